Background: an optimization exercise with open tools, aiming at a short achievable clock period and few clock cycles per item. Do not read the settings as production practice. At most, simulation tests tie the RTL to the original design; equivalence was not proved. Runs are listed by start time; runs that overlapped did not see each other's results, and the first one shown may already differ from the original design. The series may have gaps, and a smaller design here may also do less where the tests do not look. No functional check of the RTL was part of runs 2 to 7, 9 to 14, 16 and 17. The clock cells of runs 7 and 9 to 21 come from the design's own scripts or RTL, not from TritonCTS. The clock port is modelled as an ideal driver, which makes a skipped or thinned clock tree look cheaper than it is; a real chip needs a root buffer or a tree. Power figures rest on the tool's default switching activity, not on a simulated workload.

File: design.v
module conv_requant_packer #(
  parameter int DATA_WIDTH = 8,
  parameter int ACC_WIDTH  = 32,
  parameter int BUS_WIDTH  = 128,
  parameter int ADDR_WIDTH = 18
) (
  input  logic                  clk,
  input  logic                  rst,
  input  logic                  start,
  input  logic [ADDR_WIDTH-1:0] cfg_base_addr,
  input  logic [15:0]           cfg_scale,
  input  logic [4:0]            cfg_shift,
  input  logic [1:0]            cfg_act_mode,
  input  logic [DATA_WIDTH-1:0] cfg_clip_max,
  output logic                  busy,
  output logic                  done,
  input  logic                  in_valid,
  output logic                  in_ready,
  input  logic [ACC_WIDTH-1:0]  in_acc,
  input  logic [ACC_WIDTH-1:0]  in_bias,
  input  logic                  in_last,
  output logic                  out_valid,
  input  logic                  out_ready,
  output logic [ADDR_WIDTH-1:0] out_addr,
  output logic [BUS_WIDTH-1:0]  out_data,
  output logic                  out_last,
  output logic [15:0]           sat_count
);
  localparam int LANES  = BUS_WIDTH / DATA_WIDTH;
  localparam int IDX_W  = $clog2(LANES);
  localparam int PROD_W = ACC_WIDTH + 16;
  localparam logic signed [PROD_W-1:0] Q_MAX = PROD_W'((1 << (DATA_WIDTH - 1)) - 1);
  localparam logic signed [PROD_W-1:0] Q_MIN = ~Q_MAX;
  typedef enum logic [1:0] {ST_IDLE, ST_RUN, ST_FLUSH, ST_DONE} state_t;
  state_t state_q, state_d;
  logic [15:0]                  cfg_scale_q, cfg_scale_d;
  logic [4:0]                   cfg_shift_q, cfg_shift_d;
  logic [1:0]                   cfg_mode_q, cfg_mode_d;
  logic signed [DATA_WIDTH-1:0] cfg_clip_q, cfg_clip_d;
  logic [ADDR_WIDTH-1:0]        addr_q, addr_d;
  logic                     s1_valid_q, s1_valid_d;
  logic [ACC_WIDTH-1:0]     s1_b_q, s1_b_d;
  logic                     s1_last_q, s1_last_d;
  logic                     s2_valid_q, s2_valid_d;
  logic signed [PROD_W-1:0] s2_p_q, s2_p_d;
  logic                     s2_last_q, s2_last_d;
  logic                     s3_valid_q, s3_valid_d;
  logic [DATA_WIDTH-1:0]    s3_byte_q, s3_byte_d;
  logic                     s3_last_q, s3_last_d;
  logic [BUS_WIDTH-1:0]  pack_q, pack_d;
  logic [IDX_W-1:0]      idx_q, idx_d;
  logic                  out_valid_q, out_valid_d;
  logic [ADDR_WIDTH-1:0] out_addr_q, out_addr_d;
  logic [BUS_WIDTH-1:0]  out_data_q, out_data_d;
  logic                  out_last_q, out_last_d;
  logic                         stall, accept, out_hs, start_ok, word_done;
  logic [ACC_WIDTH:0]           acc_sum;
  logic [ACC_WIDTH-1:0]         acc_sat;
  logic signed [PROD_W-1:0]     prod, rnd, rounded;
  logic signed [DATA_WIDTH-1:0] q_val, act_val;
  logic [BUS_WIDTH-1:0]         word_next;
  assign stall     = out_valid_q & ~out_ready;
  assign out_hs    = out_valid_q & out_ready;
  assign in_ready  = (state_q == ST_RUN) & ~stall;
  assign accept    = in_valid & in_ready;
  assign start_ok  = start & (state_q == ST_IDLE);
  assign busy      = (state_q != ST_IDLE);
  assign done      = (state_q == ST_DONE);
  assign out_valid = out_valid_q;
  assign out_addr  = out_addr_q;
  assign out_data  = out_data_q;
  assign out_last  = out_last_q;
  always_ff @(posedge clk) begin
    if (rst) state_q <= ST_IDLE;
    else     state_q <= state_d;
  end
  always_comb begin
    state_d = state_q;
    case (state_q)
      ST_IDLE:  if (start) state_d = ST_RUN;
      ST_RUN:   if (accept && in_last) state_d = ST_FLUSH;
      ST_FLUSH: if (out_hs && out_last_q) state_d = ST_DONE;
      ST_DONE:  state_d = ST_IDLE;
      default:  state_d = ST_IDLE;
    endcase
  end
  always_comb begin
    acc_sum = {in_acc[ACC_WIDTH-1], in_acc} + {in_bias[ACC_WIDTH-1], in_bias};
    acc_sat = acc_sum[ACC_WIDTH-1:0];
    if (acc_sum[ACC_WIDTH] != acc_sum[ACC_WIDTH-1])
      acc_sat = {acc_sum[ACC_WIDTH], {(ACC_WIDTH-1){~acc_sum[ACC_WIDTH]}}};
    prod = {{(PROD_W-ACC_WIDTH){s1_b_q[ACC_WIDTH-1]}}, s1_b_q} * {{ACC_WIDTH{1'b0}}, cfg_scale_q};
    rnd     = (cfg_shift_q == 5'd0) ? '0 : (PROD_W'(1) << (cfg_shift_q - 5'd1));
    rounded = (s2_p_q + rnd) >>> cfg_shift_q;
    if (rounded > Q_MAX)      q_val = Q_MAX[DATA_WIDTH-1:0];
    else if (rounded < Q_MIN) q_val = Q_MIN[DATA_WIDTH-1:0];
    else                      q_val = rounded[DATA_WIDTH-1:0];
    act_val = q_val;
    if (cfg_mode_q == 2'b01 || cfg_mode_q == 2'b10) begin
      if (q_val[DATA_WIDTH-1]) act_val = '0;
      if (cfg_mode_q == 2'b10 && act_val > cfg_clip_q) act_val = cfg_clip_q;
    end
    word_next = pack_q;
    word_next[idx_q*DATA_WIDTH +: DATA_WIDTH] = s3_byte_q;
    word_done = s3_valid_q & ((idx_q == IDX_W'(LANES - 1)) | s3_last_q);
  end
  always_comb begin
    cfg_scale_d = cfg_scale_q;
    cfg_shift_d = cfg_shift_q;
    cfg_mode_d  = cfg_mode_q;
    cfg_clip_d  = cfg_clip_q;
    addr_d      = addr_q;
    s1_valid_d  = s1_valid_q;
    s1_b_d      = s1_b_q;
    s1_last_d   = s1_last_q;
    s2_valid_d  = s2_valid_q;
    s2_p_d      = s2_p_q;
    s2_last_d   = s2_last_q;
    s3_valid_d  = s3_valid_q;
    s3_byte_d   = s3_byte_q;
    s3_last_d   = s3_last_q;
    pack_d      = pack_q;
    idx_d       = idx_q;
    out_valid_d = out_valid_q;
    out_addr_d  = out_addr_q;
    out_data_d  = out_data_q;
    out_last_d  = out_last_q;
    if (start_ok) begin
      cfg_scale_d = cfg_scale;
      cfg_shift_d = cfg_shift;
      cfg_mode_d  = cfg_act_mode;
      cfg_clip_d  = cfg_clip_max;
      addr_d      = cfg_base_addr;
      pack_d      = '0;
      idx_d       = '0;
    end
    if (!stall) begin
      s1_valid_d = accept;
      s1_b_d     = acc_sat;
      s1_last_d  = in_last;
      s2_valid_d = s1_valid_q;
      s2_p_d     = prod;
      s2_last_d  = s1_last_q;
      s3_valid_d = s2_valid_q;
      s3_byte_d  = act_val;
      s3_last_d  = s2_last_q;
    end
    if (out_hs) begin
      out_valid_d = 1'b0;
      out_last_d  = 1'b0;
    end
    if (!stall && s3_valid_q) begin
      if (word_done) begin
        out_valid_d = 1'b1;
        out_data_d  = word_next;
        out_addr_d  = addr_q;
        out_last_d  = s3_last_q;
        addr_d      = addr_q + ADDR_WIDTH'(1);
        pack_d      = '0;
        idx_d       = '0;
      end else begin
        pack_d = word_next;
        idx_d  = idx_q + IDX_W'(1);
      end
    end
  end
  always_ff @(posedge clk) begin
    if (rst) begin
      cfg_scale_q <= '0;
      cfg_shift_q <= '0;
      cfg_mode_q  <= '0;
      cfg_clip_q  <= '0;
      addr_q      <= '0;
      s1_valid_q  <= 1'b0;
      s1_b_q      <= '0;
      s1_last_q   <= 1'b0;
      s2_valid_q  <= 1'b0;
      s2_p_q      <= '0;
      s2_last_q   <= 1'b0;
      s3_valid_q  <= 1'b0;
      s3_byte_q   <= '0;
      s3_last_q   <= 1'b0;
      pack_q      <= '0;
      idx_q       <= '0;
      out_valid_q <= 1'b0;
      out_addr_q  <= '0;
      out_data_q  <= '0;
      out_last_q  <= 1'b0;
    end else begin
      cfg_scale_q <= cfg_scale_d;
      cfg_shift_q <= cfg_shift_d;
      cfg_mode_q  <= cfg_mode_d;
      cfg_clip_q  <= cfg_clip_d;
      addr_q      <= addr_d;
      s1_valid_q  <= s1_valid_d;
      s1_b_q      <= s1_b_d;
      s1_last_q   <= s1_last_d;
      s2_valid_q  <= s2_valid_d;
      s2_p_q      <= s2_p_d;
      s2_last_q   <= s2_last_d;
      s3_valid_q  <= s3_valid_d;
      s3_byte_q   <= s3_byte_d;
      s3_last_q   <= s3_last_d;
      pack_q      <= pack_d;
      idx_q       <= idx_d;
      out_valid_q <= out_valid_d;
      out_addr_q  <= out_addr_d;
      out_data_q  <= out_data_d;
      out_last_q  <= out_last_d;
    end
  end
  logic [15:0] sat_cnt_q, sat_cnt_d;
  logic        sat_hit;
  assign sat_hit = s2_valid_q & ~stall & ((rounded > Q_MAX) | (rounded < Q_MIN));
  always_comb begin
    sat_cnt_d = sat_cnt_q;
    if (start_ok)                              sat_cnt_d = '0;
    else if (sat_hit && sat_cnt_q != 16'hFFFF) sat_cnt_d = sat_cnt_q + 16'd1;
  end
  always_ff @(posedge clk) begin
    if (rst) sat_cnt_q <= '0;
    else     sat_cnt_q <= sat_cnt_d;
  end
  assign sat_count = sat_cnt_q;
endmodule
File: run.sh
#!/bin/bash
# synth_recipe.tcl (not shown) runs the flow's synth.tcl, then flattens the netlist and writes it again
# the make line also repeats each setting of config.mk as NAME=value (left out here)
make -C /OpenROAD-flow-scripts/flow DESIGN_CONFIG=/design/flow/config.mk WORK_HOME=/design/flow/orfs CLKGATE_MAP_FILE= SYNTH_SCRIPT=/design/flow/synth_recipe.tcl finish
File: config.mk
export PLATFORM = sky130hd
export DESIGN_NAME = conv_requant_packer
export DESIGN_NICKNAME = conv_requant_packer
export VERILOG_FILES = /design/flow/design.v
export SDC_FILE = /design/flow/constraint.sdc
export NUM_CORES = 4
export LEC_CHECK = 0
export ABC_CLOCK_PERIOD_IN_PS = 4000
export CAP_MARGIN = 20
export CORE_MARGIN = 2
export CORE_UTILIZATION = 40
export SETUP_SLACK_MARGIN = 3.0
export SLEW_MARGIN = 20
File: constraint.sdc
create_clock -name core_clock -period 7.5 [get_ports {clk}]
set_input_delay 1.5000 -clock core_clock [delete_from_list [all_inputs] [get_ports {clk}]]
set_output_delay 1.5000 -clock core_clock [all_outputs]
set_load 0.01 [all_outputs]
==> results of run 1 <==
## synthesized netlist by cell type (29+ instances only)
cell type                  count  area, um2
sky130_fd_sc_hd__nand3_1      73      365.4
sky130_fd_sc_hd__nand4_1      41      256.5
sky130_fd_sc_hd__a22oi_1     138       1036
sky130_fd_sc_hd__dfxtp_1     441       8828
sky130_fd_sc_hd__nor2_1      446       1674
sky130_fd_sc_hd__clkbuf_1    292       1096
sky130_fd_sc_hd__o21ai_0     110      550.5
sky130_fd_sc_hd__a21o_1       48      360.4
sky130_fd_sc_hd__nor3_1       93      465.5
sky130_fd_sc_hd__and3_1       66      412.9
sky130_fd_sc_hd__fa_1        486       9729
sky130_fd_sc_hd__inv_1       567       2128
sky130_fd_sc_hd__a21oi_1     385       1927
sky130_fd_sc_hd__nand2b_1     31      193.9
sky130_fd_sc_hd__a22o_1       66      578.1
sky130_fd_sc_hd__xor2_1       31      271.5
sky130_fd_sc_hd__o22ai_1      32      200.2
sky130_fd_sc_hd__nand2_1     840       3153
sky130_fd_sc_hd__mux2i_1     100       1001
sky130_fd_sc_hd__or3_1        40      250.2
sky130_fd_sc_hd__xnor2_1      71      621.9
sky130_fd_sc_hd__a211oi_1    106      795.8
sky130_fd_sc_hd__and2_1      219       1370
sky130_fd_sc_hd__ha_1        196       2452
sky130_fd_sc_hd__o211ai_1     29      217.7
## stage by stage
stage / total power (W) / cell area, um2 / utilization / hold slack (ns) / worst slack (ns)
final: 0.01609 / 56090 / 0.5167 / 0.4225 / 0.5510
after global routing: 0.01729 / 56090 / 0.5167 / 0.4502 / 0.3390
after CTS: 0.01509 / 53530 / 0.4931 / 0.4044 / 0.4795
after detailed placement: 0.01177 / 49430 / 0.4554 / 0.4462 / 0.1932
after global placement: 0.01170 / 49430 / 0.4554 / 0.4393 / 0.2617
after floorplan: 0.009261 / 44950 / - / 0.4321 / 0.5883
## worst min-delay path by stage
stage	startpoint	to	slack, ns	depth (start not counted)
finish	s1_valid_q	s2_valid_q	0.42	2
detailed placement	s1_valid_q	s1_valid_q	0.45	2
CTS	s1_valid_q	s2_valid_q	0.40	2
global route	s1_valid_q	s2_valid_q	0.45	2
floorplan	s1_last_q	s1_last_q	0.43	2
global placement	s1_last_q	s1_last_q	0.44	2
## cell families (layout without fill, tap and decap cells)
group | Yosys count | in the layout | share of synthesized area
other cells | 1 | 5 | 0.00008595
flops | 441 | 441 | 0.2023
buf+inv | 910 | 1415 | 0.07941
compound gates | 1175 | 1175 | 0.1826
fa+ha+maj | 686 | 686 | 0.2801
xor+xnor | 105 | 105 | 0.02159
mux | 110 | 110 | 0.02733
simple gates | 1966 | 1969 | 0.2065
## layer usage
metal / vias up / global-route usage
li1: 19010 / -
met1: 20650 / 0.3544
met2: 1500 / 0.4398
met3: 315 / 0.04558
met4: 10 / 0.07984
met5: - / 0
## worst register-to-register path: cells and delay by family (launching register included)
family	cells	cell delay, ns
AO/OA/AOI/OAI	11	1.90
buffers and inverters	6	0.63
AND/OR/NAND/NOR	5	0.47
flip-flops	1	0.42
XOR/XNOR	1	0.21
adder cells (fa/ha/maj)	7	3.16
## report_power, final
| group | switching [W] | total (W) | internal (W) |
|---|---|---|---|
| Clock | 0.00115 | 0.00278 | 0.00162 |
| Combinational | 0.00587 | 0.0103 | 0.00448 |
| Sequential | 0.000381 | 0.00297 | 0.00259 |
| Total | 0.00740 | 0.0161 | 0.00869 |
## layout make-up
| class | count | area share |
|---|---|---|
| clock inverter | 25 | 0.006380 |
| antenna | 4 | 0.0001785 |
| sequential | 441 | 0.1599 |
| timing repair buffer | 749 | 0.1281 |
| tap | 1414 | 0.03154 |
| multi-input combinational | 4046 | 0.6085 |
| inverter | 570 | 0.03868 |
| clock buffer | 71 | 0.02681 |
## state kept, by name (all words and copies together) (netlist names), 2 cells and up
signal       cells
pack_q         128
out_data_q     128
s3_byte_q        8
cfg_shift_q      5
s1_b_q          32
cfg_clip_q       8
addr_q          18
sat_cnt_q       16
out_addr_q      18
s2_p_q          48
state_q          2
idx_q            4
cfg_scale_q     16
cfg_mode_q       2
## what timing repair did
item / 4_1_cts / 5_1_grt
resized for setup: 297 / 336
hold endpoints to repair: 0 / 0
pin swaps: 91 / 204
endpoints found under the setup margin: 96 / 96
hold buffers: 0 / 0
gates cloned: 3 / 7
setup buffers: 116 / 121
==> notes.md, run 1 <==
STA
The minimum clock period is 6.949 ns. Summed over all failing endpoints, the final setup total negative slack is 0 ns. Of the available clock period, the critical path in the final layout requires 0.9265. The setup-violating endpoint count in the final report is 0. The highest attainable clock frequency is ~140 MHz. The measured slew at the worst slew-check pin is about 1.1 ns. The number of slew-limit violations in the final report is 0. The clock arrives with 0.05212 ns of skew.

The worst slew margin relative to its limit is 0.2581. Setup repair after global routing could not meet its margin everywhere. The number of hold violations in the final report is 0.

Setup path
The cell with the largest stage delay on the worst path is sky130_fd_sc_hd__fa_1. For the worst setup path, the data required time is 8.02 ns. The critical path depth is 30. The data arrival time at the worst-slack endpoint is 7.47 ns. Across all register-to-register paths, the minimum setup slack is 0.55 ns. Together, buffers and inverters on the worst path number 6. Among the stages of the critical path, the cell type that occurs most often is sky130_fd_sc_hd__fa_1.

The critical path launch point type is a flip-flop. The largest single stage delay on the critical path is 0.55 ns. In this run the critical register-to-register path is launched from cfg_scale_q[2]. The endpoint of the worst-slack reg-to-reg timing path is s2_p_q[46].

The path type of the worst setup path is reg2reg. The count of cells along the worst register-to-register path is 30. The most critical setup path has its endpoint at s2_p_q[46].

The worst setup path is captured at a flip-flop. The largest driver fanout on the critical path is 6. The family with the most delay on the worst path is adder cells. The most critical setup path has its startpoint at cfg_scale_q[2].

Drt
In the final routing, the length of wire on met1 measures 65730 um. The antenna violation net count after detailed routing is 0. For this block, the initial DRC count from the detailed router was 3369. Summing over every cut layer, the via total after detailed routing is 41480.

The amount of wire on met2 after detailed routing is 72840 um. The routed wire length on met3 is around 11000 um. The highest metal layer carrying signal wires in the routed design is met5. The post-detailed-routing wire length is 155100 um. Dividing the detail-routed wire length by the instance count gives between 20 and 25 um. The via-per-instance ratio is 5.667. For this run, the detailed router's first-pass iteration total came to 6. The total DRC errors in the routed layout is 0.

Floorplanning
The die is 334.3 um tall. Pin placement for this block handled ~290 I/O pins. The floorplan row count is 121. The initial utilization of the core area, before any placement, comes to 0.4019. The total die area is 111700 um2. The horizontal die dimension is ~330 um.

The total area inside the core boundary comes to 108600 um2.

Finish
The area growth from synthesis to layout is 28.55%. The most common cell after layout, fill and taps aside is sky130_fd_sc_hd__nand2_1. In the final design database the tool counted 6662 nets. The library cells used most frequently in the layout, excluding fill and tap cells, are 793 x sky130_fd_sc_hd__nand2_1, 545 x sky130_fd_sc_hd__inv_1, 474 x sky130_fd_sc_hd__fa_1.

In the final layout, the share of cells above drive strength 1 is 0.1884. The flip-flop and latch area is around 9000 um2. The multi-input combinational cells in the finished layout cover a total of 34130 um2. The finished layout holds 7320 standard cells, fillers aside.

The fill cell total of the finished layout is 10090.

Global routing
The number of antenna violations at the first check in global routing is 15. Global routing finished with a remaining overflow of 0. The global-route wire length before repair is 235200 um. For this run, the total global-route usage over all layers was measured as 0.2658. Entering global routing, the biggest net connects 214 pins.

The via count of the first global-routing pass was 40930.

Synthesis
The most used flip-flop cell after synthesis is sky130_fd_sc_hd__dfxtp_1. The mean post-synth cell area is 8.089 um2. Synthesis produced a netlist with a net count of 6195. The share of the Yosys chip area taken by registers is 0.2023. The count of state elements after synthesis is 441. The synthesized design contains 0 enable-type register cells.

The async set-reset flop share out of synthesis is 0. In this run, distinct cell masters in the synthesized netlist total approximately 120. In this run the cell area of the synthesized design comes to between 40000 and 50000 um2. The gate count after technology mapping is 5394. The synthesis warning total is 1.

Power
The peak supply drop is between 300 and 400 uV. The cell leakage power is ~23 nW. The power density over cell area is 286.9 nW/um2.

Placed design
Once placement completed, the tool counted placed cells totaling 6973. The weighted congestion reported at the end of routability-driven placement is 0.9904. The number of I/O port buffers is about 290. Summed over all nets, the half-perimeter wirelength after detailed placement is 109400 um.

CTS
The root buffer cell chosen for the clock tree is sky130_fd_sc_hd__clkbuf_16. The number of clock sinks is 441. The clock buffer count from CTS is 53. The clock tree synthesis step divided the H-tree into 2 levels. The TritonCTS clock tree is done. The buffer depth of the longest clock path is 3. The later-pin clock latency in the skew report is just under 0.7 ns. After clock tree synthesis, the clock-pin slew on the worst setup and hold paths is 0.06 ns.

Run status
The run finished with no timing, DRC or antenna violations.

Job
Max-cap violations in this run came to 0.

Min path
The min-delay analysis places its worst path in the category reg2reg.
Testbench counts, summed over its fixed seeds: cycles 9,535, items 9,247.
==> run 2: changes to the inputs <==
==> design.v (replaced) <==
module conv_requant_packer #(
  parameter int DATA_WIDTH = 8,
  parameter int ACC_WIDTH  = 32,
  parameter int BUS_WIDTH  = 128,
  parameter int ADDR_WIDTH = 18
) (
  input  logic                  clk,
  input  logic                  rst,
  input  logic                  start,
  input  logic [ADDR_WIDTH-1:0] cfg_base_addr,
  input  logic [15:0]           cfg_scale,
  input  logic [4:0]            cfg_shift,
  input  logic [1:0]            cfg_act_mode,
  input  logic [DATA_WIDTH-1:0] cfg_clip_max,
  output logic                  busy,
  output logic                  done,
  input  logic                  in_valid,
  output logic                  in_ready,
  input  logic [ACC_WIDTH-1:0]  in_acc,
  input  logic [ACC_WIDTH-1:0]  in_bias,
  input  logic                  in_last,
  output logic                  out_valid,
  input  logic                  out_ready,
  output logic [ADDR_WIDTH-1:0] out_addr,
  output logic [BUS_WIDTH-1:0]  out_data,
  output logic                  out_last,
  output logic [15:0]           sat_count
);
  localparam int LANES = BUS_WIDTH / DATA_WIDTH;    
  localparam int PW    = 48;                        
  localparam int NB    = 9;                         
  logic busy_q, done_q, run_q, in_ready_q, first_q;
  logic [5:0] cnt_q;                    
  logic start_ok, accept, pop, out_free;
  logic [5:0] cnt_d;
  logic run_d;
  assign start_ok = start & ~busy_q;
  assign accept   = in_valid & in_ready_q;
  logic out_valid_q, out_last_q;
  assign pop      = out_valid_q & out_ready;
  assign out_free = ~out_valid_q | out_ready;
  assign busy      = busy_q;
  assign done      = done_q;
  assign in_ready  = in_ready_q;
  always_comb begin
    case ({accept, pop})
      2'b10:   cnt_d = cnt_q + 6'd1;
      2'b01:   cnt_d = cnt_q - 6'd16;
      2'b11:   cnt_d = cnt_q - 6'd15;
      default: cnt_d = cnt_q;
    endcase
    if (start_ok) cnt_d = '0;
    run_d = start_ok | (run_q & ~(accept & in_last));
  end
  always_ff @(posedge clk) begin
    if (rst) begin
      busy_q     <= 1'b0;
      done_q     <= 1'b0;
      run_q      <= 1'b0;
      in_ready_q <= 1'b0;
      first_q    <= 1'b0;
      cnt_q      <= '0;
    end else begin
      busy_q     <= start_ok | (busy_q & ~done_q);
      done_q     <= pop & out_last_q;
      run_q      <= run_d;
      in_ready_q <= run_d & ~cnt_d[5];
      first_q    <= start_ok;
      cnt_q      <= cnt_d;
    end
  end
  logic [15:0] scale_q;
  logic [4:0]  shift_q;
  logic [1:0]  mode_q;
  logic [7:0]  clip_q;
  always_ff @(posedge clk) begin
    if (!busy_q) begin
      scale_q <= cfg_scale;
      shift_q <= cfg_shift;
      mode_q  <= cfg_act_mode;
      clip_q  <= cfg_clip_max;
    end
  end
  logic [NB-1:0] bneg_q, bone_q, btwo_q;
  logic [PW-1:0] fmask_q;                
  logic [4:0]    sh_q;
  logic signed [9:0] hi_q, him1_q, lo_q, lom1_q;
  logic [7:0]    hib_q, lob_q;
  always_ff @(posedge clk) begin
    logic [17:0] y;
    logic signed [7:0] lo8, hi8;
    y = {2'b00, scale_q};
    for (int i = 0; i < NB; i++) begin
      logic ym1, y0, y1;
      ym1 = (i == 0) ? 1'b0 : y[2*i-1];
      y0  = y[2*i];
      y1  = y[2*i+1];
      bneg_q[i] <= y1 & ~(y0 & ym1);
      bone_q[i] <= y0 ^ ym1;
      btwo_q[i] <= (y1 & ~y0 & ~ym1) | (~y1 & y0 & ym1);
    end
    for (int k = 0; k < PW; k++) fmask_q[k] <= (k >= int'(shift_q) + 8);
    sh_q <= shift_q;
    case (mode_q)
      2'd1: begin lo8 = 8'sd0; hi8 = 8'sd127; end
      2'd2: begin
        if ($signed(clip_q) < 0) begin lo8 = $signed(clip_q); hi8 = $signed(clip_q); end
        else begin lo8 = 8'sd0; hi8 = $signed(clip_q); end
      end
      default: begin lo8 = -8'sd128; hi8 = 8'sd127; end
    endcase
    hi_q   <= 10'(hi8);
    him1_q <= 10'(hi8) - 10'sd1;
    lo_q   <= 10'(lo8);
    lom1_q <= 10'(lo8) - 10'sd1;
    hib_q  <= hi8;
    lob_q  <= lo8;
  end
  logic        v0, l0;
  logic [31:0] a0, b0;
  always_ff @(posedge clk) begin
    a0 <= in_acc;
    b0 <= in_bias;
    l0 <= in_last;
  end
  logic        v1, l1;
  logic signed [31:0] x1;
  always_ff @(posedge clk) begin
    logic [32:0] s;
    s  = {a0[31], a0} + {b0[31], b0};
    x1 <= (s[32] != s[31]) ? {s[32], {31{~s[32]}}} : s[31:0];
    l1 <= l0;
  end
  function automatic logic [2*PW-1:0] csa(input logic [PW-1:0] a, input logic [PW-1:0] b,
                                          input logic [PW-1:0] c);
    logic [PW-1:0] s, cy;
    s  = a ^ b ^ c;
    cy = ((a & b) | (a & c) | (b & c)) << 1;
    csa = {cy, s};
  endfunction
  logic        v2, l2;
  logic [PW-1:0] r2 [4];
  always_ff @(posedge clk) begin
    logic [PW-1:0] row [NB];
    logic [PW-1:0] m, t0, t1, t2, t3, t4, t5, u0, u1, u2, u3;
    for (int i = 0; i < NB; i++) begin
      m = '0;
      if (bone_q[i]) m = PW'(x1);
      if (btwo_q[i]) m = PW'(x1) << 1;
      if (bneg_q[i]) m = ~m;
      row[i] = m << (2 * i);
    end
    for (int i = 1; i < NB; i++)
      if (bneg_q[i-1]) row[i][2*i-2] = 1'b1;
    {t1, t0} = csa(row[0], row[1], row[2]);
    {t3, t2} = csa(row[3], row[4], row[5]);
    {t5, t4} = csa(row[6], row[7], row[8]);
    {u1, u0} = csa(t0, t1, t2);
    {u3, u2} = csa(t3, t4, t5);
    r2[0] <= u0;
    r2[1] <= u1;
    r2[2] <= u2;
    r2[3] <= u3;
    l2 <= l1;
  end
  logic        v3, l3;
  logic [PW-1:0] r3 [2];
  always_ff @(posedge clk) begin
    logic [PW-1:0] t0, t1, u0, u1;
    {t1, t0} = csa(r2[0], r2[1], r2[2]);
    {u1, u0} = csa(t0, t1, r2[3]);
    r3[0] <= u0;
    r3[1] <= u1;
    l3 <= l2;
  end
  logic        v4, l4;
  logic [PW-1:0] p4;
  always_ff @(posedge clk) begin
    p4 <= r3[0] + r3[1];
    l4 <= l3;
  end
  logic        v5, l5, fit5, sgn5;
  logic [9:0]  w5;
  always_ff @(posedge clk) begin
    logic [PW:0] p2;
    p2   = {p4, 1'b0};
    w5   <= 10'(p2 >> sh_q);
    fit5 <= &(~(p4 ^ {PW{p4[PW-1]}}) | ~fmask_q);
    sgn5 <= p4[PW-1];
    l5   <= l4;
  end
  logic        v6, l6, sat6;
  logic [7:0]  q6;
  always_ff @(posedge clk) begin
    logic signed [9:0] h;
    logic b, ge_hi, le_lo, sat_p, sat_n;
    logic [7:0] inc;
    h   = {w5[9], w5[9:1]};
    b   = w5[0];
    inc = h[7:0] + {7'd0, b};
    ge_hi = b ? (h >= him1_q) : (h >= hi_q);
    le_lo = b ? (h <= lom1_q) : (h <= lo_q);
    sat_p = b ? (h >= 10'sd127) : (h >= 10'sd128);
    sat_n = b ? (h <= -10'sd130) : (h <= -10'sd129);
    if (!fit5)      q6 <= sgn5 ? lob_q : hib_q;
    else if (ge_hi) q6 <= hib_q;
    else if (le_lo) q6 <= lob_q;
    else            q6 <= inc;
    sat6 <= ~fit5 | sat_p | sat_n;
    l6   <= l5;
  end
  always_ff @(posedge clk) begin
    if (rst) begin
      v0 <= 1'b0; v1 <= 1'b0; v2 <= 1'b0; v3 <= 1'b0;
      v4 <= 1'b0; v5 <= 1'b0; v6 <= 1'b0;
    end else begin
      v0 <= accept; v1 <= v0; v2 <= v1; v3 <= v2;
      v4 <= v3; v5 <= v4; v6 <= v5;
    end
  end
  logic [3:0]            idx_q;
  logic [BUS_WIDTH-1:0]  pack_q;
  logic [ADDR_WIDTH-1:0] addr_q;
  logic                  push;
  logic [BUS_WIDTH-1:0]  word;
  assign push = v6 & ((idx_q == 4'd15) | l6);
  always_comb begin
    word = pack_q;
    word[idx_q*8 +: 8] = q6;
  end
  always_ff @(posedge clk) begin
    if (rst) begin
      idx_q  <= '0;
      pack_q <= '0;
    end else if (v6) begin
      if (push) begin
        idx_q  <= '0;
        pack_q <= '0;
      end else begin
        idx_q  <= idx_q + 4'd1;
        pack_q <= word;
      end
    end
  end
  always_ff @(posedge clk) begin
    if (!busy_q)   addr_q <= cfg_base_addr;
    else if (push) addr_q <= addr_q + ADDR_WIDTH'(1);
  end
  logic                  skid_valid_q, skid_last_q;
  logic [BUS_WIDTH-1:0]  skid_data_q, out_data_q;
  logic [ADDR_WIDTH-1:0] skid_addr_q, out_addr_q;
  always_ff @(posedge clk) begin
    if (rst) begin
      out_valid_q  <= 1'b0;
      skid_valid_q <= 1'b0;
    end else begin
      if (out_free) begin
        out_valid_q  <= skid_valid_q | push;
        skid_valid_q <= skid_valid_q & push;
      end else begin
        skid_valid_q <= skid_valid_q | push;
      end
    end
  end
  always_ff @(posedge clk) begin
    if (out_free) begin
      if (skid_valid_q) begin
        out_data_q <= skid_data_q;
        out_addr_q <= skid_addr_q;
        out_last_q <= skid_last_q;
      end else begin
        out_data_q <= word;
        out_addr_q <= addr_q;
        out_last_q <= l6;
      end
    end
    if (push && (!out_free || skid_valid_q)) begin
      skid_data_q <= word;
      skid_addr_q <= addr_q;
      skid_last_q <= l6;
    end
  end
  assign out_valid = out_valid_q;
  assign out_data  = out_data_q;
  assign out_addr  = out_addr_q;
  assign out_last  = out_last_q;
  logic [15:0] sat_cnt_q;
  always_ff @(posedge clk) begin
    if (rst || first_q)                      sat_cnt_q <= '0;
    else if (v6 && sat6 && sat_cnt_q != 16'hFFFF) sat_cnt_q <= sat_cnt_q + 16'd1;
  end
  assign sat_count = sat_cnt_q;
endmodule
--- a/config.mk
+++ b/config.mk
@@ -6,8 +6,8 @@
 export NUM_CORES = 4
 export LEC_CHECK = 0
-export ABC_CLOCK_PERIOD_IN_PS = 4000
+export ABC_CLOCK_PERIOD_IN_PS = 2000
 export CAP_MARGIN = 20
 export CORE_MARGIN = 2
 export CORE_UTILIZATION = 40
-export SETUP_SLACK_MARGIN = 3.0
+export SETUP_SLACK_MARGIN = 5
 export SLEW_MARGIN = 20
==> notes.md, run 2 <==
Power
The internal power of the cells is around 0.014 W. The power density over cell area is 360.9 nW/um2. For this design the total switching power over the nets is 0.008237 W.

After layout, the design draws a total of 0.02248 W. The share of total power dissipated in the clock network is 0.247. The fraction of power spent switching nets is 0.3664. The part of the power in registers is 0.372. The analysis attributes to cell leakage a power of 25.70 nW.

The share of total power dissipated in combinational logic is 0.381. VDD sags by at most 250.3 uV.

Job
The tool flagged a number of max-cap violations equal to 0.

STA
The worst slew margin relative to its limit is 0.3671. The setup TNS is 0 ns. The number of slew-limit violations in the final report was 0. Between clock sinks in the finished design, the worst skew comes to 0.07649 ns. Setup repair after global routing could not meet its margin everywhere. At the pin with the least slew margin, the transition time is 0.9481 ns. The number of hold violations in the final report is 0. The minimum clock period is 2.920 ns. In the post-route analysis, the smallest setup slack over all paths is 4.580 ns. The highest attainable clock frequency is 342.4 MHz. The period utilization is 0.3894. The setup-violating endpoint count in the final report is 0.

Finish
The register with the most flip-flops in the layout has 160 of them. The final instance count without filler cells is 6733. The top cell types in the final layout, fill and taps aside, are 604 x sky130_fd_sc_hd__dfxtp_1, 385 x sky130_fd_sc_hd__nand2_1, 343 x sky130_fd_sc_hd__edfxtp_1. At the end of the flow, the number of nets in the layout was 5501. The most common cell after layout, fill and taps aside is sky130_fd_sc_hd__dfxtp_1. Summing all multi-input logic gate instances after layout gives about 27000 um2. Compared with the post-synthesis result, the final layout area differs by 21.51%. Counting flops per register, the top entry is r2. The number of inserted diodes is 0. In the final layout, the share of cells above drive strength 1 is 0.2157. The flip-flop and latch area is ~25000 um2.

The total non-filler cell area in the finished layout is ~62000 um2. The fill cell total of the finished layout is 11330.

Drt
The wire length per cell after detailed routing is 21.11 um. Detailed routing inserted a total of 35760 vias. The number of detailed-route iterations in the first pass is 7.

The post-detailed-routing wire length is 142100 um. The via-per-instance ratio is 5.311. The antenna violation net count after detailed routing is 0.

For this block, the initial DRC count from the detailed router was 2690. The total DRC errors in the routed layout is 0.

Placed design
The number of I/O port buffers is around 290. At the placement stage, the worst setup path has a slack of 3.325 ns. The count of placed standard cells including taps is roughly 6400.

The half-perimeter wire length of the detailed placement result is around 90000 um. In this run the cell area measured after placement is 55690 um2. Routability-driven placement finished with a final weighted congestion of 0.8728.

Global routing
The global-route wire length before repair is 212000 um. The number of antenna violations at the first check in global routing was 2. The remaining global-route overflow is 0. In the global route stage, overall resource usage came out at 0.2076. The via count of the first global-routing pass is 35250. Entering global routing, the biggest net connects between 100 and 150 pins.

Floorplanning
The total area inside the core boundary comes to around 130000 um2. The effective utilization at floorplan is 0.4025. The total die area is approximately 130000 um2. The horizontal die dimension is 362.0 um. The die height is 362.0 um. The I/O pin count is roughly 290. Row generation in the floorplan step produced between 100 and 150 rows.

Setup path
The critical path goes through buf_2. The number of buffers and inverters on the critical path is 1. The path type of the worst setup path is reg2out.

The critical path launch point is out_data_q[124]. The count of cells along the worst register-to-register path is 11. The slack of the worst reg-to-reg path is around 4.7 ns.

The critical path depth is 1. In this run the worst path has a maximum fanout of 1. For this run, the slowest stage of the critical path takes around 0.47 ns. The required time at the endpoint of the critical path is 6.00 ns. STA classifies the critical path endpoint as a primary output. The data arrival time at the worst-slack endpoint is 1.42 ns.

The worst setup path is launched from a flip-flop. On the critical path, the stage with the largest delay is an instance of sky130_fd_sc_hd__edfxtp_1. The endpoint identified for the worst register-to-register timing path is x1[30]. In this design, the largest share of critical-path delay is due to flip-flops.

The worst setup path endpoint is out_data[124]. The beginning of the worst register-to-register path is a0[4].

Synthesis
The number of flops mapped to enable cells by yosys is 343. The most instantiated library cell after synthesis is sky130_fd_sc_hd__dfxtp_1. The portion of the post-synthesis area used by sequential elements is 0.4751. The area share of the largest cell type after synthesis is 0.2742. In this run, synthesis produced a sequential element count of 1045. Dividing the synthesized area by the synthesized cell count gives 10.92 um2. The async set-reset flop share out of synthesis is 0. When the netlist entered floorplanning its net count stood at 5220.

The gate count after technology mapping is 4694. The cell area that synthesis handed to floorplanning was a little over 50000 um2. In this run, distinct cell masters in the synthesized netlist total 86. Sorting the synthesized cells by area gives the leading types as sky130_fd_sc_hd__dfxtp_1 27%, sky130_fd_sc_hd__edfxtp_1 20%, sky130_fd_sc_hd__fa_1 9.5%, sky130_fd_sc_hd__mux2_2 4.6%, sky130_fd_sc_hd__ha_1 4.0%. The commonest cells after synthesis are 702 x sky130_fd_sc_hd__dfxtp_1, 401 x sky130_fd_sc_hd__nand2_1, 343 x sky130_fd_sc_hd__edfxtp_1.

The synthesis warning total is 4. The top cell type by total area after synthesis is sky130_fd_sc_hd__dfxtp_1. The most used flip-flop cell after synthesis is sky130_fd_sc_hd__dfxtp_1.

CTS
The later-pin clock latency in the skew report is 0.76 ns. The number of clock sinks is 1045. Clock-pin slew was measured on the worst setup and hold paths at 0.06 ns.

CTS built an H-tree with a depth of 3. TritonCTS built the clock tree. In this run, post-CTS hold repair placed 0 buffers. The clock tree root buffer cell is sky130_fd_sc_hd__clkbuf_16.

The clock buffer count from CTS is 108. The buffer depth of the longest clock path is 3.

Run status
The run finished with no timing, DRC or antenna violations.

Min path
The min-delay analysis places its worst path in the category reg2reg.
==> run 2: cell types whose count changed in the layout (fill, tap and decap cells not counted), sizes merged, moves of 146 or more <==
| cell | delta |
|---|---|
| a21oi | -146 |
| and2 | -158 |
| clkdlybuf4s50 | -147 |
| dfxtp | +261 |
| edfxtp | +343 |
| fa | -243 |
| inv | -349 |
| mux2 | +205 |
| nand2 | -439 |
| nor2 | -178 |
| nor2b | +148 |
| xor2 | +184 |
==> run 2: power groups by stage <==
stage / Combinational, W / Clock (W) / Sequential [W]
2_1_floorplan: 0.00561 / 0 / 0.00770
3_3_place_gp: 0.00760 / 0 / 0.00841
3_5_place_dp: 0.00774 / 0 / 0.00842
4_1_cts: 0.00828 / 0.00569 / 0.00833
5_1_grt: 0.00960 / 0.00589 / 0.00846
6_report: 0.00855 / 0.00556 / 0.00837
==> run 2: final cells by class <==
type	count	share of cell area
Clock buffer	147	0.04936
Clock inverter	59	0.01117
Inverter	222	0.01360
Multi-Input combinational cell	3124	0.4260
Sequential cell	1045	0.3938
Tap cell	1662	0.03339
Timing Repair Buffer	472	0.07252
Timing Repair inverter	2	0.0002009
==> run 2: kinds of logic (layout without fill, tap and decap cells) <==
family | count (synthesis) | count (layout) | synth area share
AO/OA/AOI/OAI | 938 | 940 | 0.1187
XOR/XNOR | 392 | 392 | 0.06698
adder cells (fa/ha/maj) | 411 | 411 | 0.1357
buffers and inverters | 532 | 902 | 0.03947
flip-flops | 1045 | 1045 | 0.4751
multiplexers | 265 | 265 | 0.06122
AND/OR/NAND/NOR | 1111 | 1116 | 0.1029
==> run 2: through the flow <==
stage,hold WS (ns),utilization
final,0.3260,0.4891
after global routing,0.3361,0.4891
after detailed placement,0.3121,0.4373
after global placement,0.3137,0.4371
after floorplan,0.3096,-
after CTS,0.3264,0.4790
==> run 2: how the worst min path moves through the flow <==
| stage | startpoint | endpoint | slack, ns | cells past startpoint |
|---|---|---|---|---|
| 2_1_floorplan | l0 | l1 | 0.31 | 0 |
| 3_3_place_gp | l5 | l6 | 0.31 | 0 |
| 3_5_place_dp | l5 | l6 | 0.31 | 0 |
| 4_1_cts | l3 | l4 | 0.33 | 0 |
| 5_1_grt | r3[0][0] | p4[0] | 0.34 | 0 |
| 6_report | l3 | l4 | 0.33 | 0 |
==> run 2: what timing repair did <==
action | in CTS | in global routing
gates resized for setup | 984 | 191
setup buffers | 89 | 45
setup endpoints to repair | 1039 | 616
cloned | 16 | 8
pin swaps | 66 | 72
==> run 2: per-layer routing <==
layer  routed length, um  vias to the layer above  share of wire  track usage
met5                   0                        -              0            0
met4                5554                        0          0.039      0.07508
met3                8966                      293          0.063      0.03533
met2               66980                     1309           0.47       0.3443
met1               60620                    17400           0.43       0.2727
li1                    -                    16750              -            -
==> run 3: changes to the inputs <==
--- a/config.mk
+++ b/config.mk
@@ -9,5 +9,7 @@
 export CAP_MARGIN = 20
 export CORE_MARGIN = 2
-export CORE_UTILIZATION = 40
+export CORE_UTILIZATION = 60
+export CTS_CLUSTER_DIAMETER = 80
+export CTS_CLUSTER_SIZE = 30
 export SETUP_SLACK_MARGIN = 5
 export SLEW_MARGIN = 20
==> notes.md, run 3 <==
CTS
The clock transition at the registers of the reported paths is around 0.11 ns. The TritonCTS clock tree is done. The later-pin clock latency in the skew report is roughly 0.65 ns. The count of H-tree levels built during CTS is 2.

The clock buffer count from CTS is 48. The clock tree root buffer cell is sky130_fd_sc_hd__clkbuf_16. In this run the deepest clock path goes through 3 buffers. The number of clock sinks is 1045.

Buffers inserted to repair hold after CTS numbered 0.

STA
The measured slew at the worst slew-check pin is roughly 1.0 ns. After layout, the minimum clock period comes to 2.934 ns. The number of slew-limit violations in the final report was 0. Setup repair after global routing could not meet its margin everywhere. The highest attainable clock frequency is around 340 MHz. Adding up every negative setup slack in the final design gives 0 ns. The worst slew margin relative to its limit is 0.3023. The clock arrives with 0.03448 ns of skew.

The number of hold violations in the final report is 0. The setup-violating endpoint count in the final report is 0. Dividing the final minimum period by the clock period gives 0.3912. The final worst-path setup slack is about 4.6 ns.

Floorplanning
Pin placement for this block handled 286 I/O pins. The die is roughly 300 um wide. The die height is between 200 and 300 um.

The region available for standard cell placement spans roughly 85000 um2. The floorplan row count is 107. The total die area is between 80000 and 90000 um2. The effective utilization at floorplan is 0.6039.

Drt
Summed over all layers, the routed wires come to between 100000 and 150000 um. The number of detailed-route iterations in the first pass is 8. Using the TritonRoute via totals, the vias-per-cell ratio works out to slightly below 6.

The routed layout has between 30000 and 40000 vias. In this run, the number of DRC markers left after iteration 0 of detailed routing was 3139. The antenna violation net count after detailed routing is 0. The total DRC errors in the routed layout is 0.

After detailed routing, the average wire length per cell comes to approximately 22 um.

Finish
The number of nets in the final layout is 5441. The share of post-route cells with drive strength above 1 is 0.2004. The final core utilization is 0.7009. The number of inserted diodes is 0. The library cells used most frequently in the layout, excluding fill and tap cells, are 601 x sky130_fd_sc_hd__dfxtp_1, 384 x sky130_fd_sc_hd__nand2_1, 343 x sky130_fd_sc_hd__edfxtp_1. The fill cell total of the finished layout is between 6000 and 7000.

The library cell used most frequently in the layout, excluding fill and tap cells, is sky130_fd_sc_hd__dfxtp_1. The register containing the most flip-flops in the final layout is r2. The flip-flop count of the largest register, all copies and words added is 160. The synthesis-to-finish area growth is 16.06%. The final instance count without filler cells is about 6100.

Synthesis
By area the synthesized netlist is led by sky130_fd_sc_hd__dfxtp_1 27%, sky130_fd_sc_hd__edfxtp_1 20%, sky130_fd_sc_hd__fa_1 9.5%, sky130_fd_sc_hd__mux2_2 4.6%, sky130_fd_sc_hd__ha_1 4.0%. The synthesis warning total is 4. The distinct cell type count after synthesis is between 80 and 90. Sorting the synthesized cells by how often they occur yields 702 x sky130_fd_sc_hd__dfxtp_1, 401 x sky130_fd_sc_hd__nand2_1, 343 x sky130_fd_sc_hd__edfxtp_1.

Counting flops with a built-in enable in the synthesized netlist gives 343. The portion of the post-synthesis area used by sequential elements is 0.4751. The top cell type by total area after synthesis is sky130_fd_sc_hd__dfxtp_1. Of all flip-flops after synthesis, the portion carrying an async set or reset was 0. The area share of the largest cell type after synthesis is 0.2742.

The mean post-synth cell area is approximately 11 um2. When the netlist entered floorplanning its net count stood at 5220. The most used flip-flop cell after synthesis is sky130_fd_sc_hd__dfxtp_1. Yosys instantiated no cell more often than sky130_fd_sc_hd__dfxtp_1.

The post-synthesis instance area is just over 50000 um2. The synthesized design contains between 1000 and 1500 register bits. In the synthesized netlist, the number of instances is 4694.

Setup path
The cell with the largest stage delay on the worst path is sky130_fd_sc_hd__a311o_2. The most prevalent standard cell on the critical path is sky130_fd_sc_hd__buf_6. The critical path contains buffers and inverters numbering 3 combined.

The critical path crosses 12 cells after its start point. The endpoint kind of the worst setup timing path is a flip-flop. The path type of the worst setup path is reg2reg. The data arrival time at the worst-slack endpoint is 3.47 ns. The critical path launch point type is a flip-flop. Along the worst path, the maximum fanout reaches 7. The worst register-to-register path has a depth of 12. The required time at the endpoint of the critical path is about 8 ns. The largest single stage delay on the critical path is roughly 0.47 ns. Broken down by cell family, the worst path's largest delay share belongs to compound AO/OA/AOI/OAI gates. Walking the worst path, the cells encountered are ha_4, a21o_1, a211oi_4, a211oi_2, or3_4, a311o_2, a21oi_4, buf_6, buf_6, nor3_4, buf_6, o21a_1.

Placed design
The half-perimeter wire length of the detailed placement result is 84450 um. Before CTS, the worst setup slack after placement is 3.538 ns. The count of buffers added on input and output ports is 285. The weighted congestion reported at the end of routability-driven placement is 0.9094. Including well taps, the total number of placed cells is 5848.

Job
The max-capacitance violation count is 0.

Global routing
The global-route wire length before repair is 198400 um. After global routing the overflow that remains totals 0. The maximum number of pins on one net before global-route repair is approximately 150.

The number of antenna violations at the first check in global routing is 0. For this run, the total global-route usage over all layers was measured as 0.2890. The via count of the first global-routing pass is between 30000 and 40000.

Power
IR analysis of the VDD net gives a maximum drop of 235.0 uV. Summed over all cells, the static leakage comes to 24.64 nW. The power density over cell area is 337.4 nW/um2.

Min path
The worst hold path class is reg2reg. The depth of the worst hold-timing path is 0.

Run status
The flow ran to the end and the layout has no timing, DRC or antenna violations.
==> run 3: cell types whose count changed in the layout (fill, tap and decap cells not counted), sizes merged, moves of 2 or more <==
cell | previous run | this run
clkinv | 45 | 11
inv | 223 | 230
bufbuf | 6 | 4
clkinvlp | 7 | 4
clkbuf | 155 | 74
bufinv | 8 | 0
and2 | 63 | 61
==> run 3: cell type report <==
cell class / count / area (um2) / area share
clock inverter: 23 / 300.3 / 0.005048
inverter: 222 / 844.6 / 0.01420
clock buffer: 62 / 1296 / 0.02179
multi-input combinational: 3123 / 26540 / 0.4461
tap: 1144 / 1431 / 0.02406
timing repair buffer: 475 / 4538 / 0.07628
sequential: 1045 / 24540 / 0.4126
==> run 3: what timing repair did <==
item / CTS / global route
setup endpoints to repair: 1048 / 588
pin swaps: 74 / 100
resized for setup: 950 / 205
gates cloned: 13 / 12
setup buffers: 75 / 61
==> run 3: worst paths after layout <==
| path | slack (ns) | start | end |
|---|---|---|---|
| min reg2reg | 0.34 | r3[0][2] | p4[2] |
| min | 0.34 | r3[0][2] | p4[2] |
| max reg2reg | 4.57 | a0[1] | x1[23] |
| max | 4.57 | a0[1] | x1[23] |
==> run 3: metrics by stage <==
step                      hold slack (ns)  total power, W  cell area (um2)
final                              0.3370         0.02008            59490
after global routing               0.3419         0.02144            59490
after CTS                          0.3383         0.01970            57800
after detailed placement           0.3135         0.01601            55010
after global placement             0.3113         0.01584            55010
after floorplan                    0.3096         0.01331            51680
==> run 3: routing by layer <==
metal  GRT usage  routed length (um)
met1      0.3884               55270
met2      0.4870               63520
met3     0.03489                9031
met4     0.09830                5736
met5           0                   0
==> run 3: power breakdown <==
part | total (W) | switching, W | internal, W
Combinational | 0.00855 | 0.00463 | 0.00393
Clock | 0.00319 | 0.00189 | 0.00131
Sequential | 0.00833 | 0.00121 | 0.00712
Total | 0.0201 | 0.00772 | 0.0124
==> run 3: cell families (layout without fill, tap and decap cells) <==
group                      Yosys count  after routing  synth area share
muxes                              265            265           0.06122
DFF                               1045           1045            0.4751
and+or+nand+nor                   1111           1114            0.1029
xor gates and xnor gates           392            392           0.06698
AOI/OAI and AO/OA                  938            941            0.1187
adders and majority gates          411            411            0.1357
buffers and inverters              532            782           0.03947
==> run 4: changes to the inputs <==
==> design.v (replaced) <==
module conv_requant_packer #(
  parameter int DATA_WIDTH = 8,
  parameter int ACC_WIDTH  = 32,
  parameter int BUS_WIDTH  = 128,
  parameter int ADDR_WIDTH = 18
) (
  input  logic                  clk,
  input  logic                  rst,
  input  logic                  start,
  input  logic [ADDR_WIDTH-1:0] cfg_base_addr,
  input  logic [15:0]           cfg_scale,
  input  logic [4:0]            cfg_shift,
  input  logic [1:0]            cfg_act_mode,
  input  logic [DATA_WIDTH-1:0] cfg_clip_max,
  output logic                  busy,
  output logic                  done,
  input  logic                  in_valid,
  output logic                  in_ready,
  input  logic [ACC_WIDTH-1:0]  in_acc,
  input  logic [ACC_WIDTH-1:0]  in_bias,
  input  logic                  in_last,
  output logic                  out_valid,
  input  logic                  out_ready,
  output logic [ADDR_WIDTH-1:0] out_addr,
  output logic [BUS_WIDTH-1:0]  out_data,
  output logic                  out_last,
  output logic [15:0]           sat_count
);
  localparam int PW = 48;                        
  localparam int NB = 9;                         
  function automatic logic [2*PW-1:0] csa(input logic [PW-1:0] a, input logic [PW-1:0] b,
                                          input logic [PW-1:0] c);
    logic [PW-1:0] s, cy;
    s   = a ^ b ^ c;
    cy  = ((a & b) | (a & c) | (b & c)) << 1;
    csa = {cy, s};
  endfunction
  function automatic logic [11:0] window(input logic [PW-1:0] p, input logic [31:0] sh_oh,
                                         input logic [PW-1:0] fmask);
    logic [PW:0] p2;
    logic [9:0]  w;
    logic        fit;
    p2 = {p, 1'b0};
    for (int j = 0; j < 10; j++) w[j] = |(sh_oh & p2[j +: 32]);
    fit = &(~(p ^ {PW{p[PW-1]}}) | ~fmask);
    window = {p[PW-1], fit, w};
  endfunction
  logic busy_q, done_q, run_q, in_ready_q, first_q;
  logic [5:0] cnt_q;                    
  logic start_ok, accept, pop, out_free;
  logic [5:0] cnt_d;
  logic run_d;
  logic out_valid_q, out_last_q;
  assign start_ok = start & ~busy_q;
  assign accept   = in_valid & in_ready_q;
  assign pop      = out_valid_q & out_ready;
  assign out_free = ~out_valid_q | out_ready;
  assign busy     = busy_q;
  assign done     = done_q;
  assign in_ready = in_ready_q;
  always_comb begin
    case ({accept, pop})
      2'b10:   cnt_d = cnt_q + 6'd1;
      2'b01:   cnt_d = cnt_q - 6'd16;
      2'b11:   cnt_d = cnt_q - 6'd15;
      default: cnt_d = cnt_q;
    endcase
    if (start_ok) cnt_d = '0;
    run_d = start_ok | (run_q & ~(accept & in_last));
  end
  always_ff @(posedge clk) begin
    if (rst) begin
      busy_q     <= 1'b0;
      done_q     <= 1'b0;
      run_q      <= 1'b0;
      in_ready_q <= 1'b0;
      first_q    <= 1'b0;
      cnt_q      <= '0;
    end else begin
      busy_q     <= start_ok | (busy_q & ~done_q);
      done_q     <= pop & out_last_q;
      run_q      <= run_d;
      in_ready_q <= run_d & ~cnt_d[5];
      first_q    <= start_ok;
      cnt_q      <= cnt_d;
    end
  end
  logic [15:0] scale_q;
  logic [4:0]  shift_q;
  logic [1:0]  mode_q;
  logic [7:0]  clip_q;
  always_ff @(posedge clk) begin
    if (!busy_q) begin
      scale_q <= cfg_scale;
      shift_q <= cfg_shift;
      mode_q  <= cfg_act_mode;
      clip_q  <= cfg_clip_max;
    end
  end
  logic [NB-1:0] bneg_q, bone_q, btwo_q;
  logic [PW-1:0] fmask_q;                
  logic [31:0]   shoh_q;                 
  logic signed [9:0] hi_q, him1_q, lo_q, lom1_q;
  logic [7:0]    hib_q, lob_q;
  logic [PW-1:0] pmax_q, pmin_q;         
  logic [11:0]   wmax_q, wmin_q;         
  always_ff @(posedge clk) begin
    logic [17:0] y;
    logic signed [7:0] lo8, hi8;
    y = {2'b00, scale_q};
    for (int i = 0; i < NB; i++) begin
      logic ym1, y0, y1;
      ym1 = (i == 0) ? 1'b0 : y[2*i-1];
      y0  = y[2*i];
      y1  = y[2*i+1];
      bneg_q[i] <= y1 & ~(y0 & ym1);
      bone_q[i] <= y0 ^ ym1;
      btwo_q[i] <= (y1 & ~y0 & ~ym1) | (~y1 & y0 & ym1);
    end
    for (int k = 0; k < PW; k++) fmask_q[k] <= (k >= int'(shift_q) + 8);
    for (int k = 0; k < 32; k++) shoh_q[k] <= (k == int'(shift_q));
    case (mode_q)
      2'd1: begin lo8 = 8'sd0; hi8 = 8'sd127; end
      2'd2: begin
        if ($signed(clip_q) < 0) begin lo8 = $signed(clip_q); hi8 = $signed(clip_q); end
        else begin lo8 = 8'sd0; hi8 = $signed(clip_q); end
      end
      default: begin lo8 = -8'sd128; hi8 = 8'sd127; end
    endcase
    hi_q   <= 10'(hi8);
    him1_q <= 10'(hi8) - 10'sd1;
    lo_q   <= 10'(lo8);
    lom1_q <= 10'(lo8) - 10'sd1;
    hib_q  <= hi8;
    lob_q  <= lo8;
    pmax_q <= {1'b0, scale_q, 31'd0} - {32'd0, scale_q};
    pmin_q <= '0 - {1'b0, scale_q, 31'd0};
    wmax_q <= window(pmax_q, shoh_q, fmask_q);
    wmin_q <= window(pmin_q, shoh_q, fmask_q);
  end
  logic        v0, l0;
  logic [16:0] slo0;                     
  logic [16:0] shi0_c0, shi0_c1;         
  always_ff @(posedge clk) begin
    slo0    <= {1'b0, in_acc[15:0]} + {1'b0, in_bias[15:0]};
    shi0_c0 <= {in_acc[31], in_acc[31:16]} + {in_bias[31], in_bias[31:16]};
    shi0_c1 <= {in_acc[31], in_acc[31:16]} + {in_bias[31], in_bias[31:16]} + 17'd1;
    l0      <= in_last;
  end
  logic        v1, l1, ovf1, neg1;
  logic [PW-1:0] r1_0, r1_1, r1_2, r1_3;
  always_ff @(posedge clk) begin
    logic [16:0] hs;
    logic signed [31:0] x;
    logic [PW-1:0] row [NB];
    logic [PW-1:0] m, t0, t1, t2, t3, t4, t5, u0, u1, u2, u3;
    hs = slo0[16] ? shi0_c1 : shi0_c0;
    x  = {hs[15:0], slo0[15:0]};
    for (int i = 0; i < NB; i++) begin
      m = '0;
      if (bone_q[i]) m = PW'(x);
      if (btwo_q[i]) m = PW'(x) << 1;
      if (bneg_q[i]) m = ~m;
      row[i] = m << (2 * i);
    end
    for (int i = 1; i < NB; i++)
      if (bneg_q[i-1]) row[i][2*i-2] = 1'b1;
    {t1, t0} = csa(row[0], row[1], row[2]);
    {t3, t2} = csa(row[3], row[4], row[5]);
    {t5, t4} = csa(row[6], row[7], row[8]);
    {u1, u0} = csa(t0, t1, t2);
    {u3, u2} = csa(t3, t4, t5);
    r1_0 <= u0;
    r1_1 <= u1;
    r1_2 <= u2;
    r1_3 <= u3;
    ovf1 <= hs[16] ^ hs[15];
    neg1 <= hs[16];
    l1   <= l0;
  end
  logic        v2, l2, ovf2, neg2;
  logic [24:0] plo2;
  logic [23:0] phi2_c0, phi2_c1;
  always_ff @(posedge clk) begin
    logic [PW-1:0] t0, t1, u0, u1;
    {t1, t0} = csa(r1_0, r1_1, r1_2);
    {u1, u0} = csa(t0, t1, r1_3);
    plo2    <= {1'b0, u0[23:0]} + {1'b0, u1[23:0]};
    phi2_c0 <= u0[47:24] + u1[47:24];
    phi2_c1 <= u0[47:24] + u1[47:24] + 24'd1;
    ovf2 <= ovf1;
    neg2 <= neg1;
    l2   <= l1;
  end
  logic        v3, l3;
  logic [11:0] w3;
  always_ff @(posedge clk) begin
    logic [PW-1:0] p;
    p  = {plo2[24] ? phi2_c1 : phi2_c0, plo2[23:0]};
    if (ovf2) w3 <= neg2 ? wmin_q : wmax_q;
    else      w3 <= window(p, shoh_q, fmask_q);
    l3 <= l2;
  end
  always_ff @(posedge clk) begin
    if (rst) begin
      v0 <= 1'b0; v1 <= 1'b0; v2 <= 1'b0; v3 <= 1'b0;
    end else begin
      v0 <= accept; v1 <= v0; v2 <= v1; v3 <= v2;
    end
  end
  logic [7:0] q4;
  logic       sat4;
  always_comb begin
    logic signed [9:0] h;
    logic b, fit, sgn, ge_hi, le_lo, sat_p, sat_n;
    logic [7:0] inc;
    h   = {w3[9], w3[9:1]};
    b   = w3[0];
    fit = w3[10];
    sgn = w3[11];
    inc = h[7:0] + {7'd0, b};
    ge_hi = b ? (h >= him1_q) : (h >= hi_q);
    le_lo = b ? (h <= lom1_q) : (h <= lo_q);
    sat_p = b ? (h >= 10'sd127) : (h >= 10'sd128);
    sat_n = b ? (h <= -10'sd130) : (h <= -10'sd129);
    if (!fit)       q4 = sgn ? lob_q : hib_q;
    else if (ge_hi) q4 = hib_q;
    else if (le_lo) q4 = lob_q;
    else            q4 = inc;
    sat4 = ~fit | sat_p | sat_n;
  end
  logic [3:0]            idx_q;
  logic [BUS_WIDTH-1:0]  pack_q, out_data_q;
  logic                  pack_full_q, pack_last_q;
  logic [ADDR_WIDTH-1:0] naddr_q, out_addr_q;
  logic                  complete, load_out;
  logic [BUS_WIDTH-1:0]  word;
  assign complete = v3 & ((idx_q == 4'd15) | l3);
  assign load_out = out_free & (pack_full_q | complete);
  always_comb begin
    word = pack_q;
    word[idx_q*8 +: 8] = q4;
  end
  always_ff @(posedge clk) begin
    if (rst) begin
      idx_q       <= '0;
      pack_q      <= '0;
      pack_full_q <= 1'b0;
      pack_last_q <= 1'b0;
    end else if (pack_full_q) begin
      if (out_free) begin
        pack_q      <= '0;
        pack_full_q <= 1'b0;
      end
    end else if (v3) begin
      if (complete) begin
        idx_q <= '0;
        if (out_free) begin
          pack_q <= '0;
        end else begin
          pack_q      <= word;
          pack_full_q <= 1'b1;
          pack_last_q <= l3;
        end
      end else begin
        idx_q  <= idx_q + 4'd1;
        pack_q <= word;
      end
    end
  end
  always_ff @(posedge clk) begin
    if (!busy_q)        naddr_q <= cfg_base_addr;
    else if (load_out)  naddr_q <= naddr_q + ADDR_WIDTH'(1);
  end
  always_ff @(posedge clk) begin
    if (rst) begin
      out_valid_q <= 1'b0;
      out_last_q  <= 1'b0;
      out_data_q  <= '0;
      out_addr_q  <= '0;
    end else if (out_free) begin
      out_valid_q <= pack_full_q | complete;
      out_last_q  <= pack_full_q ? pack_last_q : l3;
      out_data_q  <= pack_full_q ? pack_q : word;
      out_addr_q  <= naddr_q;
    end
  end
  assign out_valid = out_valid_q;
  assign out_data  = out_data_q;
  assign out_addr  = out_addr_q;
  assign out_last  = out_last_q;
  logic [15:0] sat_cnt_q;
  always_ff @(posedge clk) begin
    if (rst || first_q)                            sat_cnt_q <= '0;
    else if (v3 && sat4 && sat_cnt_q != 16'hFFFF)  sat_cnt_q <= sat_cnt_q + 16'd1;
  end
  assign sat_count = sat_cnt_q;
endmodule
--- a/config.mk
+++ b/config.mk
@@ -9,7 +9,5 @@
 export CAP_MARGIN = 20
 export CORE_MARGIN = 2
-export CORE_UTILIZATION = 60
-export CTS_CLUSTER_DIAMETER = 80
-export CTS_CLUSTER_SIZE = 30
+export CORE_UTILIZATION = 40
 export SETUP_SLACK_MARGIN = 5
 export SLEW_MARGIN = 20
==> notes.md, run 4 <==
Job
Across the run, the number of max-cap violations was 0.

STA
The worst path needs 4.074 ns of the cycle, external delays included. The clock arrives with 0.04525 ns of skew. Setup violations remaining at the end of the flow were counted as 0. Static timing analysis puts the maximum clock frequency at 245.4 MHz. The number of slew-limit violations in the final report is 0.

For the final routed database, the setup TNS stands at 0 ns. Dividing the final minimum period by the clock period gives 0.5432. Setup repair after global routing could not meet its margin everywhere. The number of hold violations in the final report is 0. The measured slew at the worst slew-check pin is roughly 1.3 ns.

The worst slew margin relative to its limit is 0.1287.

Synthesis
In the post-synthesis netlist, the biggest area contributors are sky130_fd_sc_hd__dfxtp_1 33%, sky130_fd_sc_hd__fa_1 10%, sky130_fd_sc_hd__a22oi_1 6.2%, sky130_fd_sc_hd__xnor2_1 5.2%, sky130_fd_sc_hd__ha_1 4.5%. The number of flops mapped to enable cells by yosys is 49. Yosys instantiated no cell more often than sky130_fd_sc_hd__dfxtp_1. The share of synthesized area in the top cell type comes to 0.3350. The post-synthesis instance area is ~50000 um2. The count of state elements after synthesis is 873. The portion of the post-synthesis area used by sequential elements is 0.3649.

The async set-reset flop share out of synthesis is 0. Summed over all instances, the cell type with the most area after synthesis is sky130_fd_sc_hd__dfxtp_1. Synthesis produced a netlist whose cell count is 5296. The synthesis warning total is 2. Among all flip-flop cells after synthesis, the most frequent one is sky130_fd_sc_hd__dfxtp_1. After synthesis, the netlist uses 84 different library cells.

A synthesized cell averages 9.298 um2. The commonest cells after synthesis are 824 x sky130_fd_sc_hd__dfxtp_1, 427 x sky130_fd_sc_hd__nand2_1, 408 x sky130_fd_sc_hd__a22oi_1. The number of nets handed over by synthesis was 5838.

Setup path
On the critical path the largest part of the delay comes from adder cells. Walking the worst path, the cells encountered are fa_1, fa_1, ha_2, inv_2, fa_2, and2b_1, o31a_2, buf_4, buf_6, buf_6, a21oi_4, and3_4, nand4_1, or3_4, buf_4, buf_6, nor3_4, xnor2_1. The path type of the worst setup path is reg2reg.

The cell with the largest stage delay on the worst path is sky130_fd_sc_hd__fa_1. The peak per-stage delay on the critical path is 0.55 ns. The critical path launch point type is a flip-flop. For the worst setup path, the data required time is 8.13 ns. The number of buffers and inverters on the critical path is 6. Data arrives at the worst endpoint at 4.70 ns. The beginning of the worst register-to-register path is r1_0[24]. By instance count, the cell type seen most on the critical path is sky130_fd_sc_hd__buf_6. The critical path starts at r1_0[24]. The largest driver fanout on the critical path is 2. The worst setup path is captured at a flip-flop.

Floorplanning
The floorplan step defined a die boundary enclosing 125900 um2. The horizontal die dimension is 354.9 um. The floorplan row count is 128. The placeable core region is 122000 um2. The I/O pin count is 286. For this configuration, the core starts out at a cell density of 0.4035. The die is 354.9 um tall.

Run status
The flow ran to the end and the layout has no timing, DRC or antenna violations.

Drt
The post-detailed-routing wire length is 182200 um. Using the TritonRoute via totals, the vias-per-cell ratio works out to 5.925. The antenna violation net count after detailed routing is 0. The first TritonRoute pass finished after 8 iterations.

The wire length per cell after detailed routing is 24.32 um. Summing over every cut layer, the via total after detailed routing is approximately 44000. The total DRC errors in the routed layout is 0.

The number of DRC markers in iteration 0 is 5084.

Global routing
The first global-routing pass estimated around 260000 um of wire. The number of antenna violations at the first check in global routing is 1. Across every metal layer, demand over resource in global routing totals 0.2673.

Entering global routing, the biggest net connects 115 pins. The via count of the first global-routing pass came to 43040. The remaining global-route overflow is 0.

CTS
Clock-pin slew was measured on the worst setup and hold paths at 0.06 ns. TritonCTS built the clock tree. The root buffer cell chosen for the clock tree is sky130_fd_sc_hd__clkbuf_16. The buffer depth of the longest clock path is 3. The number of clock sinks is approximately 870.

In this run, CTS created clock tree buffers numbering 97. The count of hold-fix buffers inserted at cts is 0. For the worst-skew pair, the clock arrives at the later sink with an insertion delay of 0.71 ns.

The H-tree generated during clock tree synthesis spans 3 levels.

Finish
Summing all non-filler instances in the final layout gives an area of around 68000 um2. The final layout contains between 6000 and 7000 nets. In the layout the commonest cells are 606 x sky130_fd_sc_hd__dfxtp_1, 416 x sky130_fd_sc_hd__nand2_1, 315 x sky130_fd_sc_hd__buf_6. Excluding fillers, the count of instances in the completed layout stands at 7492. The largest registers in the layout are out_data_q (128), pack_q (128). The library cell used most frequently in the layout, excluding fill and tap cells, is sky130_fd_sc_hd__dfxtp_1. The layout has roughly 10000 filler cells. The share of post-route cells with drive strength above 1 is 0.3416. From synthesis to final layout, the design area changed by 38.76%.

Placed design
The weighted congestion reported at the end of routability-driven placement is slightly below 1. The number of I/O port buffers is about 290. The count of placed standard cells including taps is about 6800.

The half-perimeter wire length of the detailed placement result is between 100000 and 150000 um. The cell area after placement is 54330 um2.

Min path
The worst min-delay path startpoint is l2. The worst hold path class is reg2reg.

Power
The analysis attributes to cell leakage a power of 26.78 nW. The peak supply drop is 812.2 uV. In this run the power density over the cells is 553.9 nW/um2.
==> run 4: changes by cell type in the layout (fill, tap and decap cells not counted), moves of 133 or more <==
| cell | previous run | this run |
|---|---|---|
| sky130_fd_sc_hd__mux2_2 | 177 | 24 |
| sky130_fd_sc_hd__a21oi_1 | 238 | 102 |
| sky130_fd_sc_hd__nor2b_1 | 160 | 27 |
| sky130_fd_sc_hd__buf_4 | 113 | 257 |
| sky130_fd_sc_hd__edfxtp_1 | 343 | 49 |
| sky130_fd_sc_hd__buf_6 | 54 | 315 |
| sky130_fd_sc_hd__a22oi_1 | 136 | 284 |
| sky130_fd_sc_hd__buf_2 | 136 | 2 |
==> run 4: cells by family after synthesis <==
logic type	after synthesis	share of synthesized area
compound gates	1352	0.1926
simple gates	1250	0.1181
flops	873	0.3649
buf+inv	735	0.05691
xor+xnor	517	0.09195
fa+ha+maj	423	0.1448
mux	146	0.03067
==> run 4: through the flow <==
| step | power (W) | utilization | hold slack, ns | worst slack [ns] |
|---|---|---|---|---|
| floorplan | 0.02035 | - | 0.3096 | 3.496 |
| CTS | 0.03469 | 0.5306 | 0.3265 | 3.352 |
| global route | 0.04021 | 0.5599 | 0.3317 | 3.211 |
| detailed placement | 0.02483 | 0.4452 | 0.3121 | 2.866 |
| finish | 0.03785 | 0.5599 | 0.3249 | 3.426 |
| global placement | 0.02451 | 0.4452 | 0.3107 | 2.878 |
==> run 4: final timing paths <==
check,cells past startpoint,slack (ns),to
max,18,3.43,phi2_c1[17]
min,0,0.32,l3
max reg2reg,18,3.43,phi2_c1[17]
min reg2reg,0,0.32,l3
==> run 4: layout make-up <==
class / instances / area (um2) / share of cell area
Tap cell: 1625 / 2033 / 0.02976
Clock buffer: 124 / 2751 / 0.04027
Antenna cell: 1 / 2.502 / 0.00003662
Clock inverter: 58 / 772.0 / 0.01130
Sequential cell: 873 / 18340 / 0.2684
Timing Repair Buffer: 790 / 8808 / 0.1289
Multi-Input combinational cell: 3715 / 34460 / 0.5044
Inverter: 306 / 1159 / 0.01696
==> run 4: per-layer routing <==
layer,routed length [um],vias to the layer above,GRT usage,share of wire
met1,72360,21530,0.3437,0.40
met2,83910,2425,0.4346,0.46
li1,-,19670,-,-
met3,14890,762,0.05513,0.082
met5,9,-,0,0.000049
met4,11020,2,0.1160,0.060
==> run 4: where the power goes <==
part | total [W] | switching, W | internal, W | leakage, nW
registers | 0.00710 | 0.00113 | 0.00597 | 7.39
clock network | 0.00518 | 0.00210 | 0.00308 | 1.73
logic | 0.0256 | 0.0132 | 0.0124 | 17.7
==> run 4: worst register-to-register path, cell delays in order (launching register included) <==
cell	delay [ns]
sky130_fd_sc_hd__dfxtp_2	0.33
sky130_fd_sc_hd__fa_1	0.55
sky130_fd_sc_hd__fa_1	0.42
sky130_fd_sc_hd__ha_2	0.21
sky130_fd_sc_hd__inv_2	0.05
sky130_fd_sc_hd__fa_2	0.18
sky130_fd_sc_hd__and2b_1	0.19
sky130_fd_sc_hd__o31a_2	0.32
sky130_fd_sc_hd__buf_4	0.15
sky130_fd_sc_hd__buf_6	0.10
sky130_fd_sc_hd__buf_6	0.11
sky130_fd_sc_hd__a21oi_4	0.15
sky130_fd_sc_hd__and3_4	0.22
sky130_fd_sc_hd__nand4_1	0.13
sky130_fd_sc_hd__or3_4	0.42
sky130_fd_sc_hd__buf_4	0.15
sky130_fd_sc_hd__buf_6	0.11
sky130_fd_sc_hd__nor3_4	0.10
sky130_fd_sc_hd__xnor2_1	0.13
==> run 4: repair_timing <==
item / in CTS / in global routing
setup endpoints to repair: 706 / 666
gates cloned: 41 / 11
pin swaps: 329 / 303
setup buffers: 283 / 131
resized for setup: 1807 / 490
==> run 5: changes to the inputs <==
--- a/design.v
+++ b/design.v
@@ -59,4 +59,5 @@
   assign done     = done_q;
   assign in_ready = in_ready_q;
+  logic room00, room10, room01, room11, room;
   always_comb begin
     case ({accept, pop})
@@ -67,9 +68,21 @@
     endcase
     if (start_ok) cnt_d = '0;
+    room00 = (cnt_q <= 6'd31);
+    room10 = (cnt_q <= 6'd30);
+    room01 = (cnt_q >= 6'd16) && (cnt_q <= 6'd47);
+    room11 = (cnt_q >= 6'd15) && (cnt_q <= 6'd46);
+    case ({accept, pop})
+      2'b10:   room = room10;
+      2'b01:   room = room01;
+      2'b11:   room = room11;
+      default: room = room00;
+    endcase
     run_d = start_ok | (run_q & ~(accept & in_last));
   end
+  logic idle_q;
   always_ff @(posedge clk) begin
     if (rst) begin
       busy_q     <= 1'b0;
+      idle_q     <= 1'b1;
       done_q     <= 1'b0;
       run_q      <= 1'b0;
@@ -79,7 +92,8 @@
     end else begin
       busy_q     <= start_ok | (busy_q & ~done_q);
+      idle_q     <= ~start_ok & (idle_q | done_q);
       done_q     <= pop & out_last_q;
       run_q      <= run_d;
-      in_ready_q <= run_d & ~cnt_d[5];
+      in_ready_q <= start_ok | (run_q & ~(accept & in_last) & room);
       first_q    <= start_ok;
       cnt_q      <= cnt_d;
@@ -91,5 +105,5 @@
   logic [7:0]  clip_q;
   always_ff @(posedge clk) begin
-    if (!busy_q) begin
+    if (idle_q) begin
       scale_q <= cfg_scale;
       shift_q <= cfg_shift;
@@ -141,20 +155,21 @@
   logic        v0, l0;
   logic [16:0] slo0;                     
-  logic [16:0] shi0_c0, shi0_c1;         
+  logic [15:0] ahi0, bhi0;
   always_ff @(posedge clk) begin
-    slo0    <= {1'b0, in_acc[15:0]} + {1'b0, in_bias[15:0]};
-    shi0_c0 <= {in_acc[31], in_acc[31:16]} + {in_bias[31], in_bias[31:16]};
-    shi0_c1 <= {in_acc[31], in_acc[31:16]} + {in_bias[31], in_bias[31:16]} + 17'd1;
-    l0      <= in_last;
+    slo0 <= {1'b0, in_acc[15:0]} + {1'b0, in_bias[15:0]};
+    ahi0 <= in_acc[31:16];
+    bhi0 <= in_bias[31:16];
+    l0   <= in_last;
   end
   logic        v1, l1, ovf1, neg1;
-  logic [PW-1:0] r1_0, r1_1, r1_2, r1_3;
+  logic [PW-1:0] row1 [NB];
   always_ff @(posedge clk) begin
+    logic [17:0] hs2;
     logic [16:0] hs;
     logic signed [31:0] x;
-    logic [PW-1:0] row [NB];
-    logic [PW-1:0] m, t0, t1, t2, t3, t4, t5, u0, u1, u2, u3;
-    hs = slo0[16] ? shi0_c1 : shi0_c0;
-    x  = {hs[15:0], slo0[15:0]};
+    logic [PW-1:0] m, row;
+    hs2 = {ahi0[15], ahi0, slo0[16]} + {bhi0[15], bhi0, slo0[16]};
+    hs  = hs2[17:1];
+    x   = {hs[15:0], slo0[15:0]};
     for (int i = 0; i < NB; i++) begin
       m = '0;
@@ -162,17 +177,8 @@
       if (btwo_q[i]) m = PW'(x) << 1;
       if (bneg_q[i]) m = ~m;
-      row[i] = m << (2 * i);
+      row = m << (2 * i);
+      if (i > 0) row[2*i-2] = bneg_q[i-1];
+      row1[i] <= row;
     end
-    for (int i = 1; i < NB; i++)
-      if (bneg_q[i-1]) row[i][2*i-2] = 1'b1;
-    {t1, t0} = csa(row[0], row[1], row[2]);
-    {t3, t2} = csa(row[3], row[4], row[5]);
-    {t5, t4} = csa(row[6], row[7], row[8]);
-    {u1, u0} = csa(t0, t1, t2);
-    {u3, u2} = csa(t3, t4, t5);
-    r1_0 <= u0;
-    r1_1 <= u1;
-    r1_2 <= u2;
-    r1_3 <= u3;
     ovf1 <= hs[16] ^ hs[15];
     neg1 <= hs[16];
@@ -180,31 +186,47 @@
   end
   logic        v2, l2, ovf2, neg2;
-  logic [24:0] plo2;
-  logic [23:0] phi2_c0, phi2_c1;
+  logic [PW-1:0] r2_0, r2_1, r2_2;
   always_ff @(posedge clk) begin
-    logic [PW-1:0] t0, t1, u0, u1;
-    {t1, t0} = csa(r1_0, r1_1, r1_2);
-    {u1, u0} = csa(t0, t1, r1_3);
-    plo2    <= {1'b0, u0[23:0]} + {1'b0, u1[23:0]};
-    phi2_c0 <= u0[47:24] + u1[47:24];
-    phi2_c1 <= u0[47:24] + u1[47:24] + 24'd1;
+    logic [PW-1:0] t0, t1, t2, t3, t4, t5, u0, u1, u2, u3;
+    {t1, t0} = csa(row1[0], row1[1], row1[2]);
+    {t3, t2} = csa(row1[3], row1[4], row1[5]);
+    {t5, t4} = csa(row1[6], row1[7], row1[8]);
+    {u1, u0} = csa(t0, t1, t2);
+    {u3, u2} = csa(t3, t4, t5);
+    {r2_1, r2_0} <= csa(u0, u1, u2);
+    r2_2 <= u3;
     ovf2 <= ovf1;
     neg2 <= neg1;
     l2   <= l1;
   end
-  logic        v3, l3;
-  logic [11:0] w3;
+  logic        v3, l3, ovf3, neg3;
+  logic [24:0] plo3;
+  logic [23:0] phi3_c0, phi3_c1;
+  always_ff @(posedge clk) begin
+    logic [PW-1:0] u0, u1;
+    logic [24:0] h1;
+    {u1, u0} = csa(r2_0, r2_1, r2_2);
+    plo3    <= {1'b0, u0[23:0]} + {1'b0, u1[23:0]};
+    phi3_c0 <= u0[47:24] + u1[47:24];
+    h1       = {u0[47:24], 1'b1} + {u1[47:24], 1'b1};
+    phi3_c1 <= h1[24:1];
+    ovf3 <= ovf2;
+    neg3 <= neg2;
+    l3   <= l2;
+  end
+  logic        v4, l4;
+  logic [11:0] w4;
   always_ff @(posedge clk) begin
     logic [PW-1:0] p;
-    p  = {plo2[24] ? phi2_c1 : phi2_c0, plo2[23:0]};
-    if (ovf2) w3 <= neg2 ? wmin_q : wmax_q;
-    else      w3 <= window(p, shoh_q, fmask_q);
-    l3 <= l2;
+    p  = {plo3[24] ? phi3_c1 : phi3_c0, plo3[23:0]};
+    if (ovf3) w4 <= neg3 ? wmin_q : wmax_q;
+    else      w4 <= window(p, shoh_q, fmask_q);
+    l4 <= l3;
   end
   always_ff @(posedge clk) begin
     if (rst) begin
-      v0 <= 1'b0; v1 <= 1'b0; v2 <= 1'b0; v3 <= 1'b0;
+      v0 <= 1'b0; v1 <= 1'b0; v2 <= 1'b0; v3 <= 1'b0; v4 <= 1'b0;
     end else begin
-      v0 <= accept; v1 <= v0; v2 <= v1; v3 <= v2;
+      v0 <= accept; v1 <= v0; v2 <= v1; v3 <= v2; v4 <= v3;
     end
   end
@@ -215,8 +237,8 @@
     logic b, fit, sgn, ge_hi, le_lo, sat_p, sat_n;
     logic [7:0] inc;
-    h   = {w3[9], w3[9:1]};
-    b   = w3[0];
-    fit = w3[10];
-    sgn = w3[11];
+    h   = {w4[9], w4[9:1]};
+    b   = w4[0];
+    fit = w4[10];
+    sgn = w4[11];
     inc = h[7:0] + {7'd0, b};
     ge_hi = b ? (h >= him1_q) : (h >= hi_q);
@@ -236,5 +258,5 @@
   logic                  complete, load_out;
   logic [BUS_WIDTH-1:0]  word;
-  assign complete = v3 & ((idx_q == 4'd15) | l3);
+  assign complete = v4 & ((idx_q == 4'd15) | l4);
   assign load_out = out_free & (pack_full_q | complete);
   always_comb begin
@@ -253,5 +275,5 @@
         pack_full_q <= 1'b0;
       end
-    end else if (v3) begin
+    end else if (v4) begin
       if (complete) begin
         idx_q <= '0;
@@ -261,5 +283,5 @@
           pack_q      <= word;
           pack_full_q <= 1'b1;
-          pack_last_q <= l3;
+          pack_last_q <= l4;
         end
       end else begin
@@ -270,5 +292,5 @@
   end
   always_ff @(posedge clk) begin
-    if (!busy_q)        naddr_q <= cfg_base_addr;
+    if (idle_q)         naddr_q <= cfg_base_addr;
     else if (load_out)  naddr_q <= naddr_q + ADDR_WIDTH'(1);
   end
@@ -281,5 +303,5 @@
     end else if (out_free) begin
       out_valid_q <= pack_full_q | complete;
-      out_last_q  <= pack_full_q ? pack_last_q : l3;
+      out_last_q  <= pack_full_q ? pack_last_q : l4;
       out_data_q  <= pack_full_q ? pack_q : word;
       out_addr_q  <= naddr_q;
@@ -293,5 +315,5 @@
   always_ff @(posedge clk) begin
     if (rst || first_q)                            sat_cnt_q <= '0;
-    else if (v3 && sat4 && sat_cnt_q != 16'hFFFF)  sat_cnt_q <= sat_cnt_q + 16'd1;
+    else if (v4 && sat4 && sat_cnt_q != 16'hFFFF)  sat_cnt_q <= sat_cnt_q + 16'd1;
   end
   assign sat_count = sat_cnt_q;
==> notes.md, run 5 <==
CTS
The clock buffer count from CTS is 121. The TritonCTS clock tree is done. The buffer depth of the longest clock path is 3. The count of hold-fix buffers inserted at cts is 0. The clock transition at the registers of the reported paths is approximately 0.060 ns. CTS placed an instance of sky130_fd_sc_hd__clkbuf_16 at the clock tree root. At the later pin of the worst-skew pair, clock insertion delay measures 0.79 ns. Clock tree synthesis found a total of 1148 sinks. The count of H-tree levels built during CTS is 3.

Setup path
The path type of the worst setup path is reg2reg. STA classifies the critical path startpoint as a flip-flop. Along the worst path, the maximum fanout reaches 8.

The required time at the endpoint of the critical path is 8.14 ns. The endpoint kind of the worst setup timing path is a flip-flop. The data arrival time at the worst-slack endpoint is 3.51 ns.

Job
The tool flagged a number of max-cap violations equal to 0.

Finish
Counting the fill cells in the layout gives 11780. The most common cell after layout, fill and taps aside is sky130_fd_sc_hd__dfxtp_1. From synthesis to final layout, the design area changed by 31.62%. The flip-flop count of the largest register, all copies and words added is 304. Leaving out fill and tap cells, the most frequent cells in the layout are 886 x sky130_fd_sc_hd__dfxtp_1, 529 x sky130_fd_sc_hd__nand2_1, 385 x sky130_fd_sc_hd__inv_1.

More flip-flops sit in one register than any other, and that register is row1. The number of nets in the final layout is 6649. Of the cells placed in the final design, the portion with a size suffix greater than 1 is 0.2795. The largest registers in the layout are row1 (304), out_data_q (128), pack_q (128). For this run, the share of the core covered by cells in the final layout is 0.5284.

STA
The measured slew at the worst slew-check pin is 1.276 ns. Adding up every negative setup slack in the final design gives 0 ns. Setup repair after global routing could not meet its margin everywhere. After layout, the minimum clock period comes to 2.869 ns.

The setup-violating endpoint count in the final report is 0. The number of slew-limit violations in the final report is 0. For the final database, setup skew stands at 0.05008 ns.

The period utilization is 0.3825. Measured against its own limit, the worst slew margin works out to 0.1453. The number of hold violations in the final report is 0. Based on the critical path, the design can be clocked at up to 348.6 MHz.

Global routing
The maximum number of pins on one net before global-route repair is roughly 110. Global routing finished with a remaining overflow of 0. The via count of the first global-routing pass is between 40000 and 50000. The number of antenna violations at the first check in global routing is 5. The first global-routing pass estimated 293200 um of wire. In the global route stage, overall resource usage came out at 0.2699.

Synthesis
The number of nets in the synthesized netlist is 6285. The portion of the post-synthesis area used by sequential elements is 0.4268. The number of flops mapped to enable cells by yosys is 49. For this run, the leading register cell type out of synthesis is sky130_fd_sc_hd__dfxtp_1.

Dividing the synthesized area by the synthesized cell count gives 9.591 um2. In the post-synthesis netlist, the cell with the most instances is sky130_fd_sc_hd__dfxtp_1. By area the synthesized netlist is led by sky130_fd_sc_hd__dfxtp_1 40%, sky130_fd_sc_hd__fa_1 9.1%, sky130_fd_sc_hd__a22oi_1 5.4%, sky130_fd_sc_hd__xnor2_1 5.1%, sky130_fd_sc_hd__ha_1 4.2%. The post-synthesis instance area is about 55000 um2. sky130_fd_sc_hd__dfxtp_1 takes more of the synthesized area than any other cell. Of the post-synthesis cell area, the dominant cell type holds 0.4001. After synthesis, the share of flip-flops with an asynchronous set or reset is 0. In this run, distinct cell masters in the synthesized netlist total 76. The synthesis warning total is 2.

In the synthesized netlist, the cells that appear most often are 1099 x sky130_fd_sc_hd__dfxtp_1, 552 x sky130_fd_sc_hd__nand2_1, 400 x sky130_fd_sc_hd__clkbuf_1. The gate count after technology mapping is 5734. Synthesis inferred between 1000 and 1500 register bits.

Floorplanning
The core region is 137000 um2. The die covers 140500 um2. The floorplan row count is 136. The die height is about 370 um.

The effective utilization at floorplan is 0.4015. From left edge to right edge, the die measures 374.8 um. The I/O pin count is 286.

Placed design
Input and output buffers added on the ports amount to 285. Detailed placement ended at an HPWL of 114900 um. The congestion estimate from routability-driven global placement came to between 0.9 and 1.

Drt
The antenna violation net count after detailed routing is 0. After detailed routing, the number of remaining DRC violations is 0. The detailed router placed 47220 vias in this run.

After detailed routing, the average wire length per cell comes to 24.73 um. The post-detailed-routing wire length is ~200000 um. The number of detailed-route iterations in the first pass is 13. For this block, the initial DRC count from the detailed router was between 5000 and 6000. The via-per-instance ratio is between 5 and 6.

Power
For this design the static power due to leakage is 28.66 nW. The total power draw is 0.03327 W. Power spread over the standard cell area amounts to about 460 nW/um2. Across the VDD grid, the largest voltage drop is 387.1 uV.

Run status
The run finished with no timing, DRC or antenna violations.

Min path
The tightest min-delay check is of the reg2reg type.
run 5: cell types whose count changed in the layout (fill, tap and decap cells not counted), moves of 47 or more:
| cell | delta |
|---|---|
| sky130_fd_sc_hd__dfxtp_1 | +280 |
| sky130_fd_sc_hd__nor2_1 | -153 |
| sky130_fd_sc_hd__a31oi_1 | +131 |
| sky130_fd_sc_hd__inv_1 | +119 |
| sky130_fd_sc_hd__nand2_1 | +113 |
| sky130_fd_sc_hd__o21ai_2 | +88 |
| sky130_fd_sc_hd__buf_6 | -85 |
| sky130_fd_sc_hd__xnor2_1 | +64 |
| sky130_fd_sc_hd__fa_1 | +54 |
| sky130_fd_sc_hd__mux2i_4 | -52 |
| sky130_fd_sc_hd__a22oi_2 | -50 |
| sky130_fd_sc_hd__fa_2 | -50 |
| sky130_fd_sc_hd__nor4b_1 | +47 |
run 5: per-layer routing:
| layer | GRT usage | up-vias | part of all wire |
|---|---|---|---|
| met3 | 0.06122 | 793 | 0.089 |
| li1 | - | 20850 | - |
| met1 | 0.3452 | 22980 | 0.40 |
| met5 | 0.001029 | - | 0.000066 |
| met4 | 0.1466 | 2 | 0.065 |
| met2 | 0.4227 | 2600 | 0.45 |
run 5: cell families (layout without fill, tap and decap cells):
logic type	Yosys count	after routing	share of synthesized area
xor gates and xnor gates	501	501	0.07993
adders and majority gates	432	432	0.1323
muxes	50	50	0.009669
AOI/OAI and AO/OA	1485	1485	0.1831
DFF	1148	1148	0.4268
other	0	4	0
and+or+nand+nor	1256	1261	0.1090
buffers and inverters	862	1319	0.05927
run 5: critical path, stage by stage, from the launching register on:
cell and delay, ns:
sky130_fd_sc_hd__dfxtp_4 0.39, sky130_fd_sc_hd__ha_4 0.28, sky130_fd_sc_hd__nor2b_4 0.14, sky130_fd_sc_hd__o21a_1 0.16, sky130_fd_sc_hd__o21ai_2 0.07, sky130_fd_sc_hd__a211oi_2 0.23
sky130_fd_sc_hd__o22ai_2 0.14, sky130_fd_sc_hd__a22o_4 0.26, sky130_fd_sc_hd__buf_6 0.12, sky130_fd_sc_hd__a222oi_1 0.35, sky130_fd_sc_hd__buf_4 0.22, sky130_fd_sc_hd__buf_8 0.15
sky130_fd_sc_hd__buf_12 0.18, sky130_fd_sc_hd__o21ai_2 0.07
run 5: power by group:
part | internal (W) | switching, W
Clock | 0.00379 | 0.00261
Sequential | 0.00777 | 0.00127
Combinational | 0.00804 | 0.00980
run 5: cell type report:
class / count / area, um2 / area share
antenna: 4 / 10.01 / 0.0001383
timing repair buffer: 698 / 7661 / 0.1058
inverter: 399 / 1540 / 0.02128
tap: 1794 / 2245 / 0.03101
multi-input combinational: 3729 / 32780 / 0.4528
clock inverter: 39 / 604.3 / 0.008349
clock buffer: 182 / 3675 / 0.05077
sequential: 1148 / 23860 / 0.3296
timing repair inverter: 1 / 11.26 / 0.0001556
run 5: stage by stage:
step                hold WS (ns)  cell area [um2]  std cells  worst slack, ns
floorplan                 0.3096            55860       5734            4.186
global placement          0.3112            59680       7446            3.131
detailed placement        0.3128            59690       7446            3.076
CTS                       0.3265            70020       7900            4.554
global route              0.3277            72380       7994            4.546
finish                    0.3255            72380       7994            4.631
run 5: path summary, 6_finish.rpt:
check        start              end  slack [ns]  depth (start not counted)
max          w4[2]  out_data_q[119]        4.63                         13
max reg2reg  w4[2]  out_data_q[119]        4.63                         13
min             l0               l1        0.33                          0
min reg2reg     l0               l1        0.33                          0
run 5: repair_timing:
action / CTS / global route
pin swaps: 354 / 264
setup buffers: 192 / 77
resized for setup: 1811 / 383
gates cloned: 41 / 12
setup endpoints to repair: 644 / 600
endpoints found under the hold margin: 0 / 0
==> run 6: changes to the inputs <==
--- a/design.v
+++ b/design.v
@@ -52,8 +52,9 @@
   logic run_d;
   logic out_valid_q, out_last_q;
-  assign start_ok = start & ~busy_q;
-  assign accept   = in_valid & in_ready_q;
-  assign pop      = out_valid_q & out_ready;
-  assign out_free = ~out_valid_q | out_ready;
+  logic idle_q, inrn_q, ovn_q;
+  assign start_ok = start & idle_q;
+  assign accept   = in_valid & ~inrn_q;
+  assign pop      = ~ovn_q & out_ready;
+  assign out_free = ovn_q | out_ready;
   assign busy     = busy_q;
   assign done     = done_q;
@@ -80,5 +81,6 @@
     run_d = start_ok | (run_q & ~(accept & in_last));
   end
-  logic idle_q;
+  logic in_ready_d, hlast_q;
+  assign in_ready_d = start_ok | (run_q & ~(accept & in_last) & room);
   always_ff @(posedge clk) begin
     if (rst) begin
@@ -88,12 +90,14 @@
       run_q      <= 1'b0;
       in_ready_q <= 1'b0;
+      inrn_q     <= 1'b1;
       first_q    <= 1'b0;
       cnt_q      <= '0;
     end else begin
-      busy_q     <= start_ok | (busy_q & ~done_q);
+      busy_q     <= start_ok | (~idle_q & ~done_q);
       idle_q     <= ~start_ok & (idle_q | done_q);
-      done_q     <= pop & out_last_q;
+      done_q     <= pop & hlast_q;
       run_q      <= run_d;
-      in_ready_q <= start_ok | (run_q & ~(accept & in_last) & room);
+      in_ready_q <= in_ready_d;
+      inrn_q     <= ~in_ready_d;
       first_q    <= start_ok;
       cnt_q      <= cnt_d;
@@ -154,46 +158,38 @@
   end
   logic        v0, l0;
-  logic [16:0] slo0;                     
-  logic [15:0] ahi0, bhi0;
+  logic [31:0] a0, b0;
   always_ff @(posedge clk) begin
-    slo0 <= {1'b0, in_acc[15:0]} + {1'b0, in_bias[15:0]};
-    ahi0 <= in_acc[31:16];
-    bhi0 <= in_bias[31:16];
-    l0   <= in_last;
+    a0 <= in_acc;
+    b0 <= in_bias;
+    l0 <= in_last;
   end
   logic        v1, l1, ovf1, neg1;
-  logic [PW-1:0] row1 [NB];
+  logic [31:0] x1;
   always_ff @(posedge clk) begin
-    logic [17:0] hs2;
-    logic [16:0] hs;
-    logic signed [31:0] x;
-    logic [PW-1:0] m, row;
-    hs2 = {ahi0[15], ahi0, slo0[16]} + {bhi0[15], bhi0, slo0[16]};
-    hs  = hs2[17:1];
-    x   = {hs[15:0], slo0[15:0]};
-    for (int i = 0; i < NB; i++) begin
-      m = '0;
-      if (bone_q[i]) m = PW'(x);
-      if (btwo_q[i]) m = PW'(x) << 1;
-      if (bneg_q[i]) m = ~m;
-      row = m << (2 * i);
-      if (i > 0) row[2*i-2] = bneg_q[i-1];
-      row1[i] <= row;
-    end
-    ovf1 <= hs[16] ^ hs[15];
-    neg1 <= hs[16];
+    logic [32:0] s;
+    s    = {a0[31], a0} + {b0[31], b0};
+    x1   <= s[31:0];
+    ovf1 <= s[32] ^ s[31];
+    neg1 <= s[32];
     l1   <= l0;
   end
   logic        v2, l2, ovf2, neg2;
-  logic [PW-1:0] r2_0, r2_1, r2_2;
+  logic [PW-1:0] r2_0, r2_1, r2_2, r2_3;
   always_ff @(posedge clk) begin
-    logic [PW-1:0] t0, t1, t2, t3, t4, t5, u0, u1, u2, u3;
-    {t1, t0} = csa(row1[0], row1[1], row1[2]);
-    {t3, t2} = csa(row1[3], row1[4], row1[5]);
-    {t5, t4} = csa(row1[6], row1[7], row1[8]);
-    {u1, u0} = csa(t0, t1, t2);
-    {u3, u2} = csa(t3, t4, t5);
-    {r2_1, r2_0} <= csa(u0, u1, u2);
-    r2_2 <= u3;
+    logic [PW-1:0] m, t0, t1, t2, t3, t4, t5;
+    logic [PW-1:0] row [NB];
+    for (int i = 0; i < NB; i++) begin
+      m = '0;
+      if (bone_q[i]) m = PW'($signed(x1));
+      if (btwo_q[i]) m = PW'($signed(x1)) << 1;
+      if (bneg_q[i]) m = ~m;
+      row[i] = m << (2 * i);
+      if (i > 0) row[i][2*i-2] = bneg_q[i-1];
+    end
+    {t1, t0} = csa(row[0], row[1], row[2]);
+    {t3, t2} = csa(row[3], row[4], row[5]);
+    {t5, t4} = csa(row[6], row[7], row[8]);
+    {r2_1, r2_0} <= csa(t0, t1, t2);
+    {r2_3, r2_2} <= csa(t3, t4, t5);
     ovf2 <= ovf1;
     neg2 <= neg1;
@@ -201,44 +197,47 @@
   end
   logic        v3, l3, ovf3, neg3;
-  logic [24:0] plo3;
-  logic [23:0] phi3_c0, phi3_c1;
+  logic [PW-1:0] r3_0, r3_1;
   always_ff @(posedge clk) begin
-    logic [PW-1:0] u0, u1;
-    logic [24:0] h1;
-    {u1, u0} = csa(r2_0, r2_1, r2_2);
-    plo3    <= {1'b0, u0[23:0]} + {1'b0, u1[23:0]};
-    phi3_c0 <= u0[47:24] + u1[47:24];
-    h1       = {u0[47:24], 1'b1} + {u1[47:24], 1'b1};
-    phi3_c1 <= h1[24:1];
+    logic [PW-1:0] t0, t1;
+    {t1, t0} = csa(r2_0, r2_1, r2_2);
+    {r3_1, r3_0} <= csa(t0, t1, r2_3);
     ovf3 <= ovf2;
     neg3 <= neg2;
     l3   <= l2;
   end
-  logic        v4, l4;
-  logic [11:0] w4;
+  logic        v4, l4, ovf4, neg4;
+  logic [24:0] plo4;
+  logic [23:0] phi4_c0, phi4_c1;
   always_ff @(posedge clk) begin
-    logic [PW-1:0] p;
-    p  = {plo3[24] ? phi3_c1 : phi3_c0, plo3[23:0]};
-    if (ovf3) w4 <= neg3 ? wmin_q : wmax_q;
-    else      w4 <= window(p, shoh_q, fmask_q);
-    l4 <= l3;
+    logic [24:0] h1;
+    plo4    <= {1'b0, r3_0[23:0]} + {1'b0, r3_1[23:0]};
+    phi4_c0 <= r3_0[47:24] + r3_1[47:24];
+    h1       = {r3_0[47:24], 1'b1} + {r3_1[47:24], 1'b1};
+    phi4_c1 <= h1[24:1];
+    ovf4 <= ovf3;
+    neg4 <= neg3;
+    l4   <= l3;
+  end
+  logic        v5, l5;
+  logic [11:0] w5;
+  always_ff @(posedge clk) begin
+    logic [11:0] wc0, wc1;
+    wc0 = window({phi4_c0, plo4[23:0]}, shoh_q, fmask_q);
+    wc1 = window({phi4_c1, plo4[23:0]}, shoh_q, fmask_q);
+    if (ovf4)          w5 <= neg4 ? wmin_q : wmax_q;
+    else if (plo4[24]) w5 <= wc1;
+    else               w5 <= wc0;
+    l5 <= l4;
   end
+  logic        v6, l6, sat6;
+  logic [7:0]  q6;
   always_ff @(posedge clk) begin
-    if (rst) begin
-      v0 <= 1'b0; v1 <= 1'b0; v2 <= 1'b0; v3 <= 1'b0; v4 <= 1'b0;
-    end else begin
-      v0 <= accept; v1 <= v0; v2 <= v1; v3 <= v2; v4 <= v3;
-    end
-  end
-  logic [7:0] q4;
-  logic       sat4;
-  always_comb begin
     logic signed [9:0] h;
     logic b, fit, sgn, ge_hi, le_lo, sat_p, sat_n;
     logic [7:0] inc;
-    h   = {w4[9], w4[9:1]};
-    b   = w4[0];
-    fit = w4[10];
-    sgn = w4[11];
+    h   = {w5[9], w5[9:1]};
+    b   = w5[0];
+    fit = w5[10];
+    sgn = w5[11];
     inc = h[7:0] + {7'd0, b};
     ge_hi = b ? (h >= him1_q) : (h >= hi_q);
@@ -246,9 +245,19 @@
     sat_p = b ? (h >= 10'sd127) : (h >= 10'sd128);
     sat_n = b ? (h <= -10'sd130) : (h <= -10'sd129);
-    if (!fit)       q4 = sgn ? lob_q : hib_q;
-    else if (ge_hi) q4 = hib_q;
-    else if (le_lo) q4 = lob_q;
-    else            q4 = inc;
-    sat4 = ~fit | sat_p | sat_n;
+    if (!fit)       q6 <= sgn ? lob_q : hib_q;
+    else if (ge_hi) q6 <= hib_q;
+    else if (le_lo) q6 <= lob_q;
+    else            q6 <= inc;
+    sat6 <= ~fit | sat_p | sat_n;
+    l6   <= l5;
+  end
+  always_ff @(posedge clk) begin
+    if (rst) begin
+      v0 <= 1'b0; v1 <= 1'b0; v2 <= 1'b0; v3 <= 1'b0;
+      v4 <= 1'b0; v5 <= 1'b0; v6 <= 1'b0;
+    end else begin
+      v0 <= accept; v1 <= v0; v2 <= v1; v3 <= v2;
+      v4 <= v3; v5 <= v4; v6 <= v5;
+    end
   end
   logic [3:0]            idx_q;
@@ -258,9 +267,9 @@
   logic                  complete, load_out;
   logic [BUS_WIDTH-1:0]  word;
-  assign complete = v4 & ((idx_q == 4'd15) | l4);
+  assign complete = v6 & ((idx_q == 4'd15) | l6);
   assign load_out = out_free & (pack_full_q | complete);
   always_comb begin
     word = pack_q;
-    word[idx_q*8 +: 8] = q4;
+    word[idx_q*8 +: 8] = q6;
   end
   always_ff @(posedge clk) begin
@@ -275,5 +284,5 @@
         pack_full_q <= 1'b0;
       end
-    end else if (v4) begin
+    end else if (v6) begin
       if (complete) begin
         idx_q <= '0;
@@ -283,5 +292,5 @@
           pack_q      <= word;
           pack_full_q <= 1'b1;
-          pack_last_q <= l4;
+          pack_last_q <= l6;
         end
       end else begin
@@ -295,15 +304,34 @@
     else if (load_out)  naddr_q <= naddr_q + ADDR_WIDTH'(1);
   end
+  logic                  out_valid_d, out_last_d;
+  logic [BUS_WIDTH-1:0]  out_data_d, hdata_q;
+  logic [ADDR_WIDTH-1:0] haddr_q;
+  assign out_valid_d = pack_full_q | complete;
+  assign out_last_d  = pack_full_q ? pack_last_q : l6;
+  assign out_data_d  = pack_full_q ? pack_q : word;
+  always_ff @(posedge clk) begin
+    if (out_free) begin
+      hdata_q <= out_data_d;
+      haddr_q <= naddr_q;
+      hlast_q <= out_last_d;
+    end
+  end
   always_ff @(posedge clk) begin
     if (rst) begin
       out_valid_q <= 1'b0;
+      ovn_q       <= 1'b1;
       out_last_q  <= 1'b0;
       out_data_q  <= '0;
       out_addr_q  <= '0;
     end else if (out_free) begin
-      out_valid_q <= pack_full_q | complete;
-      out_last_q  <= pack_full_q ? pack_last_q : l4;
-      out_data_q  <= pack_full_q ? pack_q : word;
+      out_valid_q <= out_valid_d;
+      ovn_q       <= ~out_valid_d;
+      out_last_q  <= out_last_d;
+      out_data_q  <= out_data_d;
       out_addr_q  <= naddr_q;
+    end else begin
+      out_last_q  <= hlast_q;
+      out_data_q  <= hdata_q;
+      out_addr_q  <= haddr_q;
     end
   end
@@ -312,8 +340,19 @@
   assign out_addr  = out_addr_q;
   assign out_last  = out_last_q;
-  logic [15:0] sat_cnt_q;
+  logic [15:0] sat_cnt_q, satn_q, sat_d, c;
+  always_comb begin
+    c = ~satn_q;
+    sat_d = c;
+    if (first_q)                           sat_d = '0;
+    else if (v6 && sat6 && c != 16'hFFFF)  sat_d = c + 16'd1;
+  end
   always_ff @(posedge clk) begin
-    if (rst || first_q)                            sat_cnt_q <= '0;
-    else if (v4 && sat4 && sat_cnt_q != 16'hFFFF)  sat_cnt_q <= sat_cnt_q + 16'd1;
+    if (rst) begin
+      sat_cnt_q <= '0;
+      satn_q    <= '1;
+    end else begin
+      sat_cnt_q <= sat_d;
+      satn_q    <= ~sat_d;
+    end
   end
   assign sat_count = sat_cnt_q;
--- a/config.mk
+++ b/config.mk
@@ -6,8 +6,10 @@
 export NUM_CORES = 4
 export LEC_CHECK = 0
-export ABC_CLOCK_PERIOD_IN_PS = 2000
+export ABC_CLOCK_PERIOD_IN_PS = 1000
 export CAP_MARGIN = 20
 export CORE_MARGIN = 2
-export CORE_UTILIZATION = 40
+export CORE_UTILIZATION = 55
+export CTS_CLUSTER_DIAMETER = 80
+export CTS_CLUSTER_SIZE = 30
 export SETUP_SLACK_MARGIN = 5
 export SLEW_MARGIN = 20
==> notes.md, run 6 <==
Global routing
The met1 layer usage reported by global route is 0.4524. The via count of the first global-routing pass came to 45290. The number of antenna violations at the first check in global routing is 0.

For met2 alone, demand over resource in global routing was 0.5183. The layer flagged by global routing as most heavily used is met2. The aggregate global-route resource usage is 0.3290. Entering global routing, the biggest net connects 143 pins. The global-route met3 utilization is 0.05861.

The first global-routing pass estimated 275900 um of wire. The remaining global-route overflow is 0.

Synthesis
In this run, synthesis produced a sequential element count of about 1200. The net count after synthesis is 6648. After synthesis the cells add up to 57850 um2. The most used flip-flop cell after synthesis is sky130_fd_sc_hd__dfxtp_1.

In the synthesized netlist, the number of instances is 6103. Of the synthesized area, sequential elements account for 0.4217. The area share of the largest cell type after synthesis is 0.3962.

The most instantiated library cell after synthesis is sky130_fd_sc_hd__dfxtp_1. The distinct cell type count after synthesis is 79. Yosys attributes the largest share of cell area to sky130_fd_sc_hd__dfxtp_1 40%, sky130_fd_sc_hd__fa_1 8.5%, sky130_fd_sc_hd__a22oi_1 6.4%, sky130_fd_sc_hd__ha_1 3.9%, sky130_fd_sc_hd__nand2_1 3.7%. By count the netlist is led by 1145 x sky130_fd_sc_hd__dfxtp_1, 572 x sky130_fd_sc_hd__nand2_1, 493 x sky130_fd_sc_hd__a22oi_1.

Counting flops with a built-in enable in the synthesized netlist gives 49. In the synthesized netlist the async set-or-reset flop fraction comes to 0. The mean post-synth cell area is approximately 9.5 um2. The Yosys step of the flow raised 2 warnings. The top cell type by total area after synthesis is sky130_fd_sc_hd__dfxtp_1.

STA
The highest attainable clock frequency is 367.5 MHz. Setup repair after global routing could not meet its margin everywhere. The period utilization is 0.3628. The number of slew-limit violations in the final report is 0. The measured slew at the worst slew-check pin is 1.117 ns. The largest clock skew in the final design is 0.03735 ns. The setup TNS is 0 ns. Measured against its own limit, the worst slew margin works out to 0.2543. Counting I/O delays and the setup requirement, the final critical path takes about 2.7 ns. The number of hold violations in the final report was 0. The setup-violating endpoint count in the final report is 0.

Floorplanning
The die height is 328.3 um. Pin placement for this block handled 286 I/O pins. The horizontal die dimension is 328.3 um. The initial utilization of the core area, before any placement, comes to 0.5566. The placeable core region is 103900 um2. Row generation in the floorplan step produced 118 rows. The total die area is 107800 um2.

CTS
Clock-pin slew was measured on the worst setup and hold paths at 0.12 ns. The TritonCTS clock tree is done. The H-tree generated during clock tree synthesis spans 2 levels. The clock buffer count from CTS is 54. The cell sitting at the root of the clock tree is a sky130_fd_sc_hd__clkbuf_16. The buffer depth of the longest clock path is 3.

Clock tree synthesis found a total of between 1000 and 1500 sinks. The clock reaches the later pin of the worst-skew pair after approximately 0.71 ns.

Finish
The number of nets in the final layout is 6684. The largest registers in the layout are hdata_q (128), out_data_q (128), pack_q (128). In the layout the commonest cells are 952 x sky130_fd_sc_hd__dfxtp_1, 554 x sky130_fd_sc_hd__nand2_1, 480 x sky130_fd_sc_hd__a22oi_1.

The library cell used most frequently in the layout, excluding fill and tap cells, is sky130_fd_sc_hd__dfxtp_1. The share of post-route cells with drive strength above 1 is 0.1431. The synthesis-to-finish area growth is 14.27%. The fill cell total of the finished layout is 8683. The number of inserted diodes is 0.

Setup path
The worst setup path is launched from a flip-flop. The path type of the worst setup path is reg2out. STA puts the critical path data arrival time at 1.22 ns. The largest single stage delay on the critical path is around 0.38 ns. For this design, the slowest cell found on the critical path is sky130_fd_sc_hd__dfxtp_4.

STA classifies the critical path endpoint as a primary output. The number of buffers and inverters on the critical path is 1. The required time at the endpoint of the critical path is about 6 ns.

In this run the worst path has a maximum fanout of 1. Walking the worst path, the cells encountered are buf_6. The kind of cell with the highest combined delay along the critical path is flip-flops.

Power
The cell leakage power is 26.72 nW. The part of the power in registers is 0.437. In this run the power spent charging and discharging nets is 0.009141 W. Dividing total power by cell area gives a power density of approximately 340 nW/um2. The clock group share of total power is 0.165. The peak supply drop is 322.0 uV.

The share of total power dissipated in combinational logic is 0.398. The total power draw is 0.02224 W. The internal power of the cells is ~0.013 W.

The fraction of power spent switching nets is 0.4109.

Drt
The via-per-instance ratio is 6.240. After detailed routing, the total wire length is 186900 um. Dividing the detail-routed wire length by the instance count gives 24.75 um. The total vias in the final route is 47120. The first TritonRoute pass finished after 14 iterations. After detailed routing, the number of remaining DRC violations is 0. The antenna violation net count after detailed routing is 0. The number of DRC markers in iteration 0 is 5708.

Placed design
The weighted congestion reported at the end of routability-driven placement is between 0.9 and 1. The number of I/O port buffers is 285. The half-perimeter wire length of the detailed placement result is approximately 120000 um.

Job
The max-capacitance violation count is 0.

Min path
The tightest min-delay check is of the reg2reg type.

Run status
The run finished with no timing, DRC or antenna violations.
run 6: cell count changes in the layout (fill, tap and decap cells not counted), moves of 105 or more:
cell                      change
sky130_fd_sc_hd__mux2i_1    +110
sky130_fd_sc_hd__a22oi_1    +161
sky130_fd_sc_hd__o21ai_0    +155
sky130_fd_sc_hd__a21oi_1    +105
sky130_fd_sc_hd__buf_6      -108
sky130_fd_sc_hd__nor2_1     +239
sky130_fd_sc_hd__inv_1      -131
sky130_fd_sc_hd__buf_4      -144
sky130_fd_sc_hd__a31oi_1    -110
sky130_fd_sc_hd__o21ai_2    -138
sky130_fd_sc_hd__nor2b_1    +135
run 6: worst paths after layout:
path	startpoint	endpoint	slack (ns)	depth (start not counted)
max reg2reg	b0[7]	neg1	4.80	10
min reg2reg	r2_0[1]	r3_0[1]	0.34	0
max	out_data_q[111]	out_data[111]	4.78	1
min	r2_0[1]	r3_0[1]	0.34	0
run 6: layout make-up:
cell class | count | area (um2) | area share
multi-input combinational | 4149 | 31930 | 0.4831
sequential | 1194 | 24740 | 0.3743
timing repair buffer | 480 | 4925 | 0.07450
tap | 1380 | 1727 | 0.02612
clock buffer | 64 | 1399 | 0.02116
inverter | 260 | 983.4 | 0.01488
clock inverter | 23 | 394.1 | 0.005962
run 6: power by group through the flow:
stage | sequential [W] | clock [W] | combinational (W)
global placement | 0.00969 | 0 | 0.00808
floorplan | 0.00851 | 0 | 0.00625
CTS | 0.00957 | 0.00375 | 0.00853
global route | 0.00978 | 0.00396 | 0.00988
finish | 0.00973 | 0.00367 | 0.00885
detailed placement | 0.00970 | 0 | 0.00828
run 6: metrics by stage:
stage	hold slack (ns)	util	instance area, um2	std cells	setup slack, ns
floorplan	0.3096	-	58230	6103	4.784
global placement	0.3110	0.5901	61340	7335	3.225
detailed placement	0.3121	0.5901	61340	7335	3.170
CTS	0.3373	0.6229	64750	7501	4.677
global route	0.3448	0.6360	66100	7550	4.635
finish	0.3391	0.6360	66100	7550	4.779
run 6: cells by family after synthesis:
| logic type | Yosys count | share of synthesized area |
|---|---|---|
| compound gates | 1539 | 0.1819 |
| flops | 1194 | 0.4217 |
| fa+ha+maj | 426 | 0.1239 |
| buf+inv | 766 | 0.04979 |
| simple gates | 1549 | 0.1241 |
| xor+xnor | 479 | 0.07252 |
| mux | 150 | 0.02608 |
run 6: what timing repair did:
| item | CTS | global route |
|---|---|---|
| setup buffers | 67 | 39 |
| setup endpoints to repair | 788 | 610 |
| gates resized for setup | 1132 | 235 |
| cloned | 12 | 10 |
| pin swaps | 52 | 61 |
| hold buffers | 0 | 0 |
run 6: layer usage:
layer,part of all wire,routed length [um],vias up
met4,0.043,8081,0
met3,0.088,16510,614
met2,0.46,85100,2526
met5,0,0,-
li1,-,-,21200
met1,0.41,77180,22770
==> run 7: changes to the inputs <==
--- a/design.v
+++ b/design.v
@@ -167,9 +167,19 @@
   logic [31:0] x1;
   always_ff @(posedge clk) begin
-    logic [32:0] s;
-    s    = {a0[31], a0} + {b0[31], b0};
-    x1   <= s[31:0];
-    ovf1 <= s[32] ^ s[31];
-    neg1 <= s[32];
+    logic [16:0] lo, hi0, hi1;
+    logic [17:0] h1;
+    lo   = {1'b0, a0[15:0]} + {1'b0, b0[15:0]};
+    hi0  = {a0[31], a0[31:16]} + {b0[31], b0[31:16]};
+    h1   = {a0[31], a0[31:16], 1'b1} + {b0[31], b0[31:16], 1'b1};
+    hi1  = h1[17:1];
+    if (lo[16]) begin
+      x1   <= {hi1[15:0], lo[15:0]};
+      ovf1 <= hi1[16] ^ hi1[15];
+      neg1 <= hi1[16];
+    end else begin
+      x1   <= {hi0[15:0], lo[15:0]};
+      ovf1 <= hi0[16] ^ hi0[15];
+      neg1 <= hi0[16];
+    end
     l1   <= l0;
   end
==> flow/run.sh (new file) <==
#!/bin/bash
# Own flow: the standard layout (standard synthesis unchanged), with the
# clock tree step replaced by the shallow tree of flow/manual_cts.tcl.
set -euo pipefail
export PRE_CTS_TCL="$(pwd)/flow/manual_cts.tcl"
bash standard.sh > standard_flow.log 2>&1
==> flow/manual_cts.tcl (new file) <==
# Hook sourced by ORFS's cts.tcl before clock tree synthesis (PRE_CTS_TCL).
# It replaces the clock_tree_synthesis command with a shallow, balanced tree:
# the clock port feeds four clkbuf_16 roots placed next to the port, each root
# feeds the leaf clkbuf_16 buffers of one quadrant, and each leaf drives an
# equal-count cluster of flip-flop clock pins (clusters cut by x, then by y),
# and each root drives the same number of leaves.
# Every register sees the same two buffer levels.

proc manual_clock_tree { args } {
  set nx 8
  set ny 6
  set db [ord::get_db]
  set block [ord::get_db_block]
  set clknet [$block findNet clk]
  set bufm [$db findMaster sky130_fd_sc_hd__clkbuf_16]

  set all {}
  foreach it [$clknet getITerms] {
    set b [[$it getInst] getBBox]
    lappend all [list $it [expr {([$b xMin] + [$b xMax]) / 2}] [expr {([$b yMin] + [$b yMax]) / 2}]]
  }
  set N [llength $all]
  puts "manual_clock_tree: $N sinks, $nx x $ny leaf clusters"

  set xs {}; set ys {}
  foreach e $all { lappend xs [lindex $e 1]; lappend ys [lindex $e 2] }
  set xmid [expr {([tcl::mathfunc::min {*}$xs] + [tcl::mathfunc::max {*}$xs]) / 2}]
  set ymid [expr {([tcl::mathfunc::min {*}$ys] + [tcl::mathfunc::max {*}$ys]) / 2}]

  # clock port location
  set px 0; set py 0
  foreach bt [$block getBTerms] {
    if {[$bt getName] eq "clk"} {
      set pb [$bt getBBox]
      set px [expr {([$pb xMin] + [$pb xMax]) / 2}]
      set py [expr {([$pb yMin] + [$pb yMax]) / 2}]
    }
  }

  # four roots
  set roots {}
  foreach q {0 1 2 3} {
    set rn [odb::dbNet_create $block clknet_root_$q]
    $rn setSigType CLOCK
    set r [odb::dbInst_create $block $bufm clkbuf_root_$q]
    [$r findITerm A] connect $clknet
    [$r findITerm X] connect $rn
    lappend roots [list $r $rn]
    set qsx($q) 0; set qsy($q) 0; set qn($q) 0
  }

  # equal-count clusters
  set all [lsort -integer -index 1 $all]
  set i 0
  for {set c 0} {$c < $nx} {incr c} {
    set col [lrange $all [expr {$c * $N / $nx}] [expr {($c + 1) * $N / $nx - 1}]]
    set col [lsort -integer -index 2 $col]
    set M [llength $col]
    for {set r 0} {$r < $ny} {incr r} {
      set grp [lrange $col [expr {$r * $M / $ny}] [expr {($r + 1) * $M / $ny - 1}]]
      set n [llength $grp]
      if {$n == 0} continue
      set sx 0; set sy 0
      foreach e $grp { set sx [expr {$sx + [lindex $e 1]}]; set sy [expr {$sy + [lindex $e 2]}] }
      set cx [expr {$sx / $n}]; set cy [expr {$sy / $n}]
      set q [expr {(2 * $c >= $nx ? 1 : 0) + (2 * $r >= $ny ? 2 : 0)}]
      set inst [odb::dbInst_create $block $bufm clkbuf_leaf_$i]
      $inst setLocation $cx $cy
      $inst setPlacementStatus PLACED
      set net [odb::dbNet_create $block clknet_leaf_$i]
      $net setSigType CLOCK
      [$inst findITerm A] connect [lindex [lindex $roots $q] 1]
      [$inst findITerm X] connect $net
      foreach e $grp { set it [lindex $e 0]; $it disconnect; $it connect $net }
      set qsx($q) [expr {$qsx($q) + $cx}]; set qsy($q) [expr {$qsy($q) + $cy}]; incr qn($q)
      incr i
    }
  }

  # each root sits next to the clock port, on the way to its leaves' centre
  foreach q {0 1 2 3} {
    set r [lindex [lindex $roots $q] 0]
    if {$qn($q) == 0} { set dx 0; set dy 0 } else {
      set dx [expr {double($qsx($q)) / $qn($q) - $px}]
      set dy [expr {double($qsy($q)) / $qn($q) - $py}]
    }
    set d [expr {sqrt($dx * $dx + $dy * $dy)}]
    set f [expr {$d > 0 ? min(1.0, 30000.0 / $d) : 0.0}]
    $r setLocation [expr {int($px + $f * $dx)}] [expr {int($py + $f * $dy)}]
    $r setPlacementStatus PLACED
    puts "manual_clock_tree: root $q drives $qn($q) leaves"
  }
  puts "manual_clock_tree: $i leaves"
  set_propagated_clock [all_clocks]
  detailed_placement
}

rename clock_tree_synthesis orfs_clock_tree_synthesis
proc clock_tree_synthesis { args } { manual_clock_tree {*}$args }
==> standard.sh (new file) <==
#!/bin/bash
# synth_recipe.tcl (not shown) runs the flow's synth.tcl, then flattens the netlist and writes it again
# the make line also repeats each setting of config.mk as NAME=value (left out here)
make -C /OpenROAD-flow-scripts/flow DESIGN_CONFIG=/design/flow/config.mk WORK_HOME=/design/flow/orfs CLKGATE_MAP_FILE= SYNTH_SCRIPT=/design/flow/synth_recipe.tcl "${@:-finish}"
--- a/config.mk
+++ b/config.mk
@@ -9,7 +9,5 @@
 export CAP_MARGIN = 20
 export CORE_MARGIN = 2
-export CORE_UTILIZATION = 55
-export CTS_CLUSTER_DIAMETER = 80
-export CTS_CLUSTER_SIZE = 30
+export CORE_UTILIZATION = 45
 export SETUP_SLACK_MARGIN = 5
 export SLEW_MARGIN = 20
removed: run.sh
==> notes.md, run 7 <==
Floorplanning
The effective utilization at floorplan is 0.4546. After floorplanning, the core was divided into 132 placement rows. The horizontal die dimension is 366.1 um. The I/O pin count is ~290.

The die is between 300 and 400 um tall. The floorplan step defined a die boundary enclosing around 130000 um2. The placeable core region is ~130000 um2.

Drt
The number of DRC markers in iteration 0 is 5681. After detailed routing, the number of vias per cell comes to approximately 6. For this run, design rule violations remaining after detail routing come to 0. In this run the remaining antenna-violating nets after routing total 0. The post-detailed-routing wire length is around 190000 um. The wire length per cell after detailed routing is 24.12 um. The total vias in the final route is 48130. The first detailed-routing pass ran for 9 iterations.

Finish
In the final layout, the share of cells above drive strength 1 is 0.1391. In the final layout, the registers with the most flip-flops are hdata_q (128), out_data_q (128), pack_q (128). Leaving out fill and tap cells, the most frequent cell in the layout is sky130_fd_sc_hd__dfxtp_1.

The fill cell total of the finished layout is 11930. From synthesis to final layout, the design area changed by 13.81%. The library cells used most frequently in the layout, excluding fill and tap cells, are 966 x sky130_fd_sc_hd__dfxtp_1, 565 x sky130_fd_sc_hd__nand2_1, 487 x sky130_fd_sc_hd__a22oi_1. For this run, the post-layout net count is 6858.

STA
Setup repair after global routing could not meet its margin everywhere. The setup TNS is 0 ns. The number of slew-limit violations in the final report came to 0.

Across the routed clock network, the largest skew measured is 0.08612 ns. The minimum clock period is roughly 2.7 ns. The number of hold violations in the final report is 0. The worst slew margin relative to its limit is 0.1635. Static timing analysis puts the maximum clock frequency at 371.8 MHz. The period utilization is 0.3586. At the pin with the least slew margin, the transition time is approximately 1.3 ns. The setup-violating endpoint count in the final report is 0.

Global routing
The remaining global-route overflow is 0. Across every metal layer, demand over resource in global routing totals 0.2701. The via count of the first global-routing pass was 46880. The global-route wire length before repair is 289600 um. The number of antenna violations at the first check in global routing is 2.

The maximum number of pins on one net before global-route repair is 102.

Setup path
The count of cells along the worst register-to-register path is 12. The required time at the endpoint of the critical path is 7.87 ns. In this run the worst setup path terminates at x1[30]. On the critical path, the stage with the largest delay is an instance of sky130_fd_sc_hd__dfxtp_2. The worst register-to-register path begins at a0[0].

In this run the register-to-register setup slack is around 4.8 ns. The worst setup path is captured at a flip-flop. In this run the critical register-to-register path is captured at x1[30]. The setup path with the least slack is of type reg2reg. The critical path crosses 12 cells after its start point. The signal on the critical path passes through ha_4, inv_2, fa_2, nand2b_4, a21oi_4, o22a_4, a21oi_4, buf_12, o211ai_1, o211ai_1, a221oi_2, xnor2_1. Grouping stages by cell kind, the critical path spends the most delay in compound AO/OA/AOI/OAI gates. For this run, the slowest stage of the critical path takes 0.35 ns.

The critical path launch point is a0[0]. Together, buffers and inverters on the worst path number 2. In this run the worst path has a maximum fanout of 4. The data arrival time at the worst-slack endpoint is 3.06 ns. The critical path launch point type is a flip-flop.

Job
The tool flagged a number of max-cap violations equal to 0.

Placed design
The half-perimeter wire length of the detailed placement result is 122400 um. The number of I/O port buffers is 285. The congestion estimate from routability-driven global placement came to 0.9431.

Run status
The flow ran to the end and the layout has no timing, DRC or antenna violations.

Synthesis
The number of flops mapped to enable cells by yosys is 49. After synthesis, the share of flip-flops with an asynchronous set or reset is 0. After synthesis, the most frequently instantiated cells are 1145 x sky130_fd_sc_hd__dfxtp_1, 573 x sky130_fd_sc_hd__nand2_1, 496 x sky130_fd_sc_hd__a22oi_1.

The XOR/XNOR share of the synthesized area is 0.07421. Synthesis inferred 1194 register bits. The area share of the largest cell type after synthesis is 0.3884. For this run, the leading register cell type out of synthesis is sky130_fd_sc_hd__dfxtp_1. The top cell type by total area after synthesis is sky130_fd_sc_hd__dfxtp_1. By area the synthesized netlist is led by sky130_fd_sc_hd__dfxtp_1 39%, sky130_fd_sc_hd__fa_1 8.4%, sky130_fd_sc_hd__a22oi_1 6.3%, sky130_fd_sc_hd__ha_1 3.9%, sky130_fd_sc_hd__xor2_1 3.8%. The portion of the post-synthesis area used by sequential elements is 0.4134. The largest family of logic cells by synthesized area is compound AO/OA/AOI/OAI gates. The net count after synthesis is 6811.

The fraction of the mapped netlist area in compound gates was 0.1831. After synthesis, the share of cell area in mux cells is 0.02695. Dividing the synthesized area by the synthesized cell count gives 9.425 um2.

The Yosys step of the flow raised 2 warnings. After technology mapping, the gate count stands at 6261. Yosys instantiated no cell more often than sky130_fd_sc_hd__dfxtp_1. The post-synthesis instance area is between 50000 and 60000 um2. The share of synthesized cell area in and, or, nand and nor gates is 0.1287.

Of the total synthesized cell area, the portion taken by full adders, half adders and majority gates is 0.1228. Synthesis instantiated 85 different standard cells from the library.

Power
The cell leakage power is 26.70 nW. The power density over cell area is 327.0 nW/um2. The design draws around 0.022 W. The worst-case IR drop observed on VDD is 333.6 uV.

CTS
Clock-pin slew was measured on the worst setup and hold paths at ~0.11 ns. At the later pin of the worst-skew pair, clock insertion delay measures 0.54 ns.

Min path
The worst hold path class is reg2reg.
[run 7: worst min-delay path by stage]
stage | start | endpoint | slack (ns) | cells after the start
after CTS | ovf3 | ovf4 | 0.29 | 0
after floorplan | l0 | l1 | 0.31 | 0
after global routing | ovf3 | ovf4 | 0.31 | 0
after global placement | neg2 | neg3 | 0.31 | 0
after detailed placement | l5 | l6 | 0.31 | 0
final | ovf3 | ovf4 | 0.30 | 0
[run 7: cells by family after synthesis]
family,after synthesis
simple gates,1622
compound gates,1562
buf+inv,794
mux,158
xor+xnor,500
fa+ha+maj,431
flops,1194
[run 7: stage by stage]
stage / utilization / worst slack [ns] / cells / hold WS [ns] / cell area, um2
final: 0.5173 / 4.810 / 8050 / 0.3011 / 67160
after detailed placement: 0.4838 / 3.553 / 7835 / 0.3128 / 62800
after CTS: 0.5050 / 4.826 / 7972 / 0.2936 / 65560
after floorplan: - / 4.863 / 6261 / 0.3096 / 59410
after global routing: 0.5173 / 4.769 / 8049 / 0.3118 / 67160
after global placement: 0.4837 / 3.457 / 7835 / 0.3120 / 62790
[run 7: what timing repair did]
action,4_1_cts,5_1_grt
setup buffers,72,60
gates resized for setup,1089,221
pin swaps,55,69
hold buffers,0,0
cloned,13,16
setup endpoints to repair,820,468
[run 7: area by class of cell]
type	instances	area (um2)	area share
sequential	1194	24720	0.3681
timing repair buffer	515	4986	0.07424
buffer	52	1301	0.01938
inverter	265	1001	0.01490
tap	1742	2180	0.03245
antenna	2	5.005	0.00007452
multi-input combinational	4280	32970	0.4909
[run 7: worst reg2reg max path, cell delays in order, from the launching register on]
cell	delay, ns
sky130_fd_sc_hd__dfxtp_2	0.35
sky130_fd_sc_hd__ha_4	0.14
sky130_fd_sc_hd__inv_2	0.03
sky130_fd_sc_hd__fa_2	0.33
sky130_fd_sc_hd__nand2b_4	0.17
sky130_fd_sc_hd__a21oi_4	0.14
sky130_fd_sc_hd__o22a_4	0.19
sky130_fd_sc_hd__a21oi_4	0.08
sky130_fd_sc_hd__buf_12	0.15
sky130_fd_sc_hd__o211ai_1	0.28
sky130_fd_sc_hd__o211ai_1	0.23
sky130_fd_sc_hd__a221oi_2	0.31
sky130_fd_sc_hd__xnor2_1	0.17
[run 7: metal layers]
metal | part of all wire | GRT usage
met4 | 0.044 | 0.08761
met1 | 0.42 | 0.3735
met5 | 0 | 0
met2 | 0.45 | 0.4367
met3 | 0.081 | 0.03511
[run 7: where the power goes]
part           switching (W)  internal (W)
Sequential           0.00193       0.00785
Clock                0.00197       0.00124
Combinational        0.00499       0.00397
==> run 8: changes to the inputs <==
--- a/design.v
+++ b/design.v
@@ -107,5 +107,5 @@
   logic [4:0]  shift_q;
   logic [1:0]  mode_q;
-  logic [7:0]  clip_q;
+  logic signed [7:0] clip_q;
   always_ff @(posedge clk) begin
     if (idle_q) begin
@@ -141,6 +141,6 @@
       2'd1: begin lo8 = 8'sd0; hi8 = 8'sd127; end
       2'd2: begin
-        if ($signed(clip_q) < 0) begin lo8 = $signed(clip_q); hi8 = $signed(clip_q); end
-        else begin lo8 = 8'sd0; hi8 = $signed(clip_q); end
+        if (clip_q < 0) begin lo8 = clip_q; hi8 = clip_q; end
+        else begin lo8 = 8'sd0; hi8 = clip_q; end
       end
       default: begin lo8 = -8'sd128; hi8 = 8'sd127; end
@@ -165,21 +165,11 @@
   end
   logic        v1, l1, ovf1, neg1;
-  logic [31:0] x1;
+  logic signed [31:0] x1;
   always_ff @(posedge clk) begin
-    logic [16:0] lo, hi0, hi1;
-    logic [17:0] h1;
-    lo   = {1'b0, a0[15:0]} + {1'b0, b0[15:0]};
-    hi0  = {a0[31], a0[31:16]} + {b0[31], b0[31:16]};
-    h1   = {a0[31], a0[31:16], 1'b1} + {b0[31], b0[31:16], 1'b1};
-    hi1  = h1[17:1];
-    if (lo[16]) begin
-      x1   <= {hi1[15:0], lo[15:0]};
-      ovf1 <= hi1[16] ^ hi1[15];
-      neg1 <= hi1[16];
-    end else begin
-      x1   <= {hi0[15:0], lo[15:0]};
-      ovf1 <= hi0[16] ^ hi0[15];
-      neg1 <= hi0[16];
-    end
+    logic [32:0] s;
+    s    = {a0[31], a0} + {b0[31], b0};
+    x1   <= s[31:0];
+    ovf1 <= s[32] ^ s[31];
+    neg1 <= s[32];
     l1   <= l0;
   end
@@ -191,6 +181,6 @@
     for (int i = 0; i < NB; i++) begin
       m = '0;
-      if (bone_q[i]) m = PW'($signed(x1));
-      if (btwo_q[i]) m = PW'($signed(x1)) << 1;
+      if (bone_q[i]) m = PW'(x1);
+      if (btwo_q[i]) m = PW'(x1) << 1;
       if (bneg_q[i]) m = ~m;
       row[i] = m << (2 * i);
==> run.sh (new file) <==
#!/bin/bash
# synth_recipe.tcl (not shown) runs the flow's synth.tcl, then flattens the netlist and writes it again
# the make line also repeats each setting of config.mk as NAME=value (left out here)
make -C /OpenROAD-flow-scripts/flow DESIGN_CONFIG=/design/flow/config.mk WORK_HOME=/design/flow/orfs CLKGATE_MAP_FILE= SYNTH_SCRIPT=/design/flow/synth_recipe.tcl finish
--- a/config.mk
+++ b/config.mk
@@ -9,5 +9,7 @@
 export CAP_MARGIN = 20
 export CORE_MARGIN = 2
-export CORE_UTILIZATION = 45
+export CORE_UTILIZATION = 55
+export CTS_CLUSTER_DIAMETER = 80
+export CTS_CLUSTER_SIZE = 30
 export SETUP_SLACK_MARGIN = 5
 export SLEW_MARGIN = 20
removed: flow/run.sh
removed: flow/manual_cts.tcl
removed: standard.sh
==> notes.md, run 8 <==
Power
Of the total power, combinational logic draws 0.398. The net switching power is 0.009141 W. For this design the static power due to leakage is 26.72 nW. The share of total power dissipated in sequential elements is 0.437. Internal power comes to approximately 0.013 W. Overall power consumption after layout is estimated at 0.02224 W.

The share of total power dissipated in the clock network is 0.165. The fraction of power spent switching nets is 0.4109. The peak supply drop is between 300 and 400 uV. For this design the ratio of total power to cell area is 336.5 nW/um2.

Setup path
The number of buffers and inverters on the critical path is 1. Along the worst path, the maximum fanout reaches 1. In this run the number of cells on the critical path is 1. The worst register-to-register path has a depth of 10. STA puts the critical path data arrival time at between 1 and 1.5 ns.

The beginning of the worst register-to-register path is b0[7]. STA classifies the critical path endpoint as a primary output. The worst setup path is launched from a flip-flop. On the critical path, the stage with the largest delay is an instance of sky130_fd_sc_hd__dfxtp_4. The path type of the worst setup path is reg2out.

For flop-to-flop paths, the worst setup slack is roughly 4.8 ns. The signal on the critical path passes through buf_6. In this run the critical register-to-register path is captured at neg1. The family with the most delay on the worst path is flip-flops. The critical path starts at out_data_q[111]. The required time at the endpoint of the critical path is 6.00 ns. In this run the worst setup path terminates at out_data[111]. The peak per-stage delay on the critical path is 0.38 ns.

Placed design
The placement-stage worst setup slack is 3.170 ns. In this run the tool buffered the top-level ports with 285 buffer cells. The half-perimeter wire length of the detailed placement result is 118800 um. Routability-driven placement finished with a final weighted congestion of roughly 0.98.

Global routing
The via count of the first global-routing pass is 45290. For this run, the total global-route usage over all layers was measured as 0.3290. The global-route wire length before repair is 275900 um.

The remaining global-route overflow is 0. The number of antenna violations at the first check in global routing is 0. The maximum number of pins on one net before global-route repair is 143.

Synthesis
The gate count after technology mapping is 6103. The post-synthesis instance area is 57850 um2. The synthesis warning total is 2. In this run, distinct cell masters in the synthesized netlist total about 80. Of the post-synthesis cell area, the dominant cell type holds 0.3962. The async set-reset flop share out of synthesis is 0. After synthesis, the cell types taking the most area are sky130_fd_sc_hd__dfxtp_1 40%, sky130_fd_sc_hd__fa_1 8.5%, sky130_fd_sc_hd__a22oi_1 6.4%, sky130_fd_sc_hd__ha_1 3.9%, sky130_fd_sc_hd__nand2_1 3.7%. The count of state elements after synthesis is 1194. The portion of the post-synthesis area used by sequential elements is 0.4217. By count the netlist is led by 1145 x sky130_fd_sc_hd__dfxtp_1, 572 x sky130_fd_sc_hd__nand2_1, 493 x sky130_fd_sc_hd__a22oi_1. The most instantiated library cell after synthesis is sky130_fd_sc_hd__dfxtp_1. The mean post-synth cell area is 9.479 um2. sky130_fd_sc_hd__dfxtp_1 takes more of the synthesized area than any other cell. Yosys mapped a number of flops with a built-in enable equal to 49. Among all flip-flop cells after synthesis, the most frequent one is sky130_fd_sc_hd__dfxtp_1.

The number of nets handed over by synthesis was 6648.

Drt
The number of detailed-route iterations in the first pass is 14. After detailed routing, the total wire length is 186900 um. For this run, design rule violations remaining after detail routing come to 0. Using the TritonRoute via totals, the vias-per-cell ratio works out to ~6.2.

After the first detailed-routing iteration, the DRC count stood at 5708. The routed layout has 47120 vias. The wire length per cell after detailed routing is between 20 and 25 um. The antenna violation net count after detailed routing is 0.

STA
The number of hold violations in the final report came to 0. At the pin with the least slew margin, the transition time is 1.117 ns. The worst path in the final design needs a cycle of 2.721 ns, including I/O delays and setup. Setup slack on the critical path of the routed design comes to around 4.8 ns. The setup-violating endpoint count in the final report is 0. In this run the tightest slew margin relative to its limit is 0.2543. Setup repair after global routing could not meet its margin everywhere.

The highest attainable clock frequency is around 370 MHz. The number of slew-limit violations in the final report was 0. The period utilization is 0.3628.

In the final timing run, aggregate negative setup slack is 0 ns. Across the routed clock network, the largest skew measured is 0.03735 ns.

CTS
CTS placed an instance of sky130_fd_sc_hd__clkbuf_16 at the clock tree root. The number of clock sinks is 1194. Counting along the longest clock path gives a buffer depth of 3. The H-tree generated during clock tree synthesis spans 2 levels. TritonCTS built the clock tree. After clock tree synthesis, the clock-pin slew on the worst setup and hold paths is 0.12 ns. The clock reaches the later pin of the worst-skew pair after 0.71 ns.

Clock tree synthesis inserted a total of 54 buffers.

Finish
The number of nets in the final layout is 6684. Measured on the finished design, the core utilization comes to 0.6360. The number of inserted diodes is 0. Leaving out fill and tap cells, the most frequent cells in the layout are 952 x sky130_fd_sc_hd__dfxtp_1, 554 x sky130_fd_sc_hd__nand2_1, 480 x sky130_fd_sc_hd__a22oi_1. The library cell used most frequently in the layout, excluding fill and tap cells, is sky130_fd_sc_hd__dfxtp_1. The area growth from synthesis to layout is 14.27%. In the final layout, the registers with the most flip-flops are hdata_q (128), out_data_q (128), pack_q (128).

Of the cells placed in the final design, the portion with a size suffix greater than 1 is 0.1431.

Floorplanning
The core region is ~100000 um2. approximately 290 I/O pins were placed. From left edge to right edge, the die measures about 330 um. The die is roughly 330 um tall. The effective utilization at floorplan is 0.5566. The floorplan has between 100 and 150 rows. The die covers ~110000 um2.

Run status
The flow ran to the end and the layout has no timing, DRC or antenna violations.

Job
The max-capacitance violation count is 0.

Min path
The worst hold path class is reg2reg.
[run 8: changes by cell type after synthesis, sizes merged, moves of 14 or more]
cell,before,now
xor2,255,241
nor2,419,385
clkbuf,458,440
a31oi,18,34
o21ai,311,331
a32oi,16,1
o2bb2ai,15,0
a21oi,246,223
[run 8: cell families (layout without fill, tap and decap cells)]
family                     count (synthesis)  after routing  synth area share
and+or+nand+nor                         1549           1554            0.1241
AOI/OAI and AO/OA                       1539           1540            0.1819
DFF                                     1194           1194            0.4217
buffers and inverters                    766            827           0.04979
xor gates and xnor gates                 479            479           0.07252
adders and majority gates                426            426            0.1239
muxes                                    150            150           0.02608
[run 8: layout make-up]
| class | count | area (um2) |
|---|---|---|
| clock inverters | 23 | 394.1 |
| fillers | 8683 | 37840 |
| inverters | 260 | 983.4 |
| repair buffers | 480 | 4925 |
| well taps | 1380 | 1727 |
| flip-flops and latches | 1194 | 24740 |
| clock buffers | 64 | 1399 |
| multi-input cells | 4149 | 31930 |
[run 8: worst min-delay path by stage]
stage                       start       to  slack (ns)  cells past startpoint
after detailed placement       l5       l6        0.31                      0
final                     r2_0[1]  r3_0[1]        0.34                      0
after CTS                    ovf3     ovf4        0.34                      0
after global routing           l5       l6        0.34                      0
after global placement         l4       l5        0.31                      0
after floorplan                l0       l1        0.31                      0
[run 8: worst register-to-register path: cells and delay by family (launching register included)]
kind / cells / cell delay, ns
mux: 1 / 0.28
fa+ha+maj: 1 / 0.26
buf+inv: 1 / 0.14
flops: 1 / 0.34
compound gates: 5 / 1.34
simple gates: 2 / 0.29
[run 8: stage by stage]
step	hold slack, ns	instance area (um2)	instances
after floorplan	0.3096	58230	6103
after global placement	0.3110	61340	7335
after detailed placement	0.3121	61340	7335
after CTS	0.3373	64750	7501
after global routing	0.3448	66100	7550
final	0.3391	66100	7550
[run 8: timing repair]
| action | CTS | global route |
|---|---|---|
| resized for setup | 1132 | 235 |
| pin swaps | 52 | 61 |
| hold buffers | 0 | 0 |
| cloned | 12 | 10 |
| setup buffers | 67 | 39 |
| setup endpoints to repair | 788 | 610 |
[run 8: power by group through the flow]
| stage | Clock, W | Sequential, W | Combinational [W] |
|---|---|---|---|
| 2_1_floorplan | 0 | 0.00851 | 0.00625 |
| 3_3_place_gp | 0 | 0.00969 | 0.00808 |
| 3_5_place_dp | 0 | 0.00970 | 0.00828 |
| 4_1_cts | 0.00375 | 0.00957 | 0.00853 |
| 5_1_grt | 0.00396 | 0.00978 | 0.00988 |
| 6_report | 0.00367 | 0.00973 | 0.00885 |
[run 8: metal layers]
layer | track usage | part of all wire
met1 | 0.4524 | 0.41
met3 | 0.05861 | 0.088
met2 | 0.5183 | 0.46
met4 | 0.1234 | 0.043
met5 | 0 | 0
Testbench counts for the RTL of run 8, summed over its fixed seeds: cycles 9,727, items 9,247.
==> run 9: changes to the inputs <==
--- a/design.v
+++ b/design.v
@@ -158,18 +158,20 @@
   end
   logic        v0, l0;
-  logic [31:0] a0, b0;
+  logic [16:0] lo0;                      
+  logic [15:0] ahi0, bhi0;
   always_ff @(posedge clk) begin
-    a0 <= in_acc;
-    b0 <= in_bias;
-    l0 <= in_last;
+    lo0  <= {1'b0, in_acc[15:0]} + {1'b0, in_bias[15:0]};
+    ahi0 <= in_acc[31:16];
+    bhi0 <= in_bias[31:16];
+    l0   <= in_last;
   end
   logic        v1, l1, ovf1, neg1;
   logic signed [31:0] x1;
   always_ff @(posedge clk) begin
-    logic [32:0] s;
-    s    = {a0[31], a0} + {b0[31], b0};
-    x1   <= s[31:0];
-    ovf1 <= s[32] ^ s[31];
-    neg1 <= s[32];
+    logic [17:0] h;
+    h    = {ahi0[15], ahi0, lo0[16]} + {bhi0[15], bhi0, lo0[16]};
+    x1   <= {h[16:1], lo0[15:0]};
+    ovf1 <= h[17] ^ h[16];
+    neg1 <= h[17];
     l1   <= l0;
   end
==> flow/run.sh (new file) <==
#!/bin/bash
# Own flow: the standard layout (standard synthesis unchanged), with the
# clock tree step replaced by the shallow tree of flow/manual_cts.tcl.
set -euo pipefail
export PRE_CTS_TCL="$(pwd)/flow/manual_cts.tcl"
bash standard.sh > standard_flow.log 2>&1
==> flow/manual_cts.tcl: back to that of run 7 <==
==> standard.sh (new file) <==
#!/bin/bash
# synth_recipe.tcl (not shown) runs the flow's synth.tcl, then flattens the netlist and writes it again
# the make line also repeats each setting of config.mk as NAME=value (left out here)
make -C /OpenROAD-flow-scripts/flow DESIGN_CONFIG=/design/flow/config.mk WORK_HOME=/design/flow/orfs CLKGATE_MAP_FILE= SYNTH_SCRIPT=/design/flow/synth_recipe.tcl "${@:-finish}"
--- a/config.mk
+++ b/config.mk
@@ -9,7 +9,5 @@
 export CAP_MARGIN = 20
 export CORE_MARGIN = 2
-export CORE_UTILIZATION = 55
-export CTS_CLUSTER_DIAMETER = 80
-export CTS_CLUSTER_SIZE = 30
+export CORE_UTILIZATION = 45
 export SETUP_SLACK_MARGIN = 5
 export SLEW_MARGIN = 20
removed: run.sh
==> notes.md, run 9 <==
Run status
The run finished with no timing, DRC or antenna violations.

STA
The period utilization is 0.4070. The highest attainable clock frequency is 327.6 MHz. The clock arrives with 0.08609 ns of skew. Setup violations remaining at the end of the flow were counted as 0.

Setup repair after global routing could not meet its margin everywhere. The worst hold slack after final layout is around 0.30 ns. The worst slew margin relative to its limit is 0.2403. Subtracting the final worst setup slack from the clock period gives 3.053 ns. The number of hold violations in the final report was 0. The number of slew-limit violations in the final report was 0.

For the pin with the worst max-slew slack, the measured transition is 1.138 ns. The setup TNS is 0 ns.

Finish
The library cell used most frequently in the layout, excluding fill and tap cells, is sky130_fd_sc_hd__dfxtp_1. In the final layout, the multi-input gates occupy 33500 um2. The number of antenna diodes in the final layout is 0.

The largest registers in the layout are hdata_q (128), out_data_q (128), pack_q (128). For this run, the share of the core covered by cells in the final layout is 0.5227. Across the whole layout, storage elements account for 24440 um2. Compared with the post-synthesis result, the final layout area differs by 15.66%.

Leaving out fill and tap cells, the most frequent cells in the layout are 951 x sky130_fd_sc_hd__dfxtp_1, 545 x sky130_fd_sc_hd__nand2_1, 476 x sky130_fd_sc_hd__a22oi_1. The filler cells instantiated in the layout total 11730. Of the cells placed in the final design, the portion with a size suffix greater than 1 is 0.1761. The total non-filler cell area in the finished layout is 67500 um2. After the last flow step, the layout net total stands at approximately 6700.

Synthesis
The commonest cells after synthesis are 1130 x sky130_fd_sc_hd__dfxtp_1, 557 x sky130_fd_sc_hd__nand2_1, 486 x sky130_fd_sc_hd__a22oi_1. The top cell type by total area after synthesis is sky130_fd_sc_hd__dfxtp_1. The synthesis warning total is 2.

The gate count after technology mapping is 6140. The most instantiated library cell after synthesis is sky130_fd_sc_hd__dfxtp_1. The count of state elements after synthesis is 1179. When the netlist entered floorplanning its net count stood at 6687.

The most used flip-flop cell after synthesis is sky130_fd_sc_hd__dfxtp_1. The portion of the post-synthesis area used by sequential elements is 0.4128. The cell area that synthesis handed to floorplanning was 58360 um2.

The number of flops mapped to enable cells by yosys is 49. After synthesis, the netlist uses 90 different library cells. Sorting the synthesized cells by area gives the leading types as sky130_fd_sc_hd__dfxtp_1 39%, sky130_fd_sc_hd__fa_1 8.4%, sky130_fd_sc_hd__a22oi_1 6.3%, sky130_fd_sc_hd__ha_1 3.9%, sky130_fd_sc_hd__xor2_1 3.8%. The async set-reset flop share out of synthesis is 0.

Of the post-synthesis cell area, the dominant cell type holds 0.3876. Dividing the synthesized area by the synthesized cell count gives roughly 9.5 um2.

Setup path
Of all nets on the critical path, the largest fanout is 2. The path type of the worst setup path is in2reg. The cell with the largest stage delay on the worst path is sky130_fd_sc_hd__fa_2. The required time at the endpoint of the critical path is 7.94 ns. The endpoint kind of the worst setup timing path is a flip-flop.

Traced cell by cell, the critical path runs through buf_6, ha_4, inv_2, fa_2, nor2b_4, o21ai_4, a21boi_4, o21ai_2, a221oi_2, nand4_1, a31oi_2, a31o_2. The peak per-stage delay on the critical path is 0.36 ns. The worst register-to-register path begins at phi4_c1[7]. In this run the worst setup path begins at in_bias[0]. The critical path launch point type is an input pin. The data arrival time at the worst-slack endpoint is roughly 3.5 ns.

Drt
For this run, the detailed router's first-pass iteration total came to 10. The total vias in the final route is 47490. The antenna violation net count after detailed routing is 0. The via-per-instance ratio is around 6.0.

The wire length per cell after detailed routing is 24.36 um. The post-detailed-routing wire length is 193200 um. The total DRC errors in the routed layout is 0. The number of DRC markers in iteration 0 is 5264.

Placed design
The half-perimeter wire length of the detailed placement result is 120700 um. Routability-driven placement finished with a final weighted congestion of 0.9317. The number of I/O port buffers is 285. Once placement finished, the instance area stood at 62820 um2.

Power
The power density over cell area is 322.5 nW/um2. Of the total power, the clock network draws 0.147. Of the total power, combinational logic draws 0.404. Of the total power, the share spent switching nets is 0.4067.

The internal portion of the total power is 0.01292 W. The part of the power in registers is 0.448. The net switching power is 0.008855 W.

The peak supply drop is 347.3 uV. The total power draw is 0.02177 W. Summed over all cells, the static leakage comes to 26.84 nW.

Floorplanning
In this run the core area contains 132 standard-cell rows. The effective utilization at floorplan is 0.4519. The horizontal die dimension is 364.1 um.

The placeable core region is 129200 um2. In this run the count of I/O pins placed on the die edge is 286. The die height is 364.1 um.

The die covers 132600 um2.

Global routing
The maximum number of pins on one net before global-route repair is 106. In the global route stage, overall resource usage came out at 0.2696. The remaining global-route overflow is 0. The first global-routing pass estimated around 280000 um of wire. The number of antenna violations at the first check in global routing is 2. The via count of the first global-routing pass came to roughly 46000.

CTS
The clock transition at the registers of the reported paths is 0.12 ns. The clock reaches the later pin of the worst-skew pair after 0.54 ns. The count of hold-fix buffers inserted at cts is 0.

Min path
The tightest min-delay check is of the reg2reg type. The worst min-delay path startpoint is ovf2.

Job
The max-capacitance violation count is 0.
-- run 9: path summary, 6_finish.rpt --
| path | slack, ns | cells after the start | endpoint |
|---|---|---|---|
| worst max-delay path | 4.45 | 12 | lo0[16] |
| worst min-delay path | 0.30 | 0 | ovf3 |
| worst min register to register | 0.30 | 0 | ovf3 |
| worst max register to register | 5.02 | 6 | w5[10] |
-- run 9: repair_timing --
action,CTS,global route
gates resized for setup,1123,316
endpoints found under the setup margin,818,460
setup buffers,62,62
pin swaps,49,81
cloned,13,19
-- run 9: final cells by class --
cell class | instances | area share
buffer | 52 | 0.01928
inverter | 266 | 0.01498
multi-input combinational | 4181 | 0.4962
sequential | 1179 | 0.3620
tap | 1742 | 0.03229
timing repair buffer | 511 | 0.07522
-- run 9: cells by family (layout without fill, tap and decap cells) --
family | Yosys count | count (layout) | synth area share
flops | 1179 | 1179 | 0.4128
buf+inv | 787 | 829 | 0.05201
compound gates | 1582 | 1583 | 0.1880
mux | 156 | 156 | 0.02688
fa+ha+maj | 428 | 428 | 0.1234
simple gates | 1513 | 1519 | 0.1225
xor+xnor | 495 | 495 | 0.07441
-- run 9: power groups by stage --
stage | combinational, W | clock [W] | sequential, W
after floorplan | 0.00641 | 0 | 0.00843
after global placement | 0.00805 | 0 | 0.00973
after detailed placement | 0.00825 | 0 | 0.00973
after CTS | 0.00847 | 0.00331 | 0.00959
after global routing | 0.00990 | 0.00350 | 0.00981
final | 0.00880 | 0.00321 | 0.00976
-- run 9: through the flow --
| step | instances | setup slack [ns] |
|---|---|---|
| after floorplan | 6140 | 4.125 |
| after global placement | 7723 | 3.277 |
| after global routing | 7931 | 4.396 |
| final | 7931 | 4.447 |
| after CTS | 7850 | 4.579 |
| after detailed placement | 7723 | 3.288 |
-- run 9: routing by layer --
| metal | part of all wire | up-vias | track usage |
|---|---|---|---|
| li1 | - | 21460 | - |
| met1 | 0.42 | 22990 | 0.3679 |
| met2 | 0.46 | 2452 | 0.4350 |
| met3 | 0.084 | 581 | 0.03942 |
| met4 | 0.042 | 2 | 0.09569 |
| met5 | 0.000067 | - | 0.0007262 |
-- run 9: critical path, delay by kind of cell --
kind            cells  cell delay (ns)
compound gates      6             1.05
fa+ha+maj           2             0.48
buf+inv             2             0.11
simple gates        2             0.35
==> run 10: changes to the inputs <==
--- a/config.mk
+++ b/config.mk
@@ -12,2 +12,3 @@
 export SETUP_SLACK_MARGIN = 5
 export SLEW_MARGIN = 20
+export TNS_END_PERCENT = 5
==> notes.md, run 10 <==
Min path
The startpoint identified for the worst hold timing path is neg1. The end point of the worst hold path is neg2. The depth of the worst hold-timing path is 0. The min-delay analysis places its worst path in the category reg2reg.

Finish
The library cells used most frequently in the layout, excluding fill and tap cells, are 1076 x sky130_fd_sc_hd__dfxtp_1, 552 x sky130_fd_sc_hd__nand2_1, 486 x sky130_fd_sc_hd__a22oi_1. The final core utilization is 0.5032. The largest registers in the layout are hdata_q (128), out_data_q (128), pack_q (128). The synthesis-to-finish area growth is 11.35%. In the final layout, the share of cells above drive strength 1 is 0.07039.

The filler cells instantiated in the layout total roughly 12000. Leaving out fill and tap cells, the most frequent cell in the layout is sky130_fd_sc_hd__dfxtp_1. The net count of the finished layout is between 6000 and 7000.

Drt
The detail route stage leaves a number of antenna-violating nets equal to 0. Dividing the detail-routed wire length by the instance count gives 23.37 um. The total DRC errors in the routed layout is 0. The total vias in the final route is ~46000. The via-per-instance ratio is 5.917. For this block, the initial DRC count from the detailed router was 5024. The routed design has 183600 um of wire.

The pre-antenna-repair detailed-routing pass consisted of 10 iterations.

Setup path
The count of cells along the worst register-to-register path is 6. In this run the worst path has a maximum fanout of 2. The worst register-to-register path has a setup slack of 4.64 ns. Data arrives at the worst endpoint at ~3.5 ns. STA classifies the critical path startpoint as an input pin. In this run the critical register-to-register path is captured at w5[10]. The path type of the worst setup path is in2reg. The required time at the endpoint of the critical path is 7.93 ns. The worst register-to-register path begins at plo4[11]. The endpoint kind of the worst setup timing path is a flip-flop.

Synthesis
The synthesized netlist occupies a cell area of 58360 um2. The area share of the largest cell type after synthesis is 0.3876. For this run, the leading register cell type out of synthesis is sky130_fd_sc_hd__dfxtp_1. The mean post-synth cell area is 9.505 um2. By area the synthesized netlist is led by sky130_fd_sc_hd__dfxtp_1 39%, sky130_fd_sc_hd__fa_1 8.4%, sky130_fd_sc_hd__a22oi_1 6.3%, sky130_fd_sc_hd__ha_1 3.9%, sky130_fd_sc_hd__xor2_1 3.8%.

Counting instances in the post-synthesis netlist gives the leading cell types as 1130 x sky130_fd_sc_hd__dfxtp_1, 557 x sky130_fd_sc_hd__nand2_1, 486 x sky130_fd_sc_hd__a22oi_1. After synthesis the netlist holds a flip-flop and latch count of 1179. The synthesis warning total is 2. The async set-reset flop share out of synthesis is 0. The net count after synthesis is 6687. The gate count after technology mapping is 6140. Yosys mapped a number of flops with a built-in enable equal to 49.

The most common cell in the synthesized netlist is sky130_fd_sc_hd__dfxtp_1. The portion of the post-synthesis area used by sequential elements is 0.4128. Summed over all instances, the cell type with the most area after synthesis is sky130_fd_sc_hd__dfxtp_1. The distinct cell type count after synthesis is 90.

STA
In the final timing run, aggregate negative setup slack is 0 ns. The worst hold slack after final layout is 0.2619 ns. The clock period could shrink to 3.082 ns.

The number of slew-limit violations in the final report is 0. The largest clock skew in the final design is 0.09475 ns. Static timing analysis puts the maximum clock frequency at 324.5 MHz. At the pin with the least slew margin, the transition time is 1.124 ns. The period utilization is 0.4109. The worst pin sits at a relative slew slack of 0.2497. Setup repair after global routing could not meet its margin everywhere.

The number of hold violations in the final report is 0. The setup-violating endpoint count in the final report is 0.

Floorplanning
The placeable core region is 129200 um2. The die height is 364.1 um. The floorplan row count is 132. The die covers about 130000 um2. The I/O pin count is around 290. The horizontal die dimension is 364.1 um. The effective utilization at floorplan is 0.4519.

Placed design
The half-perimeter wire length of the detailed placement result is 119100 um. The number of I/O port buffers is 285. Routability-driven placement finished with a final weighted congestion of 0.9459.

Run status
The flow ran to the end and the layout has no timing, DRC or antenna violations.

Power
Of the total power, registers draw 0.454. In this run the static leakage power is between 20 and 30 nW. The total power draw is 0.02125 W. The internal power of the cells is 0.01269 W. In this run the power spent charging and discharging nets is 0.008553 W. Of the total power, the share spent switching nets is 0.4026. The combinational fraction of design power is 0.396.

The share of total power dissipated in the clock network is 0.150. The peak supply drop is around 330 uV. The power density over cell area is roughly 330 nW/um2.

Global routing
The number of antenna violations at the first check in global routing is 2. The via count of the first global-routing pass is 45120. The remaining global-route overflow is 0. Across every metal layer, demand over resource in global routing totals 0.2655. The first global-routing pass estimated 276900 um of wire. The maximum number of pins on one net before global-route repair is 128.

Job
Across the run, the number of max-cap violations was 0.

CTS
The clock transition at the registers of the reported paths is 0.12 ns. The later-pin clock latency in the skew report is 0.54 ns. The count of hold-fix buffers inserted at cts is 0.
-- run 10: cell counts after synthesis --
No cell type changed its count.
-- run 10: power groups by stage --
stage / Clock (W) / Combinational, W / Sequential [W]
6_report: 0.00319 / 0.00842 / 0.00964
4_1_cts: 0.00330 / 0.00832 / 0.00953
3_5_place_dp: 0 / 0.00821 / 0.00968
5_1_grt: 0.00349 / 0.00951 / 0.00971
2_1_floorplan: 0 / 0.00639 / 0.00843
3_3_place_gp: 0 / 0.00806 / 0.00966
-- run 10: worst max-delay path by stage --
stage,start,end,slack (ns),cells after the start
5_1_grt,in_bias[0],lo0[14],4.25,12
2_1_floorplan,in_acc[0],lo0[16],4.13,11
3_3_place_gp,in_acc[0],lo0[16],3.22,12
4_1_cts,in_bias[0],lo0[16],4.44,12
3_5_place_dp,in_bias[0],lo0[16],3.25,12
6_report,in_bias[0],lo0[16],4.42,12
-- run 10: repair_timing --
action	in CTS	in global routing
endpoints found under the setup margin	828	824
setup buffers	24	41
pin swaps	20	29
gates cloned	10	2
resized for setup	113	191
-- run 10: cells by family after synthesis --
kind of cell | share of synthesized area
buffers and inverters | 0.05201
AO/OA/AOI/OAI | 0.1880
AND/OR/NAND/NOR | 0.1225
adder cells (fa/ha/maj) | 0.1234
multiplexers | 0.02688
flip-flops | 0.4128
XOR/XNOR | 0.07441
-- run 10: per-stage QoR --
stage                     cells  worst slack, ns  area (um2)
after floorplan            6140            4.125       58440
after global placement     7722            3.222       62080
after detailed placement   7722            3.254       62080
after CTS                  7808            4.437       64200
after global routing       7853            4.250       64990
final                      7853            4.418       64990
-- run 10: layout make-up --
type / count / area (um2) / area share
Timing Repair Buffer: 433 / 4429 / 0.06816
Sequential cell: 1179 / 24220 / 0.3727
Buffer: 52 / 1301 / 0.02002
Multi-Input combinational cell: 4179 / 31850 / 0.4901
Antenna cell: 2 / 5.005 / 0.00007701
Inverter: 266 / 1002 / 0.01542
Tap cell: 1742 / 2180 / 0.03354
-- run 10: routing by layer --
layer / up-vias / routed length (um) / global-route usage
met1: 22490 / 78950 / 0.3667
met3: 518 / 13870 / 0.03388
met5: - / 0 / 0
met4: 0 / 7635 / 0.09942
li1: 21300 / - / -
met2: 2151 / 83100 / 0.4248
-- run 10: worst max-delay path: stages --
cell,delay (ns)
sky130_fd_sc_hd__buf_6,0.08
sky130_fd_sc_hd__ha_4,0.13
sky130_fd_sc_hd__inv_2,0.04
sky130_fd_sc_hd__fa_2,0.39
sky130_fd_sc_hd__nor2b_2,0.13
sky130_fd_sc_hd__o21ai_2,0.08
sky130_fd_sc_hd__a21boi_2,0.21
sky130_fd_sc_hd__o21ai_2,0.09
sky130_fd_sc_hd__a221oi_2,0.31
sky130_fd_sc_hd__nand4_1,0.19
sky130_fd_sc_hd__a31oi_2,0.21
sky130_fd_sc_hd__a31o_2,0.18
==> run 11: changes to the inputs <==
--- a/design.v
+++ b/design.v
@@ -36,4 +36,28 @@
     csa = {cy, s};
   endfunction
+  function automatic logic [PW:0] ksadd(input logic [PW-1:0] a, input logic [PW-1:0] b,
+                                        input logic cin);
+    logic [PW-1:0] g, p, gg, pp, gn, pn;
+    logic [PW:0]   sum;
+    g  = a & b;
+    p  = a ^ b;
+    gg = g;
+    pp = p;
+    gg[0] = g[0] | (p[0] & cin);
+    for (int d = 1; d < PW; d = d * 2) begin
+      gn = gg;
+      pn = pp;
+      for (int i = d; i < PW; i++) begin
+        gn[i] = gg[i] | (pp[i] & gg[i-d]);
+        pn[i] = pp[i] & pp[i-d];
+      end
+      gg = gn;
+      pp = pn;
+    end
+    sum[0] = p[0] ^ cin;
+    for (int i = 1; i < PW; i++) sum[i] = p[i] ^ gg[i-1];
+    sum[PW] = gg[PW-1];
+    ksadd = sum;
+  endfunction
   function automatic logic [11:0] window(input logic [PW-1:0] p, input logic [31:0] sh_oh,
                                          input logic [PW-1:0] fmask);
@@ -158,20 +182,18 @@
   end
   logic        v0, l0;
-  logic [16:0] lo0;                      
-  logic [15:0] ahi0, bhi0;
+  logic [31:0] a0, b0;
   always_ff @(posedge clk) begin
-    lo0  <= {1'b0, in_acc[15:0]} + {1'b0, in_bias[15:0]};
-    ahi0 <= in_acc[31:16];
-    bhi0 <= in_bias[31:16];
-    l0   <= in_last;
+    a0 <= in_acc;
+    b0 <= in_bias;
+    l0 <= in_last;
   end
   logic        v1, l1, ovf1, neg1;
   logic signed [31:0] x1;
   always_ff @(posedge clk) begin
-    logic [17:0] h;
-    h    = {ahi0[15], ahi0, lo0[16]} + {bhi0[15], bhi0, lo0[16]};
-    x1   <= {h[16:1], lo0[15:0]};
-    ovf1 <= h[17] ^ h[16];
-    neg1 <= h[17];
+    logic [PW:0] s;
+    s    = ksadd({{16{a0[31]}}, a0}, {{16{b0[31]}}, b0}, 1'b0);
+    x1   <= s[31:0];
+    ovf1 <= s[32] ^ s[31];
+    neg1 <= s[32];
     l1   <= l0;
   end
@@ -212,9 +234,11 @@
   logic [23:0] phi4_c0, phi4_c1;
   always_ff @(posedge clk) begin
-    logic [24:0] h1;
-    plo4    <= {1'b0, r3_0[23:0]} + {1'b0, r3_1[23:0]};
-    phi4_c0 <= r3_0[47:24] + r3_1[47:24];
-    h1       = {r3_0[47:24], 1'b1} + {r3_1[47:24], 1'b1};
-    phi4_c1 <= h1[24:1];
+    logic [PW:0] lo, h0, h1;
+    lo = ksadd(PW'(r3_0[23:0]), PW'(r3_1[23:0]), 1'b0);
+    h0 = ksadd(PW'(r3_0[47:24]), PW'(r3_1[47:24]), 1'b0);
+    h1 = ksadd(PW'(r3_0[47:24]), PW'(r3_1[47:24]), 1'b1);
+    plo4    <= lo[24:0];
+    phi4_c0 <= h0[23:0];
+    phi4_c1 <= h1[23:0];
     ovf4 <= ovf3;
     neg4 <= neg3;
--- a/config.mk
+++ b/config.mk
@@ -12,3 +12,2 @@
 export SETUP_SLACK_MARGIN = 5
 export SLEW_MARGIN = 20
-export TNS_END_PERCENT = 5
==> notes.md, run 11 <==
Setup path
The critical path is of the reg2reg type. The worst setup path is captured at a flip-flop. The family with the most delay on the worst path is compound AO/OA/AOI/OAI gates.

The endpoint of the worst-slack reg-to-reg timing path is ovf1. The number of buffers and inverters on the critical path is 2. For this run, the slowest stage of the critical path takes between 0.3 and 0.4 ns. Data on the critical path is required at its endpoint by 7.91 ns.

The critical path goes through ha_4, fa_2, a211oi_4, nor4_4, o31ai_2, buf_4, o2111ai_4, a41oi_2, buf_6, o2111ai_4, o221ai_4, xor2_1. In this run the critical register-to-register path is launched from b0[0]. The slack of the worst reg-to-reg path is 4.84 ns. In this design, the critical path's most frequently occurring cell is sky130_fd_sc_hd__o2111ai_4.

The data arrival time at the worst-slack endpoint is roughly 3 ns. The largest driver fanout on the critical path is 4. The number of cells on the worst reg-to-reg path is 12. The cell with the largest stage delay on the worst path is sky130_fd_sc_hd__fa_2. The critical path launch point type is a flip-flop.

STA
In this run the tightest slew margin relative to its limit is 0.1865. The largest clock skew in the final design is 0.08028 ns. The number of slew-limit violations in the final report was 0.

Based on the critical path, the design can be clocked at up to approximately 380 MHz. The setup-violating endpoint count in the final report is 0. Setup repair after global routing could not meet its margin everywhere.

The minimum clock period is approximately 2.7 ns. The measured slew at the worst slew-check pin is 1.219 ns. Hold is met by 0.3174 ns. The number of hold violations in the final report came to 0. The setup TNS is 0 ns. The period utilization is 0.3545. The final worst-path setup slack is 4.841 ns.

Synthesis
The top cell type by total area after synthesis is sky130_fd_sc_hd__dfxtp_1. The synthesized design contains 1194 register bits. The portion of the post-synthesis area used by sequential elements is 0.4202.

The area share of the largest cell type after synthesis is 0.3949. The most instantiated library cell after synthesis is sky130_fd_sc_hd__dfxtp_1. In this run the cell area of the synthesized design comes to 58050 um2. The net count after synthesis is 6587.

The gate count after technology mapping is 6043. The async set-reset flop share out of synthesis is 0. The synthesis warning total is 2. The mean post-synth cell area is 9.606 um2.

The distinct cell type count after synthesis is 100. Sorting the synthesized cells by area gives the leading types as sky130_fd_sc_hd__dfxtp_1 39%, sky130_fd_sc_hd__fa_1 8.4%, sky130_fd_sc_hd__a22oi_1 6.6%, sky130_fd_sc_hd__nand2_1 4.0%, sky130_fd_sc_hd__ha_1 3.9%. The commonest cells after synthesis are 1145 x sky130_fd_sc_hd__dfxtp_1, 623 x sky130_fd_sc_hd__nand2_1, 507 x sky130_fd_sc_hd__a22oi_1.

In the synthesized netlist the dominant register cell turns out to be sky130_fd_sc_hd__dfxtp_1. Yosys mapped a number of flops with a built-in enable equal to 49.

Drt
Dividing the detail-routed via count by the number of cells gives just under 6. For this block, the via count after detailed routing is 45960. Wires add up to 189000 um. The first TritonRoute pass finished after 10 iterations. The amount of wire on met2 after detailed routing is 87550 um. The antenna violation net count after detailed routing is 1. The routed design uses 14280 um of met3 wire. The top routing layer in use is met4. In the routed design, unresolved DRC markers number 0.

The wire length per cell after detailed routing is 24.35 um. For this block, wires on met1 add up to 78460 um. The number of DRC markers in iteration 0 is 5620.

Power
The fraction of power spent switching nets is 0.4110. The net switching power is 0.009057 W. The power density over cell area is around 330 nW/um2. The share of total power dissipated in sequential elements is 0.445. Of the total power, combinational logic draws 0.410. The internal power of the cells is 0.01298 W. The worst-case IR drop observed on VDD is about 320 uV.

The clock group share of total power is 0.146. In this run the static leakage power is 26.07 nW.

Placed design
Once placement finished, the instance area stood at 61830 um2. The half-perimeter wire length of the detailed placement result is 119700 um. The weighted congestion reported at the end of routability-driven placement is 0.9537. Timing analysis after detailed placement gives a worst setup slack of 2.783 ns. During placement, the flow inserted port buffers numbering 285.

Floorplanning
The placeable core region is 127800 um2. The floorplan row count is 131. From left edge to right edge, the die measures 363.2 um. The total die area is approximately 130000 um2. The die height is 363.2 um. 286 I/O pins were placed.

The initial utilization of the core area, before any placement, comes to 0.4540.

Global routing
For this run, the total global-route usage over all layers was measured as 0.2692. The global-route wire length before repair is between 200000 and 300000 um. The via count of the first global-routing pass was 45460.

Entering global routing, the biggest net connects 108 pins. For this run the aggregate overflow at the end of global routing stands at 0. The number of antenna violations at the first check in global routing came to 0.

Finish
The number of nets in the final layout is around 6600. The largest registers in the layout are hdata_q (128), out_data_q (128), pack_q (128). The total non-filler cell area in the finished layout is 65950 um2. Leaving out fill and tap cells, the most frequent cells in the layout are 952 x sky130_fd_sc_hd__dfxtp_1, 620 x sky130_fd_sc_hd__nand2_1, 503 x sky130_fd_sc_hd__a22oi_1. Leaving out fill and tap cells, the most frequent cell in the layout is sky130_fd_sc_hd__dfxtp_1.

The synthesis-to-finish area growth is 13.61%. The share of post-route cells with drive strength above 1 is 0.1423.

CTS
After clock tree synthesis, the clock-pin slew on the worst setup and hold paths is 0.11 ns. At the later pin of the worst-skew pair, clock insertion delay measures 0.53 ns.

Min path
The worst hold path begins at ovf1. Counting instances, the worst hold path has a depth of 0. The worst hold path class is reg2reg. The path with the worst hold slack has its endpoint at ovf2.

Run status
The layout checks failed on antenna rules. The flow ran to the end, but the layout failed its checks.

Job
The max-capacitance violation count is 0.
run 11: power groups by stage:
stage	registers, W	clock network [W]	logic (W)
finish	0.00980	0.00321	0.00903
global route	0.00986	0.00351	0.0102
CTS	0.00968	0.00331	0.00864
detailed placement	0.00982	0	0.00839
global placement	0.00982	0	0.00819
floorplan	0.00853	0	0.00648
run 11: layer usage:
| metal | vias to the layer above | track usage |
|---|---|---|
| met3 | 556 | 0.03578 |
| li1 | 20920 | - |
| met2 | 2186 | 0.4463 |
| met4 | 0 | 0.09739 |
| met1 | 22300 | 0.3591 |
| met5 | - | 0 |
run 11: worst max-delay path by stage:
stage	startpoint	to	slack [ns]	cells past startpoint
global placement	out_ready	naddr_q[7]	2.81	5
finish	b0[0]	ovf1	4.84	12
detailed placement	out_ready	naddr_q[4]	2.78	5
CTS	b0[0]	ovf1	4.80	12
global route	b0[0]	ovf1	4.73	12
floorplan	out_ready	naddr_q[0]	4.71	6
run 11: area by class of cell:
class | count | area, um2
tap | 1662 | 2079
fill | 11680 | 61900
buffer | 52 | 1301
timing repair buffer | 493 | 5057
inverter | 266 | 1005
sequential | 1194 | 24780
antenna | 5 | 12.51
multi-input combinational | 4088 | 31720
run 11: cell families after synthesis:
kind of cell / synth area share
AND/OR/NAND/NOR: 0.1291
buffers and inverters: 0.05016
flip-flops: 0.4202
multiplexers: 0.02701
AO/OA/AOI/OAI: 0.1746
XOR/XNOR: 0.07559
adder cells (fa/ha/maj): 0.1233
run 11: metrics by stage:
| stage | util | total power, W | std cells |
|---|---|---|---|
| finish | 0.5159 | 0.02204 | 7760 |
| detailed placement | 0.4836 | 0.01821 | 7570 |
| global placement | 0.4836 | 0.01801 | 7570 |
| floorplan | - | 0.01501 | 6043 |
| global route | 0.5158 | 0.02355 | 7755 |
| CTS | 0.5044 | 0.02163 | 7690 |
run 11: worst reg2reg max path: stages, from the launching register on:
cell and delay [ns]:
sky130_fd_sc_hd__dfxtp_2 0.34, sky130_fd_sc_hd__ha_4 0.16, sky130_fd_sc_hd__fa_2 0.37, sky130_fd_sc_hd__a211oi_4 0.32, sky130_fd_sc_hd__nor4_4 0.07, sky130_fd_sc_hd__o31ai_2 0.20
sky130_fd_sc_hd__buf_4 0.19, sky130_fd_sc_hd__o2111ai_4 0.13, sky130_fd_sc_hd__a41oi_2 0.21, sky130_fd_sc_hd__buf_6 0.15, sky130_fd_sc_hd__o2111ai_4 0.12, sky130_fd_sc_hd__o221ai_4 0.15
sky130_fd_sc_hd__xor2_1 0.17
run 11: repair_timing:
item	CTS	global route
setup endpoints to repair	813	474
hold buffers	0	0
pin swaps	32	76
gates cloned	14	17
resized for setup	1067	181
setup buffers	54	48
==> run 12: changes to the inputs <==
--- a/config.mk
+++ b/config.mk
@@ -12,2 +12,3 @@
 export SETUP_SLACK_MARGIN = 5
 export SLEW_MARGIN = 20
+export TNS_END_PERCENT = 20
==> notes.md, run 12 <==
STA
The number of hold violations in the final report is 0. The setup TNS is 0 ns. Once routing completed, OpenROAD measured the worst setup slack at about 4.9 ns. Setup repair after global routing could not meet its margin everywhere.

The setup-violating endpoint count in the final report is 0. The period utilization is 0.3492. The worst slew margin relative to its limit is 0.1623. The largest clock skew in the final design is 0.08426 ns. For the pin with the worst max-slew slack, the measured transition is 1.255 ns. Timing would allow up to around 380 MHz.

The clock period could shrink to between 2 and 3 ns. The number of slew-limit violations in the final report is 0.

Synthesis
After synthesis, the share of flip-flops with an asynchronous set or reset is 0. Averaged over all synthesized cells, the footprint is between 9 and 10 um2. In this run the cell area of the synthesized design comes to 58050 um2. The number of flops mapped to enable cells by yosys is between 40 and 50. Sorting the synthesized cells by area gives the leading types as sky130_fd_sc_hd__dfxtp_1 39%, sky130_fd_sc_hd__fa_1 8.4%, sky130_fd_sc_hd__a22oi_1 6.6%, sky130_fd_sc_hd__nand2_1 4.0%, sky130_fd_sc_hd__ha_1 3.9%. The Yosys step of the flow raised 2 warnings.

The count of state elements after synthesis is 1194. The top cell type by total area after synthesis is sky130_fd_sc_hd__dfxtp_1. The area share of the largest cell type after synthesis is 0.3949. The distinct cell type count after synthesis is 100. Synthesis handed over a netlist of ~6000 instances. In the synthesized netlist the dominant register cell turns out to be sky130_fd_sc_hd__dfxtp_1. By instance count, the leading cell after synthesis is sky130_fd_sc_hd__dfxtp_1.

The net count after synthesis is 6587. Sorting the synthesized cells by how often they occur yields 1145 x sky130_fd_sc_hd__dfxtp_1, 623 x sky130_fd_sc_hd__nand2_1, 507 x sky130_fd_sc_hd__a22oi_1. The portion of the post-synthesis area used by sequential elements is 0.4202.

Finish
For this run, the share of the core covered by cells in the final layout is 0.5149. The final instance count without filler cells is 7740. The flip-flop and latch area is about 25000 um2. The net count of the finished layout is 6623. The multi-input combinational cells in the finished layout cover a total of 31790 um2. The layout has roughly 12000 filler cells. The library cell used most frequently in the layout, excluding fill and tap cells, is sky130_fd_sc_hd__dfxtp_1. The area growth from synthesis to layout is 13.40%. Of the cells placed in the final design, the portion with a size suffix greater than 1 is 0.1114. After routing the design area is 65830 um2. The largest registers in the layout are hdata_q (128), out_data_q (128), pack_q (128). The library cells used most frequently in the layout, excluding fill and tap cells, are 1016 x sky130_fd_sc_hd__dfxtp_1, 618 x sky130_fd_sc_hd__nand2_1, 503 x sky130_fd_sc_hd__a22oi_1.

Drt
After detailed routing, the number of vias per cell comes to roughly 6.0. The post-detailed-routing wire length is approximately 190000 um. The number of detailed-route iterations in the first pass is 8. The total DRC errors in the routed layout is 0. The total vias in the final route is 46110. After detailed routing, the average wire length per cell comes to 24.32 um. The antenna violation net count after detailed routing is 0. The first routing iteration left 5346 violations.

Floorplanning
The die is 363.2 um wide. The floorplan has between 100 and 150 rows. The total die area is 131900 um2.

The effective utilization at floorplan is 0.4540. The placeable core region is 127800 um2. The die height is 363.2 um.

~290 I/O pins were placed.

Min path
The worst hold path class is reg2reg. The startpoint identified for the worst hold timing path is l4. The worst hold path was traced through 0 stages.

The end point of the worst hold path is l5.

Placed design
The number of I/O port buffers is 285. OpenSTA, run right after detailed placement, puts the worst setup slack at between 3 and 4 ns. After legalization and detailed placement, the total HPWL measured 120100 um. The count of placed standard cells including taps is 7572. Routability-driven placement finished with a final weighted congestion of 0.9408. After detailed placement, the total cell area comes to 61800 um2.

CTS
For this design, the CTS-stage hold fixing added 0 buffers. The later-pin clock latency in the skew report is 0.53 ns. The clock transition at the registers of the reported paths is 0.10 ns.

Setup path
The worst setup path is of the reg2reg kind. The beginning of the worst register-to-register path is plo4[7]. STA classifies the critical path startpoint as a flip-flop. Along the worst path, the maximum fanout reaches 11. The worst register-to-register path ends at w5[10]. Walking the worst path, the cells encountered are o22ai_1, nor4b_1, o21ai_0, nor4_1, a311oi_1, a21oi_1. In this design, the largest share of critical-path delay is due to compound AO/OA/AOI/OAI gates.

The count of cells along the worst register-to-register path is 6. The cell with the largest stage delay on the worst path is sky130_fd_sc_hd__dfxtp_1. For this run, the slowest stage of the critical path takes 0.84 ns. The required time at the endpoint of the critical path is 7.93 ns. The slack of the worst reg-to-reg path is 4.88 ns. The critical path contains buffers and inverters numbering 0 combined.

STA puts the critical path data arrival time at 3.05 ns. The endpoint kind of the worst setup timing path is a flip-flop.

Global routing
The number of antenna violations at the first check in global routing came to 4. The via count of the first global-routing pass was 44980. The maximum number of pins on one net before global-route repair is approximately 130. For this run, global-route usage on met3 was measured as 0.03912. The met2 layer usage reported by global route is 0.4430. The most crowded layer after global routing is met2.

The first global-routing pass estimated 276900 um of wire. The met1 layer usage reported by global route is 0.3585. For this run, the total global-route usage over all layers was measured as 0.2669. After global routing the overflow that remains totals 0.

Power
The worst-case IR drop observed on VDD is 321.6 uV. In this run the static leakage power is ~26 nW. The power density over cell area is 332.5 nW/um2.

Run status
The run finished with no timing, DRC or antenna violations.

Job
The max-capacitance violation count is 0.
==> run 12: cell types whose count changed in the layout (fill, tap and decap cells not counted), moves of 12 or more <==
cell	delta
sky130_fd_sc_hd__buf_2	-66
sky130_fd_sc_hd__dfxtp_1	+64
sky130_fd_sc_hd__dlygate4sd2_1	+63
sky130_fd_sc_hd__buf_6	-53
sky130_fd_sc_hd__dfxtp_2	-41
sky130_fd_sc_hd__clkdlybuf4s15_1	+35
sky130_fd_sc_hd__clkdlybuf4s15_2	+24
sky130_fd_sc_hd__dfxtp_4	-23
sky130_fd_sc_hd__buf_4	-12
==> run 12: layout make-up <==
type | count | share of cell area
buffer | 52 | 0.01977
timing repair buffer | 475 | 0.07611
antenna | 1 | 0.00003802
sequential | 1194 | 0.3743
tap | 1662 | 0.03159
multi-input combinational | 4090 | 0.4829
inverter | 266 | 0.01528
==> run 12: how the worst max path moves through the flow <==
| stage | to | depth (start not counted) | slack, ns | startpoint |
|---|---|---|---|---|
| 6_report | w5[10] | 6 | 4.88 | plo4[7] |
| 5_1_grt | ovf1 | 9 | 4.78 | a0[9] |
| 4_1_cts | ovf1 | 12 | 4.90 | b0[0] |
| 3_5_place_dp | pack_q[16] | 7 | 3.42 | out_ready |
| 3_3_place_gp | pack_q[40] | 7 | 3.47 | out_ready |
| 2_1_floorplan | naddr_q[0] | 6 | 4.71 | out_ready |
==> run 12: timing repair <==
item / in CTS / in global routing
resized for setup: 627 / 191
endpoints found under the setup margin: 820 / 611
pin swaps: 31 / 44
setup buffers: 37 / 48
cloned: 12 / 18
endpoints found under the hold margin: 0 / 0
==> run 12: kinds of logic (layout without fill, tap and decap cells) <==
group,count (synthesis),in the layout,synth area share
flip-flops,1194,1194,0.4202
other,0,1,0
multiplexers,156,156,0.02701
AO/OA/AOI/OAI,1469,1470,0.1746
XOR/XNOR,501,501,0.07559
AND/OR/NAND/NOR,1535,1538,0.1291
buffers and inverters,763,793,0.05016
adder cells (fa/ha/maj),425,425,0.1233
==> run 12: power breakdown <==
part | switching [W] | internal [W] | total, W | leakage, nW
Sequential | 0.00196 | 0.00785 | 0.00981 | 9.99
Combinational | 0.00508 | 0.00380 | 0.00888 | 15.4
Clock | 0.00197 | 0.00124 | 0.00320 | 0.641
==> run 12: routing by layer <==
metal / up-vias / share of wire
met5: - / 0.00014
met4: 4 / 0.038
met3: 491 / 0.078
met2: 2213 / 0.47
met1: 22470 / 0.42
li1: 20920 / -
==> run 12: metrics by stage <==
step | power, W | hold slack (ns)
floorplan | 0.01500 | 0.3096
global placement | 0.01805 | 0.3103
detailed placement | 0.01821 | 0.3121
CTS | 0.02154 | 0.2784
global route | 0.02331 | 0.2899
finish | 0.02189 | 0.2886
==> run 13: changes to the inputs <==
--- a/design.v
+++ b/design.v
@@ -188,34 +188,39 @@
     l0 <= in_last;
   end
-  logic        v1, l1, ovf1, neg1;
-  logic signed [31:0] x1;
+  logic        v1, l1, as1, bs1;
+  logic [16:0] lo1;
+  logic [15:0] hi1_c0, hi1_c1;
   always_ff @(posedge clk) begin
-    logic [PW:0] s;
-    s    = ksadd({{16{a0[31]}}, a0}, {{16{b0[31]}}, b0}, 1'b0);
-    x1   <= s[31:0];
-    ovf1 <= s[32] ^ s[31];
-    neg1 <= s[32];
-    l1   <= l0;
+    logic [PW:0] lo, h0, h1;
+    lo = ksadd(PW'(a0[15:0]), PW'(b0[15:0]), 1'b0);
+    h0 = ksadd(PW'(a0[31:16]), PW'(b0[31:16]), 1'b0);
+    h1 = ksadd(PW'(a0[31:16]), PW'(b0[31:16]), 1'b1);
+    lo1    <= lo[16:0];
+    hi1_c0 <= h0[15:0];
+    hi1_c1 <= h1[15:0];
+    as1    <= a0[31];
+    bs1    <= b0[31];
+    l1     <= l0;
   end
   logic        v2, l2, ovf2, neg2;
-  logic [PW-1:0] r2_0, r2_1, r2_2, r2_3;
+  logic [PW-1:0] r2_0, r2_1, r2_2, r2_3, r2_4, r2_5;
   always_ff @(posedge clk) begin
-    logic [PW-1:0] m, t0, t1, t2, t3, t4, t5;
+    logic signed [31:0] x;
+    logic [PW-1:0] m;
     logic [PW-1:0] row [NB];
+    x = {lo1[16] ? hi1_c1 : hi1_c0, lo1[15:0]};
     for (int i = 0; i < NB; i++) begin
       m = '0;
-      if (bone_q[i]) m = PW'(x1);
-      if (btwo_q[i]) m = PW'(x1) << 1;
+      if (bone_q[i]) m = PW'(x);
+      if (btwo_q[i]) m = PW'(x) << 1;
       if (bneg_q[i]) m = ~m;
       row[i] = m << (2 * i);
       if (i > 0) row[i][2*i-2] = bneg_q[i-1];
     end
-    {t1, t0} = csa(row[0], row[1], row[2]);
-    {t3, t2} = csa(row[3], row[4], row[5]);
-    {t5, t4} = csa(row[6], row[7], row[8]);
-    {r2_1, r2_0} <= csa(t0, t1, t2);
-    {r2_3, r2_2} <= csa(t3, t4, t5);
-    ovf2 <= ovf1;
-    neg2 <= neg1;
+    {r2_1, r2_0} <= csa(row[0], row[1], row[2]);
+    {r2_3, r2_2} <= csa(row[3], row[4], row[5]);
+    {r2_5, r2_4} <= csa(row[6], row[7], row[8]);
+    ovf2 <= (as1 == bs1) & (x[31] != as1);
+    neg2 <= as1;
     l2   <= l1;
   end
@@ -223,7 +228,9 @@
   logic [PW-1:0] r3_0, r3_1;
   always_ff @(posedge clk) begin
-    logic [PW-1:0] t0, t1;
+    logic [PW-1:0] t0, t1, t2, t3, u0, u1;
     {t1, t0} = csa(r2_0, r2_1, r2_2);
-    {r3_1, r3_0} <= csa(t0, t1, r2_3);
+    {t3, t2} = csa(r2_3, r2_4, r2_5);
+    {u1, u0} = csa(t0, t1, t2);
+    {r3_1, r3_0} <= csa(u0, u1, t3);
     ovf3 <= ovf2;
     neg3 <= neg2;
@@ -232,4 +239,5 @@
   logic        v4, l4, ovf4, neg4;
   logic [24:0] plo4;
+  logic        c24n4;                    
   logic [23:0] phi4_c0, phi4_c1;
   always_ff @(posedge clk) begin
@@ -239,4 +247,5 @@
     h1 = ksadd(PW'(r3_0[47:24]), PW'(r3_1[47:24]), 1'b1);
     plo4    <= lo[24:0];
+    c24n4   <= ~lo[24];
     phi4_c0 <= h0[23:0];
     phi4_c1 <= h1[23:0];
@@ -251,7 +260,10 @@
     wc0 = window({phi4_c0, plo4[23:0]}, shoh_q, fmask_q);
     wc1 = window({phi4_c1, plo4[23:0]}, shoh_q, fmask_q);
-    if (ovf4)          w5 <= neg4 ? wmin_q : wmax_q;
-    else if (plo4[24]) w5 <= wc1;
-    else               w5 <= wc0;
+    if (ovf4) begin
+      w5 <= neg4 ? wmin_q : wmax_q;
+    end else begin
+      w5[5:0]  <= plo4[24] ? wc1[5:0] : wc0[5:0];
+      w5[11:6] <= c24n4 ? wc0[11:6] : wc1[11:6];
+    end
     l5 <= l4;
   end
@@ -287,5 +299,5 @@
     end
   end
-  logic [3:0]            idx_q;
+  logic [15:0]           lane_q;                
   logic [BUS_WIDTH-1:0]  pack_q, out_data_q;
   logic                  pack_full_q, pack_last_q;
@@ -293,13 +305,12 @@
   logic                  complete, load_out;
   logic [BUS_WIDTH-1:0]  word;
-  assign complete = v6 & ((idx_q == 4'd15) | l6);
+  assign complete = v6 & (lane_q[15] | l6);
   assign load_out = out_free & (pack_full_q | complete);
   always_comb begin
-    word = pack_q;
-    word[idx_q*8 +: 8] = q6;
+    for (int k = 0; k < 16; k++) word[k*8 +: 8] = lane_q[k] ? q6 : pack_q[k*8 +: 8];
   end
   always_ff @(posedge clk) begin
     if (rst) begin
-      idx_q       <= '0;
+      lane_q      <= 16'd1;
       pack_q      <= '0;
       pack_full_q <= 1'b0;
@@ -312,5 +323,5 @@
     end else if (v6) begin
       if (complete) begin
-        idx_q <= '0;
+        lane_q <= 16'd1;
         if (out_free) begin
           pack_q <= '0;
@@ -321,5 +332,5 @@
         end
       end else begin
-        idx_q  <= idx_q + 4'd1;
+        lane_q <= {lane_q[14:0], 1'b0};
         pack_q <= word;
       end
==> notes.md, run 13 <==
Power
The power density over cell area is ~360 nW/um2. IR analysis of the VDD net gives a maximum drop of 348.3 uV. The analysis attributes to cell leakage a power of around 26 nW.

Floorplanning
The initial utilization of the core area, before any placement, comes to 0.4516. The floorplan step defined a die boundary enclosing 134300 um2. The horizontal die dimension is 366.5 um. In this run the count of I/O pins placed on the die edge is about 290. From bottom edge to top edge, the die measures 366.5 um.

The placeable core region is 131000 um2. The floorplan row count is between 100 and 150.

Run status
The run finished with no timing, DRC or antenna violations.

Synthesis
The area share of the largest cell type after synthesis is 0.4174. The count of state elements after synthesis is 1282. The post-synthesis instance area is 59140 um2. The async set-reset flop share out of synthesis is 0. By area the synthesized netlist is led by sky130_fd_sc_hd__dfxtp_1 42%, sky130_fd_sc_hd__fa_1 8.4%, sky130_fd_sc_hd__a22oi_1 7.2%, sky130_fd_sc_hd__xnor2_1 4.9%, sky130_fd_sc_hd__ha_1 3.8%. The gate count after technology mapping is 6012.

Yosys printed 2 warnings. sky130_fd_sc_hd__dfxtp_1 takes more of the synthesized area than any other cell. The number of flops mapped to enable cells by yosys is 49. sky130_fd_sc_hd__dfxtp_1 is the most common cell in the netlist.

For this run, the leading register cell type out of synthesis is sky130_fd_sc_hd__dfxtp_1. The mean post-synth cell area is 9.837 um2. In the synthesized netlist, the cells that appear most often are 1233 x sky130_fd_sc_hd__dfxtp_1, 565 x sky130_fd_sc_hd__a22oi_1, 521 x sky130_fd_sc_hd__nand2_1. The net count after synthesis is 6557.

After synthesis, the netlist uses 79 different library cells. The portion of the post-synthesis area used by sequential elements is 0.4423.

Finish
At the end of the flow the core is filled with cells to 0.5003. For this run, the post-layout net count is about 6500. Counting the fill cells in the layout gives 12070. The synthesis-to-finish area growth is 10.80%. In the final layout, the registers with the most flip-flops are hdata_q (128), out_data_q (128), pack_q (128).

Across the whole layout, storage elements account for roughly 26000 um2. The most common cell after layout, fill and taps aside is sky130_fd_sc_hd__dfxtp_1. The number of antenna diodes in the final layout is 0. In the layout the commonest cells are 1156 x sky130_fd_sc_hd__dfxtp_1, 562 x sky130_fd_sc_hd__a22oi_1, 517 x sky130_fd_sc_hd__nand2_1. Of the cells placed in the final design, the portion with a size suffix greater than 1 is 0.07699. The multi-input combinational cells in the finished layout cover a total of between 30000 and 40000 um2.

STA
The minimum clock period is 2.654 ns. The largest clock skew in the final design is ~0.074 ns. The highest attainable clock frequency is 376.8 MHz. At the pin with the least slew margin, the transition time is 1.230 ns. The setup TNS is 0 ns. Setup repair after global routing could not meet its margin everywhere. The worst slew margin relative to its limit is 0.1787. The number of slew-limit violations in the final report is 0. The number of hold violations in the final report is 0. The period utilization is 0.3539. Setup violations remaining at the end of the flow were counted as 0.

Global routing
For this run the aggregate overflow at the end of global routing stands at 0. The number of antenna violations at the first check in global routing came to 0. The maximum number of pins on one net before global-route repair is 141. The via count of the first global-routing pass is 44820. The global-route wire length before repair is 279000 um. For this run, the total global-route usage over all layers was measured as 0.2628.

Setup path
Walking the worst path, the cells encountered are clkdlybuf4s15_2. For the worst setup path, the data arrival time is 1.15 ns. The number of buffers and inverters on the critical path is 1. The peak per-stage delay on the critical path is 0.40 ns. The worst setup path is captured at a primary output. Among cell families on the critical path, the largest total delay comes from flip-flops. The cell with the largest stage delay on the worst path is sky130_fd_sc_hd__dfxtp_2.

The required time at the endpoint of the critical path is 6.00 ns. Along the worst path, the maximum fanout reaches 1. The critical path launch point type is a flip-flop. The path type of the worst setup path is reg2out.

Job
The max-capacitance violation count is 0.

Drt
The final route contains ~46000 vias. The total DRC errors in the routed layout is 0. The routed design has 185600 um of wire. Dividing the detail-routed via count by the number of cells gives 5.927. The wire length per cell after detailed routing is 24.05 um.

The number of detailed-route iterations in the first pass is 14. The antenna violation net count after detailed routing is 0. For this block, the initial DRC count from the detailed router was around 4700.

CTS
The clock transition at the registers of the reported paths is 0.10 ns. The later pin in the worst-skew pair is clocked with a latency of around 0.53 ns.

Placed design
During placement, the flow inserted port buffers numbering 285. The HPWL after detailed placement is 121100 um. The congestion estimate from routability-driven global placement came to 0.9370.

Min path
The worst hold path belongs to the class reg2reg.
run 13: changes by cell type in the layout (fill, tap and decap cells not counted), sizes merged, moves of 16 or more:
cell and change:
nor2 -25, nand2 -108, and2b -27, buf -54, clkdlybuf4s15 -55, xnor2 +86, nor2b +50, a22oi +58
dlygate4sd2 +59, dfxtp +88, o21ai -61, inv -24, mux2 +16, xor2 -64
run 13: per-stage QoR:
stage	instances	hold WS (ns)	setup WS, ns	instance area, um2	total power (W)
2_1_floorplan	6012	0.3096	4.585	59290	0.01665
3_3_place_gp	7603	0.3105	3.310	62900	0.02009
3_5_place_dp	7603	0.3121	3.269	62900	0.02029
4_1_cts	7682	0.2913	4.815	64720	0.02363
5_1_grt	7717	0.3069	4.805	65520	0.02561
6_report	7717	0.2918	4.846	65520	0.02385
run 13: what timing repair did:
item / CTS / global route
cloned: 5 / 6
setup endpoints to repair: 834 / 695
pin swaps: 13 / 34
hold buffers: 0 / 0
resized for setup: 300 / 265
setup buffers: 22 / 29
run 13: cell type report:
type,instances,share of cell area
inverters,241,0.01392
flip-flops and latches,1282,0.4012
repair buffers,414,0.06061
well taps,1755,0.03351
multi-input cells,3973,0.4709
plain buffers,52,0.01986
run 13: cells by family after synthesis:
family | count (synthesis) | synth area share
adder cells (fa/ha/maj) | 426 | 0.1215
buffers and inverters | 763 | 0.04845
AND/OR/NAND/NOR | 1400 | 0.1122
multiplexers | 174 | 0.02990
XOR/XNOR | 523 | 0.07746
AO/OA/AOI/OAI | 1444 | 0.1682
flip-flops | 1282 | 0.4423
run 13: layer usage:
| layer | track usage | wire length [um] | vias up |
|---|---|---|---|
| li1 | - | - | 20670 |
| met1 | 0.3478 | 77300 | 22220 |
| met2 | 0.4419 | 87230 | 2269 |
| met3 | 0.03626 | 13860 | 576 |
| met4 | 0.08610 | 7214 | 0 |
| met5 | 0 | 0 | - |
run 13: final timing paths:
| path | cells past startpoint | startpoint | to | slack (ns) |
|---|---|---|---|---|
| max | 1 | out_data_q[35] | out_data[35] | 4.85 |
| min | 0 | l4 | l5 | 0.29 |
| max reg2reg | 6 | plo4[12] | w5[10] | 4.96 |
| min reg2reg | 0 | l4 | l5 | 0.29 |
run 13: where the power goes:
part	internal (W)	switching [W]
Combinational	0.00442	0.00579
Clock	0.00124	0.00208
Sequential	0.00850	0.00182
==> run 14: changes to the inputs <==
--- a/flow/manual_cts.tcl
+++ b/flow/manual_cts.tcl
@@ -96,4 +96,53 @@
 }
 
+# Port buffers: placement leaves a small delay-type buffer on every port and
+# later repair only swaps it within its footprint. Give every output port a
+# buf_6 (kept as is from here on) and the flip-flop that feeds it a dfxtp_4;
+# give every input port a buf_6.
+proc size_port_buffers { } {
+  set block [ord::get_db_block]
+  set nout 0
+  set nin 0
+  foreach bt [$block getBTerms] {
+    if {[$bt getName] eq "clk"} continue
+    set net [$bt getNet]
+    if {$net eq "NULL"} continue
+    if {[$bt getIoType] eq "OUTPUT"} {
+      foreach it [$net getITerms] {
+        if {![$it isOutputSignal]} continue
+        set buf [$it getInst]
+        replace_cell [$buf getName] sky130_fd_sc_hd__buf_6
+        set_dont_touch [$buf getName]
+        incr nout
+        foreach bit [$buf getITerms] {
+          if {![$bit isInputSignal]} continue
+          set inet [$bit getNet]
+          if {$inet eq "NULL"} continue
+          foreach dit [$inet getITerms] {
+            if {![$dit isOutputSignal]} continue
+            set d [$dit getInst]
+            if {[string match sky130_fd_sc_hd__dfxtp_* [[$d getMaster] getName]]} {
+              replace_cell [$d getName] sky130_fd_sc_hd__dfxtp_4
+            }
+          }
+        }
+      }
+    } elseif {[$bt getIoType] eq "INPUT"} {
+      foreach it [$net getITerms] {
+        if {![$it isInputSignal]} continue
+        set buf [$it getInst]
+        if {[string match sky130_fd_sc_hd__*buf* [[$buf getMaster] getName]]} {
+          replace_cell [$buf getName] sky130_fd_sc_hd__buf_6
+          incr nin
+        }
+      }
+    }
+  }
+  puts "size_port_buffers: $nout output and $nin input buffers"
+}
+
 rename clock_tree_synthesis orfs_clock_tree_synthesis
-proc clock_tree_synthesis { args } { manual_clock_tree {*}$args }
+proc clock_tree_synthesis { args } {
+  size_port_buffers
+  manual_clock_tree {*}$args
+}
==> notes.md, run 14 <==
Synthesis
The portion of the post-synthesis area used by sequential elements is 0.4423. Synthesis inferred roughly 1300 register bits. Of the total synthesized cell area, the portion taken by AND, OR, NAND and NOR gates is 0.1122. Counting flops with an async set or reset pin after synthesis yields a share of 0. Sorting the synthesized cells by area gives the leading types as sky130_fd_sc_hd__dfxtp_1 42%, sky130_fd_sc_hd__fa_1 8.4%, sky130_fd_sc_hd__a22oi_1 7.2%, sky130_fd_sc_hd__xnor2_1 4.9%, sky130_fd_sc_hd__ha_1 3.8%. The largest family of logic cells by synthesized area is compound AO/OA/AOI/OAI gates. Counting instances in the post-synthesis netlist gives the leading cell types as 1233 x sky130_fd_sc_hd__dfxtp_1, 565 x sky130_fd_sc_hd__a22oi_1, 521 x sky130_fd_sc_hd__nand2_1.

The cell area that synthesis handed to floorplanning was 59140 um2. Of the total synthesized cell area, the portion taken by full adders, half adders and majority gates is 0.1215. The net count after synthesis is about 6600. Yosys mapped a number of flops with a built-in enable equal to 49. Of the total synthesized cell area, the portion taken by XOR and XNOR cells is 0.07746.

The fraction of the mapped netlist area in compound gates is 0.1682. The mean post-synth cell area is 9.837 um2. The share of synthesized area in the top cell type comes to 0.4174. During synthesis, Yosys emitted a total of 2 warnings. Yosys instantiated no cell more often than sky130_fd_sc_hd__dfxtp_1. The most used flip-flop cell after synthesis is sky130_fd_sc_hd__dfxtp_1.

The gate count after technology mapping is approximately 6000. The number of different library cells used by synthesis comes to 79. The multiplexer share of the synthesized area is 0.02990.

The biggest area contributor in the post-synthesis netlist is sky130_fd_sc_hd__dfxtp_1.

Job
Across the run, the number of max-cap violations was 0.

Drt
The via-per-instance ratio is 5.931. The first routing iteration left 4575 violations. Summing over every cut layer, the via total after detailed routing is ~46000. The wire length per cell after detailed routing is around 24 um. Wires add up to between 150000 and 200000 um. The total DRC errors in the routed layout is 0.

The detail route stage leaves a number of antenna-violating nets equal to 0. The first detailed-routing pass ran for 12 iterations.

STA
The number of hold violations in the final report is 0. The number of slew-limit violations in the final report is 0. The measured slew at the worst slew-check pin is 1.212 ns. Setup repair after global routing could not meet its margin everywhere.

Once routing completed, OpenROAD measured the worst setup slack at 4.846 ns. The highest attainable clock frequency is 376.8 MHz. In the finished design, the share of the clock period the worst path needs comes to 0.3538.

The setup-violating endpoint count in the final report is 0. The worst slew margin relative to its limit is 0.1910. The largest clock skew in the final design is around 0.07 ns. For the finished layout, the period the worst path requires is 2.654 ns. In the final timing run, aggregate negative setup slack is 0 ns.

Setup path
The critical path launch point type is an input pin. The critical path ends at pack_q[47]. Tracing the worst setup path back leads to its startpoint at out_ready. The setup path with the least slack is of type in2reg. The slack of the worst reg-to-reg path is 4.93 ns. In this run the critical register-to-register path is captured at wmax_q[10].

The worst register-to-register path begins at pmax_q[6]. STA puts the critical path data arrival time at 3.07 ns. STA puts the critical path data required time at 7.91 ns. The cell that appears most often on the critical path is sky130_fd_sc_hd__buf_6. STA classifies the critical path endpoint as a flip-flop. In this design, the stage delay of the slowest critical-path cell is ~0.37 ns.

Along the worst path, the maximum fanout reaches 23. The number of buffers and inverters on the critical path is 3. The count of cells along the worst register-to-register path is 6. Broken down by cell family, the worst path's largest delay share belongs to simple AND/OR/NAND/NOR gates.

The slowest stage of the critical path is the sky130_fd_sc_hd__and3_4 cell. The signal on the critical path passes through buf_6, or2_1, buf_6, a21oi_4, buf_4, and3_4, a22oi_1, nor2_1. The critical path depth is 8.

Min path
The tightest min-delay check is of the reg2reg type. The worst min-delay path startpoint is l4.

Finish
From synthesis to final layout, the design area changed by 11.86%. The finished cells cover 66150 um2. In the final layout, the share of cells above drive strength 1 is 0.1314. In the final layout, the registers with the most flip-flops are hdata_q (128), out_data_q (128), pack_q (128). In the layout the commonest cells are 1030 x sky130_fd_sc_hd__dfxtp_1, 564 x sky130_fd_sc_hd__a22oi_1, 518 x sky130_fd_sc_hd__nand2_1.

The number of inserted diodes is 0. The number of nets in the final layout is between 6000 and 7000. Leaving out fill and tap cells, the most frequent cell in the layout is sky130_fd_sc_hd__dfxtp_1.

Floorplanning
From left edge to right edge, the die measures ~370 um. The initial utilization of the core area, before any placement, comes to 0.4516. The I/O pin count is 286. Measured along the y axis, the die boundary spans 366.5 um.

The floorplan has roughly 130 rows. The core region is 131000 um2. The total die area is 134300 um2.

Power
In this run the static leakage power is ~26 nW. The peak supply drop is 348.5 uV. For this design the ratio of total power to cell area is around 360 nW/um2.

Placed design
The cell area after placement is 62900 um2. The half-perimeter wire length of the detailed placement result is 121100 um. The number of I/O port buffers is 285. The weighted congestion reported at the end of routability-driven placement is between 0.9 and 1. OpenSTA, run right after detailed placement, puts the worst setup slack at around 3.3 ns.

Global routing
The number of antenna violations at the first check in global routing is 0. The first global-routing pass estimated 278300 um of wire. The via count of the first global-routing pass is 44790. Entering global routing, the biggest net connects 281 pins.

After global routing the overflow that remains totals 0. The aggregate global-route resource usage is 0.2624.

CTS
The clock transition at the registers of the reported paths is 0.10 ns. The later-pin clock latency in the skew report is 0.53 ns.

Run status
The flow ran to the end and the layout has no timing, DRC or antenna violations.
## run 14: cell counts after synthesis
No cell type changed its count.
## run 14: repair_timing
item,4_1_cts,5_1_grt
hold buffers,0,0
gates cloned,8,3
pin swaps,9,23
resized for setup,68,86
endpoints found under the setup margin,539,669
setup buffers,11,13
## run 14: cell families after synthesis
family | count (synthesis)
buffers and inverters | 763
XOR/XNOR | 523
flip-flops | 1282
AND/OR/NAND/NOR | 1400
AO/OA/AOI/OAI | 1444
adder cells (fa/ha/maj) | 426
multiplexers | 174
## run 14: per-layer routing
| metal | GRT usage | share of wire |
|---|---|---|
| met4 | 0.08721 | 0.039 |
| met1 | 0.3465 | 0.41 |
| met3 | 0.03645 | 0.075 |
| met2 | 0.4414 | 0.47 |
| met5 | 0 | 0 |
## run 14: worst min-delay path by stage
stage | slack (ns) | to | depth (start not counted)
2_1_floorplan | 0.31 | l1 | 0
3_3_place_gp | 0.31 | l2 | 0
3_5_place_dp | 0.31 | l2 | 0
4_1_cts | 0.29 | l5 | 0
5_1_grt | 0.31 | l5 | 0
6_report | 0.29 | l5 | 0
## run 14: area by class of cell
type                       count  area, um2
sequential                  1282      26830
buffer                        52       1301
timing repair buffer         385       4118
fill                       11940      64810
inverter                     241      904.6
multi-input combinational   3975      30800
tap                         1755       2196
## run 14: report_power, final
part | switching [W] | leakage (nW) | internal [W] | total (W)
logic | 0.00576 | 14.2 | 0.00439 | 0.0101
clock network | 0.00207 | 0.641 | 0.00124 | 0.00331
registers | 0.00184 | 10.8 | 0.00846 | 0.0103
## run 14: metrics by stage
step,instances,total power (W),utilization,hold WS [ns]
after global routing,7690,0.02550,0.5051,0.3054
final,7690,0.02375,0.5051,0.2899
after global placement,7603,0.02009,0.4803,0.3105
after detailed placement,7603,0.02029,0.4803,0.3121
after CTS,7674,0.02361,0.5015,0.2915
after floorplan,6012,0.01665,-,0.3096
==> run 15: changes to the inputs <==
--- a/design.v
+++ b/design.v
@@ -239,5 +239,4 @@
   logic        v4, l4, ovf4, neg4;
   logic [24:0] plo4;
-  logic        c24n4;                    
   logic [23:0] phi4_c0, phi4_c1;
   always_ff @(posedge clk) begin
@@ -247,5 +246,4 @@
     h1 = ksadd(PW'(r3_0[47:24]), PW'(r3_1[47:24]), 1'b1);
     plo4    <= lo[24:0];
-    c24n4   <= ~lo[24];
     phi4_c0 <= h0[23:0];
     phi4_c1 <= h1[23:0];
@@ -260,10 +258,7 @@
     wc0 = window({phi4_c0, plo4[23:0]}, shoh_q, fmask_q);
     wc1 = window({phi4_c1, plo4[23:0]}, shoh_q, fmask_q);
-    if (ovf4) begin
-      w5 <= neg4 ? wmin_q : wmax_q;
-    end else begin
-      w5[5:0]  <= plo4[24] ? wc1[5:0] : wc0[5:0];
-      w5[11:6] <= c24n4 ? wc0[11:6] : wc1[11:6];
-    end
+    if (ovf4)          w5 <= neg4 ? wmin_q : wmax_q;
+    else if (plo4[24]) w5 <= wc1;
+    else               w5 <= wc0;
     l5 <= l4;
   end
--- a/flow/manual_cts.tcl
+++ b/flow/manual_cts.tcl
@@ -96,53 +96,4 @@
 }
 
-# Port buffers: placement leaves a small delay-type buffer on every port and
-# later repair only swaps it within its footprint. Give every output port a
-# buf_6 (kept as is from here on) and the flip-flop that feeds it a dfxtp_4;
-# give every input port a buf_6.
-proc size_port_buffers { } {
-  set block [ord::get_db_block]
-  set nout 0
-  set nin 0
-  foreach bt [$block getBTerms] {
-    if {[$bt getName] eq "clk"} continue
-    set net [$bt getNet]
-    if {$net eq "NULL"} continue
-    if {[$bt getIoType] eq "OUTPUT"} {
-      foreach it [$net getITerms] {
-        if {![$it isOutputSignal]} continue
-        set buf [$it getInst]
-        replace_cell [$buf getName] sky130_fd_sc_hd__buf_6
-        set_dont_touch [$buf getName]
-        incr nout
-        foreach bit [$buf getITerms] {
-          if {![$bit isInputSignal]} continue
-          set inet [$bit getNet]
-          if {$inet eq "NULL"} continue
-          foreach dit [$inet getITerms] {
-            if {![$dit isOutputSignal]} continue
-            set d [$dit getInst]
-            if {[string match sky130_fd_sc_hd__dfxtp_* [[$d getMaster] getName]]} {
-              replace_cell [$d getName] sky130_fd_sc_hd__dfxtp_4
-            }
-          }
-        }
-      }
-    } elseif {[$bt getIoType] eq "INPUT"} {
-      foreach it [$net getITerms] {
-        if {![$it isInputSignal]} continue
-        set buf [$it getInst]
-        if {[string match sky130_fd_sc_hd__*buf* [[$buf getMaster] getName]]} {
-          replace_cell [$buf getName] sky130_fd_sc_hd__buf_6
-          incr nin
-        }
-      }
-    }
-  }
-  puts "size_port_buffers: $nout output and $nin input buffers"
-}
-
 rename clock_tree_synthesis orfs_clock_tree_synthesis
-proc clock_tree_synthesis { args } {
-  size_port_buffers
-  manual_clock_tree {*}$args
-}
+proc clock_tree_synthesis { args } { manual_clock_tree {*}$args }
==> notes.md, run 15 <==
Drt
The number of DRC markers in iteration 0 is 5578. The antenna violation net count after detailed routing is 0. The total DRC errors in the routed layout is 0. The post-detailed-routing wire length is 189000 um. Using the TritonRoute via totals, the vias-per-cell ratio works out to ~6.0. The total vias in the final route is 45750. Dividing the detail-routed wire length by the instance count gives 24.66 um. The number of detailed-route iterations in the first pass is 11.

Synthesis
The portion of the post-synthesis area used by sequential elements is 0.4430. The mean post-synth cell area is 9.897 um2. The count of state elements after synthesis is 1281.

The number of flops mapped to enable cells by yosys is 49. The most used flip-flop cell after synthesis is sky130_fd_sc_hd__dfxtp_1. Synthesis produced a netlist whose cell count is 5961. Among all cell types in the netlist, the one instantiated most often is sky130_fd_sc_hd__dfxtp_1.

After synthesis, the most frequently instantiated cells are 1232 x sky130_fd_sc_hd__dfxtp_1, 569 x sky130_fd_sc_hd__a22oi_1, 503 x sky130_fd_sc_hd__nand2_1. When the netlist entered floorplanning its net count stood at around 6500. By area the synthesized netlist is led by sky130_fd_sc_hd__dfxtp_1 42%, sky130_fd_sc_hd__fa_1 8.4%, sky130_fd_sc_hd__a22oi_1 7.2%, sky130_fd_sc_hd__xnor2_1 5.2%, sky130_fd_sc_hd__ha_1 3.8%. The area share of the largest cell type after synthesis is 0.4181. The distinct cell type count after synthesis is 86. In the synthesized netlist the async set-or-reset flop fraction comes to 0. After synthesis the cells add up to a little under 60000 um2. The synthesis warning total is 2. The top cell type by total area after synthesis is sky130_fd_sc_hd__dfxtp_1.

STA
Setup violations remaining at the end of the flow were counted as 0. Dividing the final minimum period by the clock period gives 0.3516. The number of slew-limit violations in the final report is 0.

The worst slew margin relative to its limit is 0.2018. The clock arrives with 0.08302 ns of skew. Setup repair after global routing could not meet its margin everywhere.

The highest attainable clock frequency is 379.3 MHz. The measured slew at the worst slew-check pin is 1.196 ns. The clock period could shrink to 2.637 ns. Summed over all failing endpoints, the final setup total negative slack is 0 ns. The number of hold violations in the final report came to 0.

Setup path
The kind of cell with the highest combined delay along the critical path is flip-flops. The path type of the worst setup path is reg2out. Together, buffers and inverters on the worst path number 1.

The data arrival time at the worst-slack endpoint is 1.14 ns. The worst setup path is launched from a flip-flop. Walking the worst path, the cells encountered are dlygate4sd2_1. The cell with the largest stage delay on the worst path is sky130_fd_sc_hd__dfxtp_1. Of all nets on the critical path, the largest fanout is 1. The required time at the endpoint of the critical path is about 6.0 ns. The worst setup path is captured at a primary output. The largest single stage delay on the critical path is 0.38 ns.

Finish
The multi-input combinational cells in the finished layout cover a total of 30910 um2. Relative to the synthesized area, the layout overhead comes to 10.94%. Registers take 26240 um2. The share of post-route cells with drive strength above 1 is 0.08021. Measured on the finished design, the core utilization comes to 0.5042. The most common cell after layout, fill and taps aside is sky130_fd_sc_hd__dfxtp_1. The library cells used most frequently in the layout, excluding fill and tap cells, are 1165 x sky130_fd_sc_hd__dfxtp_1, 542 x sky130_fd_sc_hd__a22oi_1, 501 x sky130_fd_sc_hd__nand2_1.

In the final layout, the registers with the most flip-flops are hdata_q (128), out_data_q (128), pack_q (128). The number of nets in the final layout is 6467. Counting the fill cells in the layout gives 12030.

Floorplanning
The total die area is 134000 um2. The initialized floorplan defines 132 standard-cell rows. The die height is 366.1 um.

The effective utilization at floorplan is 0.4545. During I/O placement, the number of pins put on the boundary was 286. The horizontal die dimension is 366.1 um. The placeable core region is about 130000 um2.

Global routing
The via count of the first global-routing pass was 45540. The met1 layer usage reported by global route is 0.3485. The met2 layer usage reported by global route is 0.4469.

The number of antenna violations at the first check in global routing was 3. The aggregate global-route resource usage is 0.2684. The global-route wire length before repair is 283800 um. The remaining global-route overflow is 0. The most crowded layer after global routing is met2. The global-route met3 utilization is 0.04771. The maximum number of pins on one net before global-route repair is 131.

Power
Of the total power, registers draw 0.433. Of the total power, the share spent switching nets is 0.4079. The power density over cell area is approximately 370 nW/um2. The net switching power is 0.009804 W.

The internal power of the cells is 0.01423 W. The share of total power dissipated in the clock network is 0.138. The peak supply drop is 353.2 uV.

The combinational fraction of design power is 0.429. In this run the static leakage power is 25.71 nW.

CTS
Clock-pin slew was measured on the worst setup and hold paths at 0.10 ns. The later-pin clock latency in the skew report is roughly 0.54 ns.

Placed design
The number of I/O port buffers is 285. The half-perimeter wire length of the detailed placement result is between 100000 and 150000 um. At the end of routability-driven placement, the weighted congestion stood at 0.9448.

Min path
The min-delay analysis places its worst path in the category reg2reg.

Run status
The run finished with no timing, DRC or antenna violations.

Job
Max-cap violations in this run came to 0.
[run 15: changes by cell type in the layout (fill, tap and decap cells not counted), moves of 19 or more]
cell,before,now
sky130_fd_sc_hd__buf_6,285,21
sky130_fd_sc_hd__dfxtp_4,170,8
sky130_fd_sc_hd__dfxtp_1,1030,1165
sky130_fd_sc_hd__dlygate4sd2_1,0,135
sky130_fd_sc_hd__clkdlybuf4s50_1,0,116
sky130_fd_sc_hd__xor2_1,191,155
sky130_fd_sc_hd__a22oi_2,1,27
sky130_fd_sc_hd__dfxtp_2,33,59
sky130_fd_sc_hd__a22oi_1,564,542
sky130_fd_sc_hd__buf_4,91,110
[run 15: through the flow]
step | instances | cell area [um2] | total power, W | hold slack [ns] | setup slack, ns
after floorplan | 5961 | 59350 | 0.01662 | 0.3096 | 4.614
after detailed placement | 7545 | 62900 | 0.02043 | 0.3121 | 3.230
after CTS | 7631 | 64710 | 0.02377 | 0.3375 | 4.812
after global placement | 7545 | 62880 | 0.02021 | 0.3108 | 3.265
final | 7665 | 65450 | 0.02404 | 0.3356 | 4.863
after global routing | 7665 | 65450 | 0.02570 | 0.3396 | 4.802
[run 15: power groups by stage]
stage | clock, W | combinational (W) | sequential [W]
after floorplan | 0 | 0.00739 | 0.00923
after global placement | 0 | 0.00979 | 0.0104
after detailed placement | 0 | 0.00999 | 0.0104
after CTS | 0.00343 | 0.0101 | 0.0103
after global routing | 0.00364 | 0.0116 | 0.0105
final | 0.00332 | 0.0103 | 0.0104
[run 15: metal layers]
layer / vias to the layer above / wire [um] / part of all wire
met5: - / 0 / 0
met4: 0 / 8390 / 0.044
met3: 623 / 15750 / 0.083
met2: 2320 / 87490 / 0.46
met1: 22270 / 77410 / 0.41
li1: 20540 / - / -
[run 15: worst paths after layout]
check                                startpoint             to  slack, ns  cells past startpoint
worst max-delay path            out_data_q[125]  out_data[125]       4.86                      1
worst max register to register        btwo_q[6]       r2_4[38]       4.94                      5
worst min register to register          r3_0[0]        plo4[0]       0.34                      0
worst min-delay path                    r3_0[0]        plo4[0]       0.34                      0
[run 15: cell families (layout without fill, tap and decap cells)]
logic type,count (synthesis),after routing,synth area share
mux,178,178,0.03069
xor+xnor,505,505,0.07497
fa+ha+maj,424,424,0.1214
simple gates,1363,1371,0.1103
compound gates,1457,1459,0.1711
flops,1281,1281,0.4430
other cells,0,1,0
buf+inv,753,704,0.04859
[run 15: cell type report]
| type | count | share of cell area |
|---|---|---|
| inverter | 239 | 0.01374 |
| multi-input combinational | 3937 | 0.4722 |
| timing repair buffer | 413 | 0.05995 |
| buffer | 52 | 0.01988 |
| tap | 1742 | 0.03330 |
| sequential | 1281 | 0.4009 |
| antenna | 1 | 0.00003823 |
[run 15: what timing repair did]
item | in CTS | in global routing
setup buffers | 25 | 29
setup endpoints to repair | 827 | 632
resized for setup | 274 | 216
cloned | 9 | 4
hold endpoints to repair | 0 | 0
hold buffers | 0 | 0
pin swaps | 15 | 31
Testbench counts for the RTL of run 15, summed over its fixed seeds: cycles 9,727, items 9,247.
==> run 16: changes to the inputs <==
--- a/design.v
+++ b/design.v
@@ -239,4 +239,5 @@
   logic        v4, l4, ovf4, neg4;
   logic [24:0] plo4;
+  logic        c24n4;                    
   logic [23:0] phi4_c0, phi4_c1;
   always_ff @(posedge clk) begin
@@ -246,4 +247,5 @@
     h1 = ksadd(PW'(r3_0[47:24]), PW'(r3_1[47:24]), 1'b1);
     plo4    <= lo[24:0];
+    c24n4   <= ~lo[24];
     phi4_c0 <= h0[23:0];
     phi4_c1 <= h1[23:0];
@@ -258,7 +260,10 @@
     wc0 = window({phi4_c0, plo4[23:0]}, shoh_q, fmask_q);
     wc1 = window({phi4_c1, plo4[23:0]}, shoh_q, fmask_q);
-    if (ovf4)          w5 <= neg4 ? wmin_q : wmax_q;
-    else if (plo4[24]) w5 <= wc1;
-    else               w5 <= wc0;
+    if (ovf4) begin
+      w5 <= neg4 ? wmin_q : wmax_q;
+    end else begin
+      w5[5:0]  <= plo4[24] ? wc1[5:0] : wc0[5:0];
+      w5[11:6] <= c24n4 ? wc0[11:6] : wc1[11:6];
+    end
     l5 <= l4;
   end
--- a/flow/manual_cts.tcl
+++ b/flow/manual_cts.tcl
@@ -96,4 +96,53 @@
 }
 
+# Port buffers: placement leaves a small delay-type buffer on every port and
+# later repair only swaps it within its footprint. Give every output port a
+# buf_6 (kept as is from here on) and the flip-flop that feeds it a dfxtp_4;
+# give every input port a buf_6.
+proc size_port_buffers { } {
+  set block [ord::get_db_block]
+  set nout 0
+  set nin 0
+  foreach bt [$block getBTerms] {
+    if {[$bt getName] eq "clk"} continue
+    set net [$bt getNet]
+    if {$net eq "NULL"} continue
+    if {[$bt getIoType] eq "OUTPUT"} {
+      foreach it [$net getITerms] {
+        if {![$it isOutputSignal]} continue
+        set buf [$it getInst]
+        replace_cell [$buf getName] sky130_fd_sc_hd__buf_6
+        set_dont_touch [$buf getName]
+        incr nout
+        foreach bit [$buf getITerms] {
+          if {![$bit isInputSignal]} continue
+          set inet [$bit getNet]
+          if {$inet eq "NULL"} continue
+          foreach dit [$inet getITerms] {
+            if {![$dit isOutputSignal]} continue
+            set d [$dit getInst]
+            if {[string match sky130_fd_sc_hd__dfxtp_* [[$d getMaster] getName]]} {
+              replace_cell [$d getName] sky130_fd_sc_hd__dfxtp_4
+            }
+          }
+        }
+      }
+    } elseif {[$bt getIoType] eq "INPUT"} {
+      foreach it [$net getITerms] {
+        if {![$it isInputSignal]} continue
+        set buf [$it getInst]
+        if {[string match sky130_fd_sc_hd__*buf* [[$buf getMaster] getName]]} {
+          replace_cell [$buf getName] sky130_fd_sc_hd__buf_6
+          incr nin
+        }
+      }
+    }
+  }
+  puts "size_port_buffers: $nout output and $nin input buffers"
+}
+
 rename clock_tree_synthesis orfs_clock_tree_synthesis
-proc clock_tree_synthesis { args } { manual_clock_tree {*}$args }
+proc clock_tree_synthesis { args } {
+  size_port_buffers
+  manual_clock_tree {*}$args
+}
--- a/config.mk
+++ b/config.mk
@@ -7,8 +7,8 @@
 export LEC_CHECK = 0
 export ABC_CLOCK_PERIOD_IN_PS = 1000
-export CAP_MARGIN = 20
+export CAP_MARGIN = 40
 export CORE_MARGIN = 2
 export CORE_UTILIZATION = 45
 export SETUP_SLACK_MARGIN = 5
-export SLEW_MARGIN = 20
+export SLEW_MARGIN = 60
 export TNS_END_PERCENT = 20
==> notes.md, run 16 <==
Run status
The flow ran to the end and the layout has no timing, DRC or antenna violations.

Setup path
The largest driver fanout on the critical path is 7. The startpoint identified for the worst register-to-register timing path is b0[6]. The path type of the worst setup path is in2reg. For the worst setup path, the data required time is 7.91 ns. Counting cells, the worst reg-to-reg path comes to 8. The data arrival time at the worst-slack endpoint is 2.96 ns. The critical path starts at out_ready.

The setup check on the worst reg-to-reg path leaves a slack of between 4 and 5 ns. The worst setup path is launched from an input pin. The endpoint kind of the worst setup timing path is a flip-flop.

The worst setup path endpoint is pack_q[77]. The endpoint of the worst-slack reg-to-reg timing path is lo1[15].

Drt
The via-per-instance ratio is about 6. The first TritonRoute pass finished after 13 iterations. After detailed routing, the total wire length is 185100 um.

The total DRC errors in the routed layout is 0. The antenna violation net count after detailed routing is 0. After the first detailed-routing iteration, the DRC count stood at just over 5000. The total vias in the final route is approximately 46000. The wire length per cell after detailed routing is 23.92 um.

STA
The number of slew-limit violations in the final report is 0. The largest clock skew in the final design is 0.06477 ns. After routing, the total negative slack on setup checks comes to 0 ns. The highest attainable clock frequency is 391.9 MHz. For the pin with the worst max-slew slack, the measured transition is 0.7047 ns. Counting I/O delays and the setup requirement, the final critical path takes 2.552 ns. The final worst-path setup slack is ~5 ns. Setup repair after global routing could not meet its margin everywhere. In the finished design, the share of the clock period the worst path needs comes to 0.3403. The number of hold violations in the final report is 0. The setup-violating endpoint count in the final report is 0. Measured against its own limit, the worst slew margin works out to 0.5280.

Power
The share of total power dissipated in the clock network is 0.139. The internal power of the cells is 0.01420 W. The fraction of power spent switching nets is 0.4059. For this design the total switching power over the nets is between 0.009 and 0.01 W.

The power density over cell area is 355.5 nW/um2. Of the total power, combinational logic draws 0.431. The worst-case IR drop observed on VDD is 352.5 uV. Of the total power, registers draw 0.430. The cell leakage power is ~26 nW.

Placed design
Detailed placement finished with a half-perimeter wire length of between 100000 and 150000 um. Once placement finished, the instance area stood at approximately 63000 um2. During placement, the flow inserted port buffers numbering between 200 and 300. The placement-stage worst setup slack is approximately 3.5 ns. The number of placed instances, taps included, is 7624. The weighted congestion reported at the end of routability-driven placement is 0.9370.

Min path
The worst hold path class is reg2reg.

Finish
In the layout the commonest cells are 957 x sky130_fd_sc_hd__dfxtp_1, 553 x sky130_fd_sc_hd__a22oi_1, 518 x sky130_fd_sc_hd__nand2_1. In the final layout, the share of cells above drive strength 1 is 0.1588. The final instance count without filler cells is 7736. After routing the design area is 67220 um2. The largest registers in the layout are hdata_q (128), out_data_q (128), pack_q (128). The repair_antennas step left the layout with diodes totalling 0. The number of nets in the final layout is 6528. The most common cell after layout, fill and taps aside is sky130_fd_sc_hd__dfxtp_1. Relative to the synthesized area, the layout overhead comes to 13.67%. For this run, the share of the core covered by cells in the final layout is 0.5133.

Synthesis
The net count after synthesis is 6557. The XOR/XNOR share of the synthesized area is 0.07746. The number of flops mapped to enable cells by yosys is between 40 and 50. Counting every instance in the synthesized netlist gives 6012. The largest family of logic cells by synthesized area is compound AO/OA/AOI/OAI gates. The mean post-synth cell area is 9.837 um2. The netlist uses 79 different library cells. Counting flops and latches in the post-synthesis netlist gives 1282. The synthesis warning total is 2. In the post-synthesis netlist, the cell with the most instances is sky130_fd_sc_hd__dfxtp_1.

The async set-reset flop share out of synthesis is 0. The share of the Yosys chip area taken by registers is 0.4423. Of the total synthesized cell area, the portion taken by full adders, half adders and majority gates is 0.1215.

In the synthesized netlist, the cells that appear most often are 1233 x sky130_fd_sc_hd__dfxtp_1, 565 x sky130_fd_sc_hd__a22oi_1, 521 x sky130_fd_sc_hd__nand2_1. Of the total synthesized cell area, the portion taken by AND, OR, NAND and NOR gates is 0.1122. The biggest area contributor in the post-synthesis netlist is sky130_fd_sc_hd__dfxtp_1.

The post-synthesis instance area is slightly below 60000 um2. Of the post-synthesis cell area, the part taken by muxes is 0.02990. For this run, the leading register cell type out of synthesis is sky130_fd_sc_hd__dfxtp_1. In the post-synthesis netlist, the biggest area contributors are sky130_fd_sc_hd__dfxtp_1 42%, sky130_fd_sc_hd__fa_1 8.4%, sky130_fd_sc_hd__a22oi_1 7.2%, sky130_fd_sc_hd__xnor2_1 4.9%, sky130_fd_sc_hd__ha_1 3.8%.

Of the post-synthesis cell area, the dominant cell type holds 0.4174. The fraction of the mapped netlist area in compound gates is 0.1682.

Floorplanning
The die covers 134300 um2. The floorplan has 133 rows. The horizontal die dimension is 366.5 um. The region available for standard cell placement spans 131000 um2. For this design the top-level I/O count stands at about 290.

The initial utilization of the core area, before any placement, comes to 0.4516. The die height is between 300 and 400 um.

Global routing
The number of antenna violations at the first check in global routing is 2. The first global-routing pass estimated 279100 um of wire. The via count of the first global-routing pass is 45130. After global routing the overflow that remains totals 0. The maximum number of pins on one net before global-route repair is 115. The aggregate global-route resource usage is 0.2628.

CTS
The later-pin clock latency in the skew report is 0.53 ns. The clock transition at the registers of the reported paths is 0.10 ns.

Job
The max-capacitance violation count is 0.
[run 16: cell types whose count changed after synthesis, sizes merged, moves of 10 or more]
cell,previous run,this run
nand2,505,521
nor4,16,27
or4,23,13
xnor2,350,332
o21ai,322,335
xor2,155,191
or3,4,14
[run 16: power groups by stage]
stage | Clock (W) | Combinational, W | Sequential [W]
CTS | 0.00343 | 0.0101 | 0.0102
finish | 0.00332 | 0.0103 | 0.0103
floorplan | 0 | 0.00742 | 0.00922
global placement | 0 | 0.00971 | 0.0104
detailed placement | 0 | 0.00996 | 0.0104
global route | 0.00366 | 0.0117 | 0.0104
[run 16: logic make-up after synthesis]
| logic type | count (synthesis) |
|---|---|
| flip-flops | 1282 |
| multiplexers | 174 |
| adder cells (fa/ha/maj) | 426 |
| AO/OA/AOI/OAI | 1444 |
| AND/OR/NAND/NOR | 1400 |
| XOR/XNOR | 523 |
| buffers and inverters | 763 |
[run 16: routing by layer]
metal,up-vias,wire [um],track usage
met4,0,7182,0.08523
met5,-,0,0
met1,22220,75770,0.3444
met2,2230,87910,0.4434
met3,536,14210,0.04009
li1,20720,-,-
[run 16: stage by stage]
stage / hold slack, ns / total power (W)
floorplan: 0.3096 / 0.01665
CTS: 0.2934 / 0.02373
global placement: 0.3105 / 0.02009
detailed placement: 0.3121 / 0.02036
global route: 0.3135 / 0.02571
finish: 0.2932 / 0.02390
[run 16: repair_timing]
action                                  in CTS  in global routing
resized for setup                           67                115
pin swaps                                   15                 46
cloned                                       4                  5
endpoints found under the setup margin     225                281
hold buffers                                 0                  0
setup buffers                               16                 31
[run 16: final cells by class]
class / instances / area (um2)
fill: 11820 / 63740
tap: 1755 / 2196
multi-input combinational: 3972 / 31100
inverter: 241 / 908.4
sequential: 1282 / 26940
buffer: 52 / 1301
timing repair buffer: 434 / 4781
[run 16: worst max-delay path, cell delays in order]
cell                      delay [ns]
sky130_fd_sc_hd__buf_8          0.10
sky130_fd_sc_hd__or2_4          0.26
sky130_fd_sc_hd__buf_12         0.15
sky130_fd_sc_hd__a21oi_4        0.20
sky130_fd_sc_hd__buf_6          0.15
sky130_fd_sc_hd__and3_4         0.24
sky130_fd_sc_hd__buf_12         0.14
sky130_fd_sc_hd__a22oi_1        0.08
sky130_fd_sc_hd__nor2_1         0.12
[run 16: worst min-delay path by stage]
stage / to / slack, ns / depth (start not counted) / from
6_report: l5 / 0.29 / 0 / l4
5_1_grt: l5 / 0.31 / 0 / l4
4_1_cts: l5 / 0.29 / 0 / l4
3_5_place_dp: l2 / 0.31 / 0 / l1
3_3_place_gp: l2 / 0.31 / 0 / l1
2_1_floorplan: l1 / 0.31 / 0 / l0
==> run 17: changes to the inputs <==
--- a/design.v
+++ b/design.v
@@ -181,25 +181,26 @@
     wmin_q <= window(pmin_q, shoh_q, fmask_q);
   end
-  logic        v0, l0;
-  logic [31:0] a0, b0;
-  always_ff @(posedge clk) begin
-    a0 <= in_acc;
-    b0 <= in_bias;
-    l0 <= in_last;
-  end
   logic        v1, l1, as1, bs1;
-  logic [16:0] lo1;
-  logic [15:0] hi1_c0, hi1_c1;
+  logic [8:0]  ch0_1;
+  logic [8:0]  ch1_c0, ch1_c1, ch2_c0, ch2_c1, ch3_c0, ch3_c1;
   always_ff @(posedge clk) begin
-    logic [PW:0] lo, h0, h1;
-    lo = ksadd(PW'(a0[15:0]), PW'(b0[15:0]), 1'b0);
-    h0 = ksadd(PW'(a0[31:16]), PW'(b0[31:16]), 1'b0);
-    h1 = ksadd(PW'(a0[31:16]), PW'(b0[31:16]), 1'b1);
-    lo1    <= lo[16:0];
-    hi1_c0 <= h0[15:0];
-    hi1_c1 <= h1[15:0];
-    as1    <= a0[31];
-    bs1    <= b0[31];
-    l1     <= l0;
+    logic [PW:0] t0, t10, t11, t20, t21, t30, t31;
+    t0  = ksadd(PW'(in_acc[7:0]),   PW'(in_bias[7:0]),   1'b0);
+    t10 = ksadd(PW'(in_acc[15:8]),  PW'(in_bias[15:8]),  1'b0);
+    t11 = ksadd(PW'(in_acc[15:8]),  PW'(in_bias[15:8]),  1'b1);
+    t20 = ksadd(PW'(in_acc[23:16]), PW'(in_bias[23:16]), 1'b0);
+    t21 = ksadd(PW'(in_acc[23:16]), PW'(in_bias[23:16]), 1'b1);
+    t30 = ksadd(PW'(in_acc[31:24]), PW'(in_bias[31:24]), 1'b0);
+    t31 = ksadd(PW'(in_acc[31:24]), PW'(in_bias[31:24]), 1'b1);
+    ch0_1  <= t0[8:0];
+    ch1_c0 <= t10[8:0];
+    ch1_c1 <= t11[8:0];
+    ch2_c0 <= t20[8:0];
+    ch2_c1 <= t21[8:0];
+    ch3_c0 <= t30[8:0];
+    ch3_c1 <= t31[8:0];
+    as1    <= in_acc[31];
+    bs1    <= in_bias[31];
+    l1     <= in_last;
   end
   logic        v2, l2, ovf2, neg2;
@@ -207,7 +208,11 @@
   always_ff @(posedge clk) begin
     logic signed [31:0] x;
+    logic [8:0] c1, c2, c3;
     logic [PW-1:0] m;
     logic [PW-1:0] row [NB];
-    x = {lo1[16] ? hi1_c1 : hi1_c0, lo1[15:0]};
+    c1 = ch0_1[8] ? ch1_c1 : ch1_c0;
+    c2 = c1[8]    ? ch2_c1 : ch2_c0;
+    c3 = c2[8]    ? ch3_c1 : ch3_c0;
+    x  = {c3[7:0], c2[7:0], c1[7:0], ch0_1[7:0]};
     for (int i = 0; i < NB; i++) begin
       m = '0;
@@ -292,8 +297,8 @@
   always_ff @(posedge clk) begin
     if (rst) begin
-      v0 <= 1'b0; v1 <= 1'b0; v2 <= 1'b0; v3 <= 1'b0;
+      v1 <= 1'b0; v2 <= 1'b0; v3 <= 1'b0;
       v4 <= 1'b0; v5 <= 1'b0; v6 <= 1'b0;
     end else begin
-      v0 <= accept; v1 <= v0; v2 <= v1; v3 <= v2;
+      v1 <= accept; v2 <= v1; v3 <= v2;
       v4 <= v3; v5 <= v4; v6 <= v5;
     end
@@ -313,19 +318,12 @@
     if (rst) begin
       lane_q      <= 16'd1;
-      pack_q      <= '0;
       pack_full_q <= 1'b0;
       pack_last_q <= 1'b0;
     end else if (pack_full_q) begin
-      if (out_free) begin
-        pack_q      <= '0;
-        pack_full_q <= 1'b0;
-      end
+      if (out_free) pack_full_q <= 1'b0;
     end else if (v6) begin
       if (complete) begin
         lane_q <= 16'd1;
-        if (out_free) begin
-          pack_q <= '0;
-        end else begin
-          pack_q      <= word;
+        if (!out_free) begin
           pack_full_q <= 1'b1;
           pack_last_q <= l6;
@@ -333,8 +331,15 @@
       end else begin
         lane_q <= {lane_q[14:0], 1'b0};
-        pack_q <= word;
       end
     end
   end
+  logic pack_clear;
+  assign pack_clear = out_free & (pack_full_q | complete);
+  always_ff @(posedge clk) begin
+    for (int k = 0; k < 16; k++) begin
+      if (rst || pack_clear)     pack_q[k*8 +: 8] <= 8'd0;
+      else if (v6 && lane_q[k])  pack_q[k*8 +: 8] <= q6;
+    end
+  end
   always_ff @(posedge clk) begin
     if (idle_q)         naddr_q <= cfg_base_addr;
==> notes.md, run 17 <==
Setup path
For this design, the slowest cell found on the critical path is sky130_fd_sc_hd__fa_2. STA classifies the critical path endpoint as a flip-flop. The required time at the endpoint of the critical path is 7.91 ns. The number of buffers and inverters on the critical path is 3. The critical path goes through mux2i_1, buf_4, mux2i_4, buf_12, buf_12, mux2_4, a22oi_2, xnor2_2, fa_2. Data arrives at the worst endpoint at 3.11 ns. The worst setup path is launched from a flip-flop.

The most prevalent standard cell on the critical path is sky130_fd_sc_hd__buf_12. Of all nets on the critical path, the largest fanout is 8. The peak per-stage delay on the critical path is 0.57 ns. The path type of the worst setup path is reg2reg.

The family with the most delay on the worst path is multiplexers.

STA
In this run the tightest slew margin relative to its limit is 0.5701. Final hold analysis gives a worst-case slack of 0.3334 ns. The largest clock skew in the final design is 0.07775 ns.

Setup violations remaining at the end of the flow were counted as 0. The number of slew-limit violations in the final report is 0. The setup TNS is 0 ns. The number of hold violations in the final report was 0.

For this run, the top clock speed supported by timing is between 300 and 400 MHz. The final worst-path setup slack is between 4 and 5 ns. The measured slew at the worst slew-check pin is 0.6364 ns. The minimum clock period is 2.693 ns. Setup repair after global routing could not meet its margin everywhere. Dividing the final minimum period by the clock period gives 0.3590.

Finish
The library cells used most frequently in the layout, excluding fill and tap cells, are 917 x sky130_fd_sc_hd__dfxtp_1, 568 x sky130_fd_sc_hd__nand2_1, 418 x sky130_fd_sc_hd__a22oi_1. The number of antenna diodes in the final layout is 0. In the final layout, the registers with the most flip-flops are hdata_q (128), out_data_q (128), pack_q (128).

After routing the design area is 66190 um2. Measured on the finished design, the core utilization comes to 0.5131. The most common cell after layout, fill and taps aside is sky130_fd_sc_hd__dfxtp_1. Compared with the post-synthesis result, the final layout area differs by 13.55%. The area of combinational cells with multiple inputs is 31170 um2.

Of the cells placed in the final design, the portion with a size suffix greater than 1 is 0.1564. The layout has 11700 filler cells. Across the whole layout, storage elements account for between 20000 and 30000 um2. The number of nets in the final layout is 6501.

Drt
The post-detailed-routing wire length is 180500 um. The detail route stage leaves a number of antenna-violating nets equal to 0. Before antenna repair, the detailed router went through 12 iterations.

In the routed layout, each cell is associated on average with a via count of between 5 and 6. The wire length per cell after detailed routing is between 20 and 25 um. For this run, design rule violations remaining after detail routing come to 0. The total vias in the final route is 44990. After the first detailed-routing iteration, the DRC count stood at 4736.

Power
The clock group share of total power is 0.136. The fraction of power spent switching nets is 0.4113. Cell internal power was estimated by the tool at 0.01413 W.

The power density over cell area is about 360 nW/um2. The part of the power in registers is 0.415. The cell leakage power is 26.35 nW.

The combinational fraction of design power is 0.449. The peak supply drop is 333.6 uV. Summed over all nets, the switching power comes to around 0.01 W.

Synthesis
Sorting the synthesized cells by area gives the leading types as sky130_fd_sc_hd__dfxtp_1 40%, sky130_fd_sc_hd__fa_1 8.6%, sky130_fd_sc_hd__a22oi_1 5.9%, sky130_fd_sc_hd__xnor2_1 5.5%, sky130_fd_sc_hd__ha_1 3.9%. sky130_fd_sc_hd__dfxtp_1 is the most common cell in the netlist. The synthesis warning total is 2.

The most used flip-flop cell after synthesis is sky130_fd_sc_hd__dfxtp_1. The number of flops mapped to enable cells by yosys is 49. Of the post-synthesis cell area, the dominant cell type holds 0.4049.

Synthesis inferred 1228 register bits. Summed over all instances, the cell type with the most area after synthesis is sky130_fd_sc_hd__dfxtp_1. A synthesized cell averages ~9.8 um2. The async set-reset flop share out of synthesis is 0. Counting every net in the synthesized netlist gives 6529.

Ranked by instance count, the synthesized netlist is headed by 1179 x sky130_fd_sc_hd__dfxtp_1, 568 x sky130_fd_sc_hd__nand2_1, 456 x sky130_fd_sc_hd__a22oi_1. The portion of the post-synthesis area used by sequential elements is 0.4301. The gate count after technology mapping is ~6000.

The post-synthesis instance area is 58290 um2. The distinct cell type count after synthesis is 81.

Global routing
The aggregate global-route resource usage is 0.2635. After global routing the overflow that remains totals 0. The via count of the first global-routing pass is 44840. The global-route wire length before repair is 274000 um. Entering global routing, the biggest net connects 94 pins. The number of antenna violations at the first check in global routing was 2.

Floorplanning
The floorplan row count is 132. The effective utilization at floorplan is 0.4519. The die is 363.9 um tall.

The die covers 132400 um2. Pin placement for this block handled 286 I/O pins. The die is 363.9 um wide. The placeable core region is 129000 um2.

Run status
The flow ran to the end and the layout has no timing, DRC or antenna violations.

CTS
For the worst-skew pair, the clock arrives at the later sink with an insertion delay of 0.54 ns. The clock transition at the registers of the reported paths is 0.10 ns.

Min path
The worst hold path class is reg2reg.

Placed design
Summing all placed instances gives a cell area of 62540 um2. Routability-driven placement finished with a final weighted congestion of between 0.9 and 1. The number of I/O port buffers is 285. The placement-stage worst setup slack is 3.360 ns. The half-perimeter wire length of the detailed placement result is approximately 120000 um.

Job
The max-capacitance violation count is 0.
-- run 17: what timing repair did --
action / in CTS / in global routing
setup buffers: 16 / 16
endpoints found under the setup margin: 449 / 388
hold buffers: 0 / 0
gates cloned: 12 / 1
pin swaps: 53 / 27
resized for setup: 78 / 82
-- run 17: final cells by class --
cell class,instances,share of cell area
Buffer,52,0.01966
Inverter,251,0.01427
Multi-Input combinational cell,3991,0.4710
Sequential cell,1228,0.3905
Tap cell,1742,0.03293
Timing Repair Buffer,424,0.07162
-- run 17: stage by stage --
step / cells / power [W]
6_report: 7688 / 0.02400
5_1_grt: 7688 / 0.02573
4_1_cts: 7665 / 0.02379
3_5_place_dp: 7585 / 0.02038
3_3_place_gp: 7565 / 0.02012
2_1_floorplan: 5976 / 0.01658
-- run 17: worst reg2reg max path, stage by stage, from the launching register on --
cell and delay [ns]:
sky130_fd_sc_hd__dfxtp_4 0.39, sky130_fd_sc_hd__mux2i_1 0.18, sky130_fd_sc_hd__buf_4 0.16, sky130_fd_sc_hd__mux2i_4 0.24, sky130_fd_sc_hd__buf_12 0.17, sky130_fd_sc_hd__buf_12 0.14
sky130_fd_sc_hd__mux2_4 0.39, sky130_fd_sc_hd__a22oi_2 0.26, sky130_fd_sc_hd__xnor2_2 0.11, sky130_fd_sc_hd__fa_2 0.57
-- run 17: power groups by stage --
| stage | clock network (W) | registers (W) | logic (W) |
|---|---|---|---|
| 5_1_grt | 0.00357 | 0.0101 | 0.0121 |
| 2_1_floorplan | 0 | 0.00895 | 0.00763 |
| 3_5_place_dp | 0 | 0.0100 | 0.0103 |
| 6_report | 0.00326 | 0.00996 | 0.0108 |
| 4_1_cts | 0.00337 | 0.00985 | 0.0106 |
| 3_3_place_gp | 0 | 0.0100 | 0.0101 |
-- run 17: worst paths after layout --
kind             from  endpoint  slack [ns]  cells after the start
min              neg3      neg4        0.33                      0
max          ch0_1[8]  r2_2[40]        4.81                      9
max reg2reg  ch0_1[8]  r2_2[40]        4.81                      9
min reg2reg      neg3      neg4        0.33                      0
-- run 17: per-layer routing --
| metal | routed length (um) | track usage |
|---|---|---|
| met1 | 75840 | 0.3473 |
| met2 | 84250 | 0.4378 |
| met3 | 13370 | 0.04177 |
| met4 | 6960 | 0.09316 |
| met5 | 45 | 0.0003631 |
-- run 17: cell families after synthesis --
group / count (synthesis) / synth area share
AO/OA/AOI/OAI: 1428 / 0.1662
AND/OR/NAND/NOR: 1417 / 0.1163
flip-flops: 1228 / 0.4301
buffers and inverters: 764 / 0.05083
XOR/XNOR: 527 / 0.07918
adder cells (fa/ha/maj): 434 / 0.1255
multiplexers: 178 / 0.03190
==> run 18: changes to the inputs <==
--- a/design.v
+++ b/design.v
@@ -181,26 +181,25 @@
     wmin_q <= window(pmin_q, shoh_q, fmask_q);
   end
+  logic        v0, l0;
+  logic [31:0] a0, b0;
+  always_ff @(posedge clk) begin
+    a0 <= in_acc;
+    b0 <= in_bias;
+    l0 <= in_last;
+  end
   logic        v1, l1, as1, bs1;
-  logic [8:0]  ch0_1;
-  logic [8:0]  ch1_c0, ch1_c1, ch2_c0, ch2_c1, ch3_c0, ch3_c1;
+  logic [16:0] lo1;
+  logic [15:0] hi1_c0, hi1_c1;
   always_ff @(posedge clk) begin
-    logic [PW:0] t0, t10, t11, t20, t21, t30, t31;
-    t0  = ksadd(PW'(in_acc[7:0]),   PW'(in_bias[7:0]),   1'b0);
-    t10 = ksadd(PW'(in_acc[15:8]),  PW'(in_bias[15:8]),  1'b0);
-    t11 = ksadd(PW'(in_acc[15:8]),  PW'(in_bias[15:8]),  1'b1);
-    t20 = ksadd(PW'(in_acc[23:16]), PW'(in_bias[23:16]), 1'b0);
-    t21 = ksadd(PW'(in_acc[23:16]), PW'(in_bias[23:16]), 1'b1);
-    t30 = ksadd(PW'(in_acc[31:24]), PW'(in_bias[31:24]), 1'b0);
-    t31 = ksadd(PW'(in_acc[31:24]), PW'(in_bias[31:24]), 1'b1);
-    ch0_1  <= t0[8:0];
-    ch1_c0 <= t10[8:0];
-    ch1_c1 <= t11[8:0];
-    ch2_c0 <= t20[8:0];
-    ch2_c1 <= t21[8:0];
-    ch3_c0 <= t30[8:0];
-    ch3_c1 <= t31[8:0];
-    as1    <= in_acc[31];
-    bs1    <= in_bias[31];
-    l1     <= in_last;
+    logic [PW:0] lo, h0, h1;
+    lo = ksadd(PW'(a0[15:0]), PW'(b0[15:0]), 1'b0);
+    h0 = ksadd(PW'(a0[31:16]), PW'(b0[31:16]), 1'b0);
+    h1 = ksadd(PW'(a0[31:16]), PW'(b0[31:16]), 1'b1);
+    lo1    <= lo[16:0];
+    hi1_c0 <= h0[15:0];
+    hi1_c1 <= h1[15:0];
+    as1    <= a0[31];
+    bs1    <= b0[31];
+    l1     <= l0;
   end
   logic        v2, l2, ovf2, neg2;
@@ -208,11 +207,7 @@
   always_ff @(posedge clk) begin
     logic signed [31:0] x;
-    logic [8:0] c1, c2, c3;
     logic [PW-1:0] m;
     logic [PW-1:0] row [NB];
-    c1 = ch0_1[8] ? ch1_c1 : ch1_c0;
-    c2 = c1[8]    ? ch2_c1 : ch2_c0;
-    c3 = c2[8]    ? ch3_c1 : ch3_c0;
-    x  = {c3[7:0], c2[7:0], c1[7:0], ch0_1[7:0]};
+    x = {lo1[16] ? hi1_c1 : hi1_c0, lo1[15:0]};
     for (int i = 0; i < NB; i++) begin
       m = '0;
@@ -297,8 +292,8 @@
   always_ff @(posedge clk) begin
     if (rst) begin
-      v1 <= 1'b0; v2 <= 1'b0; v3 <= 1'b0;
+      v0 <= 1'b0; v1 <= 1'b0; v2 <= 1'b0; v3 <= 1'b0;
       v4 <= 1'b0; v5 <= 1'b0; v6 <= 1'b0;
     end else begin
-      v1 <= accept; v2 <= v1; v3 <= v2;
+      v0 <= accept; v1 <= v0; v2 <= v1; v3 <= v2;
       v4 <= v3; v5 <= v4; v6 <= v5;
     end
--- a/flow/manual_cts.tcl
+++ b/flow/manual_cts.tcl
@@ -92,4 +92,5 @@
   }
   puts "manual_clock_tree: $i leaves"
+  global_connect
   set_propagated_clock [all_clocks]
   detailed_placement
@@ -104,4 +105,5 @@
   set nout 0
   set nin 0
+  set keep {}
   foreach bt [$block getBTerms] {
     if {[$bt getName] eq "clk"} continue
@@ -113,5 +115,5 @@
         set buf [$it getInst]
         replace_cell [$buf getName] sky130_fd_sc_hd__buf_6
-        set_dont_touch [$buf getName]
+        lappend keep [$buf getName]
         incr nout
         foreach bit [$buf getITerms] {
@@ -139,4 +141,7 @@
     }
   }
+  # connect the new cells' supply pins, then keep the output buffers as they are
+  global_connect
+  foreach name $keep { set_dont_touch $name }
   puts "size_port_buffers: $nout output and $nin input buffers"
 }
==> notes.md, run 18 <==
Run status
The run finished with no timing, DRC or antenna violations.

Synthesis
In this run, distinct cell masters in the synthesized netlist total 92. The largest family of logic cells by synthesized area is compound AO/OA/AOI/OAI gates. For this run, asynchronously set or reset flops after synthesis account for 0. Of the total synthesized cell area, the portion taken by XOR and XNOR cells is 0.07746. Of the post-synthesis cell area, the part taken by muxes is 0.02741. The Yosys step of the flow raised 2 warnings. The fraction of the mapped netlist area in compound gates is 0.1656.

The most instantiated library cell after synthesis is sky130_fd_sc_hd__dfxtp_1. Of the total synthesized cell area, the portion taken by AND, OR, NAND and NOR gates is 0.1216. Synthesis handed over a netlist of 6166 instances. The number of flops mapped to enable cells by yosys is 49.

The post-synthesis instance area is 59700 um2. The top cell type by total area after synthesis is sky130_fd_sc_hd__dfxtp_1. The net count after synthesis is roughly 6700.

Counting flops and latches in the post-synthesis netlist gives between 1000 and 1500. The commonest cells after synthesis are 1233 x sky130_fd_sc_hd__dfxtp_1, 672 x sky130_fd_sc_hd__nand2_1, 448 x sky130_fd_sc_hd__clkbuf_1. The share of synthesized area in the top cell type comes to 0.4134. A synthesized cell averages 9.682 um2. The arithmetic-cell share of the synthesized area counting full adders, half adders and majority gates is 0.1205. The share of the Yosys chip area taken by registers is 0.4381.

In the post-synthesis netlist, the biggest area contributors are sky130_fd_sc_hd__dfxtp_1 41%, sky130_fd_sc_hd__fa_1 8.3%, sky130_fd_sc_hd__a22oi_1 5.2%, sky130_fd_sc_hd__xnor2_1 4.9%, sky130_fd_sc_hd__nand2_1 4.2%. The most used flip-flop cell after synthesis is sky130_fd_sc_hd__dfxtp_1.

Finish
In the final layout, the registers with the most flip-flops are hdata_q (128), out_data_q (128), pack_q (128). 0 antenna diodes ended up in the layout. The share of post-route cells with drive strength above 1 is 0.1364. In the final design database the tool counted roughly 6600 nets. The final core utilization is 0.5062.

The library cells used most frequently in the layout, excluding fill and tap cells, are 969 x sky130_fd_sc_hd__dfxtp_1, 672 x sky130_fd_sc_hd__nand2_1, 414 x sky130_fd_sc_hd__a22oi_1. The most common cell after layout, fill and taps aside is sky130_fd_sc_hd__dfxtp_1. From synthesis to final layout, the design area changed by 11.60%.

Floorplanning
The I/O pin count is 286. The die is 368.2 um tall. The placeable core region is 131600 um2. The effective utilization at floorplan is 0.4536. The floorplan row count is around 130.

The total die area is 135600 um2. The die is ~370 um wide.

Power
The cell leakage power is 26.58 nW. The worst-case IR drop observed on VDD is 359.7 uV. Power spread over the standard cell area amounts to 363.3 nW/um2.

STA
The number of hold violations in the final report is 0. The worst hold slack after final layout is 0.3314 ns. Setup repair after global routing could not meet its margin everywhere. The worst slew margin relative to its limit is 0.5594. At the pin with the least slew margin, the transition time is around 0.66 ns. The setup-violating endpoint count in the final report is 0. The setup TNS is 0 ns. The number of slew-limit violations in the final report is 0. Dividing the final minimum period by the clock period gives 0.3393. Subtracting the final worst setup slack from the clock period gives 2.545 ns. The highest attainable clock frequency is around 390 MHz. The largest clock skew in the final design is around 0.068 ns.

Global routing
The maximum number of pins on one net before global-route repair is 95. The remaining global-route overflow is 0. The via count of the first global-routing pass is 45790. The number of antenna violations at the first check in global routing is 2. The first global-routing pass estimated 276900 um of wire. The aggregate global-route resource usage is 0.2584.

Drt
The wire length per cell after detailed routing is roughly 23 um. Once detail routing completed, the nets flagged for antenna violations numbered 0. The total DRC errors in the routed layout is 0. The total vias in the final route is ~46000.

Summed over all layers, the routed wires come to 181700 um. The via-per-instance ratio is slightly below 6. For this run, the detailed router's first-pass iteration total came to 11. The number of DRC markers in iteration 0 is around 5000.

Setup path
The worst setup path is launched from a flip-flop. The endpoint kind of the worst setup timing path is a flip-flop. The largest individual stage delay along the critical path comes from the cell sky130_fd_sc_hd__dfxtp_1. STA puts the critical path data required time at 7.94 ns. The path type of the worst setup path is reg2reg.

STA puts the critical path data arrival time at ~3.0 ns. The largest driver fanout on the critical path is 7. The peak per-stage delay on the critical path is 0.63 ns. Traced cell by cell, the critical path runs through nor2b_1, a2111oi_0, a21oi_1, a2111oi_1, nand3_1, nor4_1, o31a_1.

CTS
After clock tree synthesis, the flow added hold-fix buffers numbering 0. After clock tree synthesis, the clock-pin slew on the worst setup and hold paths is 0.11 ns. The later-pin clock latency in the skew report is 0.53 ns.

Placed design
Port buffering added 285 buffers. The HPWL after detailed placement is 121200 um. The weighted congestion reported at the end of routability-driven placement is 0.9588.

Min path
The worst hold path class is reg2reg.

Job
The tool flagged a number of max-cap violations equal to 0.
[run 18: changes by cell type in the layout (fill, tap and decap cells not counted), moves of 23 or more]
cell | before | now
sky130_fd_sc_hd__nand2_1 | 568 | 672
sky130_fd_sc_hd__xor2_1 | 162 | 197
sky130_fd_sc_hd__a21oi_1 | 245 | 275
sky130_fd_sc_hd__o21ai_0 | 271 | 325
sky130_fd_sc_hd__inv_1 | 245 | 222
sky130_fd_sc_hd__dfxtp_1 | 917 | 969
sky130_fd_sc_hd__a22oi_2 | 41 | 0
[run 18: power breakdown]
part           internal, W  switching, W  leakage, nW  total, W
clock network      0.00124       0.00209        0.641   0.00333
registers          0.00848       0.00180         10.8    0.0103
logic              0.00454       0.00606         15.1    0.0106
[run 18: timing repair]
item,CTS,global route
gates resized for setup,14,48
setup endpoints to repair,240,234
pin swaps,0,12
setup buffers,0,19
cloned,1,0
[run 18: worst paths after layout]
path | start | end | slack (ns) | cells past startpoint
setup reg to reg | plo4[3] | w5[10] | 4.96 | 7
hold reg to reg | ovf3 | ovf4 | 0.33 | 0
hold / removal | ovf3 | ovf4 | 0.33 | 0
setup / recovery | plo4[3] | w5[10] | 4.96 | 7
[run 18: layout make-up]
class	count	area [um2]
Inverter	232	883.3
Fill cell	12000	65000
Buffer	52	1301
Timing Repair Buffer	401	4357
Sequential cell	1282	26920
Tap cell	1755	2196
Multi-Input combinational cell	4117	30970
[run 18: kinds of logic (layout without fill, tap and decap cells)]
| group | count (synthesis) | after routing |
|---|---|---|
| and+or+nand+nor | 1527 | 1527 |
| AOI/OAI and AO/OA | 1474 | 1474 |
| DFF | 1282 | 1282 |
| buffers and inverters | 767 | 685 |
| xor gates and xnor gates | 528 | 528 |
| adders and majority gates | 427 | 427 |
| muxes | 161 | 161 |
[run 18: worst max-delay path, delay by kind of cell, from the launching register on]
family	cells	cell delay (ns)
compound gates	4	1.15
flops	1	0.63
simple gates	3	0.70
[run 18: metrics by stage]
stage	std cells	instance area [um2]	power [W]	setup WS, ns
2_1_floorplan	6166	59760	0.01685	4.878
3_3_place_gp	7749	63360	0.02053	3.276
3_5_place_dp	7763	63820	0.02082	3.693
4_1_cts	7816	66190	0.02413	4.857
5_1_grt	7839	66630	0.02606	4.887
6_report	7839	66630	0.02420	4.955
[run 18: routing by layer]
metal	vias up	track usage	share of wire
met4	2	0.09074	0.042
met1	22270	0.3420	0.42
met2	2136	0.4288	0.46
li1	21080	-	-
met3	581	0.03918	0.075
met5	-	0	0.000072
Testbench counts for the RTL of run 18, summed over its fixed seeds: cycles 9,727, items 9,247.
==> run 19: changes to the inputs <==
--- a/config.mk
+++ b/config.mk
@@ -7,8 +7,8 @@
 export LEC_CHECK = 0
 export ABC_CLOCK_PERIOD_IN_PS = 1000
-export CAP_MARGIN = 40
+export CAP_MARGIN = 50
 export CORE_MARGIN = 2
 export CORE_UTILIZATION = 45
 export SETUP_SLACK_MARGIN = 5
-export SLEW_MARGIN = 60
+export SLEW_MARGIN = 75
 export TNS_END_PERCENT = 20
==> notes.md, run 19 <==
Synthesis
The gate count after technology mapping is between 6000 and 7000. The count of state elements after synthesis is roughly 1300. The XOR/XNOR share of the synthesized area is 0.07746. Averaged over all synthesized cells, the footprint is between 9 and 10 um2. Of the total synthesized cell area, the portion taken by AND, OR, NAND and NOR gates is 0.1216.

The share of the Yosys chip area taken by registers is 0.4381. The Yosys step of the flow raised 2 warnings. The net count after synthesis is between 6000 and 7000. The post-synthesis instance area is 59700 um2. By count the netlist is led by 1233 x sky130_fd_sc_hd__dfxtp_1, 672 x sky130_fd_sc_hd__nand2_1, 448 x sky130_fd_sc_hd__clkbuf_1. The most used flip-flop cell after synthesis is sky130_fd_sc_hd__dfxtp_1. The share of synthesized area in the top cell type comes to 0.4134. Yosys attributes the largest share of cell area to sky130_fd_sc_hd__dfxtp_1 41%, sky130_fd_sc_hd__fa_1 8.3%, sky130_fd_sc_hd__a22oi_1 5.2%, sky130_fd_sc_hd__xnor2_1 4.9%, sky130_fd_sc_hd__nand2_1 4.2%. The number of flops mapped to enable cells by yosys is 49. The most instantiated library cell after synthesis is sky130_fd_sc_hd__dfxtp_1. The largest family of logic cells by synthesized area is compound AO/OA/AOI/OAI gates. The biggest area contributor in the post-synthesis netlist is sky130_fd_sc_hd__dfxtp_1. The multiplexer share of the synthesized area is 0.02741. Of the total synthesized cell area, the portion taken by full adders, half adders and majority gates is 0.1205. For this run, asynchronously set or reset flops after synthesis account for 0.

After synthesis, the netlist uses approximately 90 different library cells. The fraction of the mapped netlist area in compound gates is 0.1656.

STA
The number of hold violations in the final report is 0. The largest clock skew in the final design is approximately 0.085 ns. Of the available clock period, the critical path in the final layout requires 0.3412. The worst path needs between 2 and 3 ns of the cycle, external delays included. The measured slew at the worst slew-check pin is about 0.37 ns. The number of slew-limit violations in the final report is 0. The setup-violating endpoint count in the final report is 0. The setup TNS is 0 ns.

The worst slew margin relative to its limit is 0.7429. The highest attainable clock frequency is around 400 MHz. The worst hold slack after final layout is 0.3263 ns. Setup repair after global routing could not meet its margin everywhere.

Setup slack on the critical path of the routed design comes to 4.941 ns.

Floorplanning
The die is between 300 and 400 um wide. The die covers between 100000 and 150000 um2. For this configuration, the core starts out at a cell density of 0.4536.

After floorplanning, the core was divided into 133 placement rows. The placeable core region is between 100000 and 150000 um2. In this run the vertical extent of the chip is 368.2 um. 286 I/O pins were placed.

CTS
The later-pin clock latency in the skew report is roughly 0.55 ns. The clock transition at the registers of the reported paths is 0.11 ns. In this run, post-CTS hold repair placed 0 buffers.

Min path
The worst hold path begins at ovf2. The min-delay analysis places its worst path in the category reg2reg. The depth of the worst hold-timing path is 0. The end point of the worst hold path is ovf3.

Placed design
In this run the tool buffered the top-level ports with 285 buffer cells. Prior to clock tree synthesis, the placed netlist has a worst setup slack of between 3 and 4 ns. The weighted congestion reported at the end of routability-driven placement is between 0.9 and 1. The half-perimeter wire length of the detailed placement result is 125800 um.

Drt
The total DRC errors in the routed layout is 0. The number of detailed-route iterations in the first pass is 11. Across all layers, the routed design uses 46320 vias. The number of DRC markers in iteration 0 is about 5200. The wire length per cell after detailed routing is around 23 um. After detailed routing, the total wire length is 182500 um. The antenna violation net count after detailed routing is 0.

Using the TritonRoute via totals, the vias-per-cell ratio works out to 5.858.

Setup path
The data arrival time at the worst-slack endpoint is 2.92 ns. The peak per-stage delay on the critical path is 0.26 ns. The critical path launch point type is an input pin. Along the worst path, the maximum fanout reaches 33.

The path type of the worst setup path is in2reg. The endpoint identified for the worst register-to-register timing path is hi1_c0[15]. For the worst setup path, the data required time is between 7 and 8 ns. The slack of the worst reg-to-reg path is 4.98 ns. The critical path launch point is rst. In this run the critical register-to-register path is launched from a0[25].

The number of cells on the worst reg-to-reg path is 9. The cell with the largest stage delay on the worst path is sky130_fd_sc_hd__buf_6. The signal on the critical path passes through buf_6, o21bai_4, buf_8, buf_8, buf_16, buf_16, a21oi_1.

The endpoint kind of the worst setup timing path is a flip-flop.

Power
In this run the static leakage power is 27.19 nW. For this design the ratio of total power to cell area is approximately 360 nW/um2. The peak supply drop is between 300 and 400 uV.

Finish
The number of nets in the final layout is 6701. The synthesis-to-finish area growth is 14.36%. The share of post-route cells with drive strength above 1 is 0.1666. The largest registers in the layout are hdata_q (128), out_data_q (128), pack_q (128). The final core utilization is 0.5187. The number of inserted diodes is 0. The most common cell after layout, fill and taps aside is sky130_fd_sc_hd__dfxtp_1. Leaving out fill and tap cells, the most frequent cells in the layout are 908 x sky130_fd_sc_hd__dfxtp_1, 671 x sky130_fd_sc_hd__nand2_1, 414 x sky130_fd_sc_hd__a22oi_1.

Job
Max-cap violations in this run came to 0.

Global routing
The remaining global-route overflow is 0. The via count of the first global-routing pass is ~46000. The number of antenna violations at the first check in global routing is 1. The maximum number of pins on one net before global-route repair is 57. The first global-routing pass estimated approximately 280000 um of wire. The aggregate global-route resource usage is 0.2596.

Run status
The flow ran to the end and the layout has no timing, DRC or antenna violations.
[run 19: cell count changes in the layout (fill, tap and decap cells not counted), sizes merged, moves of 2 or more]
cell	previous run	this run
buf	400	455
clkinvlp	2	0
inv	226	228
clkbuf	52	63
[run 19: metal layers]
metal / share of wire / GRT usage
met3: 0.076 / 0.03636
met4: 0.043 / 0.09458
met5: 0 / 0
met2: 0.46 / 0.4263
met1: 0.42 / 0.3480
[run 19: cells by family (layout without fill, tap and decap cells)]
kind of cell | after synthesis | after routing
AOI/OAI and AO/OA | 1474 | 1474
xor gates and xnor gates | 528 | 528
adders and majority gates | 427 | 427
buffers and inverters | 767 | 754
DFF | 1282 | 1282
muxes | 161 | 161
and+or+nand+nor | 1527 | 1527
[run 19: per-stage QoR]
step	power [W]	std cells	instance area (um2)
2_1_floorplan	0.01685	6166	59760
3_3_place_gp	0.02053	7749	63360
3_5_place_dp	0.02120	7832	65380
4_1_cts	0.02451	7889	67740
5_1_grt	0.02639	7908	68280
6_report	0.02458	7908	68280
[run 19: timing repair]
item	CTS	global route
setup buffers	4	10
resized for setup	3	31
endpoints found under the setup margin	99	147
pin swaps	1	11
gates cloned	1	3
[run 19: critical path, delay by kind of cell]
| kind | cells | cell delay [ns] |
|---|---|---|
| buf+inv | 5 | 1.11 |
| compound gates | 2 | 0.25 |
[run 19: worst max path at each step]
stage	end	slack [ns]	cells after the start
after floorplan	naddr_q[0]	4.88	5
after global placement	out_data_q[96]	3.28	6
after detailed placement	out_data_q[101]	3.95	8
after CTS	out_data[111]	4.90	1
after global routing	hi1_c0[15]	4.83	9
final	pack_q[32]	4.94	7
[run 19: final cells by class]
| type | count | area [um2] |
|---|---|---|
| fill | 11820 | 63350 |
| sequential | 1282 | 27130 |
| tap | 1755 | 2196 |
| inverter | 232 | 877.1 |
| buffer | 52 | 1301 |
| multi-input combinational | 4117 | 31400 |
| timing repair buffer | 470 | 5370 |
[run 19: power breakdown]
| part | internal [W] | switching, W |
|---|---|---|
| clock | 0.00124 | 0.00210 |
| combinational | 0.00472 | 0.00618 |
| sequential | 0.00852 | 0.00181 |
| total | 0.0145 | 0.0101 |
==> run 20: changes to the inputs <==
--- a/config.mk
+++ b/config.mk
@@ -7,8 +7,8 @@
 export LEC_CHECK = 0
 export ABC_CLOCK_PERIOD_IN_PS = 1000
-export CAP_MARGIN = 50
+export CAP_MARGIN = 40
 export CORE_MARGIN = 2
-export CORE_UTILIZATION = 45
+export CORE_UTILIZATION = 55
 export SETUP_SLACK_MARGIN = 5
-export SLEW_MARGIN = 75
+export SLEW_MARGIN = 60
 export TNS_END_PERCENT = 20
==> notes.md, run 20 <==
Run status
The flow ran to the end and the layout has no timing, DRC or antenna violations.

Setup path
The peak per-stage delay on the critical path is 0.38 ns. The signal on the critical path passes through buf_6. The beginning of the worst register-to-register path is b0[0]. The largest driver fanout on the critical path is 1.

STA classifies the critical path startpoint as a flip-flop. The family with the most delay on the worst path is flip-flops. The worst setup path is captured at a primary output. The data arrival time at the worst-slack endpoint is 1.03 ns.

The critical path in this run is classified as reg2out. Tracing the worst setup path back leads to its startpoint at out_data_q[94]. Data on the critical path is required at its endpoint by around 6.0 ns. The cell with the largest stage delay on the worst path is sky130_fd_sc_hd__dfxtp_4.

The number of buffers and inverters on the critical path is 1.

Global routing
After global routing the overflow that remains totals 0. The via count of the first global-routing pass is roughly 45000. Entering global routing, the biggest net connects 85 pins. The number of antenna violations at the first check in global routing is 0. The first global-routing pass estimated 273400 um of wire.

The aggregate global-route resource usage is 0.3110.

Finish
In the layout the commonest cells are 958 x sky130_fd_sc_hd__dfxtp_1, 672 x sky130_fd_sc_hd__nand2_1, 414 x sky130_fd_sc_hd__a22oi_1. The total non-filler cell area in the finished layout is 66260 um2. The fill cell total of the finished layout is approximately 9000. For this run, the share of the core covered by cells in the final layout is 0.6172.

The synthesis-to-finish area growth is 10.99%. Summing all multi-input logic gate instances after layout gives 30890 um2. The share of post-route cells with drive strength above 1 is 0.1357. The library cell used most frequently in the layout, excluding fill and tap cells, is sky130_fd_sc_hd__dfxtp_1. In the final layout, the registers with the most flip-flops are hdata_q (128), out_data_q (128), pack_q (128).

The number of nets in the final layout is ~6600. The flip-flop and latch area is 26940 um2.

STA
The period utilization is 0.3370. The highest attainable clock frequency is 395.7 MHz. The worst hold slack after final layout is 0.2854 ns. The worst slew margin relative to its limit is 0.5413. The largest clock skew in the final design is 0.09279 ns.

Setup repair after global routing could not meet its margin everywhere. Counting I/O delays and the setup requirement, the final critical path takes about 2.5 ns. For the pin with the worst max-slew slack, the measured transition is approximately 0.7 ns. The number of slew-limit violations in the final report came to 0.

The setup TNS is 0 ns. Setup violations remaining at the end of the flow were counted as 0. The number of hold violations in the final report came to 0.

Drt
The number of DRC markers in iteration 0 is 5807. The wire length per cell after detailed routing is 23.99 um. Using the TritonRoute via totals, the vias-per-cell ratio works out to 6.165. Once detail routing completed, the nets flagged for antenna violations numbered 0. After detailed routing, the number of remaining DRC violations is 0.

The post-detailed-routing wire length is 179700 um. The total vias in the final route is 46170. The first detailed-routing pass took 15 iterations.

Floorplanning
The I/O pin count is 286. The floorplan step defined a die boundary enclosing 111200 um2. The initial utilization of the core area, before any placement, comes to 0.5561. The total area inside the core boundary comes to 107400 um2. The floorplan row count is 120. The die is 333.5 um wide. The die is 333.5 um tall.

Synthesis
The mapped netlist covers 59700 um2. The count of state elements after synthesis is 1282. Counting flops with a built-in enable in the synthesized netlist gives 49. The area share of the largest cell type after synthesis is 0.4134.

The most used flip-flop cell after synthesis is sky130_fd_sc_hd__dfxtp_1. A synthesized cell averages 9.682 um2. Counting every net in the synthesized netlist gives 6712.

By area the synthesized netlist is led by sky130_fd_sc_hd__dfxtp_1 41%, sky130_fd_sc_hd__fa_1 8.3%, sky130_fd_sc_hd__a22oi_1 5.2%, sky130_fd_sc_hd__xnor2_1 4.9%, sky130_fd_sc_hd__nand2_1 4.2%. The portion of the post-synthesis area used by sequential elements is 0.4381. The async set-reset flop share out of synthesis is 0.

The most instantiated library cell after synthesis is sky130_fd_sc_hd__dfxtp_1. The distinct cell type count after synthesis is between 90 and 100. During synthesis, Yosys emitted a total of 2 warnings.

In the synthesized netlist, the cells that appear most often are 1233 x sky130_fd_sc_hd__dfxtp_1, 672 x sky130_fd_sc_hd__nand2_1, 448 x sky130_fd_sc_hd__clkbuf_1. The top cell type by total area after synthesis is sky130_fd_sc_hd__dfxtp_1. The gate count after technology mapping is 6166.

Min path
The worst min-delay path startpoint is r3_0[2]. In this run the worst hold path is classified as reg2reg.

Placed design
The cell area after placement is 63410 um2. Once detailed placement completed, the half-perimeter wirelength came to 118600 um. The number of I/O port buffers is 285.

Routability-driven placement finished with a final weighted congestion of ~0.96.

Power
The power density over cell area is between 300 and 400 nW/um2. The analysis attributes to cell leakage a power of about 27 nW. VDD sags by at most 583.3 uV. The total power draw is approximately 0.024 W.

CTS
The clock transition at the registers of the reported paths is 0.10 ns. The later-pin clock latency in the skew report is 0.55 ns.

Job
The max-capacitance violation count is 0.
run 20: cell count changes in the layout (fill, tap and decap cells not counted), moves of 11 or more:
| cell | change |
|---|---|
| sky130_fd_sc_hd__buf_12 | -13 |
| sky130_fd_sc_hd__nand2b_2 | -14 |
| sky130_fd_sc_hd__dfxtp_1 | +50 |
| sky130_fd_sc_hd__dfxtp_4 | -53 |
| sky130_fd_sc_hd__buf_2 | -21 |
| sky130_fd_sc_hd__ha_1 | +11 |
| sky130_fd_sc_hd__nand2b_1 | +15 |
| sky130_fd_sc_hd__mux2_4 | -15 |
| sky130_fd_sc_hd__o21ai_1 | -11 |
| sky130_fd_sc_hd__mux2_2 | +15 |
| sky130_fd_sc_hd__buf_8 | -23 |
| sky130_fd_sc_hd__o21ai_0 | +13 |
run 20: area by class of cell:
cell class	count	area share
antenna	1	0.00003777
buffer	52	0.01964
inverter	232	0.01327
multi-input combinational	4117	0.4661
sequential	1282	0.4065
tap	1403	0.02649
timing repair buffer	402	0.06790
run 20: worst paths after layout:
path                                      to  slack (ns)  cells past startpoint
worst max-delay path            out_data[94]        4.97                      1
worst min-delay path                 plo4[2]        0.29                      0
worst max register to register       lo1[16]        5.03                     10
worst min register to register       plo4[2]        0.29                      0
run 20: logic make-up after synthesis:
family | synth area share
simple gates | 0.1216
compound gates | 0.1656
flops | 0.4381
buf+inv | 0.04927
xor+xnor | 0.07746
fa+ha+maj | 0.1205
mux | 0.02741
run 20: what timing repair did:
| action | CTS | global route |
|---|---|---|
| setup endpoints to repair | 235 | 232 |
| gates resized for setup | 13 | 31 |
| hold buffers | 0 | 0 |
| pin swaps | 0 | 14 |
| setup buffers | 1 | 19 |
| cloned | 3 | 4 |
run 20: metal layers:
metal / track usage / wire [um] / share of wire / vias to the layer above
li1: - / - / - / 21090
met1: 0.4368 / 77240 / 0.43 / 22200
met2: 0.4957 / 80570 / 0.45 / 2300
met3: 0.04861 / 15320 / 0.085 / 580
met4: 0.09117 / 6554 / 0.036 / 0
met5: 0 / 0 / 0 / -
run 20: where the power goes:
group          internal [W]  switching, W
clock               0.00124       0.00208
combinational       0.00455       0.00611
sequential          0.00847       0.00183
run 20: per-stage QoR:
step / worst slack, ns / cells
4_1_cts: 4.894 / 7461
6_report: 4.973 / 7489
3_3_place_gp: 3.523 / 7386
2_1_floorplan: 4.878 / 6166
5_1_grt: 4.917 / 7488
3_5_place_dp: 3.727 / 7405
run 20: worst register-to-register path: stages (launching register included):
cell and delay [ns]:
sky130_fd_sc_hd__dfxtp_1 0.34, sky130_fd_sc_hd__ha_1 0.19, sky130_fd_sc_hd__inv_1 0.06, sky130_fd_sc_hd__fa_1 0.40, sky130_fd_sc_hd__nor2b_1 0.18, sky130_fd_sc_hd__o31a_1 0.21, sky130_fd_sc_hd__o2111ai_1 0.15, sky130_fd_sc_hd__a21oi_1 0.24
sky130_fd_sc_hd__nand3b_1 0.16, sky130_fd_sc_hd__a31oi_1 0.15, sky130_fd_sc_hd__o21ai_2 0.28
==> run 21: changes to the inputs <==
--- a/config.mk
+++ b/config.mk
@@ -9,5 +9,5 @@
 export CAP_MARGIN = 40
 export CORE_MARGIN = 2
-export CORE_UTILIZATION = 55
+export CORE_UTILIZATION = 50
 export SETUP_SLACK_MARGIN = 5
 export SLEW_MARGIN = 60
==> notes.md, run 21 <==
Run status
The flow ran to the end and the layout has no timing, DRC or antenna violations.

Synthesis
The commonest cells after synthesis are 1233 x sky130_fd_sc_hd__dfxtp_1, 672 x sky130_fd_sc_hd__nand2_1, 448 x sky130_fd_sc_hd__clkbuf_1. The synthesis warning total is 2. The gate count after technology mapping is slightly above 6000. The mean post-synth cell area is 9.682 um2. Counting flops with an async set or reset pin after synthesis yields a share of 0. The number of flops mapped to enable cells by yosys is just under 50. The count of state elements after synthesis is 1282.

When the netlist entered floorplanning its net count stood at 6712. The largest total area in the synthesized netlist belongs to sky130_fd_sc_hd__dfxtp_1. The most instantiated library cell after synthesis is sky130_fd_sc_hd__dfxtp_1. The cell area that synthesis handed to floorplanning was 59700 um2. The distinct cell type count after synthesis is 92.

The largest family of logic cells by synthesized area is compound AO/OA/AOI/OAI gates. The multiplexer share of the synthesized area is 0.02741. Yosys attributes the largest share of cell area to sky130_fd_sc_hd__dfxtp_1 41%, sky130_fd_sc_hd__fa_1 8.3%, sky130_fd_sc_hd__a22oi_1 5.2%, sky130_fd_sc_hd__xnor2_1 4.9%, sky130_fd_sc_hd__nand2_1 4.2%. Of the total synthesized cell area, the portion taken by AND, OR, NAND and NOR gates is 0.1216. The share of synthesized area in the top cell type comes to 0.4134.

Of the total synthesized cell area, the portion taken by XOR and XNOR cells is 0.07746. The arithmetic-cell share of the synthesized area counting full adders, half adders and majority gates is 0.1205. The most used flip-flop cell after synthesis is sky130_fd_sc_hd__dfxtp_1. The fraction of the mapped netlist area in compound gates is 0.1656. Of the synthesized area, sequential elements account for 0.4381.

Finish
The largest registers in the layout are hdata_q (128), out_data_q (128), pack_q (128). At the end of the flow the core is filled with cells to 0.5634. In the final design database the tool counted 6640 nets. Of the cells placed in the final design, the portion with a size suffix greater than 1 is 0.1361. The multi-input combinational cells in the finished layout cover a total of 30930 um2.

The flip-flop and latch area is 26920 um2. In the layout the commonest cells are 968 x sky130_fd_sc_hd__dfxtp_1, 672 x sky130_fd_sc_hd__nand2_1, 414 x sky130_fd_sc_hd__a22oi_1. From synthesis to final layout, the design area changed by 11.57%. Fill cells in the final layout number 10320. After routing the design area is ~67000 um2. The number of inserted diodes is 0. The most common cell after layout, fill and taps aside is sky130_fd_sc_hd__dfxtp_1.

Floorplanning
The total die area is between 100000 and 150000 um2. between 200 and 300 I/O pins were placed. From bottom edge to top edge, the die measures 349.6 um. The effective utilization at floorplan is 0.5049.

In this run the horizontal extent of the chip is between 300 and 400 um. The placeable core region is 118200 um2. Row generation in the floorplan step produced between 100 and 150 rows.

Drt
Detailed routing inserted a total of 46000 vias. The antenna violation net count after detailed routing is 0. Using the TritonRoute via totals, the vias-per-cell ratio works out to just over 6. Before antenna repair, the detailed router went through 12 iterations.

Dividing the detail-routed wire length by the instance count gives 24.07 um. The detailed router finished its first iteration with 5299 violations. The routed design has 183600 um of wire. In the routed design, unresolved DRC markers number 0.

Setup path
Traced cell by cell, the critical path runs through nor2b_1, a2111oi_2, a21oi_1, a2111oi_1, nand3_1, nor4_1, o31a_1. The cell with the largest stage delay on the worst path is sky130_fd_sc_hd__dfxtp_1. The largest driver fanout on the critical path is 7.

The critical path launch point type is a flip-flop. At the worst endpoint, the arrival time is 3.08 ns. The path type of the worst setup path is reg2reg. The peak per-stage delay on the critical path is 0.71 ns. The worst setup path is captured at a flip-flop. At the worst endpoint, the required time is 7.98 ns.

STA
The number of slew-limit violations in the final report was 0. The minimum clock period is around 2.6 ns. The highest attainable clock frequency is 384.2 MHz.

The worst pin sits at a relative slew slack of 0.5763. Setup violations remaining at the end of the flow were counted as 0. The number of hold violations in the final report came to 0. Dividing the final minimum period by the clock period gives 0.3470. The worst hold slack after final layout is 0.3180 ns. For the pin with the worst max-slew slack, the measured transition is ~0.63 ns.

Adding up every negative setup slack in the final design gives 0 ns. Setup repair after global routing could not meet its margin everywhere. The largest clock skew in the final design is 0.08795 ns.

Power
Summed over all cells, the static leakage comes to 26.74 nW. Across the VDD grid, the largest voltage drop is 385.4 uV. The power density over cell area is 366.7 nW/um2. The total power draw is 0.02443 W.

Placed design
Detailed placement finished with a half-perimeter wire length of 122000 um. The weighted congestion reported at the end of routability-driven placement is roughly 0.96. The cell area after placement is 63710 um2. The number of I/O port buffers is 285.

Global routing
The number of antenna violations at the first check in global routing is 4. The first global-routing pass estimated between 200000 and 300000 um of wire. In the global route stage, overall resource usage came out at 0.2885. Global routing finished with a remaining overflow of 0. Entering global routing, the biggest net connects between 90 and 100 pins. The via count of the first global-routing pass is approximately 45000.

CTS
The clock transition at the registers of the reported paths is 0.12 ns. The count of hold-fix buffers inserted at cts is 0. Clock latency on the worst-skew pair, taken at its later pin, is approximately 0.55 ns.

Job
The max-capacitance violation count is 0.

Min path
The min-delay analysis places its worst path in the category reg2reg.
==> run 21: cell counts after synthesis <==
Identical to the previous run, type by type.
==> run 21: timing repair <==
action                                  4_1_cts  5_1_grt
endpoints found under the setup margin      287      250
gates cloned                                  5        3
setup buffers                                 2       12
resized for setup                            13       34
pin swaps                                     1        6
==> run 21: path summary, 6_finish.rpt <==
check,from,endpoint,slack [ns],cells past startpoint
max,plo4[3],w5[10],4.90,7
min,neg2,neg3,0.32,0
max reg2reg,plo4[3],w5[10],4.90,7
min reg2reg,neg2,neg3,0.32,0
==> run 21: routing by layer <==
metal | track usage | up-vias | routed length (um)
li1 | - | 21120 | -
met1 | 0.3932 | 22130 | 78600
met2 | 0.4657 | 2214 | 82820
met3 | 0.04816 | 533 | 14760
met4 | 0.09641 | 0 | 7444
met5 | 0 | - | 0
==> run 21: layout make-up <==
type / count / area share
inverter: 232 / 0.01326
timing repair buffer: 409 / 0.06995
multi-input combinational: 4117 / 0.4643
sequential: 1282 / 0.4041
tap: 1536 / 0.02885
buffer: 52 / 0.01954
==> run 21: worst max-delay path: cells and delay by family, from the launching register on <==
kind	cells	cell delay, ns
compound gates	4	1.16
flops	1	0.71
simple gates	3	0.71
==> run 21: cells by family after synthesis <==
kind of cell / after synthesis
buf+inv: 767
compound gates: 1474
xor+xnor: 528
mux: 161
fa+ha+maj: 427
flops: 1282
simple gates: 1527
==> run 21: where the power goes <==
| part | total [W] | internal, W | switching (W) |
|---|---|---|---|
| Combinational | 0.0108 | 0.00457 | 0.00622 |
| Clock | 0.00333 | 0.00124 | 0.00209 |
| Sequential | 0.0103 | 0.00847 | 0.00183 |
| Total | 0.0244 | 0.0143 | 0.0101 |
==> run 21: stage by stage <==
step	setup WS, ns	std cells
after global routing	4.810	7628
after floorplan	4.878	6166
after global placement	3.338	7524
after CTS	4.847	7610
final	4.897	7628
after detailed placement	3.657	7551

[what the ideal ports hide]
The flow's constraints put no driver on any port. The routed layouts listed below were extracted and timed again, unchanged, in two steps.
Step 1 (the two cells are an assumption about what drives the block):
set clk [get_ports {clk}]
set_driving_cell -lib_cell sky130_fd_sc_hd__clkbuf_16 $clk
set_driving_cell -lib_cell sky130_fd_sc_hd__buf_2 [delete_from_list [all_inputs] $clk]
Step 2 moves the port delays by t, midway between the first and last clock arrival at a register: inputs arrive t later, outputs are due t later. That takes back most of the time a late clock gives input paths.
a / b / c = no drivers / after step 1 / after step 2; a / b = the first two.
run	shift t [ns]	slack for setup (ns)	worst setup path at the end
run 1	0.730	0.551 / 0.551 / 0.551	register to register
run 2	0.785	4.580 / 4.514 / 4.304	input to register
run 3	0.697	4.566 / 4.566 / 4.415	input to register
run 4	0.756	3.426 / 3.426 / 3.426	register to register
run 5	0.843	4.631 / 4.612 / 3.908	input to register
run 6	0.773	4.779 / 4.703 / 4.407	input to register
run 7	0.549	4.810 / 4.810 / 4.466	input to register
run 8	0.773	4.779 / 4.703 / 4.407	input to register
run 9	0.556	4.447 / 4.462 / 3.906	input to register
run 10	0.553	4.418 / 4.435 / 3.882	input to register
run 11	0.551	4.841 / 4.841 / 4.478	input to register
run 12	0.547	4.881 / 4.879 / 4.454	input to register
run 13	0.551	4.846 / 4.788 / 4.368	input to register
run 14	0.550	4.846 / 4.865 / 4.315	input to register
run 15	0.554	4.863 / 4.806 / 4.410	input to register
run 16	0.553	4.948 / 4.921 / 4.405	input to register
run 17	0.556	4.807 / 4.807 / 4.428	input to register
run 18	0.555	4.955 / 4.911 / 4.429	input to register
run 19	0.569	4.941 / 4.895 / 4.394	input to register
run 20	0.556	4.973 / 4.914 / 4.519	input to register
run 21	0.556	4.897 / 4.896 / 4.392	input to register
The setup slack of run 5, which loses most, moves by -0.019 ns with the drivers and by -0.723 ns with both steps.
